What follows belongs to an exercise in optimizing a design on an open flow for small area and a short achievable clock period; a production flow would make more cautious choices.
Where RTL was checked, it was by simulation tests only, not by an equivalence proof against the original.
Runs are listed by start time; runs that overlapped did not see each other's results, and the first one shown may already differ from the original design.
Not every run is shown, and edits may drop behaviour that the tests do not exercise.
The RTL of runs 2, 3, 8 to 11 and 13 to 17 was laid out without a check of its function.
Power is estimated from default activity; no workload was simulated.

==> design/flow/design.v <==
module spi_mem_target #(
  parameter int ADDR_W    = 8,
  parameter int MEM_DEPTH = 256
) (
  input  logic clk,
  input  logic rst,
  input  logic spi_sck,
  input  logic spi_cs_n,
  input  logic spi_mosi,
  output logic spi_miso,
  output logic spi_miso_oe,
  output logic busy,
  output logic cmd_err
);
  typedef enum logic [2:0] {
    IDLE, CMD, ADDR, READ, WRITE, STATUS, IGNORE
  } state_t;
  function automatic int plane_k(input int b);
    case (b)
      7, 6:    plane_k = 3;
      5, 4:    plane_k = 4;
      default: plane_k = 5;
    endcase
  endfunction
  state_t      state;
  logic [1:0]  sck_sync, cs_sync, mosi_sync;
  logic        sck_prev, cs_prev;
  logic        sck_s, cs_s, mosi_s;
  logic        sck_rise, sck_fall, cs_rise, cs_fall;
  logic [2:0]  bit_cnt;
  logic [6:0]  rx_sr;
  logic [7:0]  rx_byte;
  logic        miso_bit;
  logic        byte_done;
  logic [7:0]  addr;
  logic [7:0]  addr_inc;
  logic        is_read;
  logic        mem_we;
  logic        wel;
  logic        wrote;
  logic [4:0]  ph;
  logic [7:0]  wbuf;
  logic [7:0]  waddr;
  logic        wact;
  logic [4:0]  wcnt;
  logic [7:0]  txb;
  logic        tx_bit;
  logic        c_win;
  logic [4:0]  c_sel;
  logic [1:0]  c_pos;
  logic        cand0, cand1;
  logic        first1, first2;
  assign sck_s     = sck_sync[1];
  assign cs_s      = cs_sync[1];
  assign mosi_s    = mosi_sync[1];
  assign sck_rise  = sck_s & ~sck_prev;
  assign sck_fall  = ~sck_s & sck_prev;
  assign cs_rise   = cs_s & ~cs_prev;
  assign cs_fall   = ~cs_s & cs_prev;
  assign rx_byte   = {rx_sr, mosi_s};
  assign byte_done = sck_rise && (bit_cnt == 3'd7);
  assign mem_we    = (state == WRITE) && byte_done && !cs_rise;
  assign spi_miso  = miso_bit & spi_miso_oe;
  assign addr_inc  = addr + 8'd1;
  always_ff @(posedge clk or posedge rst) begin
    if (rst) begin
      sck_sync  <= 2'b00;
      cs_sync   <= 2'b00;
      mosi_sync <= 2'b00;
      sck_prev  <= 1'b0;
      cs_prev   <= 1'b0;
    end else begin
      sck_sync  <= {sck_sync[0], spi_sck};
      cs_sync   <= {cs_sync[0], spi_cs_n};
      mosi_sync <= {mosi_sync[0], spi_mosi};
      sck_prev  <= sck_s;
      cs_prev   <= cs_s;
    end
  end
  always_ff @(posedge clk) begin
    ph <= ph + 5'd1;
    if (mem_we) begin
      wbuf  <= rx_byte;
      waddr <= addr;
      wact  <= 1'b1;
      wcnt  <= 5'd0;
    end else if (wact) begin
      wcnt <= wcnt + 5'd1;
      if (wcnt == 5'd31) begin
        wact <= 1'b0;
      end
    end
  end
  always_ff @(posedge clk) begin
    c_win  <= (state == ADDR) && (bit_cnt == 3'd7);
    c_sel  <= rx_sr[6:2];
    c_pos  <= rx_sr[1:0];
    first1 <= (state == ADDR) && byte_done;
    first2 <= first1;
  end
  for (genvar b = 0; b < 8; b++) begin : g_plane
    localparam int K = plane_k(b);
    localparam int L = 1 << K;
    localparam int R = 256 >> K;
    logic         wpos;
    logic [R-1:0] taps;
    logic [7-K:0] rsel;
    logic [K-1:0] rpos;
    logic         tap;
    logic [7:0]   tgt;
    assign wpos = wact && (ph[K-1:0] == waddr[K-1:0]);
    for (genvar r = 0; r < R; r++) begin : g_ring
      logic [L-1:0] sr;
      logic         we;
      assign we = wpos && (waddr[7:K] == r);
      always_ff @(posedge clk) begin
        sr <= {sr[L-2:0], we ? wbuf[b] : sr[L-1]};
      end
      assign taps[r] = sr[L-1];
    end
    if (b == 0) begin : g_tgt0
      assign tgt = addr;
    end else begin : g_tgtn
      assign tgt = (bit_cnt >= 3'(8 - b)) ? addr_inc : addr;
    end
    if (b == 7) begin : g_sel7
      always_ff @(posedge clk) begin
        rsel <= ((state == ADDR) && (bit_cnt == 3'd7)) ? rx_sr[6:2] : tgt[7:K];
        rpos <= tgt[K-1:0];
      end
    end else begin : g_seln
      always_ff @(posedge clk) begin
        rsel <= tgt[7:K];
        rpos <= tgt[K-1:0];
      end
    end
    assign tap = taps[rsel];
    if (b == 7) begin : g_cap7
      always_ff @(posedge clk) begin
        if (c_win && ph[2:0] == {c_pos, 1'b0}) cand0 <= tap;
        if (c_win && ph[2:0] == {c_pos, 1'b1}) cand1 <= tap;
        if (first2) begin
          txb[7] <= addr[0] ? cand1 : cand0;
        end else if (!c_win && ph[K-1:0] == rpos) begin
          txb[7] <= tap;
        end
      end
    end else begin : g_capn
      always_ff @(posedge clk) begin
        if (ph[K-1:0] == rpos) txb[b] <= tap;
      end
    end
  end
  always_comb begin
    tx_bit = 1'b0;
    if (state == READ) begin
      tx_bit = txb[~bit_cnt];
    end else if (state == STATUS) begin
      tx_bit = wel && (bit_cnt == 3'd6);
    end
  end
  always_ff @(posedge clk or posedge rst) begin
    if (rst) begin
      state       <= IDLE;
      bit_cnt     <= 3'd0;
      rx_sr       <= 7'd0;
      miso_bit    <= 1'b0;
      addr        <= 8'd0;
      is_read     <= 1'b0;
      spi_miso_oe <= 1'b0;
      busy        <= 1'b0;
      cmd_err     <= 1'b0;
      wel         <= 1'b0;
      wrote       <= 1'b0;
    end else begin
      cmd_err <= 1'b0;
      if (sck_rise) begin
        rx_sr   <= rx_byte[6:0];
        bit_cnt <= bit_cnt + 3'd1;
      end
      if (sck_fall) begin
        miso_bit <= tx_bit;
      end
      if (cs_rise) begin
        if (state == WRITE && wrote) begin
          wel <= 1'b0;
        end
        state       <= IDLE;
        spi_miso_oe <= 1'b0;
        busy        <= 1'b0;
        miso_bit    <= 1'b0;
      end else begin
        case (state)
          IDLE: begin
            if (cs_fall) begin
              state    <= CMD;
              busy     <= 1'b1;
              bit_cnt  <= 3'd0;
              miso_bit <= 1'b0;
              wrote    <= 1'b0;
            end
          end
          CMD: begin
            if (byte_done) begin
              case (rx_byte)
                8'h03: begin
                  state   <= ADDR;
                  is_read <= 1'b1;
                end
                8'h02: begin
                  if (wel) begin
                    state   <= ADDR;
                    is_read <= 1'b0;
                  end else begin
                    state   <= IGNORE;
                  end
                end
                8'h05: begin
                  state       <= STATUS;
                  spi_miso_oe <= 1'b1;
                end
                8'h06: begin
                  wel   <= 1'b1;
                  state <= IGNORE;
                end
                8'h04: begin
                  wel   <= 1'b0;
                  state <= IGNORE;
                end
                default: begin
                  state   <= IGNORE;
                  cmd_err <= 1'b1;
                end
              endcase
            end
          end
          ADDR: begin
            if (byte_done) begin
              addr <= rx_byte;
              if (is_read) begin
                state       <= READ;
                spi_miso_oe <= 1'b1;
              end else begin
                state <= WRITE;
              end
            end
          end
          READ: begin
            if (byte_done) begin
              addr <= addr_inc;
            end
          end
          WRITE: begin
            if (byte_done) begin
              addr  <= addr_inc;
              wrote <= 1'b1;
            end
          end
          STATUS: begin
          end
          IGNORE: begin
          end
          default: begin
            state <= IDLE;
          end
        endcase
      end
    end
  end
endmodule
==> design/flow/run.sh <==
#!/bin/bash
# synth_recipe.tcl (not shown) runs the flow's synth.tcl, then flattens the netlist and writes it again
# the make line also repeats each setting of config.mk as NAME=value (left out here)
make -C /OpenROAD-flow-scripts/flow DESIGN_CONFIG=/design/flow/config.mk WORK_HOME=/design/flow/orfs CLKGATE_MAP_FILE= SYNTH_SCRIPT=/design/flow/synth_recipe.tcl finish
==> design/flow/config.mk <==
export PLATFORM = sky130hd
export DESIGN_NAME = spi_mem_target
export DESIGN_NICKNAME = spi_mem_target
export VERILOG_FILES = /design/flow/design.v
export SDC_FILE = /design/flow/constraint.sdc
export NUM_CORES = 4
export LEC_CHECK = 0
export CAP_MARGIN = 20
export CORE_MARGIN = 2
export CORE_UTILIZATION = 40
export SLEW_MARGIN = 20
==> design/flow/constraint.sdc <==
create_clock -name core_clock -period 5.0 [get_ports {clk}]
set_input_delay 1.0000 -clock core_clock [delete_from_list [all_inputs] [get_ports {clk}]]
set_output_delay 1.0000 -clock core_clock [all_outputs]
set_load 0.01 [all_outputs]
==> results of run 1 <==
[worst register-to-register path, stage by stage, from the launching register on]
cell,delay (ns)
dfxtp_1,0.76
xnor2_1,0.18
and4_1,0.51
nand3_2,0.35
nor3_1,0.57
mux2_2,0.39
[through the flow]
stage	hold WS [ns]	area, µm²	worst slack, ns	utilization	std cells
3_3_place_gp	0.3095	51660	2.183	0.4184	4473
3_5_place_dp	0.3121	51690	2.081	0.4186	4475
4_1_cts	0.2682	58090	2.084	0.4704	4815
5_1_grt	0.2950	58090	1.964	0.4704	4815
6_report	0.2701	58110	2.125	0.4706	4826
2_1_floorplan	0.3096	49700	2.336	-	2874
[power breakdown]
part / switching, mW / leakage [nW] / internal, mW / total (mW)
Clock: 6.11 / 3.15 / 8.32 / 14.4
Sequential: 0.366 / 17.9 / 17.7 / 18.1
Combinational: 0.375 / 2.22 / 0.369 / 0.743
[cell usage after synthesis (2+ instances only)]
| cell | n |
|---|---|
| clkbuf_1 | 26 |
| o22a_1 | 2 |
| or2_2 | 3 |
| nor3_1 | 20 |
| and3_1 | 6 |
| o22ai_1 | 4 |
| a211oi_1 | 3 |
| buf_1 | 11 |
| mux2i_1 | 21 |
| a21oi_1 | 22 |
| and2_1 | 4 |
| a22o_1 | 3 |
| o41ai_1 | 2 |
| nor2_1 | 106 |
| a31o_2 | 2 |
| nand2b_1 | 11 |
| buf_2 | 10 |
| mux4_2 | 30 |
| xor2_1 | 57 |
| mux2_2 | 147 |
| a31oi_1 | 3 |
| nor2b_1 | 6 |
| nand2_1 | 35 |
| dfxtp_1 | 2128 |
| nor4_2 | 2 |
| edfxtp_1 | 26 |
| ha_1 | 11 |
| dfrtp_1 | 36 |
| nand3_1 | 22 |
| inv_1 | 13 |
| nand3b_1 | 3 |
| nor4_1 | 5 |
| xnor2_1 | 39 |
| o21ai_0 | 16 |
| o21a_1 | 4 |
| a22oi_1 | 2 |
| nand4_1 | 8 |
[path summary, 6_finish.rpt]
path,endpoint,slack (ns),depth (start not counted)
min in group asynchronous,cs_sync[1],0.61,3
min reg2reg,g_plane[4].g_ring[9].sr[15],0.27,0
max reg2reg,g_plane[0].g_ring[3].sr[0],2.13,5
max,g_plane[0].g_ring[3].sr[0],2.13,5
max in group asynchronous,rx_sr[5],4.07,3
min,g_plane[4].g_ring[9].sr[15],0.27,0
[kinds of logic (layout without fill, tap and decap cells)]
family	Yosys count	in the layout	synth area share
AO/OA/AOI/OAI	75	75	0.009919
XOR/XNOR	96	96	0.01692
adder cells (fa/ha/maj)	11	11	0.002769
buffers and inverters	64	368	0.005337
flip-flops	2190	2190	0.8909
multiplexers	198	198	0.05113
other	0	11	0
AND/OR/NAND/NOR	240	240	0.02298
[cell type report]
type | count | area [µm²]
sequential | 2190 | 44280
clock buffer | 269 | 5433
antenna | 11 | 27.53
clock inverter | 71 | 962.2
fill | 10390 | 65360
inverter | 14 | 52.55
multi-input combinational | 620 | 5167
timing repair buffer | 14 | 140.1
tap | 1637 | 2048
[state kept, by name, indices dropped and copies added, names as in the netlist, 7 cells and up]
name,cells
g_plane.rsel,30
wbuf,8
waddr,8
rx_sr,7
g_plane.g_ring.sr,2048
g_plane.rpos,34
txb,8
addr,8
[layer usage]
metal,share of wire,track usage,routed length (µm),vias up
met1,0.51,0.1555,35090,9306
met5,0,0,0,-
met4,0.029,0.05308,1995,0
met2,0.42,0.1591,28950,310
met3,0.041,0.02875,2855,146
li1,-,-,-,9622
==> flow_summary.rst, run 1 <==
.. list-table::
   :header-rows: 1

   * - Metric
     - Value
   * - Cell type with the largest total area after synthesis
     - dfxtp_1
   * - Commonest non-fill, non-tap cell in the layout
     - dfxtp_1
   * - Max-slew violations
     - 0
   * - Clk buf depth
     - 3
   * - Die height
     - approximately 360 µm
   * - Post-layout net count
     - ~3000
   * - P per Cell Area
     - around 570 nW/µm²
   * - Num ports
     - 9
   * - Element type at the critical path start
     - register
   * - Die area
     - ~130000 µm²
   * - Count of buffer and inverter cells on the critical path
     - 0
   * - Wire length of the first global-routing pass
     - between 100000 and 150000 µm
   * - Final sum of negative setup slack
     - 0 ns
   * - Count of endpoints failing setup in the final report
     - 0
   * - Half-perimeter wire length of the detailed placement result
     - between 40000 and 50000 µm
   * - Count of maximum capacitance violations
     - 0
   * - Peak fanout along the critical path
     - 13
   * - Core area
     - 123500 µm²
   * - RSZ-0062 raised after global routing
     - false
   * - Async S/R FF share, synth
     - 0.01644
   * - Sequence of cells on the critical path
     - xnor2_1, and4_1, nand3_2, nor3_1, mux2_2
   * - Clock-pin slew on the worst setup and hold paths
     - 0.06 ns
   * - Number of buffers added by the clock tree synthesis step
     - between 150 and 200
   * - Average wire per cell in the routed design
     - between 10 and 15 µm
   * - Resized Gates After CTS
     - 0
   * - Vias per Instance
     - 4.017
   * - Post-CTS setup repair buffer count
     - 0
   * - Hold_sp
     - g_plane[4].g_ring[9].sr[14]
   * - Worst Hold Class
     - register to register
   * - Headroom to the max-slew limit
     - 0.2764
   * - Proportion of synthesized chip area in sequential cells
     - 0.8909
   * - Setup Skew
     - a little over 0.06 ns
   * - Effective utilization at floorplan
     - 0.4025
   * - Reg-to-reg critical path startpoint
     - ph[2]
   * - Insertion delay to the later sink of the worst-skew pair
     - about 0.80 ns
   * - Clock tree from TritonCTS
     - done
   * - Classification of the worst setup path
     - register to register
   * - Via count
     - between 15000 and 20000
   * - Number of warnings reported in the yosys synthesis log
     - 1
   * - Most area-consuming cells after synthesis
     - dfxtp_1, mux2_2, dfrtp_1
   * - Detail Route Antenna Nets
     - 0
   * - CP delay by family, top
     - simple AND/OR/NAND/NOR gates
   * - Number of clock sinks
     - 2190
   * - Final WL
     - 68890 µm
   * - # rows
     - 129
   * - RD Place Congestion
     - 0.8051
   * - Actual transition at the worst max-transition pin
     - ~1.1 ns
   * - Most used flip-flop cell after synthesis
     - dfxtp_1
   * - Leakage component of the power
     - 23.22 nW
   * - Worst voltage drop across the vdd grid
     - approximately 0.0005 V
   * - Proportion of netlist area held by the largest area contributor
     - 0.8571
   * - Hold violation total from the final report
     - 0
   * - Pin count of the biggest net entering global routing
     - 37
   * - Total design power
     - roughly 33 mW
   * - Avg Synthesized Cell Area
     - approximately 17 µm²
   * - Run status
     - finished clean
   * - Post-route clock period utilization
     - 0.5749
   * - Initial DRC Count
     - approximately 990
   * - Critical path origin
     - ph[2]
   * - Overall track demand over capacity in global routing
     - 0.1108
   * - Syn Inst Count
     - ~2900
   * - Hold-fix buffers, CTS
     - 0
   * - Net count of the mapped netlist
     - a little under 3000
   * - Number of flops mapped to enable cells by yosys
     - 26
   * - Number of register bits inferred by synthesis
     - 2190
   * - Number of antenna violations at the first check in global routing
     - 9
   * - IO buf count
     - 8
   * - Horizontal die dimension
     - between 300 and 400 µm
   * - Area growth, synth to finish
     - 16.92%
   * - Global route overflow
     - 0
   * - Critical Path Max Stage Delay
     - around 0.76 ns
   * - Count of cell types in the netlist
     - slightly above 60
   * - Via count of the first global-routing pass
     - ~19000
   * - Drc violations
     - 0
   * - Crit-path slowest cell
     - dfxtp_1
   * - Commonest cells after routing, fill and taps aside
     - dfxtp_1, clkbuf_16, mux2_2, nor2_1, xor2_1
   * - Endpoint class of the critical path
     - register
   * - H-tree lvl count
     - 4
   * - Share of layout cells above drive strength 1
     - 0.1558
   * - Critical Path RT
     - between 5 and 6 ns
   * - Arrival time at the worst endpoint
     - between 3 and 4 ns
   * - Min Tclk post-route
     - 2.875 ns
   * - CTS Root Buffer Type
     - clkbuf_16
   * - Post-synthesis instance area
     - 49700 µm²
   * - Fmax
     - ~0.35 GHz
   * - Number of detailed-routing iterations run before antenna repair
     - 5
==> run 2, diff against run 1 <==
--- a/design/flow/design.v
+++ b/design/flow/design.v
@@ -39,17 +39,21 @@
   logic        wel;
   logic        wrote;
   logic [4:0]  ph;
+  logic [4:0]  ph_n;
   logic [7:0]  wbuf;
-  logic [7:0]  waddr;
   logic        wact;
+  logic        wlast;
   logic [4:0]  wcnt;
+  logic [2:0]  wpos;
+  logic [2:0]  eq_a;
+  logic [2:0]  eq_i;
   logic [7:0]  txb;
   logic        tx_bit;
   logic        c_win;
-  logic [4:0]  c_sel;
-  logic [1:0]  c_pos;
+  logic        cm0, cm1;
   logic        cand0, cand1;
   logic        first1, first2;
+  logic        cwin_n;
   assign sck_s     = sck_sync[1];
   assign cs_s      = cs_sync[1];
   assign mosi_s    = mosi_sync[1];
@@ -60,8 +64,16 @@
   assign rx_byte   = {rx_sr, mosi_s};
   assign byte_done = sck_rise && (bit_cnt == 3'd7);
   assign mem_we    = (state == WRITE) && byte_done && !cs_rise;
-  assign spi_miso  = miso_bit & spi_miso_oe;
+  assign spi_miso  = miso_bit;
   assign addr_inc  = addr + 8'd1;
+  assign ph_n      = ph + 5'd1;
+  assign cwin_n    = (state == ADDR) && (bit_cnt == 3'd7);
+  assign eq_a[0] = (ph_n[2:0] == addr[2:0]);
+  assign eq_a[1] = eq_a[0] && (ph_n[3] == addr[3]);
+  assign eq_a[2] = eq_a[1] && (ph_n[4] == addr[4]);
+  assign eq_i[0] = (ph_n[2:0] == addr_inc[2:0]);
+  assign eq_i[1] = eq_i[0] && (ph_n[3] == addr_inc[3]);
+  assign eq_i[2] = eq_i[1] && (ph_n[4] == addr_inc[4]);
   always_ff @(posedge clk or posedge rst) begin
     if (rst) begin
       sck_sync  <= 2'b00;
@@ -78,23 +90,31 @@
     end
   end
   always_ff @(posedge clk) begin
-    ph <= ph + 5'd1;
+    ph    <= ph_n;
+    wlast <= wact && (wcnt == 5'd31);
     if (mem_we) begin
-      wbuf  <= rx_byte;
-      waddr <= addr;
-      wact  <= 1'b1;
-      wcnt  <= 5'd0;
+      wbuf <= rx_byte;
+      wact <= 1'b1;
+      wcnt <= 5'd0;
     end else if (wact) begin
       wcnt <= wcnt + 5'd1;
       if (wcnt == 5'd31) begin
         wact <= 1'b0;
       end
     end
+    wpos <= wact ? eq_a : 3'b000;
   end
   always_ff @(posedge clk) begin
-    c_win  <= (state == ADDR) && (bit_cnt == 3'd7);
-    c_sel  <= rx_sr[6:2];
-    c_pos  <= rx_sr[1:0];
+    if (!cs_rise && state == ADDR && byte_done) begin
+      addr <= rx_byte;
+    end else if ((!cs_rise && state == READ && byte_done) || wlast) begin
+      addr <= addr_inc;
+    end
+  end
+  always_ff @(posedge clk) begin
+    c_win  <= cwin_n;
+    cm0    <= (ph_n[2:0] == {rx_sr[1:0], 1'b0});
+    cm1    <= (ph_n[2:0] == {rx_sr[1:0], 1'b1});
     first1 <= (state == ADDR) && byte_done;
     first2 <= first1;
   end
@@ -102,52 +122,50 @@
     localparam int K = plane_k(b);
     localparam int L = 1 << K;
     localparam int R = 256 >> K;
-    logic         wpos;
     logic [R-1:0] taps;
     logic [7-K:0] rsel;
-    logic [K-1:0] rpos;
+    logic         rmatch;
     logic         tap;
-    logic [7:0]   tgt;
-    assign wpos = wact && (ph[K-1:0] == waddr[K-1:0]);
+    logic         nxt;
     for (genvar r = 0; r < R; r++) begin : g_ring
       logic [L-1:0] sr;
       logic         we;
-      assign we = wpos && (waddr[7:K] == r);
+      assign we = wpos[K-3] && (addr[7:K] == r);
       always_ff @(posedge clk) begin
         sr <= {sr[L-2:0], we ? wbuf[b] : sr[L-1]};
       end
       assign taps[r] = sr[L-1];
     end
-    if (b == 0) begin : g_tgt0
-      assign tgt = addr;
-    end else begin : g_tgtn
-      assign tgt = (bit_cnt >= 3'(8 - b)) ? addr_inc : addr;
+    if (b == 0) begin : g_nxt0
+      assign nxt = 1'b0;
+    end else begin : g_nxtn
+      assign nxt = (bit_cnt >= 3'(8 - b));
     end
     if (b == 7) begin : g_sel7
       always_ff @(posedge clk) begin
-        rsel <= ((state == ADDR) && (bit_cnt == 3'd7)) ? rx_sr[6:2] : tgt[7:K];
-        rpos <= tgt[K-1:0];
+        rsel   <= cwin_n ? rx_sr[6:2] : (nxt ? addr_inc[7:K] : addr[7:K]);
+        rmatch <= nxt ? eq_i[K-3] : eq_a[K-3];
       end
     end else begin : g_seln
       always_ff @(posedge clk) begin
-        rsel <= tgt[7:K];
-        rpos <= tgt[K-1:0];
+        rsel   <= nxt ? addr_inc[7:K] : addr[7:K];
+        rmatch <= nxt ? eq_i[K-3] : eq_a[K-3];
       end
     end
     assign tap = taps[rsel];
     if (b == 7) begin : g_cap7
       always_ff @(posedge clk) begin
-        if (c_win && ph[2:0] == {c_pos, 1'b0}) cand0 <= tap;
-        if (c_win && ph[2:0] == {c_pos, 1'b1}) cand1 <= tap;
+        if (c_win && cm0) cand0 <= tap;
+        if (c_win && cm1) cand1 <= tap;
         if (first2) begin
           txb[7] <= addr[0] ? cand1 : cand0;
-        end else if (!c_win && ph[K-1:0] == rpos) begin
+        end else if (!c_win && rmatch) begin
           txb[7] <= tap;
         end
       end
     end else begin : g_capn
       always_ff @(posedge clk) begin
-        if (ph[K-1:0] == rpos) txb[b] <= tap;
+        if (rmatch) txb[b] <= tap;
       end
     end
   end
@@ -165,7 +183,6 @@
       bit_cnt     <= 3'd0;
       rx_sr       <= 7'd0;
       miso_bit    <= 1'b0;
-      addr        <= 8'd0;
       is_read     <= 1'b0;
       spi_miso_oe <= 1'b0;
       busy        <= 1'b0;
@@ -236,7 +253,6 @@
           end
           ADDR: begin
             if (byte_done) begin
-              addr <= rx_byte;
               if (is_read) begin
                 state       <= READ;
                 spi_miso_oe <= 1'b1;
@@ -246,13 +262,9 @@
             end
           end
           READ: begin
-            if (byte_done) begin
-              addr <= addr_inc;
-            end
           end
           WRITE: begin
             if (byte_done) begin
-              addr  <= addr_inc;
               wrote <= 1'b1;
             end
           end
--- a/design/flow/config.mk
+++ b/design/flow/config.mk
@@ -7,5 +7,8 @@
 export LEC_CHECK = 0
 export CAP_MARGIN = 20
 export CORE_MARGIN = 2
-export CORE_UTILIZATION = 40
+export CORE_UTILIZATION = 70
+export CTS_CLUSTER_DIAMETER = 100
+export CTS_CLUSTER_SIZE = 25
+export SETUP_SLACK_MARGIN = 2.8
 export SLEW_MARGIN = 20
==> flow_summary.rst, run 2 <==
.. list-table::
   :header-rows: 1

   * - Metric
     - Value
   * - # rows
     - 96
   * - Min Tclk post-route
     - 2.285 ns
   * - Critical Path Max Stage Delay
     - roughly 0.47 ns
   * - CTS Root Buffer Type
     - clkbuf_16
   * - Proportion of netlist area held by the largest area contributor
     - 0.8703
   * - Global route overflow
     - 0
   * - Flop2flop setup slack
     - between 2 and 3 ns
   * - Most area-consuming cells after synthesis
     - dfxtp_1, mux2_2, edfxtp_1
   * - Final WL
     - around 73000 µm
   * - Horizontal die dimension
     - approximately 270 µm
   * - Arrival time at the worst endpoint
     - around 1.3 ns
   * - Clock tree from TritonCTS
     - done
   * - Detail Route Antenna Nets
     - 0
   * - Clock-pin slew on the worst setup and hold paths
     - 0.10 ns
   * - Net count of the mapped netlist
     - between 2000 and 3000
   * - Avg Synthesized Cell Area
     - between 15 and 20 µm²
   * - Worst voltage drop across the vdd grid
     - between 0.0003 and 0.0004 V
   * - Number of warnings reported in the yosys synthesis log
     - 1
   * - Overall track demand over capacity in global routing
     - 0.2089
   * - Number of clock sinks
     - 2160
   * - Worst setup path end
     - cmd_err
   * - Placed instance area
     - around 50000 µm²
   * - Clk buf depth
     - 3
   * - Setup Skew
     - roughly 0.025 ns
   * - Sequential Power Share
     - 0.662
   * - Capture point of the worst reg-to-reg path
     - g_plane[7].rsel[0]
   * - Critical path origin
     - cmd_err
   * - Hold-fix buffers, CTS
     - 0
   * - Classification of the worst setup path
     - register to output pin
   * - Actual transition at the worst max-transition pin
     - about 0.98 ns
   * - Share of power burned in combinational logic
     - 0.019
   * - Syn Inst Count
     - 2766
   * - Reg-to-reg critical path startpoint
     - bit_cnt[1]
   * - Commonest cells after routing, fill and taps aside
     - dfxtp_1, mux2_2, clkbuf_16, nor2_1, nand2_1
   * - Post-route cell area
     - around 52000 µm²
   * - Wire length of the first global-routing pass
     - roughly 110000 µm
   * - Core area
     - between 60000 and 70000 µm²
   * - Run status
     - finished clean
   * - Vias per Instance
     - about 4.8
   * - IO buf count
     - 8
   * - Area growth, synth to finish
     - 8.066%
   * - Library cell with the highest instance count after synthesis
     - dfxtp_1
   * - Number of buffers added by the clock tree synthesis step
     - 96
   * - Number of flops mapped to enable cells by yosys
     - 26
   * - Count of endpoints failing setup in the final report
     - 0
   * - Via count
     - ~18000
   * - Pin count of the biggest net entering global routing
     - 33
   * - Post-layout net count
     - between 2000 and 3000
   * - Num ports
     - 9
   * - Headroom to the max-slew limit
     - 0.3404
   * - Peak fanout along the critical path
     - 1
   * - Die area
     - a little over 70000 µm²
   * - Net switching fraction of the power
     - 0.2027
   * - Fmax
     - 0.4377 GHz
   * - Biggest registers after layout
     - g_plane.g_ring.sr x2048, g_plane.rsel x30
   * - Max-slew violations
     - 0
   * - Element type at the critical path start
     - register
   * - R2R cell count
     - 6
   * - Commonest non-fill, non-tap cell in the layout
     - dfxtp_1
   * - Clock power frac
     - 0.320
   * - Initial DRC Count
     - ~1100
   * - Total design power
     - around 27 mW
   * - Number of flip-flops under the largest register name
     - around 2000
   * - Endpoint class of the critical path
     - output pin
   * - Async S/R FF share, synth
     - 0.01296
   * - Insertion delay to the later sink of the worst-skew pair
     - about 0.68 ns
   * - Number of antenna violations at the first check in global routing
     - 7
   * - NetSw
     - 5.379 mW
   * - Path length in cells of the critical path
     - 1
   * - Proportion of synthesized chip area in sequential cells
     - 0.9009
   * - H-tree lvl count
     - 3
   * - Die height
     - about 270 µm
   * - Internal
     - around 21 mW
   * - Crit-path slowest cell
     - dfrtp_2
   * - Post-synthesis instance area
     - 48440 µm²
   * - Final core occ
     - 0.7633
   * - Average wire per cell in the routed design
     - roughly 19 µm
   * - Effective utilization at floorplan
     - 0.7063
   * - Final sum of negative setup slack
     - 0 ns
   * - Count of cell types in the netlist
     - 47
   * - Most used flip-flop cell after synthesis
     - dfxtp_1
   * - Drc violations
     - 0
   * - Register bank with the most flops
     - g_plane.g_ring.sr
   * - P per Cell Area
     - about 510 nW/µm²
   * - RSZ-0062 raised after global routing
     - true
   * - Sequence of cells on the critical path
     - buf_6
   * - Hold violation total from the final report
     - 0
   * - CP delay by family, top
     - flip-flops
   * - Number of register bits inferred by synthesis
     - between 2000 and 2500
   * - Via count of the first global-routing pass
     - between 15000 and 20000
   * - Cell types with the highest counts after synthesis
     - dfxtp_1, mux2_2, nor2_1
   * - Share of layout cells above drive strength 1
     - 0.1132
   * - RD Place Congestion
     - between 0.8 and 0.9
   * - Post-route clock period utilization
     - 0.4569
   * - Number of detailed-routing iterations run before antenna repair
     - 6
   * - Worst Hold Class
     - register to register
   * - Critical Path RT
     - roughly 4 ns
   * - Half-perimeter wire length of the detailed placement result
     - 40690 µm
   * - Leakage component of the power
     - ~21 nW
   * - Cell type with the largest total area after synthesis
     - dfxtp_1
   * - Count of buffer and inverter cells on the critical path
     - 1
   * - Count of maximum capacitance violations
     - 0
run 2: kinds of logic (layout without fill, tap and decap cells):
family                     count (synthesis)  after routing  synth area share
other                                      0              1                 0
muxes                                    197            197           0.05215
xor gates and xnor gates                  47             47          0.008498
buffers and inverters                     62            166          0.005114
AOI/OAI and AO/OA                         60             60          0.007749
adders and majority gates                 11             11          0.002841
DFF                                     2160           2160            0.9009
and+or+nand+nor                          229            229           0.02275
run 2: worst min path at each step:
stage	start	end	slack [ns]	depth (start not counted)
after global routing	g_plane[5].g_ring[6].sr[12]	g_plane[5].g_ring[6].sr[13]	0.31	0
after global placement	g_plane[6].g_ring[2].sr[2]	g_plane[6].g_ring[2].sr[3]	0.31	0
after detailed placement	g_plane[2].g_ring[6].sr[2]	g_plane[2].g_ring[6].sr[3]	0.31	0
after floorplan	first1	first2	0.31	0
after CTS	g_plane[5].g_ring[3].sr[2]	g_plane[5].g_ring[3].sr[3]	0.31	0
final	g_plane[5].g_ring[6].sr[12]	g_plane[5].g_ring[6].sr[13]	0.31	0
run 2: cell type report:
type / instances / area (µm²)
flip-flops and latches: 2160 / 43650
fillers: 3709 / 16240
multi-input cells: 544 / 4608
clock buffers: 106 / 2461
well taps: 931 / 1165
repair buffers: 32 / 247.7
clock inverters: 7 / 137.6
inverters: 21 / 78.83
diodes: 1 / 2.502
run 2: power by group through the flow:
stage               Sequential (mW)  Clock [mW]  Combinational (mW)
detailed placement             18.0           0               0.433
floorplan                      17.8           0               0.394
CTS                            17.6        8.69               0.436
global route                   17.6        9.24               0.547
global placement               18.0           0               0.415
finish                         17.6        8.48               0.500
run 2: what timing repair did:
| item | CTS | global route |
|---|---|---|
| setup buffers | 2 | 17 |
| gates resized for setup | 28 | 7 |
| hold endpoints to repair | 0 | 0 |
| gates cloned | 0 | 0 |
| setup endpoints to repair | 62 | 41 |
run 2: through the flow:
step | instances | hold WS [ns] | setup slack [ns]
finish | 3802 | 0.3138 | 2.715
global route | 3801 | 0.3137 | 2.670
CTS | 3784 | 0.3088 | 2.663
detailed placement | 3669 | 0.3121 | 2.420
global placement | 3669 | 0.3095 | 2.538
floorplan | 2766 | 0.3096 | 2.925
run 2: per-layer routing:
layer / routed length (µm) / global-route usage
met2: 35050 / 0.3474
met3: 2247 / 0.03200
met5: 0 / 0
met1: 33440 / 0.2864
met4: 2013 / 0.06453
==> run 3, diff against run 2 <==
--- a/design/flow/config.mk
+++ b/design/flow/config.mk
@@ -10,5 +10,4 @@
 export CORE_UTILIZATION = 70
 export CTS_CLUSTER_DIAMETER = 100
 export CTS_CLUSTER_SIZE = 25
-export SETUP_SLACK_MARGIN = 2.8
 export SLEW_MARGIN = 20
==> flow_summary.rst, run 3 <==
.. list-table::
   :header-rows: 1

   * - Metric
     - Value
   * - Post-route cell area
     - roughly 52000 µm²
   * - Proportion of netlist area held by the largest area contributor
     - 0.8703
   * - Biggest registers after layout
     - g_plane.g_ring.sr x2048, g_plane.rsel x30
   * - Leakage component of the power
     - around 21 nW
   * - Post-synthesis instance area
     - ~48000 µm²
   * - Commonest non-fill, non-tap cell in the layout
     - dfxtp_1
   * - Commonest cells after routing, fill and taps aside
     - dfxtp_1, mux2_2, clkbuf_16, nor2_1, nand2_1
   * - Insertion delay to the later sink of the worst-skew pair
     - between 0.6 and 0.7 ns
   * - Count of maximum capacitance violations
     - 0
   * - Number of antenna violations at the first check in global routing
     - 7
   * - Number of flops mapped to enable cells by yosys
     - 26
   * - Net count of the mapped netlist
     - between 2000 and 3000
   * - RD Place Congestion
     - 0.8735
   * - Clk buf depth
     - 3
   * - Min Tclk post-route
     - 2.733 ns
   * - Worst Hold Class
     - register to register
   * - Number of register bits inferred by synthesis
     - about 2200
   * - Total design power
     - between 20 and 30 mW
   * - Placed instance area
     - between 40000 and 50000 µm²
   * - Register bank with the most flops
     - g_plane.g_ring.sr
   * - Post-route clock period utilization
     - 0.5466
   * - Cell types with the highest counts after synthesis
     - dfxtp_1, mux2_2, nor2_1
   * - Wire length of the first global-routing pass
     - between 100000 and 150000 µm
   * - Basic-gate share of the synthesized area counting and, or, nand and nor cells
     - 0.02275
   * - Number of buffers added by the clock tree synthesis step
     - 96
   * - H-tree lvl count
     - 3
   * - Hold violation total from the final report
     - 0
   * - Avg Synthesized Cell Area
     - 17.51 µm²
   * - Average wire per cell in the routed design
     - around 19 µm
   * - Count of cell types in the netlist
     - 47
   * - # rows
     - between 90 and 100
   * - Classification of the worst setup path
     - register to output pin
   * - Effective utilization at floorplan
     - 0.7063
   * - Most area-consuming cells after synthesis
     - dfxtp_1, mux2_2, edfxtp_1
   * - Critical Path RT
     - about 4.0 ns
   * - Crit-path slowest cell
     - clkdlybuf4s50_1
   * - P per Cell Area
     - a little over 500 nW/µm²
   * - Number of flip-flops under the largest register name
     - about 2000
   * - Final sum of negative setup slack
     - 0 ns
   * - Peak fanout along the critical path
     - 1
   * - Post-CTS setup repair buffer count
     - 0
   * - Worst voltage drop across the vdd grid
     - 0.0003990 V
   * - Clock-pin slew on the worst setup and hold paths
     - about 0.10 ns
   * - Headroom to the max-slew limit
     - 0.3459
   * - Die area
     - 71320 µm²
   * - Horizontal die dimension
     - between 200 and 300 µm
   * - Via count of the first global-routing pass
     - roughly 19000
   * - Main combinational cell family by area after synthesis
     - multiplexers
   * - Cell type with the largest total area after synthesis
     - dfxtp_1
   * - Proportion of synthesized chip area in sequential cells
     - 0.9009
   * - RSZ-0062 raised after global routing
     - false
   * - Async S/R FF share, synth
     - 0.01296
   * - Run status
     - finished clean
   * - Min Hold Slack
     - between 0.3 and 0.4 ns
   * - Drc violations
     - 0
   * - Detail Route Antenna Nets
     - 0
   * - Post-layout net count
     - roughly 2900
   * - Count of buffer and inverter cells on the critical path
     - 1
   * - Arrival time at the worst endpoint
     - ~1.7 ns
   * - Resized Gates After CTS
     - 0
   * - Critical Path Max Stage Delay
     - 0.59 ns
   * - Half-perimeter wire length of the detailed placement result
     - between 40000 and 50000 µm
   * - Num ports
     - 9
   * - Fmax
     - about 0.37 GHz
   * - Overall track demand over capacity in global routing
     - 0.2084
   * - Share of cell area taken by muxes after synthesis
     - 0.05215
   * - Setup Skew
     - about 0.026 ns
   * - Number of warnings reported in the yosys synthesis log
     - 1
   * - Final WL
     - 72350 µm
   * - Global route overflow
     - 0
   * - Syn Inst Count
     - ~2800
   * - Clock tree from TritonCTS
     - done
   * - Actual transition at the worst max-transition pin
     - between 0.9 and 1 ns
   * - Initial DRC Count
     - between 1000 and 1500
   * - Via count
     - around 18000
   * - Die height
     - 267.1 µm
   * - Core area
     - 68590 µm²
   * - Element type at the critical path start
     - register
   * - Endpoint class of the critical path
     - output pin
   * - IO buf count
     - 8
   * - Vias per Instance
     - between 4 and 5
   * - Count of fill cells added during filler insertion
     - 3732
   * - Share of layout cells above drive strength 1
     - 0.1010
   * - CTS Root Buffer Type
     - clkbuf_16
   * - Adder and majority gate portion of the synthesized area
     - 0.002841
   * - Compound-Gate Fraction of Synth Area
     - 0.007749
   * - Most used flip-flop cell after synthesis
     - dfxtp_1
   * - Number of clock sinks
     - roughly 2200
   * - Sequence of cells on the critical path
     - clkdlybuf4s50_1
   * - Count of endpoints failing setup in the final report
     - 0
   * - CP delay by family, top
     - buffers and inverters
   * - Xor/xnor share of the synthesized area
     - 0.008498
   * - Area growth, synth to finish
     - 7.679%
   * - Pin count of the biggest net entering global routing
     - 33
   * - Hold-fix buffers, CTS
     - 0
   * - Library cell with the highest instance count after synthesis
     - dfxtp_1
   * - Max-slew violations
     - 0
   * - Number of detailed-routing iterations run before antenna repair
     - 5
-- run 3: where the power goes --
part	internal, mW	leakage (nW)	total (mW)	switching, mW
registers	17.4	17.5	17.6	0.208
logic	0.205	1.98	0.432	0.227
clock network	3.55	1.26	8.49	4.93
total	21.1	20.8	26.5	5.37
-- run 3: metrics by stage --
step,std cells,setup slack [ns],util
floorplan,2766,2.925,-
global placement,3669,2.538,0.7225
detailed placement,3669,2.420,0.7225
CTS,3782,2.216,0.7604
global route,3782,2.200,0.7605
finish,3784,2.267,0.7605
-- run 3: kinds of logic (layout without fill, tap and decap cells) --
group	after synthesis	after routing
compound gates	60	60
xor+xnor	47	47
fa+ha+maj	11	11
buf+inv	62	147
flops	2160	2160
mux	197	197
other cells	0	2
simple gates	229	229
-- run 3: final cells by class --
cell class,count,area [µm²],share of cell area
well taps,931,1165,0.02233
clock inverters,7,137.6,0.002639
repair buffers,13,117.6,0.002255
inverters,21,78.83,0.001511
clock buffers,106,2461,0.04718
flip-flops and latches,2160,43640,0.8367
multi-input cells,544,4556,0.08734
diodes,2,5.005,0.00009595
-- run 3: worst paths after layout --
| kind | from | endpoint | slack, ns | cells past startpoint |
|---|---|---|---|---|
| min in group asynchronous | rst | spi_miso_oe | 0.72 | 2 |
| worst max-delay path | cmd_err | cmd_err | 2.27 | 1 |
| worst min-delay path | g_plane[5].g_ring[6].sr[12] | g_plane[5].g_ring[6].sr[13] | 0.31 | 0 |
| max in group asynchronous | rst | state[1] | 3.88 | 2 |
| worst max register to register | bit_cnt[1] | wbuf[4] | 2.38 | 4 |
| worst min register to register | g_plane[5].g_ring[6].sr[12] | g_plane[5].g_ring[6].sr[13] | 0.31 | 0 |
-- run 3: per-layer routing --
layer / up-vias / global-route usage / wire (µm)
met1: 8862 / 0.2861 / 33510
li1: 8910 / - / -
met5: - / 0 / 0
met4: 0 / 0.06301 / 1906
met3: 132 / 0.03191 / 2103
met2: 258 / 0.3471 / 34830
==> run 4, diff against run 3 <==
--- a/design/flow/design.v
+++ b/design/flow/design.v
@@ -46,7 +46,10 @@
   logic [4:0]  wcnt;
   logic [2:0]  wpos;
   logic [2:0]  eq_a;
-  logic [2:0]  eq_i;
+  logic        eq_i;
+  logic [2:0]  rm;
+  logic [4:0]  rsel7;
+  logic        rm7;
   logic [7:0]  txb;
   logic        tx_bit;
   logic        c_win;
@@ -71,9 +74,7 @@
   assign eq_a[0] = (ph_n[2:0] == addr[2:0]);
   assign eq_a[1] = eq_a[0] && (ph_n[3] == addr[3]);
   assign eq_a[2] = eq_a[1] && (ph_n[4] == addr[4]);
-  assign eq_i[0] = (ph_n[2:0] == addr_inc[2:0]);
-  assign eq_i[1] = eq_i[0] && (ph_n[3] == addr_inc[3]);
-  assign eq_i[2] = eq_i[1] && (ph_n[4] == addr_inc[4]);
+  assign eq_i    = (ph_n[2:0] == addr_inc[2:0]);
   always_ff @(posedge clk or posedge rst) begin
     if (rst) begin
       sck_sync  <= 2'b00;
@@ -118,15 +119,17 @@
     first1 <= (state == ADDR) && byte_done;
     first2 <= first1;
   end
+  always_ff @(posedge clk) begin
+    rm    <= eq_a;
+    rsel7 <= cwin_n ? rx_sr[6:2] : addr_inc[7:3];
+    rm7   <= eq_i && (bit_cnt != 3'd0);
+  end
   for (genvar b = 0; b < 8; b++) begin : g_plane
     localparam int K = plane_k(b);
     localparam int L = 1 << K;
     localparam int R = 256 >> K;
     logic [R-1:0] taps;
-    logic [7-K:0] rsel;
-    logic         rmatch;
     logic         tap;
-    logic         nxt;
     for (genvar r = 0; r < R; r++) begin : g_ring
       logic [L-1:0] sr;
       logic         we;
@@ -136,36 +139,21 @@
       end
       assign taps[r] = sr[L-1];
     end
-    if (b == 0) begin : g_nxt0
-      assign nxt = 1'b0;
-    end else begin : g_nxtn
-      assign nxt = (bit_cnt >= 3'(8 - b));
-    end
-    if (b == 7) begin : g_sel7
-      always_ff @(posedge clk) begin
-        rsel   <= cwin_n ? rx_sr[6:2] : (nxt ? addr_inc[7:K] : addr[7:K]);
-        rmatch <= nxt ? eq_i[K-3] : eq_a[K-3];
-      end
-    end else begin : g_seln
-      always_ff @(posedge clk) begin
-        rsel   <= nxt ? addr_inc[7:K] : addr[7:K];
-        rmatch <= nxt ? eq_i[K-3] : eq_a[K-3];
-      end
-    end
-    assign tap = taps[rsel];
     if (b == 7) begin : g_cap7
+      assign tap = taps[rsel7];
       always_ff @(posedge clk) begin
         if (c_win && cm0) cand0 <= tap;
         if (c_win && cm1) cand1 <= tap;
         if (first2) begin
           txb[7] <= addr[0] ? cand1 : cand0;
-        end else if (!c_win && rmatch) begin
+        end else if (!c_win && rm7) begin
           txb[7] <= tap;
         end
       end
     end else begin : g_capn
+      assign tap = taps[addr[7:K]];
       always_ff @(posedge clk) begin
-        if (rmatch) txb[b] <= tap;
+        if (rm[K-3]) txb[b] <= tap;
       end
     end
   end
--- a/design/flow/config.mk
+++ b/design/flow/config.mk
@@ -7,7 +7,8 @@
 export LEC_CHECK = 0
 export CAP_MARGIN = 20
 export CORE_MARGIN = 2
-export CORE_UTILIZATION = 70
-export CTS_CLUSTER_DIAMETER = 100
-export CTS_CLUSTER_SIZE = 25
+export CORE_UTILIZATION = 80
+export CTS_CLUSTER_DIAMETER = 80
+export CTS_CLUSTER_SIZE = 30
+export SETUP_SLACK_MARGIN = 2.9
 export SLEW_MARGIN = 20
==> flow_summary.rst, run 4 <==
.. list-table::
   :header-rows: 1

   * - Metric
     - Value
   * - Number of buffers added by the clock tree synthesis step
     - roughly 80
   * - Number of clock sinks
     - ~2100
   * - Clk buf depth
     - 3
   * - Resized Gates After CTS
     - 44
   * - Number of warnings reported in the yosys synthesis log
     - 1
   * - Die height
     - about 250 µm
   * - # rows
     - roughly 90
   * - Placement-stage worst setup slack
     - approximately 2.4 ns
   * - Horizontal die dimension
     - about 250 µm
   * - Half-perimeter wire length of the detailed placement result
     - roughly 45000 µm
   * - Effective utilization at floorplan
     - 0.8062
   * - CTS Root Buffer Type
     - clkbuf_16
   * - Net count of the mapped netlist
     - between 2000 and 3000
   * - Post-synthesis instance area
     - between 40000 and 50000 µm²
   * - Most area-consuming cells after synthesis
     - dfxtp_1, mux2_2, edfxtp_1
   * - Most used flip-flop cell after synthesis
     - dfxtp_1
   * - Hold-fix buffers, CTS
     - 0
   * - Avg Synthesized Cell Area
     - around 18 µm²
   * - Num ports
     - 9
   * - Number of flops mapped to enable cells by yosys
     - 26
   * - Syn Inst Count
     - around 2700
   * - RD Place Congestion
     - roughly 0.84
   * - Cell types with the highest counts after synthesis
     - dfxtp_1, mux2_2, nor2_1
   * - Error that halted the flow
     - [ERROR DPL-0033] detailed placement checks failed during check placement.
   * - IO buf count
     - 8
   * - Async S/R FF share, synth
     - 0.01314
   * - H-tree lvl count
     - 3
   * - Cell type with the largest total area after synthesis
     - dfxtp_1
   * - Post-CTS setup repair buffer count
     - 19
   * - Proportion of netlist area held by the largest area contributor
     - 0.8772
   * - Run status
     - stopped before the end
   * - Count of cell types in the netlist
     - 49
   * - Proportion of synthesized chip area in sequential cells
     - 0.9084
   * - Halt Stage
     - 4_1_cts
   * - Number of register bits inferred by synthesis
     - 2131
   * - Library cell with the highest instance count after synthesis
     - dfxtp_1
-- run 4: worst max-delay path by stage --
| stage | slack (ns) | to | from |
|---|---|---|---|
| after detailed placement | 2.37 | txb[6] | addr[3] |
| after floorplan | 2.91 | txb[6] | addr[3] |
| after global placement | 2.48 | txb[6] | addr[4] |
-- run 4: logic make-up after synthesis --
group                      count (synthesis)  share of synthesized area
adders and majority gates                 10                   0.002640
DFF                                     2131                     0.9084
AOI/OAI and AO/OA                         54                   0.007628
buffers and inverters                     58                   0.004910
xor gates and xnor gates                  22                   0.004065
muxes                                    193                    0.05195
and+or+nand+nor                          192                    0.02038
-- run 4: metrics by stage --
| stage | instance area, µm² | cells | hold WS, ns | total power [mW] |
|---|---|---|---|---|
| floorplan | 47410 | 2660 | 0.3096 | 17.80 |
| global placement | 48320 | 3404 | 0.3095 | 17.87 |
| detailed placement | 48320 | 3404 | 0.3121 | 17.95 |
-- run 4: power by group through the flow --
stage	Sequential, mW	Combinational (mW)	Clock [mW]
after detailed placement	17.6	0.349	0
after global placement	17.6	0.288	0
after floorplan	17.5	0.276	0
==> run 5, diff against run 4 <==
--- a/design/flow/config.mk
+++ b/design/flow/config.mk
@@ -7,8 +7,8 @@
 export LEC_CHECK = 0
 export CAP_MARGIN = 20
 export CORE_MARGIN = 2
-export CORE_UTILIZATION = 80
-export CTS_CLUSTER_DIAMETER = 80
-export CTS_CLUSTER_SIZE = 30
-export SETUP_SLACK_MARGIN = 2.9
+export CORE_UTILIZATION = 70
+export CTS_CLUSTER_DIAMETER = 100
+export CTS_CLUSTER_SIZE = 25
+export SETUP_SLACK_MARGIN = 2.8
 export SLEW_MARGIN = 20
==> flow_summary.rst, run 5 <==
.. list-table::
   :header-rows: 1

   * - Metric
     - Value
   * - Run status
     - finished clean
   * - Syn Inst Count
     - 2660
   * - Post-layout net count
     - roughly 2800
   * - Hold violation total from the final report
     - 0
   * - Half-perimeter wire length of the detailed placement result
     - roughly 37000 µm
   * - Final core occ
     - 0.7619
   * - Register bank with the most flops
     - g_plane.g_ring.sr
   * - Setup Skew
     - 0.01650 ns
   * - Sequence of cells on the critical path
     - buf_2
   * - Total design power
     - roughly 26 mW
   * - Vias per Instance
     - roughly 4.8
   * - Number of antenna violations at the first check in global routing
     - 2
   * - Commonest cells after routing, fill and taps aside
     - dfxtp_1, mux2_2, clkbuf_16, nor2_1, nand2_1
   * - Capture endpoint of the worst hold path
     - g_plane[5].g_ring[5].sr[5]
   * - Worst voltage drop across the vdd grid
     - ~0.00039 V
   * - Arrival time at the worst endpoint
     - between 1 and 1.5 ns
   * - Overall track demand over capacity in global routing
     - 0.1816
   * - Net count of the mapped netlist
     - 2675
   * - Average wire per cell in the routed design
     - around 17 µm
   * - Number of buffers added by the clock tree synthesis step
     - 95
   * - Endpoint class of the critical path
     - output pin
   * - Min Tclk post-route
     - roughly 2.2 ns
   * - Effective utilization at floorplan
     - 0.7058
   * - Peak fanout along the critical path
     - 2
   * - Cell type with the largest total area after synthesis
     - dfxtp_1
   * - Flop2flop setup slack
     - roughly 2.9 ns
   * - IO buf count
     - 8
   * - Most area-consuming cells after synthesis
     - dfxtp_1, mux2_2, edfxtp_1
   * - H-tree lvl count
     - 3
   * - Critical Path RT
     - 4.00 ns
   * - Proportion of synthesized chip area in sequential cells
     - 0.9084
   * - Placed cells
     - ~3500
   * - Number of warnings reported in the yosys synthesis log
     - 1
   * - # rows
     - 95
   * - R2R cell count
     - 5
   * - Proportion of netlist area held by the largest area contributor
     - 0.8772
   * - Pin count of the biggest net entering global routing
     - 29
   * - Detail Route Antenna Nets
     - 0
   * - Placement-stage worst setup slack
     - about 2.3 ns
   * - Async S/R FF share, synth
     - 0.01314
   * - Share of layout cells above drive strength 1
     - 0.1135
   * - Count of endpoints failing setup in the final report
     - 0
   * - P per Cell Area
     - about 500 nW/µm²
   * - Headroom to the max-slew limit
     - 0.5443
   * - Actual transition at the worst max-transition pin
     - a little under 0.7 ns
   * - Die height
     - ~260 µm
   * - Clock-pin slew on the worst setup and hold paths
     - 0.10 ns
   * - Post-synthesis instance area
     - 47400 µm²
   * - Critical Path Max Stage Delay
     - about 0.4 ns
   * - Clock tree from TritonCTS
     - done
   * - Worst Hold Class
     - register to register
   * - Insertion delay to the later sink of the worst-skew pair
     - 0.66 ns
   * - Leakage component of the power
     - a little over 20 nW
   * - Max-slew violations
     - 0
   * - Final Instance Count excl. Fillers
     - 3632
   * - Avg Synthesized Cell Area
     - between 15 and 20 µm²
   * - Area growth, synth to finish
     - 7.945%
   * - Element type at the critical path start
     - register
   * - Commonest non-fill, non-tap cell in the layout
     - dfxtp_1
   * - Fmax
     - 0.4542 GHz
   * - Cell types with the highest counts after synthesis
     - dfxtp_1, mux2_2, nor2_1
   * - Critical path origin
     - miso_bit
   * - Initial DRC Count
     - between 800 and 900
   * - Die area
     - roughly 70000 µm²
   * - Count of maximum capacitance violations
     - 0
   * - Classification of the worst setup path
     - register to output pin
   * - Clk buf depth
     - 3
   * - Number of detailed-routing iterations run before antenna repair
     - 5
   * - Library cell with the highest instance count after synthesis
     - dfxtp_1
   * - Via count of the first global-routing pass
     - around 18000
   * - Reg-to-reg critical path startpoint
     - bit_cnt[0]
   * - CP delay by family, top
     - flip-flops
   * - Setup WS post-layout
     - around 2.8 ns
   * - RSZ-0062 raised after global routing
     - true
   * - Final sum of negative setup slack
     - 0 ns
   * - Number of clock sinks
     - ~2100
   * - Hold_sp
     - g_plane[5].g_ring[5].sr[4]
   * - Post-route clock period utilization
     - 0.4404
   * - Num ports
     - 9
   * - Global route overflow
     - 0
   * - Capture point of the worst reg-to-reg path
     - addr[1]
   * - Count of fill cells added during filler insertion
     - between 3000 and 4000
   * - Number of flip-flops under the largest register name
     - approximately 2000
   * - Most used flip-flop cell after synthesis
     - dfxtp_1
   * - Core area
     - about 67000 µm²
   * - Count of buffer and inverter cells on the critical path
     - 1
   * - Via count
     - about 17000
   * - RD Place Congestion
     - 0.8609
   * - Final WL
     - 62150 µm
   * - Worst hold path stage count
     - 0
   * - Number of flops mapped to enable cells by yosys
     - 26
   * - Count of cell types in the netlist
     - between 40 and 50
   * - Crit-path slowest cell
     - dfrtp_1
   * - CTS Root Buffer Type
     - clkbuf_16
   * - Drc violations
     - 0
   * - Wire length of the first global-routing pass
     - 97350 µm
   * - Number of register bits inferred by synthesis
     - ~2100
   * - Horizontal die dimension
     - about 260 µm
## run 5: layout make-up
| cell class | instances | area, µm² | share of cell area |
|---|---|---|---|
| antenna | 1 | 2.502 | 0.00004891 |
| clock buffer | 109 | 2494 | 0.04873 |
| clock inverter | 3 | 56.30 | 0.001100 |
| inverter | 16 | 60.06 | 0.001174 |
| multi-input combinational | 471 | 4155 | 0.08121 |
| sequential | 2131 | 43070 | 0.8417 |
| tap | 873 | 1092 | 0.02135 |
| timing repair buffer | 28 | 239.0 | 0.004670 |
## run 5: how the worst max path moves through the flow
stage | to | slack (ns) | cells after the start
final | spi_miso | 2.80 | 1
after global routing | spi_miso | 2.73 | 1
after CTS | addr[1] | 2.75 | 4
after detailed placement | wbuf[0] | 2.31 | 4
after global placement | txb[6] | 2.42 | 3
after floorplan | txb[6] | 2.91 | 4
## run 5: what timing repair did
action	4_1_cts	5_1_grt
endpoints found under the setup margin	121	17
setup buffers	11	3
cloned	0	0
gates resized for setup	25	6
hold buffers	0	0
pin swaps	1	1
## run 5: per-layer routing
layer / routed length (µm) / global-route usage / vias to the layer above
met5: 29 / 0 / -
met4: 2065 / 0.06419 / 2
met3: 1966 / 0.03169 / 153
met2: 27300 / 0.2824 / 264
met1: 30790 / 0.2609 / 8362
li1: - / - / 8613
## run 5: kinds of logic (layout without fill, tap and decap cells)
family,Yosys count,after routing,synth area share
other cells,0,1,0
buf+inv,58,156,0.004910
mux,193,193,0.05195
xor+xnor,22,22,0.004065
compound gates,54,54,0.007628
flops,2131,2131,0.9084
fa+ha+maj,10,10,0.002640
simple gates,192,192,0.02038
## run 5: where the power goes
group	total (mW)	switching, mW	internal [mW]	leakage, nW
clock	8.24	4.68	3.56	1.25
combinational	0.349	0.181	0.167	1.84
sequential	17.2	0.145	17.1	17.3
## run 5: per-stage QoR
stage	hold slack, ns	instance area [µm²]
after floorplan	0.3096	47410
after global placement	0.3096	48450
after detailed placement	0.3121	48450
after CTS	0.3168	51120
after global routing	0.3240	51170
final	0.3222	51170
==> run 6, diff against run 5 <==
--- a/design/flow/config.mk
+++ b/design/flow/config.mk
@@ -7,8 +7,9 @@
 export LEC_CHECK = 0
 export CAP_MARGIN = 20
 export CORE_MARGIN = 2
-export CORE_UTILIZATION = 70
-export CTS_CLUSTER_DIAMETER = 100
-export CTS_CLUSTER_SIZE = 25
+export CORE_UTILIZATION = 72
+export CTS_BUF_LIST = sky130_fd_sc_hd__clkbuf_8 sky130_fd_sc_hd__clkbuf_16
+export CTS_CLUSTER_DIAMETER = 80
+export CTS_CLUSTER_SIZE = 20
 export SETUP_SLACK_MARGIN = 2.8
 export SLEW_MARGIN = 20
==> flow_summary.rst, run 6 <==
.. list-table::
   :header-rows: 1

   * - Metric
     - Value
   * - Run status
     - finished clean
   * - Syn Inst Count
     - between 2000 and 3000
   * - RD Place Congestion
     - just over 0.8
   * - Final WL
     - approximately 68000 µm
   * - Detail Route Antenna Nets
     - 0
   * - Post-route clock period utilization
     - 0.4469
   * - Classification of the worst setup path
     - register to output pin
   * - Number of flops mapped to enable cells by yosys
     - 26
   * - Number of warnings reported in the yosys synthesis log
     - 1
   * - Sequence of cells on the critical path
     - buf_2
   * - Count of maximum capacitance violations
     - 0
   * - Library cell with the highest instance count after synthesis
     - dfxtp_1
   * - Die height
     - about 260 µm
   * - Headroom to the max-slew limit
     - 0.5571
   * - Commonest cells after routing, fill and taps aside
     - dfxtp_1, mux2_2, clkbuf_16, nor2_1, nand2_1
   * - Initial DRC Count
     - 1037
   * - Number of antenna violations at the first check in global routing
     - 1
   * - Vias per Instance
     - roughly 4.9
   * - Number of register bits inferred by synthesis
     - roughly 2100
   * - IO buf count
     - 8
   * - Capture point of the worst reg-to-reg path
     - is_read
   * - Area growth, synth to finish
     - 9.004%
   * - Most area-consuming cells after synthesis
     - dfxtp_1, mux2_2, edfxtp_1
   * - Flop2flop setup slack
     - roughly 2.8 ns
   * - Number of detailed-routing iterations run before antenna repair
     - 6
   * - Count of endpoints failing setup in the final report
     - 0
   * - Overall track demand over capacity in global routing
     - 0.2060
   * - Count of fill cells added during filler insertion
     - 3397
   * - Hold-fix buffers, CTS
     - 0
   * - Die area
     - between 60000 and 70000 µm²
   * - H-tree lvl count
     - 3
   * - Critical Path RT
     - roughly 4.0 ns
   * - Share of layout cells above drive strength 1
     - 0.1201
   * - Element type at the critical path start
     - register
   * - Via count
     - between 15000 and 20000
   * - R2R cell count
     - 7
   * - Endpoint class of the critical path
     - output pin
   * - Setup Skew
     - roughly 0.017 ns
   * - Number of antenna cells inserted
     - 0
   * - Global route overflow
     - 0
   * - Horizontal die dimension
     - about 260 µm
   * - Commonest non-fill, non-tap cell in the layout
     - dfxtp_1
   * - Clock-pin slew on the worst setup and hold paths
     - about 0.08 ns
   * - Count of buffer and inverter cells on the critical path
     - 1
   * - # rows
     - 94
   * - Min Tclk post-route
     - 2.235 ns
   * - Final sum of negative setup slack
     - 0 ns
   * - Average wire per cell in the routed design
     - 18.75 µm
   * - CTS Root Buffer Type
     - clkbuf_16
   * - Cell type with the largest total area after synthesis
     - dfxtp_1
   * - Count of cell types in the netlist
     - around 50
   * - CP delay by family, top
     - flip-flops
   * - Clock tree from TritonCTS
     - done
   * - Max-slew violations
     - 0
   * - Number of clock sinks
     - roughly 2100
   * - Pin count of the biggest net entering global routing
     - 35
   * - Hold violation total from the final report
     - 0
   * - Post-layout net count
     - 2780
   * - Actual transition at the worst max-transition pin
     - between 0.6 and 0.7 ns
   * - Placement-stage worst setup slack
     - 2.372 ns
   * - Setup WS post-layout
     - around 2.8 ns
   * - Register bank with the most flops
     - g_plane.g_ring.sr
   * - Avg Synthesized Cell Area
     - approximately 18 µm²
   * - Number of buffers added by the clock tree synthesis step
     - ~120
   * - Half-perimeter wire length of the detailed placement result
     - 36990 µm
   * - Leakage component of the power
     - roughly 21 nW
   * - Min Hold Slack
     - 0.3227 ns
   * - Via count of the first global-routing pass
     - around 19000
   * - Capture endpoint of the worst hold path
     - g_plane[7].g_ring[25].sr[7]
   * - Proportion of synthesized chip area in sequential cells
     - 0.9084
   * - Drc violations
     - 0
   * - Worst voltage drop across the vdd grid
     - about 0.00046 V
   * - Core area
     - approximately 66000 µm²
   * - Cell types with the highest counts after synthesis
     - dfxtp_1, mux2_2, nor2_1
   * - Net count of the mapped netlist
     - around 2700
   * - P per Cell Area
     - ~520 nW/µm²
   * - Hold_sp
     - g_plane[7].g_ring[25].sr[6]
   * - Crit-path slowest cell
     - dfrtp_1
   * - Peak fanout along the critical path
     - 2
   * - Clk buf depth
     - 3
   * - Num ports
     - 9
   * - Worst Hold Class
     - register to register
   * - Number of flip-flops under the largest register name
     - ~2000
   * - Worst hold path stage count
     - 0
   * - Critical Path Max Stage Delay
     - approximately 0.40 ns
   * - Insertion delay to the later sink of the worst-skew pair
     - just under 0.7 ns
   * - Effective utilization at floorplan
     - 0.7236
   * - Most used flip-flop cell after synthesis
     - dfxtp_1
   * - Wire length of the first global-routing pass
     - around 110000 µm
   * - Post-synthesis instance area
     - 47400 µm²
   * - RSZ-0062 raised after global routing
     - true
   * - Proportion of netlist area held by the largest area contributor
     - 0.8772
   * - Arrival time at the worst endpoint
     - between 1 and 1.5 ns
   * - Async S/R FF share, synth
     - 0.01314
   * - Reg-to-reg critical path startpoint
     - bit_cnt[1]
   * - Fmax
     - roughly 0.45 GHz
run 6: what timing repair did:
item / in CTS / in global routing
resized for setup: 19 / 10
endpoints found under the setup margin: 89 / 16
pin swaps: 1 / 1
setup buffers: 9 / 5
run 6: logic make-up after synthesis:
| logic type | synth area share |
|---|---|
| XOR/XNOR | 0.004065 |
| adder cells (fa/ha/maj) | 0.002640 |
| AND/OR/NAND/NOR | 0.02038 |
| buffers and inverters | 0.004910 |
| multiplexers | 0.05195 |
| flip-flops | 0.9084 |
| AO/OA/AOI/OAI | 0.007628 |
run 6: worst max path at each step:
stage,from,endpoint,slack [ns],cells after the start
floorplan,addr[3],txb[6],2.91,4
global placement,addr[3],txb[6],2.45,3
detailed placement,addr[3],txb[6],2.37,3
CTS,busy,busy,2.57,1
global route,bit_cnt[1],is_read,2.71,7
finish,miso_bit,spi_miso,2.77,1
run 6: cell type report:
cell class                 instances  area, µm²  share of cell area
clock buffer                     118       2953             0.05715
clock inverter                    17      110.1            0.002131
inverter                          16      60.06            0.001162
multi-input combinational        471       4153             0.08037
sequential                      2131      43070              0.8335
tap                              864       1081             0.02092
timing repair buffer              29      246.5            0.004770
run 6: per-stage QoR:
stage	utilization	total power, mW	cell area, µm²	instances
2_1_floorplan	-	17.80	47410	2660
3_3_place_gp	0.7395	17.87	48450	3497
3_5_place_dp	0.7395	17.93	48450	3497
4_1_cts	0.7878	26.91	51610	3641
5_1_grt	0.7887	27.55	51670	3646
6_report	0.7887	26.72	51670	3646
run 6: per-layer routing:
metal | up-vias | wire length, µm | global-route usage | part of all wire
li1 | 8676 | - | - | -
met5 | - | 0 | 0 | 0
met2 | 340 | 32890 | 0.3438 | 0.48
met1 | 8742 | 31220 | 0.2807 | 0.46
met3 | 159 | 2249 | 0.02855 | 0.033
met4 | 0 | 2013 | 0.07127 | 0.029
run 6: power by group:
part	switching, mW	internal (mW)
logic	0.204	0.171
clock network	4.94	4.21
registers	0.136	17.1
total	5.28	21.4
==> run 7, diff against run 6 <==
--- a/design/flow/config.mk
+++ b/design/flow/config.mk
@@ -8,8 +8,8 @@
 export CAP_MARGIN = 20
 export CORE_MARGIN = 2
 export CORE_UTILIZATION = 72
-export CTS_BUF_LIST = sky130_fd_sc_hd__clkbuf_8 sky130_fd_sc_hd__clkbuf_16
+export CTS_BUF_LIST = sky130_fd_sc_hd__clkbuf_8
 export CTS_CLUSTER_DIAMETER = 80
-export CTS_CLUSTER_SIZE = 20
+export CTS_CLUSTER_SIZE = 18
 export SETUP_SLACK_MARGIN = 2.8
 export SLEW_MARGIN = 20
==> flow_summary.rst, run 7 <==
.. list-table::
   :header-rows: 1

   * - Metric
     - Value
   * - IO buf count
     - 8
   * - Arrival time at the worst endpoint
     - ~1.3 ns
   * - Most used flip-flop cell after synthesis
     - dfxtp_1
   * - Leakage component of the power
     - about 20 nW
   * - Initial DRC Count
     - 878
   * - Element type at the critical path start
     - register
   * - RSZ-0062 raised after global routing
     - true
   * - Critical Path RT
     - around 4.0 ns
   * - H-tree lvl count
     - 4
   * - Count of cell types in the netlist
     - just under 50
   * - Number of flip-flops under the largest register name
     - slightly above 2000
   * - Share of layout cells above drive strength 1
     - 0.1271
   * - Post-route clock period utilization
     - 0.4638
   * - RD Place Congestion
     - ~0.82
   * - Effective utilization at floorplan
     - 0.7236
   * - Most area-consuming cells after synthesis
     - dfxtp_1, mux2_2, edfxtp_1
   * - Setup Skew
     - between 0.02 and 0.03 ns
   * - Hold violation total from the final report
     - 0
   * - Fmax
     - 0.4312 GHz
   * - Register bank with the most flops
     - g_plane.g_ring.sr
   * - Net count of the mapped netlist
     - ~2700
   * - Pin count of the biggest net entering global routing
     - 35
   * - Worst Hold Class
     - register to register
   * - Count of buffer and inverter cells on the critical path
     - 1
   * - CTS Root Buffer Type
     - clkbuf_8
   * - Hold-fix buffers, CTS
     - 0
   * - Number of buffers added by the clock tree synthesis step
     - about 140
   * - Count of maximum capacitance violations
     - 0
   * - Global route overflow
     - 0
   * - Vias per Instance
     - between 4 and 5
   * - Avg Synthesized Cell Area
     - 17.82 µm²
   * - Die height
     - around 260 µm
   * - Number of detailed-routing iterations run before antenna repair
     - 6
   * - Run status
     - finished clean
   * - Count of fill cells added during filler insertion
     - 3633
   * - Met2 capacity usage during global routing
     - 0.2769
   * - Post-synthesis instance area
     - approximately 47000 µm²
   * - Clock tree from TritonCTS
     - done
   * - Crit-path slowest cell
     - dfrtp_1
   * - Final WL
     - around 61000 µm
   * - Proportion of synthesized chip area in sequential cells
     - 0.9084
   * - Area growth, synth to finish
     - 6.858%
   * - Drc violations
     - 0
   * - Library cell with the highest instance count after synthesis
     - dfxtp_1
   * - Clk buf depth
     - 3
   * - Total design power
     - ~25 mW
   * - Half-perimeter wire length of the detailed placement result
     - 36990 µm
   * - Met3 Use GR
     - 0.03875
   * - Wire length of the first global-routing pass
     - 93790 µm
   * - Insertion delay to the later sink of the worst-skew pair
     - slightly below 0.8 ns
   * - Via count
     - between 15000 and 20000
   * - Average wire per cell in the routed design
     - between 15 and 20 µm
   * - # rows
     - 94
   * - Commonest non-fill, non-tap cell in the layout
     - dfxtp_1
   * - Min Tclk post-route
     - ~2.3 ns
   * - Post-route cell area
     - just over 50000 µm²
   * - P per Cell Area
     - a little under 500 nW/µm²
   * - Classification of the worst setup path
     - register to output pin
   * - Number of warnings reported in the yosys synthesis log
     - 1
   * - Post-layout net count
     - approximately 2800
   * - Async S/R FF share, synth
     - 0.01314
   * - Cell type with the largest total area after synthesis
     - dfxtp_1
   * - Headroom to the max-slew limit
     - 0.5351
   * - Critical Path Max Stage Delay
     - approximately 0.40 ns
   * - Final core occ
     - 0.7732
   * - Number of flops mapped to enable cells by yosys
     - 26
   * - Number of antenna cells inserted
     - 0
   * - Overall track demand over capacity in global routing
     - 0.1829
   * - Endpoint class of the critical path
     - output pin
   * - Placed instance area
     - between 40000 and 50000 µm²
   * - Placement-stage worst setup slack
     - approximately 2.4 ns
   * - Sequence of cells on the critical path
     - buf_2
   * - Number of register bits inferred by synthesis
     - between 2000 and 2500
   * - Clock-pin slew on the worst setup and hold paths
     - 0.10 ns
   * - Via count of the first global-routing pass
     - 17730
   * - Proportion of netlist area held by the largest area contributor
     - 0.8772
   * - CP delay by family, top
     - flip-flops
   * - Horizontal die dimension
     - ~260 µm
   * - Worst voltage drop across the vdd grid
     - 0.0003648 V
   * - Peak fanout along the critical path
     - 2
   * - Setup WS post-layout
     - roughly 2.7 ns
   * - Most used routing layer in global routing
     - met2
   * - Die area
     - just under 70000 µm²
   * - Met1 global-route usage
     - 0.2596
   * - Max-slew violations
     - 0
   * - Commonest cells after routing, fill and taps aside
     - dfxtp_1, mux2_2, clkbuf_8, nor2_1, nand2_1
   * - Number of clock sinks
     - between 2000 and 2500
   * - Core area
     - around 66000 µm²
   * - Actual transition at the worst max-transition pin
     - between 0.6 and 0.7 ns
   * - Number of antenna violations at the first check in global routing
     - 2
   * - Num ports
     - 9
   * - Syn Inst Count
     - around 2700
   * - Detail Route Antenna Nets
     - 0
   * - Final sum of negative setup slack
     - 0 ns
   * - Cell types with the highest counts after synthesis
     - dfxtp_1, mux2_2, nor2_1
   * - Count of endpoints failing setup in the final report
     - 0
-- run 7: cell counts after synthesis --
No cell type changed its count.
-- run 7: repair_timing --
| item | in CTS | in global routing |
|---|---|---|
| setup buffers | 8 | 4 |
| setup endpoints to repair | 85 | 15 |
| resized for setup | 22 | 6 |
| gates cloned | 0 | 0 |
| pin swaps | 1 | 1 |
-- run 7: area by class of cell --
type | count | area, µm² | share of cell area
clock buffer | 139 | 1913 | 0.03777
clock inverter | 24 | 141.4 | 0.002791
inverter | 16 | 60.06 | 0.001186
multi-input combinational | 471 | 4146 | 0.08186
sequential | 2131 | 43070 | 0.8502
tap | 864 | 1081 | 0.02134
timing repair buffer | 27 | 244.0 | 0.004817
-- run 7: worst paths after layout --
path                                             from                          to  slack (ns)  cells past startpoint
max in group asynchronous                         rst                  bit_cnt[1]        3.94                      2
hold / removal             g_plane[1].g_ring[0].sr[4]  g_plane[1].g_ring[0].sr[5]        0.31                      0
setup reg to reg                             rsel7[2]                      txb[7]        2.78                      5
min in group asynchronous                         rst                    state[1]        0.62                      2
hold reg to reg            g_plane[1].g_ring[0].sr[4]  g_plane[1].g_ring[0].sr[5]        0.31                      0
setup / recovery                                 busy                        busy        2.68                      1
-- run 7: metrics by stage --
stage | hold WS [ns] | std cells
finish | 0.3060 | 3672
global route | 0.3105 | 3672
CTS | 0.3027 | 3668
detailed placement | 0.3121 | 3497
global placement | 0.3096 | 3497
floorplan | 0.3096 | 2660
-- run 7: routing by layer --
layer / up-vias / wire length, µm
met5: - / 0
met4: 0 / 1831
met3: 140 / 2332
met2: 326 / 26620
met1: 8437 / 29930
li1: 8704 / -
-- run 7: logic make-up after synthesis --
| kind of cell | Yosys count | share of synthesized area |
|---|---|---|
| AO/OA/AOI/OAI | 54 | 0.007628 |
| XOR/XNOR | 22 | 0.004065 |
| adder cells (fa/ha/maj) | 10 | 0.002640 |
| buffers and inverters | 58 | 0.004910 |
| flip-flops | 2131 | 0.9084 |
| AND/OR/NAND/NOR | 192 | 0.02038 |
| multiplexers | 193 | 0.05195 |
-- run 7: where the power goes --
group | total, mW | switching, mW | internal, mW
Combinational | 0.366 | 0.196 | 0.170
Sequential | 17.2 | 0.136 | 17.1
Clock | 7.14 | 4.59 | 2.56
Total | 24.7 | 4.92 | 19.8
==> run 8, diff against run 7 <==
--- a/design/flow/design.v
+++ b/design/flow/design.v
@@ -44,11 +44,14 @@
   logic        wact;
   logic        wlast;
   logic [4:0]  wcnt;
-  logic [2:0]  wpos;
+  logic        wpos;
   logic [2:0]  eq_a;
   logic        eq_i;
   logic [2:0]  rm;
   logic [4:0]  rsel7;
+  logic [1:0]  tj3;
+  logic        tj4;
+  logic [7:0]  we;
   logic        rm7;
   logic [7:0]  txb;
   logic        tx_bit;
@@ -77,17 +80,32 @@
   assign eq_i    = (ph_n[2:0] == addr_inc[2:0]);
   always_ff @(posedge clk or posedge rst) begin
     if (rst) begin
-      sck_sync  <= 2'b00;
-      cs_sync   <= 2'b00;
-      mosi_sync <= 2'b00;
-      sck_prev  <= 1'b0;
-      cs_prev   <= 1'b0;
+      cs_sync <= 2'b00;
+      cs_prev <= 1'b0;
     end else begin
-      sck_sync  <= {sck_sync[0], spi_sck};
-      cs_sync   <= {cs_sync[0], spi_cs_n};
-      mosi_sync <= {mosi_sync[0], spi_mosi};
-      sck_prev  <= sck_s;
-      cs_prev   <= cs_s;
+      cs_sync <= {cs_sync[0], spi_cs_n};
+      cs_prev <= cs_s;
+    end
+  end
+  always_ff @(posedge clk) begin
+    sck_sync  <= {sck_sync[0], spi_sck};
+    mosi_sync <= {mosi_sync[0], spi_mosi};
+    sck_prev  <= sck_s;
+  end
+  always_ff @(posedge clk) begin
+    if (sck_rise) begin
+      rx_sr   <= rx_byte[6:0];
+      bit_cnt <= bit_cnt + 3'd1;
+    end
+    if (!cs_rise && state == IDLE && cs_fall) begin
+      bit_cnt <= 3'd0;
+      wrote   <= 1'b0;
+    end
+    if (!cs_rise && state == CMD && byte_done) begin
+      is_read <= rx_byte[0];
+    end
+    if (!cs_rise && state == WRITE && byte_done) begin
+      wrote <= 1'b1;
     end
   end
   always_ff @(posedge clk) begin
@@ -103,7 +121,7 @@
         wact <= 1'b0;
       end
     end
-    wpos <= wact ? eq_a : 3'b000;
+    wpos <= wact && eq_a[2];
   end
   always_ff @(posedge clk) begin
     if (!cs_rise && state == ADDR && byte_done) begin
@@ -111,6 +129,9 @@
     end else if ((!cs_rise && state == READ && byte_done) || wlast) begin
       addr <= addr_inc;
     end
+  end
+  for (genvar l = 0; l < 8; l++) begin : g_we
+    assign we[l] = wpos && (addr[7:5] == l);
   end
   always_ff @(posedge clk) begin
     c_win  <= cwin_n;
@@ -121,23 +142,26 @@
   end
   always_ff @(posedge clk) begin
     rm    <= eq_a;
-    rsel7 <= cwin_n ? rx_sr[6:2] : addr_inc[7:3];
+    tj3   <= ~(addr[4:3] - ph_n[4:3]);
+    tj4   <= ~(addr[4] ^ ph_n[4]);
+    rsel7 <= cwin_n ? {rx_sr[6:4], ~(rx_sr[3:2] - ph_n[4:3])}
+                    : {addr_inc[7:5], ~(addr_inc[4:3] - ph_n[4:3])};
     rm7   <= eq_i && (bit_cnt != 3'd0);
   end
   for (genvar b = 0; b < 8; b++) begin : g_plane
-    localparam int K = plane_k(b);
-    localparam int L = 1 << K;
-    localparam int R = 256 >> K;
-    logic [R-1:0] taps;
-    logic         tap;
-    for (genvar r = 0; r < R; r++) begin : g_ring
-      logic [L-1:0] sr;
-      logic         we;
-      assign we = wpos[K-3] && (addr[7:K] == r);
+    localparam int K  = plane_k(b);
+    localparam int L  = 1 << K;
+    localparam int NT = 32 >> K;
+    logic [8*NT-1:0] taps;
+    logic            tap;
+    for (genvar l = 0; l < 8; l++) begin : g_loop
+      logic [31:0] sr;
       always_ff @(posedge clk) begin
-        sr <= {sr[L-2:0], we ? wbuf[b] : sr[L-1]};
-      end
-      assign taps[r] = sr[L-1];
+        sr <= {sr[30:0], we[l] ? wbuf[b] : sr[31]};
+      end
+      for (genvar j = 0; j < NT; j++) begin : g_tap
+        assign taps[l*NT + j] = sr[L*j + L - 1];
+      end
     end
     if (b == 7) begin : g_cap7
       assign tap = taps[rsel7];
@@ -151,7 +175,13 @@
         end
       end
     end else begin : g_capn
-      assign tap = taps[addr[7:K]];
+      if (K == 3) begin : g_t3
+        assign tap = taps[{addr[7:5], tj3}];
+      end else if (K == 4) begin : g_t4
+        assign tap = taps[{addr[7:5], tj4}];
+      end else begin : g_t5
+        assign tap = taps[addr[7:5]];
+      end
       always_ff @(posedge clk) begin
         if (rm[K-3]) txb[b] <= tap;
       end
@@ -168,21 +198,13 @@
   always_ff @(posedge clk or posedge rst) begin
     if (rst) begin
       state       <= IDLE;
-      bit_cnt     <= 3'd0;
-      rx_sr       <= 7'd0;
       miso_bit    <= 1'b0;
-      is_read     <= 1'b0;
       spi_miso_oe <= 1'b0;
       busy        <= 1'b0;
       cmd_err     <= 1'b0;
       wel         <= 1'b0;
-      wrote       <= 1'b0;
     end else begin
       cmd_err <= 1'b0;
-      if (sck_rise) begin
-        rx_sr   <= rx_byte[6:0];
-        bit_cnt <= bit_cnt + 3'd1;
-      end
       if (sck_fall) begin
         miso_bit <= tx_bit;
       end
@@ -200,24 +222,20 @@
             if (cs_fall) begin
               state    <= CMD;
               busy     <= 1'b1;
-              bit_cnt  <= 3'd0;
               miso_bit <= 1'b0;
-              wrote    <= 1'b0;
             end
           end
           CMD: begin
             if (byte_done) begin
               case (rx_byte)
                 8'h03: begin
-                  state   <= ADDR;
-                  is_read <= 1'b1;
+                  state <= ADDR;
                 end
                 8'h02: begin
                   if (wel) begin
-                    state   <= ADDR;
-                    is_read <= 1'b0;
+                    state <= ADDR;
                   end else begin
-                    state   <= IGNORE;
+                    state <= IGNORE;
                   end
                 end
                 8'h05: begin
@@ -249,16 +267,7 @@
               end
             end
           end
-          READ: begin
-          end
-          WRITE: begin
-            if (byte_done) begin
-              wrote <= 1'b1;
-            end
-          end
-          STATUS: begin
-          end
-          IGNORE: begin
+          READ, WRITE, STATUS, IGNORE: begin
           end
           default: begin
             state <= IDLE;
==> design/flow/config.mk (replaced) <==
export PLATFORM = sky130hd
export DESIGN_NAME = spi_mem_target
export DESIGN_NICKNAME = spi_mem_target
export VERILOG_FILES = /design/flow/design.v
export SDC_FILE = /design/flow/constraint.sdc
export NUM_CORES = 4
export LEC_CHECK = 0
export CAP_MARGIN = 20
export CORE_MARGIN = 2
export CORE_UTILIZATION = 70
export CTS_CLUSTER_DIAMETER = 120
export CTS_CLUSTER_SIZE = 30
export SETUP_SLACK_MARGIN = 2.8
export SLEW_MARGIN = 20
==> flow_summary.rst, run 8 <==
.. list-table::
   :header-rows: 1

   * - Metric
     - Value
   * - Core area
     - ~66000 µm²
   * - Number of flip-flops under the largest register name
     - roughly 2000
   * - Proportion of synthesized chip area in sequential cells
     - 0.9324
   * - Most used flip-flop cell after synthesis
     - dfxtp_1
   * - CP delay by family, top
     - flip-flops
   * - Wire length of the first global-routing pass
     - between 90000 and 100000 µm
   * - Number of register bits inferred by synthesis
     - 2132
   * - Number of antenna violations at the first check in global routing
     - 10
   * - Total design power
     - about 25 mW
   * - Endpoint class of the critical path
     - output pin
   * - Num ports
     - 9
   * - Drc violations
     - 0
   * - Final WL
     - around 60000 µm
   * - Proportion of netlist area held by the largest area contributor
     - 0.9043
   * - Element type at the critical path start
     - register
   * - # rows
     - 94
   * - Share of layout cells above drive strength 1
     - 0.08492
   * - Setup Skew
     - 0.03012 ns
   * - Hold violation total from the final report
     - 0
   * - Critical Path RT
     - about 4.0 ns
   * - Async S/R FF share, synth
     - 0.005159
   * - Peak fanout along the critical path
     - 2
   * - Min Tclk post-route
     - 2.285 ns
   * - Post-layout net count
     - 2579
   * - Global route overflow
     - 0
   * - Net count of the mapped netlist
     - 2501
   * - Arrival time at the worst endpoint
     - roughly 1.3 ns
   * - Post-route clock period utilization
     - 0.4570
   * - Half-perimeter wire length of the detailed placement result
     - ~37000 µm
   * - Initial DRC Count
     - just under 800
   * - Area growth, synth to finish
     - 7.477%
   * - Actual transition at the worst max-transition pin
     - 0.7817 ns
   * - Cell types with the highest counts after synthesis
     - dfxtp_1, mux2_2, edfxtp_1
   * - RSZ-0062 raised after global routing
     - true
   * - Pin count of the biggest net entering global routing
     - 32
   * - Commonest cells after routing, fill and taps aside
     - dfxtp_1, clkbuf_16, mux2_2, edfxtp_1, mux4_2
   * - Hold-fix buffers, CTS
     - 0
   * - Count of endpoints failing setup in the final report
     - 0
   * - Run status
     - finished clean
   * - RD Place Congestion
     - just over 0.8
   * - Classification of the worst setup path
     - register to output pin
   * - Vias per Instance
     - ~4.7
   * - Fmax
     - between 0.4 and 0.5 GHz
   * - Horizontal die dimension
     - between 200 and 300 µm
   * - Average wire per cell in the routed design
     - approximately 18 µm
   * - Number of buffers added by the clock tree synthesis step
     - 81
   * - Register bank with the most flops
     - g_plane.g_loop.sr
   * - Sequence of cells on the critical path
     - buf_6
   * - Die area
     - approximately 68000 µm²
   * - Effective utilization at floorplan
     - 0.7052
   * - CTS Root Buffer Type
     - clkbuf_16
   * - Syn Inst Count
     - 2483
   * - Final sum of negative setup slack
     - 0 ns
   * - Count of cell types in the netlist
     - 52
   * - Post-synthesis instance area
     - ~46000 µm²
   * - Most area-consuming cells after synthesis
     - dfxtp_1, edfxtp_1, mux2_2
   * - Detail Route Antenna Nets
     - 0
   * - Clk buf depth
     - 3
   * - Number of detailed-routing iterations run before antenna repair
     - 4
   * - Number of clock sinks
     - approximately 2100
   * - Die height
     - about 260 µm
   * - Commonest non-fill, non-tap cell in the layout
     - dfxtp_1
   * - Worst Hold Class
     - register to register
   * - Avg Synthesized Cell Area
     - around 19 µm²
   * - Number of warnings reported in the yosys synthesis log
     - 1
   * - P per Cell Area
     - between 500 and 600 nW/µm²
   * - H-tree lvl count
     - 3
   * - Max-slew violations
     - 0
   * - Via count of the first global-routing pass
     - about 16000
   * - Via count
     - about 16000
   * - Count of maximum capacitance violations
     - 0
   * - Min Hold Slack
     - about 0.31 ns
   * - IO buf count
     - 8
   * - Leakage component of the power
     - 19.71 nW
   * - Library cell with the highest instance count after synthesis
     - dfxtp_1
   * - Count of buffer and inverter cells on the critical path
     - 1
   * - Crit-path slowest cell
     - dfrtp_2
   * - Critical Path Max Stage Delay
     - between 0.4 and 0.5 ns
   * - Headroom to the max-slew limit
     - 0.4760
   * - Cell type with the largest total area after synthesis
     - dfxtp_1
   * - Number of flops mapped to enable cells by yosys
     - 34
   * - Overall track demand over capacity in global routing
     - 0.1833
   * - Worst voltage drop across the vdd grid
     - around 0.00039 V
   * - Clock-pin slew on the worst setup and hold paths
     - ~0.10 ns
   * - Clock tree from TritonCTS
     - done
   * - Insertion delay to the later sink of the worst-skew pair
     - approximately 0.66 ns
==> run 8: area by class of cell <==
type                    instances  area [µm²]
diodes                          3       7.507
flip-flops and latches       2132       43080
inverters                      20       75.07
multi-input cells             311        3037
fillers                      3578       15860
clock buffers                  95        2122
clock inverters                 6       102.6
repair buffers                 15       147.6
well taps                     864        1081
==> run 8: cells by family after synthesis <==
| group | Yosys count | synth area share |
|---|---|---|
| buf+inv | 40 | 0.003710 |
| fa+ha+maj | 13 | 0.003521 |
| mux | 121 | 0.03626 |
| xor+xnor | 26 | 0.004929 |
| flops | 2132 | 0.9324 |
| compound gates | 47 | 0.006716 |
| simple gates | 104 | 0.01248 |
==> run 8: routing by layer <==
metal  global-route usage  part of all wire
met2               0.2845              0.44
met4              0.06222             0.028
met1               0.2678              0.51
met5                    0                 0
met3              0.02807             0.028
==> run 8: worst paths after layout <==
path                       slack [ns]  cells after the start                          end                   startpoint
setup / recovery                 2.72                      1                         busy                         busy
hold / removal                   0.31                      0  g_plane[1].g_loop[6].sr[18]  g_plane[1].g_loop[6].sr[17]
setup reg to reg                 2.86                      7                     state[1]                   bit_cnt[1]
hold reg to reg                  0.31                      0  g_plane[1].g_loop[6].sr[18]  g_plane[1].g_loop[6].sr[17]
max in group asynchronous        3.77                      2                         busy                          rst
min in group asynchronous        0.84                      2                     miso_bit                          rst
==> run 8: timing repair <==
action,in CTS,in global routing
resized for setup,27,19
endpoints found under the hold margin,0,0
cloned,0,0
setup buffers,5,0
pin swaps,1,0
setup endpoints to repair,91,11
==> run 8: where the power goes <==
| group | internal [mW] | total, mW | switching [mW] |
|---|---|---|---|
| clock | 3.08 | 7.71 | 4.63 |
| combinational | 0.124 | 0.267 | 0.143 |
| sequential | 17.1 | 17.1 | 0.0805 |
==> run 8: metrics by stage <==
stage	std cells	utilization	worst slack, ns	instance area [µm²]
2_1_floorplan	2483	-	2.981	46200
3_3_place_gp	3337	0.7217	2.524	47280
3_5_place_dp	3337	0.7217	2.360	47280
4_1_cts	3443	0.7568	2.435	49580
5_1_grt	3443	0.7579	2.671	49650
6_report	3446	0.7580	2.715	49660
==> run 9, diff against run 8 <==
--- a/design/flow/config.mk
+++ b/design/flow/config.mk
@@ -8,7 +8,7 @@
 export CAP_MARGIN = 20
 export CORE_MARGIN = 2
 export CORE_UTILIZATION = 70
-export CTS_CLUSTER_DIAMETER = 120
-export CTS_CLUSTER_SIZE = 30
+export CTS_CLUSTER_DIAMETER = 100
+export CTS_CLUSTER_SIZE = 25
 export SETUP_SLACK_MARGIN = 2.8
 export SLEW_MARGIN = 20
==> flow_summary.rst, run 9 <==
.. list-table::
   :header-rows: 1

   * - Metric
     - Value
   * - Run status
     - finished clean
   * - Register Area
     - roughly 43000 µm²
   * - Insertion delay to the later sink of the worst-skew pair
     - about 0.67 ns
   * - Clock tree from TritonCTS
     - done
   * - Count of endpoints failing setup in the final report
     - 0
   * - Effective utilization at floorplan
     - 0.7052
   * - Clock power frac
     - 0.323
   * - Cell type with the largest total area after synthesis
     - dfxtp_1
   * - Classification of the worst setup path
     - register to output pin
   * - NetSw
     - around 5.0 mW
   * - Headroom to the max-slew limit
     - 0.4996
   * - Library cell with the highest instance count after synthesis
     - dfxtp_1
   * - Share of cell area taken by muxes after synthesis
     - 0.03626
   * - Leakage component of the power
     - 19.88 nW
   * - Sequence of cells on the critical path
     - buf_6
   * - Actual transition at the worst max-transition pin
     - roughly 0.75 ns
   * - Critical Path RT
     - about 4 ns
   * - Number of antenna violations at the first check in global routing
     - 8
   * - RD Place Congestion
     - slightly above 0.8
   * - Commonest cells after routing, fill and taps aside
     - dfxtp_1, clkbuf_16, mux2_2, edfxtp_1, mux4_2
   * - Async S/R FF share, synth
     - 0.005159
   * - Number of flops mapped to enable cells by yosys
     - 34
   * - Num ports
     - 9
   * - Wire length of the first global-routing pass
     - about 96000 µm
   * - Die area
     - slightly below 70000 µm²
   * - Count of fill cells added during filler insertion
     - 3552
   * - IO buf count
     - 8
   * - Clk buf depth
     - 3
   * - Sequential Power Share
     - 0.666
   * - Number of buffers added by the clock tree synthesis step
     - between 90 and 100
   * - Setup Skew
     - 0.02303 ns
   * - Number of register bits inferred by synthesis
     - roughly 2100
   * - Number of detailed-routing iterations run before antenna repair
     - 5
   * - Post-route clock period utilization
     - 0.4581
   * - Initial DRC Count
     - a little over 700
   * - Main combinational cell family by area after synthesis
     - multiplexers
   * - Fmax
     - approximately 0.44 GHz
   * - Drc violations
     - 0
   * - Overall track demand over capacity in global routing
     - 0.1908
   * - Count of cell types in the netlist
     - 52
   * - Cell types with the highest counts after synthesis
     - dfxtp_1, mux2_2, edfxtp_1
   * - Hold violation total from the final report
     - 0
   * - Path length in cells of the critical path
     - 1
   * - CP delay by family, top
     - flip-flops
   * - Share of layout cells above drive strength 1
     - 0.08986
   * - Worst setup path end
     - busy
   * - Capture point of the worst reg-to-reg path
     - state[1]
   * - Count of buffer and inverter cells on the critical path
     - 1
   * - Share of power burned in combinational logic
     - 0.010
   * - Avg Synthesized Cell Area
     - 18.61 µm²
   * - Crit-path slowest cell
     - dfrtp_2
   * - Worst Hold Class
     - register to register
   * - Worst voltage drop across the vdd grid
     - 0.0004270 V
   * - Adder and majority gate portion of the synthesized area
     - 0.003521
   * - Net switching fraction of the power
     - 0.1940
   * - Pin count of the biggest net entering global routing
     - 27
   * - Commonest non-fill, non-tap cell in the layout
     - dfxtp_1
   * - P per Cell Area
     - between 500 and 600 nW/µm²
   * - Register bank with the most flops
     - g_plane.g_loop.sr
   * - Vias per Instance
     - 4.688
   * - Via count
     - between 15000 and 20000
   * - Basic-gate share of the synthesized area counting and, or, nand and nor cells
     - 0.01248
   * - Number of warnings reported in the yosys synthesis log
     - 1
   * - Horizontal die dimension
     - approximately 260 µm
   * - Critical Path Max Stage Delay
     - approximately 0.48 ns
   * - Xor/xnor share of the synthesized area
     - 0.004929
   * - Element type at the critical path start
     - register
   * - Number of clock sinks
     - 2132
   * - Final sum of negative setup slack
     - 0 ns
   * - Detail Route Antenna Nets
     - 0
   * - Net count of the mapped netlist
     - between 2000 and 3000
   * - Internal
     - 20.73 mW
   * - Max-slew violations
     - 0
   * - Average wire per cell in the routed design
     - between 15 and 20 µm
   * - Count of maximum capacitance violations
     - 0
   * - Reg-to-reg critical path startpoint
     - bit_cnt[1]
   * - Most used flip-flop cell after synthesis
     - dfxtp_1
   * - Global route overflow
     - 0
   * - Via count of the first global-routing pass
     - approximately 17000
   * - Area of combinational cells with multiple inputs
     - 3028 µm²
   * - Area growth, synth to finish
     - 8.227%
   * - H-tree lvl count
     - 3
   * - Min Tclk post-route
     - roughly 2.3 ns
   * - Proportion of netlist area held by the largest area contributor
     - 0.9043
   * - Endpoint class of the critical path
     - output pin
   * - Compound-Gate Fraction of Synth Area
     - 0.006716
   * - Die height
     - roughly 260 µm
   * - RSZ-0062 raised after global routing
     - true
   * - Critical path origin
     - busy
   * - Final WL
     - 63380 µm
   * - Proportion of synthesized chip area in sequential cells
     - 0.9324
   * - Final Instance Count excl. Fillers
     - 3460
   * - Core area
     - around 66000 µm²
   * - Number of flip-flops under the largest register name
     - 2048
   * - Post-layout net count
     - roughly 2600
   * - # rows
     - between 90 and 100
   * - Placed cells
     - between 3000 and 4000
   * - Peak fanout along the critical path
     - 2
   * - Flop2flop setup slack
     - 2.89 ns
   * - R2R cell count
     - 7
   * - Half-perimeter wire length of the detailed placement result
     - about 37000 µm
   * - Syn Inst Count
     - 2483
   * - Post-synthesis instance area
     - 46200 µm²
   * - Arrival time at the worst endpoint
     - around 1.3 ns
   * - Clock-pin slew on the worst setup and hold paths
     - 0.09 ns
   * - CTS Root Buffer Type
     - clkbuf_16
   * - Most area-consuming cells after synthesis
     - dfxtp_1, edfxtp_1, mux2_2
run 9: power by group through the flow:
stage               clock [mW]  combinational (mW)  sequential [mW]
global placement             0               0.231             17.5
CTS                       8.53               0.250             17.1
detailed placement           0               0.247             17.5
global route              9.07               0.297             17.2
floorplan                    0               0.191             17.5
finish                    8.32               0.264             17.1
run 9: what timing repair did:
action                     4_1_cts  5_1_grt
cloned                           0        0
setup endpoints to repair       91       11
hold endpoints to repair         0        0
hold buffers                     0        0
resized for setup               29       16
setup buffers                    5        0
pin swaps                        1        0
run 9: metal layers:
metal	track usage	vias up	share of wire
met5	0	-	0
met4	0.05889	0	0.023
met3	0.02836	105	0.029
met2	0.3020	216	0.45
met1	0.2766	7868	0.49
li1	-	8031	-
run 9: metrics by stage:
stage          power (mW)  utilization  setup slack [ns]  area [µm²]  hold slack [ns]
2_1_floorplan       17.69            -             2.981       46200           0.3096
3_3_place_gp        17.75       0.7217             2.524       47280           0.3096
3_5_place_dp        17.78       0.7217             2.360       47280           0.3121
4_1_cts             25.92       0.7623             2.424       49940           0.3152
5_1_grt             26.51       0.7632             2.670       49990           0.3175
6_report            25.72       0.7633             2.710       50000           0.3180
run 9: how the worst min path moves through the flow:
stage	startpoint	end	slack, ns	depth (start not counted)
after floorplan	first1	first2	0.31	0
after global placement	g_plane[2].g_loop[1].sr[12]	g_plane[2].g_loop[1].sr[13]	0.31	0
after detailed placement	g_plane[1].g_loop[2].sr[1]	g_plane[1].g_loop[2].sr[2]	0.31	0
after CTS	g_plane[1].g_loop[7].sr[11]	g_plane[1].g_loop[7].sr[12]	0.32	0
after global routing	g_plane[1].g_loop[7].sr[11]	g_plane[1].g_loop[7].sr[12]	0.32	0
final	g_plane[2].g_loop[6].sr[16]	g_plane[2].g_loop[6].sr[17]	0.32	0
run 9: cell type report:
cell class | instances | share of cell area
repair buffers | 15 | 0.002953
multi-input cells | 311 | 0.06056
flip-flops and latches | 2132 | 0.8616
inverters | 20 | 0.001501
clock buffers | 109 | 0.04945
well taps | 864 | 0.02162
diodes | 3 | 0.0001501
clock inverters | 6 | 0.002152
run 9: cells by family (layout without fill, tap and decap cells):
family	count (synthesis)	count (layout)
flops	2132	2132
mux	121	121
simple gates	104	104
compound gates	47	47
buf+inv	40	150
xor+xnor	26	26
fa+ha+maj	13	13
other cells	0	3
==> run 10, diff against run 9 <==
--- a/design/flow/design.v
+++ b/design/flow/design.v
@@ -40,7 +40,6 @@
   logic        wrote;
   logic [4:0]  ph;
   logic [4:0]  ph_n;
-  logic [7:0]  wbuf;
   logic        wact;
   logic        wlast;
   logic [4:0]  wcnt;
@@ -112,7 +111,6 @@
     ph    <= ph_n;
     wlast <= wact && (wcnt == 5'd31);
     if (mem_we) begin
-      wbuf <= rx_byte;
       wact <= 1'b1;
       wcnt <= 5'd0;
     end else if (wact) begin
@@ -157,7 +155,7 @@
     for (genvar l = 0; l < 8; l++) begin : g_loop
       logic [31:0] sr;
       always_ff @(posedge clk) begin
-        sr <= {sr[30:0], we[l] ? wbuf[b] : sr[31]};
+        sr <= {sr[30:0], we[l] ? txb[b] : sr[31]};
       end
       for (genvar j = 0; j < NT; j++) begin : g_tap
         assign taps[l*NT + j] = sr[L*j + L - 1];
@@ -168,9 +166,11 @@
       always_ff @(posedge clk) begin
         if (c_win && cm0) cand0 <= tap;
         if (c_win && cm1) cand1 <= tap;
-        if (first2) begin
+        if (mem_we) begin
+          txb[7] <= rx_byte[7];
+        end else if (first2) begin
           txb[7] <= addr[0] ? cand1 : cand0;
-        end else if (!c_win && rm7) begin
+        end else if (!wact && !c_win && rm7) begin
           txb[7] <= tap;
         end
       end
@@ -183,7 +183,11 @@
         assign tap = taps[addr[7:5]];
       end
       always_ff @(posedge clk) begin
-        if (rm[K-3]) txb[b] <= tap;
+        if (mem_we) begin
+          txb[b] <= rx_byte[b];
+        end else if (!wact && rm[K-3]) begin
+          txb[b] <= tap;
+        end
       end
     end
   end
--- a/design/flow/config.mk
+++ b/design/flow/config.mk
@@ -8,7 +8,7 @@
 export CAP_MARGIN = 20
 export CORE_MARGIN = 2
 export CORE_UTILIZATION = 70
-export CTS_CLUSTER_DIAMETER = 100
-export CTS_CLUSTER_SIZE = 25
+export CTS_CLUSTER_DIAMETER = 120
+export CTS_CLUSTER_SIZE = 30
 export SETUP_SLACK_MARGIN = 2.8
 export SLEW_MARGIN = 20
==> flow_summary.rst, run 10 <==
.. list-table::
   :header-rows: 1

   * - Metric
     - Value
   * - Run status
     - finished clean
   * - Library cell with the highest instance count after synthesis
     - dfxtp_1
   * - Critical Path RT
     - roughly 4.0 ns
   * - Peak fanout along the critical path
     - 2
   * - Number of detailed-routing iterations run before antenna repair
     - 5
   * - CTS Root Buffer Type
     - clkbuf_16
   * - Setup Skew
     - 0.02411 ns
   * - Post-synthesis instance area
     - roughly 46000 µm²
   * - Pin count of the biggest net entering global routing
     - 32
   * - Worst Hold Class
     - register to register
   * - Fmax
     - between 0.4 and 0.5 GHz
   * - RD Place Congestion
     - 0.8429
   * - Initial DRC Count
     - 926
   * - Num ports
     - 9
   * - Syn Inst Count
     - roughly 2500
   * - Share of layout cells above drive strength 1
     - 0.08021
   * - Hold_sp
     - g_plane[1].g_loop[4].sr[30]
   * - Endpoint class of the critical path
     - output pin
   * - Sequence of cells on the critical path
     - buf_6
   * - Max-slew violations
     - 0
   * - CP delay by family, top
     - flip-flops
   * - Post-route clock period utilization
     - 0.4609
   * - Count of cell types in the netlist
     - ~60
   * - Post-layout net count
     - 2618
   * - Register bank with the most flops
     - g_plane.g_loop.sr
   * - Drc violations
     - 0
   * - Commonest cells after routing, fill and taps aside
     - dfxtp_1, clkbuf_16, mux2_2, nor2_1, nand2_1
   * - Min Hold Slack
     - between 0.3 and 0.4 ns
   * - Insertion delay to the later sink of the worst-skew pair
     - 0.67 ns
   * - Headroom to the max-slew limit
     - 0.3855
   * - Final WL
     - 62670 µm
   * - Min Tclk post-route
     - roughly 2.3 ns
   * - Proportion of netlist area held by the largest area contributor
     - 0.9044
   * - Average wire per cell in the routed design
     - 17.98 µm
   * - Net count of the mapped netlist
     - approximately 2500
   * - Clock power frac
     - 0.307
   * - Half-perimeter wire length of the detailed placement result
     - 36080 µm
   * - Share of power burned in combinational logic
     - 0.009
   * - Leakage component of the power
     - 19.83 nW
   * - Via count of the first global-routing pass
     - 16760
   * - Number of flops mapped to enable cells by yosys
     - 26
   * - Critical path origin
     - miso_bit
   * - Die height
     - roughly 260 µm
   * - Final sum of negative setup slack
     - 0 ns
   * - Effective utilization at floorplan
     - 0.7052
   * - Most used flip-flop cell after synthesis
     - dfxtp_1
   * - Element type at the critical path start
     - register
   * - H-tree lvl count
     - 3
   * - Sequential Power Share
     - 0.684
   * - Arrival time at the worst endpoint
     - approximately 1.3 ns
   * - Hold violation total from the final report
     - 0
   * - Crit-path slowest cell
     - dfrtp_2
   * - P per Cell Area
     - 504.1 nW/µm²
   * - Clock-pin slew on the worst setup and hold paths
     - roughly 0.11 ns
   * - Register Area
     - around 43000 µm²
   * - Worst voltage drop across the vdd grid
     - between 0.0003 and 0.0004 V
   * - Most area-consuming cells after synthesis
     - dfxtp_1, edfxtp_1, mux2_2
   * - Classification of the worst setup path
     - register to output pin
   * - Reg-to-reg critical path startpoint
     - addr[5]
   * - Cell types with the highest counts after synthesis
     - dfxtp_1, mux2_2, nor2_1
   * - Clock tree from TritonCTS
     - done
   * - Detail Route Antenna Nets
     - 0
   * - Area of combinational cells with multiple inputs
     - 3172 µm²
   * - Number of buffers added by the clock tree synthesis step
     - 80
   * - Critical Path Max Stage Delay
     - roughly 0.50 ns
   * - Wire length of the first global-routing pass
     - 94900 µm
   * - Count of buffer and inverter cells on the critical path
     - 1
   * - Global route overflow
     - 0
   * - Vias per Instance
     - between 4 and 5
   * - Horizontal die dimension
     - around 260 µm
   * - Number of antenna violations at the first check in global routing
     - 8
   * - Net switching fraction of the power
     - 0.1942
   * - Cell type with the largest total area after synthesis
     - dfxtp_1
   * - Avg Synthesized Cell Area
     - between 15 and 20 µm²
   * - RSZ-0062 raised after global routing
     - true
   * - # rows
     - 94
   * - Count of fill cells added during filler insertion
     - ~3500
   * - Area growth, synth to finish
     - 7.318%
   * - Commonest non-fill, non-tap cell in the layout
     - dfxtp_1
   * - Number of clock sinks
     - 2124
   * - NetSw
     - 4.852 mW
   * - Number of register bits inferred by synthesis
     - between 2000 and 2500
   * - Async S/R FF share, synth
     - 0.005179
   * - Actual transition at the worst max-transition pin
     - a little over 0.9 ns
   * - Proportion of synthesized chip area in sequential cells
     - 0.9273
   * - Overall track demand over capacity in global routing
     - 0.1875
   * - Biggest registers after layout
     - g_plane.g_loop.sr x2048, addr x8, txb x8
   * - Core area
     - between 60000 and 70000 µm²
   * - Via count
     - ~16000
   * - Number of flip-flops under the largest register name
     - 2048
   * - Die area
     - ~68000 µm²
   * - Internal
     - slightly above 20 mW
   * - IO buf count
     - 8
   * - Clk buf depth
     - 3
   * - Count of maximum capacitance violations
     - 0
   * - Count of endpoints failing setup in the final report
     - 0
   * - Number of warnings reported in the yosys synthesis log
     - 1
==> run 10: changes by cell type after synthesis, moves of 4 or more <==
cell      previous run  this run
nor2_1              26        37
nand3b_1             1         5
mux4_2              30        19
mux2i_1             20        29
edfxtp_1            34        26
nand2_1             12        30
o21ai_0              4         9
clkbuf_1             7        14
buf_2                8         4
a21oi_1             17        23
mux4_1               0         7
==> run 10: power by group through the flow <==
stage | Clock, mW | Sequential [mW] | Combinational [mW]
after floorplan | 0 | 17.4 | 0.193
after global placement | 0 | 17.5 | 0.225
after detailed placement | 0 | 17.5 | 0.229
after CTS | 7.87 | 17.1 | 0.235
after global routing | 8.39 | 17.1 | 0.264
final | 7.67 | 17.1 | 0.236
==> run 10: layer usage <==
metal | share of wire | track usage | wire length (µm) | vias up
met5 | 0 | 0 | 0 | -
met2 | 0.44 | 0.2872 | 27610 | 200
met3 | 0.031 | 0.03001 | 1940 | 109
li1 | - | - | - | 8135
met4 | 0.028 | 0.06508 | 1727 | 0
met1 | 0.50 | 0.2754 | 31390 | 7812
==> run 10: through the flow <==
stage / instances / utilization / power, mW / setup WS (ns) / instance area, µm²
global route: 3482 / 0.7567 / 25.76 / 2.659 / 49570
global placement: 3373 / 0.7213 / 17.69 / 2.434 / 47250
detailed placement: 3373 / 0.7213 / 17.70 / 2.362 / 47250
finish: 3485 / 0.7568 / 24.99 / 2.696 / 49580
CTS: 3479 / 0.7556 / 25.19 / 2.522 / 49500
floorplan: 2523 / - / 17.61 / 2.904 / 46200
==> run 10: what timing repair did <==
action,CTS,global route
gates resized for setup,24,12
pin swaps,1,0
setup buffers,6,2
hold buffers,0,0
gates cloned,0,1
setup endpoints to repair,79,18
==> run 10: worst paths after layout <==
check | endpoint | slack (ns) | cells after the start
worst min-delay path | g_plane[1].g_loop[4].sr[31] | 0.32 | 0
worst max register to register | g_plane[0].g_loop[0].sr[0] | 2.88 | 4
min in group asynchronous | cs_sync[1] | 0.79 | 2
worst max-delay path | spi_miso | 2.70 | 1
worst min register to register | g_plane[1].g_loop[4].sr[31] | 0.32 | 0
max in group asynchronous | state[1] | 3.69 | 2
==> run 10: cells by family after synthesis <==
group | synth area share
simple gates | 0.01568
mux | 0.03586
flops | 0.9273
fa+ha+maj | 0.003521
buf+inv | 0.004658
compound gates | 0.008098
xor+xnor | 0.004929
==> run 10: final cells by class <==
cell class                 instances  share of cell area
antenna                            3           0.0001514
clock buffer                      94             0.04230
clock inverter                     6            0.001741
inverter                          19            0.001439
multi-input combinational        354             0.06398
sequential                      2124              0.8641
tap                              864             0.02181
timing repair buffer              21            0.004442
==> run 10: worst reg2reg max path, stage by stage, from the launching register on <==
cell,delay [ns]
edfxtp_1,0.49
buf_4,0.19
clkbuf_16,0.17
nor3_2,0.74
mux2_2,0.42
==> run 11, diff against run 10 <==
--- a/design/flow/design.v
+++ b/design/flow/design.v
@@ -41,8 +41,6 @@
   logic [4:0]  ph;
   logic [4:0]  ph_n;
   logic        wact;
-  logic        wlast;
-  logic [4:0]  wcnt;
   logic        wpos;
   logic [2:0]  eq_a;
   logic        eq_i;
@@ -55,9 +53,9 @@
   logic [7:0]  txb;
   logic        tx_bit;
   logic        c_win;
-  logic        cm0, cm1;
+  logic        cmh;
   logic        cand0, cand1;
-  logic        first1, first2;
+  logic        c_win_d;
   logic        cwin_n;
   assign sck_s     = sck_sync[1];
   assign cs_s      = cs_sync[1];
@@ -108,23 +106,18 @@
     end
   end
   always_ff @(posedge clk) begin
-    ph    <= ph_n;
-    wlast <= wact && (wcnt == 5'd31);
+    ph <= ph_n;
     if (mem_we) begin
       wact <= 1'b1;
-      wcnt <= 5'd0;
-    end else if (wact) begin
-      wcnt <= wcnt + 5'd1;
-      if (wcnt == 5'd31) begin
-        wact <= 1'b0;
-      end
+    end else if (wpos) begin
+      wact <= 1'b0;
     end
     wpos <= wact && eq_a[2];
   end
   always_ff @(posedge clk) begin
     if (!cs_rise && state == ADDR && byte_done) begin
       addr <= rx_byte;
-    end else if ((!cs_rise && state == READ && byte_done) || wlast) begin
+    end else if ((!cs_rise && state == READ && byte_done) || wpos) begin
       addr <= addr_inc;
     end
   end
@@ -132,11 +125,9 @@
     assign we[l] = wpos && (addr[7:5] == l);
   end
   always_ff @(posedge clk) begin
-    c_win  <= cwin_n;
-    cm0    <= (ph_n[2:0] == {rx_sr[1:0], 1'b0});
-    cm1    <= (ph_n[2:0] == {rx_sr[1:0], 1'b1});
-    first1 <= (state == ADDR) && byte_done;
-    first2 <= first1;
+    c_win   <= cwin_n;
+    c_win_d <= c_win;
+    cmh     <= (ph_n[2:1] == rx_sr[1:0]);
   end
   always_ff @(posedge clk) begin
     rm    <= eq_a;
@@ -164,11 +155,11 @@
     if (b == 7) begin : g_cap7
       assign tap = taps[rsel7];
       always_ff @(posedge clk) begin
-        if (c_win && cm0) cand0 <= tap;
-        if (c_win && cm1) cand1 <= tap;
+        if (c_win && cmh && !ph[0]) cand0 <= tap;
+        if (c_win && cmh && ph[0]) cand1 <= tap;
         if (mem_we) begin
           txb[7] <= rx_byte[7];
-        end else if (first2) begin
+        end else if (c_win_d && !c_win) begin
           txb[7] <= addr[0] ? cand1 : cand0;
         end else if (!wact && !c_win && rm7) begin
           txb[7] <= tap;
@@ -197,6 +188,61 @@
       tx_bit = txb[~bit_cnt];
     end else if (state == STATUS) begin
       tx_bit = wel && (bit_cnt == 3'd6);
+    end
+  end
+  state_t state_n;
+  logic   wel_n, miso_n, err_n;
+  always_comb begin
+    state_n = state;
+    wel_n   = wel;
+    miso_n  = sck_fall ? tx_bit : miso_bit;
+    err_n   = 1'b0;
+    if (cs_rise) begin
+      if (state == WRITE && wrote) begin
+        wel_n = 1'b0;
+      end
+      state_n = IDLE;
+      miso_n  = 1'b0;
+    end else begin
+      case (state)
+        IDLE: begin
+          if (cs_fall) begin
+            state_n = CMD;
+            miso_n  = 1'b0;
+          end
+        end
+        CMD: begin
+          if (byte_done) begin
+            case (rx_byte)
+              8'h03: state_n = ADDR;
+              8'h02: state_n = wel ? ADDR : IGNORE;
+              8'h05: state_n = STATUS;
+              8'h06: begin
+                wel_n   = 1'b1;
+                state_n = IGNORE;
+              end
+              8'h04: begin
+                wel_n   = 1'b0;
+                state_n = IGNORE;
+              end
+              default: begin
+                state_n = IGNORE;
+                err_n   = 1'b1;
+              end
+            endcase
+          end
+        end
+        ADDR: begin
+          if (byte_done) begin
+            state_n = is_read ? READ : WRITE;
+          end
+        end
+        READ, WRITE, STATUS, IGNORE: begin
+        end
+        default: begin
+          state_n = IDLE;
+        end
+      endcase
     end
   end
   always_ff @(posedge clk or posedge rst) begin
@@ -208,76 +254,12 @@
       cmd_err     <= 1'b0;
       wel         <= 1'b0;
     end else begin
-      cmd_err <= 1'b0;
-      if (sck_fall) begin
-        miso_bit <= tx_bit;
-      end
-      if (cs_rise) begin
-        if (state == WRITE && wrote) begin
-          wel <= 1'b0;
-        end
-        state       <= IDLE;
-        spi_miso_oe <= 1'b0;
-        busy        <= 1'b0;
-        miso_bit    <= 1'b0;
-      end else begin
-        case (state)
-          IDLE: begin
-            if (cs_fall) begin
-              state    <= CMD;
-              busy     <= 1'b1;
-              miso_bit <= 1'b0;
-            end
-          end
-          CMD: begin
-            if (byte_done) begin
-              case (rx_byte)
-                8'h03: begin
-                  state <= ADDR;
-                end
-                8'h02: begin
-                  if (wel) begin
-                    state <= ADDR;
-                  end else begin
-                    state <= IGNORE;
-                  end
-                end
-                8'h05: begin
-                  state       <= STATUS;
-                  spi_miso_oe <= 1'b1;
-                end
-                8'h06: begin
-                  wel   <= 1'b1;
-                  state <= IGNORE;
-                end
-                8'h04: begin
-                  wel   <= 1'b0;
-                  state <= IGNORE;
-                end
-                default: begin
-                  state   <= IGNORE;
-                  cmd_err <= 1'b1;
-                end
-              endcase
-            end
-          end
-          ADDR: begin
-            if (byte_done) begin
-              if (is_read) begin
-                state       <= READ;
-                spi_miso_oe <= 1'b1;
-              end else begin
-                state <= WRITE;
-              end
-            end
-          end
-          READ, WRITE, STATUS, IGNORE: begin
-          end
-          default: begin
-            state <= IDLE;
-          end
-        endcase
-      end
+      state       <= state_n;
+      miso_bit    <= miso_n;
+      spi_miso_oe <= (state_n == READ) || (state_n == STATUS);
+      busy        <= (state_n != IDLE);
+      cmd_err     <= err_n;
+      wel         <= wel_n;
     end
   end
 endmodule
==> flow_summary.rst, run 11 <==
.. list-table::
   :header-rows: 1

   * - Metric
     - Value
   * - H-tree lvl count
     - 3
   * - Syn Inst Count
     - about 2500
   * - Flop2flop setup slack
     - between 2 and 3 ns
   * - Effective utilization at floorplan
     - 0.7097
   * - Biggest registers after layout
     - g_plane.g_loop.sr x2048, addr x8, txb x8
   * - Met3 layer wire length in the routed design
     - between 2000 and 2500 µm
   * - Compound-Gate Fraction of Synth Area
     - 0.009255
   * - Leakage component of the power
     - just under 20 nW
   * - RSZ-0062 raised after global routing
     - true
   * - Cell type with the largest total area after synthesis
     - dfxtp_1
   * - Core area
     - roughly 65000 µm²
   * - Clock-pin slew on the worst setup and hold paths
     - between 0.1 and 0.15 ns
   * - Actual transition at the worst max-transition pin
     - around 1.1 ns
   * - Reg-to-reg critical path startpoint
     - addr[5]
   * - Num ports
     - 9
   * - Worst voltage drop across the vdd grid
     - about 0.00055 V
   * - Via count of the first global-routing pass
     - about 17000
   * - Wire length of the first global-routing pass
     - 103800 µm
   * - Via count
     - around 16000
   * - Register Area
     - ~43000 µm²
   * - CTS Root Buffer Type
     - clkbuf_16
   * - Count of buffer and inverter cells on the critical path
     - 1
   * - RD Place Congestion
     - just over 0.8
   * - Die area
     - about 68000 µm²
   * - Capture endpoint of the worst hold path
     - g_plane[3].g_loop[3].sr[31]
   * - Adder and majority gate portion of the synthesized area
     - 0.002457
   * - Commonest non-fill, non-tap cell in the layout
     - dfxtp_1
   * - # rows
     - 93
   * - Hold violation total from the final report
     - 0
   * - Met2 layer wire length in the routed design
     - ~32000 µm
   * - Overall track demand over capacity in global routing
     - 0.2087
   * - Most area-consuming cells after synthesis
     - dfxtp_1, edfxtp_1, mux2_2
   * - Number of antenna violations at the first check in global routing
     - 11
   * - Share of layout cells above drive strength 1
     - 0.08494
   * - R2R cell count
     - 4
   * - Avg Synthesized Cell Area
     - about 18 µm²
   * - Capture point of the worst reg-to-reg path
     - txb[5]
   * - Count of fill cells added during filler insertion
     - between 3000 and 4000
   * - Number of clock sinks
     - 2116
   * - Average wire per cell in the routed design
     - 19.80 µm
   * - Final Instance Count excl. Fillers
     - roughly 3400
   * - IO buf count
     - 8
   * - Worst Hold Class
     - register to register
   * - Clk buf depth
     - 3
   * - Net count of the mapped netlist
     - 2503
   * - Max-slew violations
     - 0
   * - Post-route cell area
     - between 40000 and 50000 µm²
   * - Min Tclk post-route
     - approximately 2.3 ns
   * - Die height
     - approximately 260 µm
   * - Setup WS post-layout
     - around 2.7 ns
   * - Commonest cells after routing, fill and taps aside
     - dfxtp_1, clkbuf_16, mux2_2, nor2_1
   * - Endpoint class of the critical path
     - output pin
   * - Async S/R FF share, synth
     - 0.005198
   * - Critical Path RT
     - about 4 ns
   * - Horizontal die dimension
     - approximately 260 µm
   * - Vias per Instance
     - approximately 4.8
   * - Cell types with the highest counts after synthesis
     - dfxtp_1, mux2_2, nor2_1
   * - Count of endpoints failing setup in the final report
     - 0
   * - Post-route clock period utilization
     - 0.4546
   * - Hold_sp
     - g_plane[3].g_loop[3].sr[30]
   * - Number of flip-flops under the largest register name
     - a little over 2000
   * - Sequence of cells on the critical path
     - buf_6
   * - Arrival time at the worst endpoint
     - 1.27 ns
   * - Library cell with the highest instance count after synthesis
     - dfxtp_1
   * - Number of warnings reported in the yosys synthesis log
     - 1
   * - Hold-fix buffers, CTS
     - 0
   * - Detail Route Antenna Nets
     - 0
   * - Drc violations
     - 0
   * - Element type at the critical path start
     - register
   * - Peak fanout along the critical path
     - 1
   * - Global route overflow
     - 0
   * - Placed instance area
     - 46890 µm²
   * - Post-layout net count
     - around 2600
   * - Placement-stage worst setup slack
     - 2.067 ns
   * - Total design power
     - between 20 and 25 mW
   * - Register bank with the most flops
     - g_plane.g_loop.sr
   * - Share of cell area taken by muxes after synthesis
     - 0.03574
   * - Headroom to the max-slew limit
     - 0.2675
   * - Post-synthesis instance area
     - roughly 46000 µm²
   * - Fmax
     - between 0.4 and 0.5 GHz
   * - Number of detailed-routing iterations run before antenna repair
     - 5
   * - Number of register bits inferred by synthesis
     - approximately 2100
   * - Uppermost signal routing layer after detailed routing
     - met4
   * - Count of cell types in the netlist
     - between 50 and 60
   * - Final WL
     - a little under 70000 µm
   * - Proportion of synthesized chip area in sequential cells
     - 0.9311
   * - Setup Skew
     - 0.02370 ns
   * - Worst hold path stage count
     - 0
   * - Final sum of negative setup slack
     - 0 ns
   * - Proportion of netlist area held by the largest area contributor
     - 0.9081
   * - Main combinational cell family by area after synthesis
     - multiplexers
   * - Met1 wire length
     - between 30000 and 40000 µm
   * - Pin count of the biggest net entering global routing
     - 32
   * - Number of flops mapped to enable cells by yosys
     - 26
   * - Area of combinational cells with multiple inputs
     - between 3000 and 4000 µm²
   * - Most used flip-flop cell after synthesis
     - dfxtp_1
   * - Half-perimeter wire length of the detailed placement result
     - around 38000 µm
   * - Count of maximum capacitance violations
     - 0
   * - Basic-gate share of the synthesized area counting and, or, nand and nor cells
     - 0.01291
   * - Crit-path slowest cell
     - dfrtp_2
   * - Initial DRC Count
     - 826
   * - Area growth, synth to finish
     - 7.636%
   * - Number of buffers added by the clock tree synthesis step
     - 80
   * - CP delay by family, top
     - flip-flops
   * - Placed cells
     - about 3300
   * - Insertion delay to the later sink of the worst-skew pair
     - about 0.65 ns
   * - Clock tree from TritonCTS
     - done
   * - Xor/xnor share of the synthesized area
     - 0.004395
   * - Run status
     - finished clean
   * - Critical Path Max Stage Delay
     - ~0.48 ns
   * - P per Cell Area
     - approximately 500 nW/µm²
   * - Classification of the worst setup path
     - register to output pin
==> run 11: changes by cell type in the layout (fill, tap and decap cells not counted), moves of 4 or more <==
cell and change:
nand2b_1 +4, ha_1 -4, nand2_1 -16, mux4_1 -5, a21o_1 -5, mux4_2 +4
xor2_1 -4, a21oi_1 +4, nor2_1 -5, nand3_1 -5, dfxtp_1 -8
==> run 11: metrics by stage <==
| step | utilization | hold WS [ns] |
|---|---|---|
| after floorplan | - | 0.3096 |
| after detailed placement | 0.7260 | 0.3121 |
| after global placement | 0.7260 | 0.3095 |
| after CTS | 0.7619 | 0.3222 |
| after global routing | 0.7637 | 0.3292 |
| final | 0.7639 | 0.3203 |
==> run 11: cell type report <==
cell class / instances / area share
flip-flops and latches: 2116 / 0.8652
multi-input cells: 330 / 0.06176
clock buffers: 93 / 0.04330
well taps: 855 / 0.02169
repair buffers: 27 / 0.005377
inverters: 21 / 0.001598
clock inverters: 3 / 0.0008370
diodes: 4 / 0.0002029
==> run 11: cells by family (layout without fill, tap and decap cells) <==
kind of cell / count (synthesis) / after routing
AO/OA/AOI/OAI: 67 / 67
XOR/XNOR: 23 / 23
adder cells (fa/ha/maj): 9 / 9
buffers and inverters: 45 / 144
flip-flops: 2116 / 2116
multiplexers: 121 / 121
other: 0 / 4
AND/OR/NAND/NOR: 108 / 110
==> run 11: routing by layer <==
metal / vias up / track usage
met5: - / 0
met4: 0 / 0.05603
met3: 113 / 0.03382
met2: 232 / 0.3322
met1: 8014 / 0.3022
li1: 8048 / -
==> run 11: power breakdown <==
part / switching [mW] / internal [mW]
logic: 0.0472 / 0.0453
clock network: 4.63 / 3.08
registers: 0.0355 / 16.9
total: 4.72 / 20.0
==> run 11: worst max path at each step <==
stage                     from  slack, ns  endpoint  depth (start not counted)
global placement    bit_cnt[0]       2.13    txb[0]                          5
CTS                    cmd_err       2.67   cmd_err                          1
global route           cmd_err       2.65   cmd_err                          1
floorplan           bit_cnt[0]       2.82    txb[0]                          7
detailed placement  bit_cnt[0]       2.07    txb[1]                          5
finish                 cmd_err       2.73   cmd_err                          1
==> run 11: repair_timing <==
action / CTS / global route
setup buffers: 10 / 7
pin swaps: 1 / 2
cloned: 1 / 1
resized for setup: 33 / 14
endpoints found under the setup margin: 106 / 25
==> run 12, diff against run 11 <==
--- a/design/flow/design.v
+++ b/design/flow/design.v
@@ -41,6 +41,8 @@
   logic [4:0]  ph;
   logic [4:0]  ph_n;
   logic        wact;
+  logic        wlast;
+  logic [4:0]  wcnt;
   logic        wpos;
   logic [2:0]  eq_a;
   logic        eq_i;
@@ -53,9 +55,9 @@
   logic [7:0]  txb;
   logic        tx_bit;
   logic        c_win;
-  logic        cmh;
+  logic        cm0, cm1;
   logic        cand0, cand1;
-  logic        c_win_d;
+  logic        first1, first2;
   logic        cwin_n;
   assign sck_s     = sck_sync[1];
   assign cs_s      = cs_sync[1];
@@ -106,18 +108,23 @@
     end
   end
   always_ff @(posedge clk) begin
-    ph <= ph_n;
+    ph    <= ph_n;
+    wlast <= wact && (wcnt == 5'd31);
     if (mem_we) begin
       wact <= 1'b1;
-    end else if (wpos) begin
-      wact <= 1'b0;
+      wcnt <= 5'd0;
+    end else if (wact) begin
+      wcnt <= wcnt + 5'd1;
+      if (wcnt == 5'd31) begin
+        wact <= 1'b0;
+      end
     end
     wpos <= wact && eq_a[2];
   end
   always_ff @(posedge clk) begin
     if (!cs_rise && state == ADDR && byte_done) begin
       addr <= rx_byte;
-    end else if ((!cs_rise && state == READ && byte_done) || wpos) begin
+    end else if ((!cs_rise && state == READ && byte_done) || wlast) begin
       addr <= addr_inc;
     end
   end
@@ -125,9 +132,11 @@
     assign we[l] = wpos && (addr[7:5] == l);
   end
   always_ff @(posedge clk) begin
-    c_win   <= cwin_n;
-    c_win_d <= c_win;
-    cmh     <= (ph_n[2:1] == rx_sr[1:0]);
+    c_win  <= cwin_n;
+    cm0    <= (ph_n[2:0] == {rx_sr[1:0], 1'b0});
+    cm1    <= (ph_n[2:0] == {rx_sr[1:0], 1'b1});
+    first1 <= (state == ADDR) && byte_done;
+    first2 <= first1;
   end
   always_ff @(posedge clk) begin
     rm    <= eq_a;
@@ -155,11 +164,11 @@
     if (b == 7) begin : g_cap7
       assign tap = taps[rsel7];
       always_ff @(posedge clk) begin
-        if (c_win && cmh && !ph[0]) cand0 <= tap;
-        if (c_win && cmh && ph[0]) cand1 <= tap;
+        if (c_win && cm0) cand0 <= tap;
+        if (c_win && cm1) cand1 <= tap;
         if (mem_we) begin
           txb[7] <= rx_byte[7];
-        end else if (c_win_d && !c_win) begin
+        end else if (first2) begin
           txb[7] <= addr[0] ? cand1 : cand0;
         end else if (!wact && !c_win && rm7) begin
           txb[7] <= tap;
==> flow_summary.rst, run 12 <==
.. list-table::
   :header-rows: 1

   * - Metric
     - Value
   * - Num ports
     - 9
   * - Run status
     - finished clean
   * - Number of antenna violations at the first check in global routing
     - 11
   * - Final Instance Count excl. Fillers
     - roughly 3500
   * - Via count of the first global-routing pass
     - around 18000
   * - Via count
     - 16470
   * - RD Place Congestion
     - between 0.8 and 0.9
   * - Share of layout cells above drive strength 1
     - 0.09264
   * - Commonest non-fill, non-tap cell in the layout
     - dfxtp_1
   * - Detail Route Antenna Nets
     - 0
   * - Peak fanout along the critical path
     - 1
   * - Proportion of synthesized chip area in sequential cells
     - 0.9311
   * - Count of maximum capacitance violations
     - 0
   * - CP delay by family, top
     - flip-flops
   * - Worst Hold Class
     - register to register
   * - Arrival time at the worst endpoint
     - about 1.3 ns
   * - Clock-pin slew on the worst setup and hold paths
     - between 0.1 and 0.15 ns
   * - Cell types with the highest counts after synthesis
     - dfxtp_1, mux2_2, nor2_1
   * - Placement-stage worst setup slack
     - approximately 2.2 ns
   * - Setup WS post-layout
     - 2.743 ns
   * - Total design power
     - approximately 25 mW
   * - P per Cell Area
     - 501.0 nW/µm²
   * - R2R cell count
     - 6
   * - Final WL
     - about 68000 µm
   * - Crit-path slowest cell
     - dfrtp_2
   * - Number of clock sinks
     - about 2100
   * - Leakage component of the power
     - roughly 20 nW
   * - Placed cells
     - 3350
   * - Sequence of cells on the critical path
     - buf_6
   * - Count of endpoints failing setup in the final report
     - 0
   * - Number of register bits inferred by synthesis
     - ~2100
   * - Final core occ
     - 0.7661
   * - Overall track demand over capacity in global routing
     - 0.2065
   * - Number of detailed-routing iterations run before antenna repair
     - 5
   * - Area growth, synth to finish
     - 7.740%
   * - # rows
     - 93
   * - H-tree lvl count
     - 3
   * - RSZ-0062 raised after global routing
     - true
   * - Library cell with the highest instance count after synthesis
     - dfxtp_1
   * - Initial DRC Count
     - slightly below 1000
   * - Post-layout net count
     - 2622
   * - Commonest cells after routing, fill and taps aside
     - dfxtp_1, clkbuf_16, mux2_2, nor2_1
   * - Insertion delay to the later sink of the worst-skew pair
     - 0.67 ns
   * - Critical Path RT
     - 4.00 ns
   * - Cell type with the largest total area after synthesis
     - dfxtp_1
   * - Pin count of the biggest net entering global routing
     - 32
   * - Hold violation total from the final report
     - 0
   * - Wire length of the first global-routing pass
     - between 100000 and 150000 µm
   * - Fmax
     - between 0.4 and 0.5 GHz
   * - Capture endpoint of the worst hold path
     - g_plane[2].g_loop[5].sr[24]
   * - Number of warnings reported in the yosys synthesis log
     - 1
   * - Vias per Instance
     - approximately 4.7
   * - Count of buffer and inverter cells on the critical path
     - 1
   * - Max-slew violations
     - 0
   * - CTS Root Buffer Type
     - clkbuf_16
   * - Critical Path Max Stage Delay
     - roughly 0.47 ns
   * - Half-perimeter wire length of the detailed placement result
     - 37360 µm
   * - Min Tclk post-route
     - 2.257 ns
   * - Horizontal die dimension
     - between 200 and 300 µm
   * - Classification of the worst setup path
     - register to output pin
   * - Core area
     - between 60000 and 70000 µm²
   * - Drc violations
     - 0
   * - Post-route clock period utilization
     - 0.4513
   * - Average wire per cell in the routed design
     - 19.52 µm
   * - Flop2flop setup slack
     - 2.83 ns
   * - IO buf count
     - 8
   * - Reg-to-reg critical path startpoint
     - rsel7[1]
   * - Final sum of negative setup slack
     - 0 ns
   * - Capture point of the worst reg-to-reg path
     - txb[7]
   * - Async S/R FF share, synth
     - 0.005179
   * - Number of flip-flops under the largest register name
     - 2048
   * - Register bank with the most flops
     - g_plane.g_loop.sr
   * - Avg Synthesized Cell Area
     - approximately 18 µm²
   * - Setup Skew
     - about 0.037 ns
   * - Clock tree from TritonCTS
     - done
   * - Hold_sp
     - g_plane[2].g_loop[5].sr[23]
   * - Worst hold path stage count
     - 0
   * - Headroom to the max-slew limit
     - 0.4638
   * - Effective utilization at floorplan
     - 0.7111
   * - Proportion of netlist area held by the largest area contributor
     - 0.9082
   * - Net count of the mapped netlist
     - between 2000 and 3000
   * - Post-synthesis instance area
     - approximately 46000 µm²
   * - Die height
     - 260.4 µm
   * - Most used flip-flop cell after synthesis
     - dfxtp_1
   * - Number of flops mapped to enable cells by yosys
     - 26
   * - Die area
     - roughly 68000 µm²
   * - Clk buf depth
     - 3
   * - Global route overflow
     - 0
   * - Count of cell types in the netlist
     - 55
   * - Hold-fix buffers, CTS
     - 0
   * - Syn Inst Count
     - 2506
   * - Actual transition at the worst max-transition pin
     - around 0.80 ns
   * - Biggest registers after layout
     - g_plane.g_loop.sr x2048, addr x8, txb x8
   * - Endpoint class of the critical path
     - output pin
   * - Worst voltage drop across the vdd grid
     - 0.0003998 V
   * - Most area-consuming cells after synthesis
     - dfxtp_1, edfxtp_1, mux2_2
   * - Element type at the critical path start
     - register
   * - Number of buffers added by the clock tree synthesis step
     - 80
==> run 12: worst register-to-register path, stage by stage (launching register included) <==
cell and delay [ns]:
dfxtp_4 0.42, mux2_4 0.32, o311ai_4 0.22, a221oi_2 0.06
a22o_1 0.22, a311o_1 0.38, a221o_1 0.31
==> run 12: layout make-up <==
type | instances | area (µm²)
inverter | 13 | 48.80
multi-input combinational | 346 | 3103
antenna | 1 | 2.502
timing repair buffer | 41 | 335.3
tap | 855 | 1070
sequential | 2124 | 42850
fill | 3397 | 15130
clock inverter | 7 | 87.58
clock buffer | 92 | 2068
==> run 12: power breakdown <==
| group | internal, mW | total [mW] | switching [mW] |
|---|---|---|---|
| logic | 0.0505 | 0.104 | 0.0532 |
| registers | 17.0 | 17.0 | 0.0349 |
| clock network | 3.01 | 7.73 | 4.72 |
==> run 12: how the worst max path moves through the flow <==
stage	cells after the start	slack, ns	endpoint	start
2_1_floorplan	8	2.85	txb[6]	bit_cnt[0]
3_3_place_gp	5	2.24	txb[4]	addr[5]
3_5_place_dp	5	2.19	txb[4]	addr[5]
4_1_cts	1	2.66	cmd_err	cmd_err
5_1_grt	1	2.68	cmd_err	cmd_err
6_report	1	2.74	cmd_err	cmd_err
==> run 12: per-layer routing <==
metal,share of wire,vias up,track usage
met3,0.035,123,0.03467
met1,0.48,8015,0.2966
li1,-,8104,-
met5,0.00019,-,0
met4,0.027,2,0.06667
met2,0.46,229,0.3259
==> run 12: stage by stage <==
stage               hold slack, ns  area, µm²
finish                      0.3127      49570
global route                0.3279      49560
CTS                         0.3177      49430
detailed placement          0.3121      47090
global placement            0.3095      47080
floorplan                   0.3096      46010
==> run 12: repair_timing <==
item / CTS / global route
endpoints found under the hold margin: 0 / 0
pin swaps: 2 / 3
endpoints found under the setup margin: 85 / 50
cloned: 1 / 0
setup buffers: 20 / 8
resized for setup: 31 / 19
==> run 12: logic make-up (layout without fill, tap and decap cells) <==
group / count (synthesis) / in the layout / synth area share
fa+ha+maj: 11 / 11 / 0.002992
xor+xnor: 26 / 26 / 0.004950
mux: 121 / 121 / 0.03511
simple gates: 130 / 130 / 0.01390
buf+inv: 36 / 153 / 0.003372
compound gates: 58 / 58 / 0.008567
flops: 2124 / 2124 / 0.9311
other cells: 0 / 1 / 0
==> run 13, diff against run 12 <==
--- a/design/flow/design.v
+++ b/design/flow/design.v
@@ -41,8 +41,6 @@
   logic [4:0]  ph;
   logic [4:0]  ph_n;
   logic        wact;
-  logic        wlast;
-  logic [4:0]  wcnt;
   logic        wpos;
   logic [2:0]  eq_a;
   logic        eq_i;
@@ -55,9 +53,9 @@
   logic [7:0]  txb;
   logic        tx_bit;
   logic        c_win;
-  logic        cm0, cm1;
+  logic        cmh;
   logic        cand0, cand1;
-  logic        first1, first2;
+  logic        c_win_d;
   logic        cwin_n;
   assign sck_s     = sck_sync[1];
   assign cs_s      = cs_sync[1];
@@ -108,23 +106,18 @@
     end
   end
   always_ff @(posedge clk) begin
-    ph    <= ph_n;
-    wlast <= wact && (wcnt == 5'd31);
+    ph <= ph_n;
     if (mem_we) begin
       wact <= 1'b1;
-      wcnt <= 5'd0;
-    end else if (wact) begin
-      wcnt <= wcnt + 5'd1;
-      if (wcnt == 5'd31) begin
-        wact <= 1'b0;
-      end
+    end else if (wpos) begin
+      wact <= 1'b0;
     end
     wpos <= wact && eq_a[2];
   end
   always_ff @(posedge clk) begin
     if (!cs_rise && state == ADDR && byte_done) begin
       addr <= rx_byte;
-    end else if ((!cs_rise && state == READ && byte_done) || wlast) begin
+    end else if ((!cs_rise && state == READ && byte_done) || wpos) begin
       addr <= addr_inc;
     end
   end
@@ -132,11 +125,9 @@
     assign we[l] = wpos && (addr[7:5] == l);
   end
   always_ff @(posedge clk) begin
-    c_win  <= cwin_n;
-    cm0    <= (ph_n[2:0] == {rx_sr[1:0], 1'b0});
-    cm1    <= (ph_n[2:0] == {rx_sr[1:0], 1'b1});
-    first1 <= (state == ADDR) && byte_done;
-    first2 <= first1;
+    c_win   <= cwin_n;
+    c_win_d <= c_win;
+    cmh     <= (ph_n[2:1] == rx_sr[1:0]);
   end
   always_ff @(posedge clk) begin
     rm    <= eq_a;
@@ -164,11 +155,11 @@
     if (b == 7) begin : g_cap7
       assign tap = taps[rsel7];
       always_ff @(posedge clk) begin
-        if (c_win && cm0) cand0 <= tap;
-        if (c_win && cm1) cand1 <= tap;
+        if (c_win && cmh && !ph[0]) cand0 <= tap;
+        if (c_win && cmh && ph[0]) cand1 <= tap;
         if (mem_we) begin
           txb[7] <= rx_byte[7];
-        end else if (first2) begin
+        end else if (c_win_d && !c_win) begin
           txb[7] <= addr[0] ? cand1 : cand0;
         end else if (!wact && !c_win && rm7) begin
           txb[7] <= tap;
--- a/design/flow/config.mk
+++ b/design/flow/config.mk
@@ -8,7 +8,7 @@
 export CAP_MARGIN = 20
 export CORE_MARGIN = 2
 export CORE_UTILIZATION = 70
-export CTS_CLUSTER_DIAMETER = 120
-export CTS_CLUSTER_SIZE = 30
+export CTS_CLUSTER_DIAMETER = 60
+export CTS_CLUSTER_SIZE = 36
 export SETUP_SLACK_MARGIN = 2.8
 export SLEW_MARGIN = 20
==> flow_summary.rst, run 13 <==
.. list-table::
   :header-rows: 1

   * - Metric
     - Value
   * - Worst voltage drop across the vdd grid
     - about 0.00043 V
   * - Final Instance Count excl. Fillers
     - ~3500
   * - CP delay by family, top
     - flip-flops
   * - Biggest registers after layout
     - g_plane.g_loop.sr x2048, addr x8, txb x8
   * - Flop2flop setup slack
     - 2.78 ns
   * - Proportion of netlist area held by the largest area contributor
     - 0.9081
   * - Critical Path RT
     - approximately 4.0 ns
   * - Number of detailed-routing iterations run before antenna repair
     - 5
   * - Post-synthesis instance area
     - between 40000 and 50000 µm²
   * - Async S/R FF share, synth
     - 0.005198
   * - Critical Path Max Stage Delay
     - around 0.48 ns
   * - Hold_sp
     - g_plane[4].g_loop[2].sr[0]
   * - Proportion of synthesized chip area in sequential cells
     - 0.9311
   * - Clock-pin slew on the worst setup and hold paths
     - about 0.12 ns
   * - Count of cell types in the netlist
     - 57
   * - Library cell with the highest instance count after synthesis
     - dfxtp_1
   * - Actual transition at the worst max-transition pin
     - 1.095 ns
   * - Via count
     - 16400
   * - Drc violations
     - 0
   * - Cell types with the highest counts after synthesis
     - dfxtp_1, mux2_2, nor2_1
   * - Commonest non-fill, non-tap cell in the layout
     - dfxtp_1
   * - Placed cells
     - between 3000 and 4000
   * - Horizontal die dimension
     - 259.9 µm
   * - Number of flip-flops under the largest register name
     - roughly 2000
   * - Insertion delay to the later sink of the worst-skew pair
     - between 0.6 and 0.7 ns
   * - Pin count of the biggest net entering global routing
     - 38
   * - Die height
     - about 260 µm
   * - Worst hold path stage count
     - 0
   * - Vias per Instance
     - roughly 4.7
   * - Wire length of the first global-routing pass
     - approximately 100000 µm
   * - Count of endpoints failing setup in the final report
     - 0
   * - Net count of the mapped netlist
     - about 2500
   * - RSZ-0062 raised after global routing
     - true
   * - Clock tree from TritonCTS
     - done
   * - Sequence of cells on the critical path
     - buf_6
   * - Min Tclk post-route
     - ~2.3 ns
   * - Number of flops mapped to enable cells by yosys
     - 26
   * - Global route overflow
     - 0
   * - Num ports
     - 9
   * - Commonest cells after routing, fill and taps aside
     - dfxtp_1, clkbuf_16, mux2_2, nor2_1
   * - Arrival time at the worst endpoint
     - around 1.3 ns
   * - Final sum of negative setup slack
     - 0 ns
   * - H-tree lvl count
     - 3
   * - Classification of the worst setup path
     - register to output pin
   * - Effective utilization at floorplan
     - 0.7097
   * - Die area
     - 67540 µm²
   * - P per Cell Area
     - just over 500 nW/µm²
   * - Hold-fix buffers, CTS
     - 0
   * - Register bank with the most flops
     - g_plane.g_loop.sr
   * - Detail Route Antenna Nets
     - 0
   * - Min Hold Slack
     - about 0.32 ns
   * - Capture endpoint of the worst hold path
     - g_plane[4].g_loop[2].sr[1]
   * - Post-route clock period utilization
     - 0.4545
   * - Via count of the first global-routing pass
     - 17190
   * - Post-layout net count
     - between 2000 and 3000
   * - Count of maximum capacitance violations
     - 0
   * - Cell type with the largest total area after synthesis
     - dfxtp_1
   * - Hold violation total from the final report
     - 0
   * - # rows
     - 93
   * - Peak fanout along the critical path
     - 1
   * - Avg Synthesized Cell Area
     - 18.41 µm²
   * - R2R cell count
     - 4
   * - Max-slew violations
     - 0
   * - Syn Inst Count
     - between 2000 and 2500
   * - Fmax
     - 0.4400 GHz
   * - Number of warnings reported in the yosys synthesis log
     - 1
   * - Crit-path slowest cell
     - dfrtp_2
   * - Setup Skew
     - 0.04623 ns
   * - Run status
     - finished clean
   * - Core area
     - 64580 µm²
   * - Endpoint class of the critical path
     - output pin
   * - Number of register bits inferred by synthesis
     - 2116
   * - Number of antenna violations at the first check in global routing
     - 8
   * - Reg-to-reg critical path startpoint
     - addr[5]
   * - CTS Root Buffer Type
     - clkbuf_16
   * - Overall track demand over capacity in global routing
     - 0.2082
   * - Share of layout cells above drive strength 1
     - 0.09154
   * - Area growth, synth to finish
     - 8.095%
   * - Average wire per cell in the routed design
     - between 15 and 20 µm
   * - RD Place Congestion
     - slightly above 0.8
   * - Number of clock sinks
     - approximately 2100
   * - Final WL
     - roughly 70000 µm
   * - IO buf count
     - 8
   * - Most used flip-flop cell after synthesis
     - dfxtp_1
   * - Leakage component of the power
     - a little under 20 nW
   * - Element type at the critical path start
     - register
   * - Most area-consuming cells after synthesis
     - dfxtp_1, edfxtp_1, mux2_2
   * - Initial DRC Count
     - ~1000
   * - Worst Hold Class
     - register to register
   * - Capture point of the worst reg-to-reg path
     - txb[4]
   * - Count of buffer and inverter cells on the critical path
     - 1
   * - Headroom to the max-slew limit
     - 0.2685
   * - Number of buffers added by the clock tree synthesis step
     - 75
   * - Half-perimeter wire length of the detailed placement result
     - 37800 µm
   * - Clk buf depth
     - 3
==> run 13: power breakdown <==
group / switching [mW] / internal [mW]
Combinational: 0.0515 / 0.0502
Clock: 4.87 / 3.16
Sequential: 0.0331 / 16.9
Total: 4.95 / 20.1
==> run 13: cell families after synthesis <==
group | share of synthesized area
flops | 0.9311
mux | 0.03574
simple gates | 0.01291
compound gates | 0.009255
buf+inv | 0.004095
xor+xnor | 0.004395
fa+ha+maj | 0.002457
==> run 13: how the worst max path moves through the flow <==
stage / startpoint / endpoint / slack (ns) / cells after the start
floorplan: bit_cnt[0] / txb[0] / 2.82 / 7
global placement: bit_cnt[0] / txb[0] / 2.13 / 5
detailed placement: bit_cnt[0] / txb[1] / 2.07 / 5
CTS: cmd_err / cmd_err / 2.68 / 1
global route: cmd_err / cmd_err / 2.65 / 1
finish: cmd_err / cmd_err / 2.73 / 1
==> run 13: cell type report <==
cell class                 count  area, µm²
clock inverter                21      321.6
multi-input combinational    329       3065
antenna                        2      5.005
sequential                  2116      42690
tap                          855       1070
fill                        3348      15040
inverter                      21      78.83
timing repair buffer          26      257.7
clock buffer                  87       2057
==> run 13: per-stage QoR <==
stage / power [mW] / area [µm²] / worst slack, ns / utilization
3_3_place_gp: 17.40 / 46890 / 2.131 / 0.7260
4_1_cts: 25.21 / 49420 / 2.681 / 0.7653
6_report: 25.07 / 49540 / 2.727 / 0.7671
3_5_place_dp: 17.40 / 46890 / 2.067 / 0.7260
5_1_grt: 25.76 / 49540 / 2.652 / 0.7670
2_1_floorplan: 17.37 / 45830 / 2.822 / -
==> run 13: what timing repair did <==
| action | in CTS | in global routing |
|---|---|---|
| setup buffers | 13 | 3 |
| resized for setup | 32 | 18 |
| endpoints found under the setup margin | 106 | 38 |
| pin swaps | 1 | 2 |
| cloned | 1 | 0 |
| hold endpoints to repair | 0 | 0 |
==> run 13: metal layers <==
metal / up-vias / track usage / part of all wire
li1: 8040 / - / -
met5: - / 0 / 0
met4: 0 / 0.05843 / 0.025
met3: 112 / 0.03645 / 0.035
met1: 8020 / 0.2998 / 0.48
met2: 225 / 0.3301 / 0.46
==> run 14, diff against run 13 <==
--- a/design/flow/config.mk
+++ b/design/flow/config.mk
@@ -7,8 +7,8 @@
 export LEC_CHECK = 0
 export CAP_MARGIN = 20
 export CORE_MARGIN = 2
-export CORE_UTILIZATION = 70
-export CTS_CLUSTER_DIAMETER = 60
-export CTS_CLUSTER_SIZE = 36
+export CORE_UTILIZATION = 75
+export CTS_CLUSTER_DIAMETER = 50
+export CTS_CLUSTER_SIZE = 40
 export SETUP_SLACK_MARGIN = 2.8
 export SLEW_MARGIN = 20
==> flow_summary.rst, run 14 <==
.. list-table::
   :header-rows: 1

   * - Metric
     - Value
   * - Error that halted the flow
     - [ERROR DPL-0033] detailed placement checks failed during check placement.
   * - Num ports
     - 9
   * - Die height
     - roughly 250 µm
   * - Cell types with the highest counts after synthesis
     - dfxtp_1, mux2_2, nor2_1
   * - Run status
     - stopped before the end
   * - Number of buffers added by the clock tree synthesis step
     - between 100 and 150
   * - Post-synthesis instance area
     - 45830 µm²
   * - Count of cell types in the netlist
     - between 50 and 60
   * - Most area-consuming cells after synthesis
     - dfxtp_1, edfxtp_1, mux2_2
   * - Resized Gates After CTS
     - 56
   * - Number of warnings reported in the yosys synthesis log
     - 1
   * - Half-perimeter wire length of the detailed placement result
     - between 40000 and 50000 µm
   * - Net count of the mapped netlist
     - approximately 2500
   * - Horizontal die dimension
     - roughly 250 µm
   * - CTS Root Buffer Type
     - clkbuf_16
   * - Most used flip-flop cell after synthesis
     - dfxtp_1
   * - Post-CTS setup repair buffer count
     - 28
   * - Number of flops mapped to enable cells by yosys
     - 26
   * - Syn Inst Count
     - 2489
   * - Hold-fix buffers, CTS
     - 0
   * - Proportion of synthesized chip area in sequential cells
     - 0.9311
   * - Number of clock sinks
     - around 2100
   * - Avg Synthesized Cell Area
     - between 15 and 20 µm²
   * - Clk buf depth
     - 3
   * - Proportion of netlist area held by the largest area contributor
     - 0.9081
   * - RD Place Congestion
     - between 0.8 and 0.9
   * - Placed cells
     - approximately 3300
   * - Async S/R FF share, synth
     - 0.005198
   * - Effective utilization at floorplan
     - 0.7593
   * - Halt Stage
     - 4_1_cts
   * - Cell type with the largest total area after synthesis
     - dfxtp_1
   * - Number of register bits inferred by synthesis
     - around 2100
   * - Library cell with the highest instance count after synthesis
     - dfxtp_1
   * - IO buf count
     - 8
   * - H-tree lvl count
     - 3
   * - # rows
     - 90
run 14: stage by stage:
step,area (µm²),power [mW],worst slack (ns),hold WS (ns),util
detailed placement,46790,17.41,2.156,0.3121,0.7752
floorplan,45830,17.37,2.822,0.3096,-
global placement,46790,17.40,2.255,0.3095,0.7752
run 14: how the worst max path moves through the flow:
stage	to	slack, ns	cells past startpoint
3_5_place_dp	txb[0]	2.16	5
3_3_place_gp	txb[0]	2.25	5
2_1_floorplan	txb[0]	2.82	7
run 14: logic make-up after synthesis:
logic type / synth area share
AO/OA/AOI/OAI: 0.009255
XOR/XNOR: 0.004395
flip-flops: 0.9311
AND/OR/NAND/NOR: 0.01291
buffers and inverters: 0.004095
adder cells (fa/ha/maj): 0.002457
multiplexers: 0.03574
run 14: power groups by stage:
| stage | registers [mW] | logic [mW] | clock network [mW] |
|---|---|---|---|
| floorplan | 17.3 | 0.0677 | 0 |
| global placement | 17.3 | 0.0850 | 0 |
| detailed placement | 17.3 | 0.0903 | 0 |
==> run 15, diff against run 14 <==
--- a/design/flow/config.mk
+++ b/design/flow/config.mk
@@ -7,8 +7,9 @@
 export LEC_CHECK = 0
 export CAP_MARGIN = 20
 export CORE_MARGIN = 2
-export CORE_UTILIZATION = 75
-export CTS_CLUSTER_DIAMETER = 50
-export CTS_CLUSTER_SIZE = 40
-export SETUP_SLACK_MARGIN = 2.8
+export CORE_UTILIZATION = 70
+export CTS_CLUSTER_DIAMETER = 120
+export CTS_CLUSTER_SIZE = 30
+export PLACE_DENSITY = 0.8
+export SETUP_SLACK_MARGIN = 3.0
 export SLEW_MARGIN = 20
==> flow_summary.rst, run 15 <==
.. list-table::
   :header-rows: 1

   * - Metric
     - Value
   * - Cell types with the highest counts after synthesis
     - dfxtp_1, mux2_2, nor2_1
   * - Post-synthesis instance area
     - 45830 µm²
   * - Actual transition at the worst max-transition pin
     - 0.9868 ns
   * - P per Cell Area
     - around 500 nW/µm²
   * - Syn Inst Count
     - about 2500
   * - Crit-path slowest cell
     - dfrtp_1
   * - Proportion of synthesized chip area in sequential cells
     - 0.9311
   * - Count of fill cells added during filler insertion
     - 3276
   * - Die height
     - 259.9 µm
   * - Detail Route Antenna Nets
     - 0
   * - Avg Synthesized Cell Area
     - between 15 and 20 µm²
   * - Peak fanout along the critical path
     - 1
   * - Leakage component of the power
     - between 15 and 20 nW
   * - Run status
     - finished clean
   * - Wire length of the first global-routing pass
     - between 100000 and 150000 µm
   * - Number of flops mapped to enable cells by yosys
     - 26
   * - Fmax
     - between 0.4 and 0.5 GHz
   * - Classification of the worst setup path
     - register to output pin
   * - CP delay by family, top
     - flip-flops
   * - Register bank with the most flops
     - g_plane.g_loop.sr
   * - Post-layout net count
     - 2609
   * - Max-slew violations
     - 0
   * - Area growth, synth to finish
     - 8.144%
   * - Headroom to the max-slew limit
     - 0.3407
   * - Final sum of negative setup slack
     - 0 ns
   * - Critical Path RT
     - ~4 ns
   * - Count of cell types in the netlist
     - 57
   * - Number of antenna violations at the first check in global routing
     - 7
   * - Num ports
     - 9
   * - Min Hold Slack
     - 0.3121 ns
   * - Cell type with the largest total area after synthesis
     - dfxtp_1
   * - Count of buffer and inverter cells on the critical path
     - 1
   * - CTS Root Buffer Type
     - clkbuf_16
   * - Worst Hold Class
     - register to register
   * - IO buf count
     - 8
   * - Async S/R FF share, synth
     - 0.005198
   * - Biggest registers after layout
     - g_plane.g_loop.sr x2048, addr x8, txb x8
   * - Effective utilization at floorplan
     - 0.7097
   * - Number of buffers added by the clock tree synthesis step
     - 80
   * - Commonest non-fill, non-tap cell in the layout
     - dfxtp_1
   * - Drc violations
     - 0
   * - Global route overflow
     - 0
   * - Net count of the mapped netlist
     - roughly 2500
   * - Proportion of netlist area held by the largest area contributor
     - 0.9081
   * - Via count of the first global-routing pass
     - ~18000
   * - Hold violation total from the final report
     - 0
   * - Initial DRC Count
     - between 1000 and 1500
   * - Number of antenna cells inserted
     - 0
   * - H-tree lvl count
     - 3
   * - Most used flip-flop cell after synthesis
     - dfxtp_1
   * - Count of endpoints failing setup in the final report
     - 0
   * - Library cell with the highest instance count after synthesis
     - dfxtp_1
   * - Horizontal die dimension
     - approximately 260 µm
   * - RD Place Congestion
     - 0.8577
   * - Clock tree from TritonCTS
     - done
   * - Element type at the critical path start
     - register
   * - Vias per Instance
     - 4.848
   * - Arrival time at the worst endpoint
     - approximately 1.3 ns
   * - Overall track demand over capacity in global routing
     - 0.2193
   * - Number of clock sinks
     - about 2100
   * - Pin count of the biggest net entering global routing
     - 32
   * - Most area-consuming cells after synthesis
     - dfxtp_1, edfxtp_1, mux2_2
   * - Half-perimeter wire length of the detailed placement result
     - slightly above 40000 µm
   * - Average wire per cell in the routed design
     - approximately 21 µm
   * - Clk buf depth
     - 3
   * - Number of warnings reported in the yosys synthesis log
     - 1
   * - Post-route clock period utilization
     - 0.4543
   * - Die area
     - 67540 µm²
   * - Min Tclk post-route
     - between 2 and 2.5 ns
   * - Final WL
     - just over 70000 µm
   * - Area of combinational cells with multiple inputs
     - 3136 µm²
   * - Sequence of cells on the critical path
     - buf_2
   * - Share of layout cells above drive strength 1
     - 0.09923
   * - Commonest cells after routing, fill and taps aside
     - dfxtp_1, clkbuf_16, mux2_2, nor2_1, buf_4
   * - Worst voltage drop across the vdd grid
     - 0.0004175 V
   * - Register Area
     - ~43000 µm²
   * - Critical Path Max Stage Delay
     - 0.44 ns
   * - Clock-pin slew on the worst setup and hold paths
     - roughly 0.12 ns
   * - Core area
     - roughly 65000 µm²
   * - Count of maximum capacitance violations
     - 0
   * - Setup Skew
     - approximately 0.027 ns
   * - Number of detailed-routing iterations run before antenna repair
     - 6
   * - Via count
     - between 15000 and 20000
   * - # rows
     - 93
   * - Number of flip-flops under the largest register name
     - 2048
   * - Endpoint class of the critical path
     - output pin
   * - Insertion delay to the later sink of the worst-skew pair
     - 0.67 ns
   * - Number of register bits inferred by synthesis
     - between 2000 and 2500
   * - RSZ-0062 raised after global routing
     - true
==> run 15: layout make-up <==
type	count	area share
inverter	21	0.001590
clock buffer	91	0.04208
timing repair buffer	46	0.008280
multi-input combinational	330	0.06326
tap	855	0.02158
clock inverter	6	0.001818
sequential	2116	0.8614
==> run 15: power by group <==
group	switching (mW)	leakage (nW)	internal (mW)
Combinational	0.0589	1.56	0.0611
Sequential	0.0347	17.1	16.9
Clock	4.72	1.06	3.04
Total	4.82	19.7	20.0
==> run 15: through the flow <==
step | util | power, mW | instances | setup slack (ns) | instance area (µm²)
floorplan | - | 17.37 | 2489 | 2.962 | 45830
global placement | 0.7261 | 17.40 | 3331 | 2.320 | 46890
detailed placement | 0.7261 | 17.41 | 3331 | 2.218 | 46890
CTS | 0.7632 | 24.92 | 3448 | 2.685 | 49280
global route | 0.7675 | 25.50 | 3465 | 2.680 | 49560
finish | 0.7675 | 24.82 | 3465 | 2.728 | 49560
==> run 15: what timing repair did <==
action,CTS,global route
hold buffers,0,0
pin swaps,2,10
endpoints found under the setup margin,109,72
gates resized for setup,43,35
cloned,2,0
setup buffers,18,17
==> run 15: layer usage <==
metal / part of all wire / GRT usage
met1: 0.43 / 0.2849
met2: 0.50 / 0.3813
met5: 0.00018 / 0
met3: 0.037 / 0.03441
met4: 0.028 / 0.06817
==> run 15: logic make-up (layout without fill, tap and decap cells) <==
kind of cell    after synthesis  count (layout)  synth area share
buf+inv                      45             164          0.004095
fa+ha+maj                     9               9          0.002457
mux                         121             121           0.03574
compound gates               67              67          0.009255
flops                      2116            2116            0.9311
simple gates                108             110           0.01291
xor+xnor                     23              23          0.004395
==> run 15: path summary, 6_finish.rpt <==
path	start	end	slack [ns]	cells after the start
setup / recovery	busy	busy	2.73	1
hold reg to reg	g_plane[1].g_loop[1].sr[5]	g_plane[1].g_loop[1].sr[6]	0.31	0
hold / removal	g_plane[1].g_loop[1].sr[5]	g_plane[1].g_loop[1].sr[6]	0.31	0
min in group asynchronous	rst	busy	0.66	2
max in group asynchronous	rst	state[0]	3.96	2
setup reg to reg	addr[5]	txb[4]	2.86	5
==> run 16, diff against run 15 <==
--- a/design/flow/config.mk
+++ b/design/flow/config.mk
@@ -10,6 +10,6 @@
 export CORE_UTILIZATION = 70
 export CTS_CLUSTER_DIAMETER = 120
 export CTS_CLUSTER_SIZE = 30
-export PLACE_DENSITY = 0.8
-export SETUP_SLACK_MARGIN = 3.0
+export GPL_ROUTABILITY_DRIVEN = 0
+export SETUP_SLACK_MARGIN = 2.8
 export SLEW_MARGIN = 20
==> flow_summary.rst, run 16 <==
.. list-table::
   :header-rows: 1

   * - Metric
     - Value
   * - Capture point of the worst reg-to-reg path
     - txb[4]
   * - Detail Route Antenna Nets
     - 0
   * - Headroom to the max-slew limit
     - 0.3231
   * - Run status
     - finished clean
   * - Max-slew violations
     - 0
   * - Number of clock sinks
     - approximately 2100
   * - Number of warnings reported in the yosys synthesis log
     - 1
   * - Die height
     - between 200 and 300 µm
   * - Count of maximum capacitance violations
     - 0
   * - Half-perimeter wire length of the detailed placement result
     - about 36000 µm
   * - Num ports
     - 9
   * - Capture endpoint of the worst hold path
     - g_plane[4].g_loop[4].sr[31]
   * - Leakage component of the power
     - roughly 20 nW
   * - Number of flops mapped to enable cells by yosys
     - 26
   * - Placed instance area
     - 46880 µm²
   * - Final WL
     - around 63000 µm
   * - Min Tclk post-route
     - 2.291 ns
   * - R2R cell count
     - 5
   * - Hold-fix buffers, CTS
     - 0
   * - Initial DRC Count
     - 1060
   * - H-tree lvl count
     - 3
   * - Die area
     - approximately 68000 µm²
   * - Clock tree from TritonCTS
     - done
   * - Async S/R FF share, synth
     - 0.005198
   * - Clock-pin slew on the worst setup and hold paths
     - between 0.1 and 0.15 ns
   * - Fmax
     - about 0.44 GHz
   * - Commonest cells after routing, fill and taps aside
     - dfxtp_1, clkbuf_16, mux2_2, nor2_1
   * - Via count of the first global-routing pass
     - roughly 17000
   * - Worst voltage drop across the vdd grid
     - 0.0004086 V
   * - Avg Synthesized Cell Area
     - between 15 and 20 µm²
   * - Actual transition at the worst max-transition pin
     - approximately 1 ns
   * - Peak fanout along the critical path
     - 2
   * - Post-route clock period utilization
     - 0.4583
   * - Net count of the mapped netlist
     - about 2500
   * - Hold_sp
     - g_plane[4].g_loop[4].sr[30]
   * - Pin count of the biggest net entering global routing
     - 32
   * - Classification of the worst setup path
     - register to output pin
   * - Drc violations
     - 0
   * - Cell types with the highest counts after synthesis
     - dfxtp_1, mux2_2, nor2_1
   * - Crit-path slowest cell
     - dfrtp_2
   * - Number of detailed-routing iterations run before antenna repair
     - 5
   * - Element type at the critical path start
     - register
   * - Final sum of negative setup slack
     - 0 ns
   * - Biggest registers after layout
     - g_plane.g_loop.sr x2048, addr x8, txb x8
   * - P per Cell Area
     - 498.9 nW/µm²
   * - Placement-stage worst setup slack
     - roughly 2.1 ns
   * - Proportion of synthesized chip area in sequential cells
     - 0.9311
   * - Core area
     - around 65000 µm²
   * - Syn Inst Count
     - 2489
   * - Critical Path RT
     - approximately 4 ns
   * - # rows
     - 93
   * - Hold violation total from the final report
     - 0
   * - Number of flip-flops under the largest register name
     - about 2000
   * - Wire length of the first global-routing pass
     - roughly 96000 µm
   * - Most area-consuming cells after synthesis
     - dfxtp_1, edfxtp_1, mux2_2
   * - Global route overflow
     - 0
   * - Commonest non-fill, non-tap cell in the layout
     - dfxtp_1
   * - Placed cells
     - roughly 3300
   * - Worst hold path stage count
     - 0
   * - Setup WS post-layout
     - about 2.7 ns
   * - Library cell with the highest instance count after synthesis
     - dfxtp_1
   * - Final Instance Count excl. Fillers
     - 3455
   * - Count of endpoints failing setup in the final report
     - 0
   * - Insertion delay to the later sink of the worst-skew pair
     - ~0.65 ns
   * - Number of buffers added by the clock tree synthesis step
     - 80
   * - Area growth, synth to finish
     - 7.625%
   * - Post-layout net count
     - 2600
   * - Cell type with the largest total area after synthesis
     - dfxtp_1
   * - Via count
     - 16380
   * - Flop2flop setup slack
     - about 2.8 ns
   * - Clk buf depth
     - 3
   * - RSZ-0062 raised after global routing
     - true
   * - Average wire per cell in the routed design
     - 18.10 µm
   * - Count of cell types in the netlist
     - 57
   * - CTS Root Buffer Type
     - clkbuf_16
   * - Min Hold Slack
     - between 0.3 and 0.4 ns
   * - Vias per Instance
     - roughly 4.7
   * - Overall track demand over capacity in global routing
     - 0.1891
   * - Path length in cells of the critical path
     - 1
   * - Horizontal die dimension
     - 259.9 µm
   * - Proportion of netlist area held by the largest area contributor
     - 0.9081
   * - CP delay by family, top
     - flip-flops
   * - Count of buffer and inverter cells on the critical path
     - 1
   * - Sequence of cells on the critical path
     - buf_6
   * - Arrival time at the worst endpoint
     - 1.29 ns
   * - Share of layout cells above drive strength 1
     - 0.08814
   * - Register bank with the most flops
     - g_plane.g_loop.sr
   * - Number of antenna violations at the first check in global routing
     - 4
   * - Critical Path Max Stage Delay
     - between 0.4 and 0.5 ns
   * - Post-synthesis instance area
     - approximately 46000 µm²
   * - Setup Skew
     - between 0.03 and 0.04 ns
   * - Number of register bits inferred by synthesis
     - around 2100
   * - Reg-to-reg critical path startpoint
     - addr[5]
   * - Worst Hold Class
     - register to register
   * - IO buf count
     - 8
   * - Endpoint class of the critical path
     - output pin
   * - Most used flip-flop cell after synthesis
     - dfxtp_1
   * - Effective utilization at floorplan
     - 0.7097
   * - Post-route cell area
     - 49330 µm²
run 16: power breakdown:
part	internal (mW)	switching, mW
Combinational	0.0466	0.0490
Clock	3.01	4.56
Sequential	16.9	0.0365
Total	20.0	4.65
run 16: cell type report:
| class | count | area, µm² |
|---|---|---|
| multi-input cells | 329 | 3029 |
| clock inverters | 4 | 50.05 |
| well taps | 855 | 1070 |
| clock buffers | 90 | 2082 |
| fillers | 3463 | 15250 |
| inverters | 21 | 78.83 |
| flip-flops and latches | 2116 | 42680 |
| diodes | 2 | 5.005 |
| repair buffers | 38 | 327.8 |
run 16: logic make-up (layout without fill, tap and decap cells):
logic type,count (synthesis),after routing,share of synthesized area
AOI/OAI and AO/OA,67,67,0.009255
xor gates and xnor gates,23,23,0.004395
adders and majority gates,9,9,0.002457
buffers and inverters,45,153,0.004095
DFF,2116,2116,0.9311
muxes,121,121,0.03574
other,0,2,0
and+or+nand+nor,108,109,0.01291
run 16: timing repair:
action,CTS,global route
pin swaps,3,1
cloned,1,0
endpoints found under the setup margin,107,32
resized for setup,31,13
setup buffers,17,12
run 16: how the worst max path moves through the flow:
stage / slack (ns) / start / endpoint
after floorplan: 2.82 / bit_cnt[0] / txb[0]
final: 2.71 / miso_bit / spi_miso
after global routing: 2.66 / miso_bit / spi_miso
after detailed placement: 2.08 / bit_cnt[0] / txb[0]
after global placement: 2.28 / bit_cnt[0] / txb[2]
after CTS: 2.68 / miso_bit / spi_miso
run 16: per-stage QoR:
stage,util,power (mW)
3_3_place_gp,0.7259,17.40
3_5_place_dp,0.7259,17.41
2_1_floorplan,-,17.37
5_1_grt,0.7637,25.38
4_1_cts,0.7617,24.79
6_report,0.7638,24.61
run 16: layer usage:
metal | routed length [µm] | track usage
met1 | 30770 | 0.2792
met2 | 27760 | 0.2900
met3 | 2239 | 0.03119
met4 | 1767 | 0.06114
met5 | 0 | 0
==> run 17, diff against run 16 <==
==> design/flow/flow/run.sh (new file) <==
#!/bin/bash
# The standard layout, with one change after placement: the flip-flops that
# drive the output ports are moved next to the ports' buffers (and the
# placement re-legalized and improved) before clock tree synthesis.
set -euo pipefail
bash standard.sh place > place.log 2>&1
PULL_RESULTS="$PWD/orfs/results/sky130hd/spi_mem_target/base" \
  openroad -no_init -exit flow/pull_outputs.tcl > pull_outputs.log 2>&1
bash standard.sh finish > finish.log 2>&1
==> design/flow/flow/pull_outputs.tcl (new file) <==
# Move the flip-flop that drives each output port next to the port's
# buffer, then legalize: the output paths are the design's critical ones
# and otherwise carry a long wire on the flip-flop's Q.
set results $::env(PULL_RESULTS)
read_db $results/3_place.odb
set block [ord::get_db_block]
set held {}
foreach port {spi_miso spi_miso_oe busy cmd_err} {
  set net [[$block findBTerm $port] getNet]
  set buf ""
  foreach it [$net getITerms] {
    if {[$it isOutputSignal]} { set buf [$it getInst] }
  }
  set innet ""
  foreach it [$buf getITerms] {
    if {[$it isInputSignal] && [$it getNet] ne "NULL"} { set innet [$it getNet] }
  }
  set ff ""
  foreach it [$innet getITerms] {
    if {[$it isOutputSignal]} { set ff [$it getInst] }
  }
  lassign [$buf getLocation] x y
  lassign [$ff getLocation] fx fy
  puts "port $port: buffer [$buf getName] at $x $y, driver [$ff getName] moved from $fx $fy"
  $ff setLocation $x $y
  $ff setPlacementStatus PLACED
  lappend held $ff $buf
}
detailed_placement
foreach inst $held { $inst setPlacementStatus FIRM }
improve_placement
optimize_mirroring
foreach inst $held { $inst setPlacementStatus PLACED }
check_placement -verbose
foreach port {spi_miso spi_miso_oe busy cmd_err} {
  set net [[$block findBTerm $port] getNet]
  foreach it [$net getITerms] {
    if {[$it isOutputSignal]} { set buf [$it getInst] }
  }
  puts "port $port buffer at [$buf getLocation]"
}
write_db $results/3_place.odb
==> design/flow/standard.sh (new file) <==
#!/bin/bash
# synth_recipe.tcl (not shown) runs the flow's synth.tcl, then flattens the netlist and writes it again
# the make line also repeats each setting of config.mk as NAME=value (left out here)
make -C /OpenROAD-flow-scripts/flow DESIGN_CONFIG=/design/flow/config.mk WORK_HOME=/design/flow/orfs CLKGATE_MAP_FILE= SYNTH_SCRIPT=/design/flow/synth_recipe.tcl "${@:-finish}"
--- a/design/flow/config.mk
+++ b/design/flow/config.mk
@@ -10,6 +10,5 @@
 export CORE_UTILIZATION = 70
 export CTS_CLUSTER_DIAMETER = 120
 export CTS_CLUSTER_SIZE = 30
-export GPL_ROUTABILITY_DRIVEN = 0
 export SETUP_SLACK_MARGIN = 2.8
 export SLEW_MARGIN = 20
removed: design/flow/run.sh
==> flow_summary.rst, run 17 <==
.. list-table::
   :header-rows: 1

   * - Metric
     - Value
   * - Critical Path RT
     - approximately 5.4 ns
   * - Biggest registers after layout
     - g_plane.g_loop.sr x2048, addr x8, txb x8
   * - Number of flops mapped to enable cells by yosys
     - 26
   * - Worst Hold Class
     - register to register
   * - Element type at the critical path start
     - register
   * - Placed instance area
     - 46890 µm²
   * - Classification of the worst setup path
     - register to register
   * - Syn Inst Count
     - around 2500
   * - Via count of the first global-routing pass
     - between 15000 and 20000
   * - Register bank with the most flops
     - g_plane.g_loop.sr
   * - Net count of the mapped netlist
     - between 2000 and 3000
   * - Clock-pin slew on the worst setup and hold paths
     - 0.12 ns
   * - Hold violation total from the final report
     - 0
   * - H-tree lvl count
     - 3
   * - Detail Route Antenna Nets
     - 0
   * - Pin count of the biggest net entering global routing
     - 32
   * - Half-perimeter wire length of the detailed placement result
     - 37800 µm
   * - Proportion of netlist area held by the largest area contributor
     - 0.9081
   * - Final core occ
     - 0.7649
   * - Commonest cells after routing, fill and taps aside
     - dfxtp_1, clkbuf_16, mux2_2, nor2_1
   * - Insertion delay to the later sink of the worst-skew pair
     - roughly 0.66 ns
   * - Final WL
     - about 63000 µm
   * - Flop2flop setup slack
     - 2.80 ns
   * - Setup Skew
     - 0.02215 ns
   * - Placed cells
     - 3330
   * - Wire length of the first global-routing pass
     - 97150 µm
   * - Count of maximum capacitance violations
     - 0
   * - Vias per Instance
     - about 4.7
   * - Min Hold Slack
     - about 0.32 ns
   * - RSZ-0062 raised after global routing
     - true
   * - Cell types with the highest counts after synthesis
     - dfxtp_1, mux2_2, nor2_1
   * - Final Instance Count excl. Fillers
     - between 3000 and 4000
   * - Number of flip-flops under the largest register name
     - just over 2000
   * - Number of register bits inferred by synthesis
     - between 2000 and 2500
   * - Share of layout cells above drive strength 1
     - 0.08574
   * - Final sum of negative setup slack
     - 0 ns
   * - Setup WS post-layout
     - ~2.8 ns
   * - Initial DRC Count
     - between 900 and 1000
   * - CTS Root Buffer Type
     - clkbuf_16
   * - Clock tree from TritonCTS
     - done
   * - Die height
     - around 260 µm
   * - Most used flip-flop cell after synthesis
     - dfxtp_1
   * - Count of endpoints failing setup in the final report
     - 0
   * - Die area
     - 67540 µm²
   * - Horizontal die dimension
     - 259.9 µm
   * - Commonest non-fill, non-tap cell in the layout
     - dfxtp_1
   * - Post-route clock period utilization
     - 0.4391
   * - Post-synthesis instance area
     - approximately 46000 µm²
   * - Via count
     - around 16000
   * - Post-layout net count
     - 2597
   * - IO buf count
     - 8
   * - Num ports
     - 9
   * - Global route overflow
     - 0
   * - Leakage component of the power
     - around 20 nW
   * - Most area-consuming cells after synthesis
     - dfxtp_1, edfxtp_1, mux2_2
   * - Clk buf depth
     - 3
   * - Number of clock sinks
     - ~2100
   * - Total design power
     - 24.74 mW
   * - P per Cell Area
     - approximately 500 nW/µm²
   * - Average wire per cell in the routed design
     - 18.29 µm
   * - Number of detailed-routing iterations run before antenna repair
     - 5
   * - Number of warnings reported in the yosys synthesis log
     - 1
   * - Avg Synthesized Cell Area
     - between 15 and 20 µm²
   * - Post-route cell area
     - 49400 µm²
   * - Critical Path Max Stage Delay
     - ~0.52 ns
   * - Number of buffers added by the clock tree synthesis step
     - 80
   * - RD Place Congestion
     - between 0.8 and 0.9
   * - Library cell with the highest instance count after synthesis
     - dfxtp_1
   * - Count of buffer and inverter cells on the critical path
     - 0
   * - Core area
     - 64580 µm²
   * - Max-slew violations
     - 0
   * - Endpoint class of the critical path
     - register
   * - Cell type with the largest total area after synthesis
     - dfxtp_1
   * - Actual transition at the worst max-transition pin
     - 1.036 ns
   * - Count of cell types in the netlist
     - 57
   * - Proportion of synthesized chip area in sequential cells
     - 0.9311
   * - Arrival time at the worst endpoint
     - about 2.6 ns
   * - Worst voltage drop across the vdd grid
     - roughly 0.00043 V
   * - Sequence of cells on the critical path
     - ha_1, and3b_2, nand2_1, or3_4, mux2_2
   * - # rows
     - 93
   * - Fmax
     - between 0.4 and 0.5 GHz
   * - Crit-path slowest cell
     - dfxtp_1
   * - Min Tclk post-route
     - around 2.2 ns
   * - Drc violations
     - 0
   * - Headroom to the max-slew limit
     - 0.3079
   * - Effective utilization at floorplan
     - 0.7097
   * - Area growth, synth to finish
     - 7.778%
   * - Placement-stage worst setup slack
     - between 2 and 2.5 ns
   * - Overall track demand over capacity in global routing
     - 0.1937
   * - Run status
     - finished clean
   * - Async S/R FF share, synth
     - 0.005198
   * - CP delay by family, top
     - simple AND/OR/NAND/NOR gates
   * - Number of antenna violations at the first check in global routing
     - 10
   * - Peak fanout along the critical path
     - 15
run 17: cell counts after synthesis:
No cell type changed its count.
run 17: per-layer routing:
layer	up-vias	track usage	wire [µm]
li1	8069	-	-
met1	7731	0.2949	32420
met2	229	0.2884	27190
met3	96	0.03558	2234
met4	0	0.05428	1401
met5	-	0	0
run 17: logic make-up after synthesis:
family	share of synthesized area
buffers and inverters	0.004095
and+or+nand+nor	0.01291
DFF	0.9311
adders and majority gates	0.002457
muxes	0.03574
xor gates and xnor gates	0.004395
AOI/OAI and AO/OA	0.009255
run 17: cell type report:
cell class,count,area (µm²)
Sequential cell,2116,42680
Fill cell,3352,15180
Tap cell,855,1070
Inverter,21,78.83
Timing Repair Buffer,35,320.3
Clock buffer,97,2151
Antenna cell,3,7.507
Multi-Input combinational cell,329,3048
Clock inverter,3,41.29
run 17: timing repair:
| item | CTS | global route |
|---|---|---|
| setup buffers | 17 | 8 |
| cloned | 1 | 0 |
| hold buffers | 0 | 0 |
| endpoints found under the setup margin | 108 | 30 |
| gates resized for setup | 34 | 2 |
| pin swaps | 2 | 3 |
run 17: power by group:
group / internal, mW / total [mW] / switching (mW)
Sequential: 16.9 / 16.9 / 0.0367
Clock: 3.09 / 7.71 / 4.62
Combinational: 0.0459 / 0.0969 / 0.0509
Total: 20.0 / 24.7 / 4.71
run 17: path summary, 6_finish.rpt:
check	startpoint	end	cells after the start
worst max-delay path	bit_cnt[2]	addr[1]	5
worst max register to register	bit_cnt[2]	addr[1]	5
min in group asynchronous	rst	cs_sync[1]	2
worst min register to register	g_plane[3].g_loop[5].sr[13]	g_plane[3].g_loop[5].sr[14]	0
worst min-delay path	g_plane[3].g_loop[5].sr[13]	g_plane[3].g_loop[5].sr[14]	0
max in group asynchronous	rst	state[2]	2
==> run 18, diff against run 17 <==
--- a/design/flow/design.v
+++ b/design/flow/design.v
@@ -39,7 +39,8 @@
   logic        wel;
   logic        wrote;
   logic [4:0]  ph;
-  logic [4:0]  ph_n;
+  logic [2:0]  lsel;
+  logic        bc7;
   logic        wact;
   logic        wpos;
   logic [2:0]  eq_a;
@@ -65,16 +66,15 @@
   assign cs_rise   = cs_s & ~cs_prev;
   assign cs_fall   = ~cs_s & cs_prev;
   assign rx_byte   = {rx_sr, mosi_s};
-  assign byte_done = sck_rise && (bit_cnt == 3'd7);
+  assign byte_done = sck_rise && bc7;
   assign mem_we    = (state == WRITE) && byte_done && !cs_rise;
   assign spi_miso  = miso_bit;
   assign addr_inc  = addr + 8'd1;
-  assign ph_n      = ph + 5'd1;
-  assign cwin_n    = (state == ADDR) && (bit_cnt == 3'd7);
-  assign eq_a[0] = (ph_n[2:0] == addr[2:0]);
-  assign eq_a[1] = eq_a[0] && (ph_n[3] == addr[3]);
-  assign eq_a[2] = eq_a[1] && (ph_n[4] == addr[4]);
-  assign eq_i    = (ph_n[2:0] == addr_inc[2:0]);
+  assign cwin_n    = (state == ADDR) && bc7;
+  assign eq_a[0] = (ph[2:0] == addr[2:0]);
+  assign eq_a[1] = eq_a[0] && (ph[3] == addr[3]);
+  assign eq_a[2] = eq_a[1] && (ph[4] == addr[4]);
+  assign eq_i    = (ph[2:0] == addr_inc[2:0]);
   always_ff @(posedge clk or posedge rst) begin
     if (rst) begin
       cs_sync <= 2'b00;
@@ -93,9 +93,11 @@
     if (sck_rise) begin
       rx_sr   <= rx_byte[6:0];
       bit_cnt <= bit_cnt + 3'd1;
+      bc7     <= (bit_cnt == 3'd6);
     end
     if (!cs_rise && state == IDLE && cs_fall) begin
       bit_cnt <= 3'd0;
+      bc7     <= 1'b0;
       wrote   <= 1'b0;
     end
     if (!cs_rise && state == CMD && byte_done) begin
@@ -106,7 +108,7 @@
     end
   end
   always_ff @(posedge clk) begin
-    ph <= ph_n;
+    ph <= ph + 5'd1;
     if (mem_we) begin
       wact <= 1'b1;
     end else if (wpos) begin
@@ -122,19 +124,20 @@
     end
   end
   for (genvar l = 0; l < 8; l++) begin : g_we
-    assign we[l] = wpos && (addr[7:5] == l);
+    assign we[l] = wpos && (lsel == l);
   end
   always_ff @(posedge clk) begin
     c_win   <= cwin_n;
     c_win_d <= c_win;
-    cmh     <= (ph_n[2:1] == rx_sr[1:0]);
+    cmh     <= (ph[2:1] == rx_sr[1:0]);
   end
   always_ff @(posedge clk) begin
     rm    <= eq_a;
-    tj3   <= ~(addr[4:3] - ph_n[4:3]);
-    tj4   <= ~(addr[4] ^ ph_n[4]);
-    rsel7 <= cwin_n ? {rx_sr[6:4], ~(rx_sr[3:2] - ph_n[4:3])}
-                    : {addr_inc[7:5], ~(addr_inc[4:3] - ph_n[4:3])};
+    lsel  <= addr[7:5];
+    tj3   <= ~(addr[4:3] - ph[4:3]);
+    tj4   <= ~(addr[4] ^ ph[4]);
+    rsel7 <= cwin_n ? {rx_sr[6:4], ~(rx_sr[3:2] - ph[4:3])}
+                    : {addr_inc[7:5], ~(addr_inc[4:3] - ph[4:3])};
     rm7   <= eq_i && (bit_cnt != 3'd0);
   end
   for (genvar b = 0; b < 8; b++) begin : g_plane
@@ -155,8 +158,8 @@
     if (b == 7) begin : g_cap7
       assign tap = taps[rsel7];
       always_ff @(posedge clk) begin
-        if (c_win && cmh && !ph[0]) cand0 <= tap;
-        if (c_win && cmh && ph[0]) cand1 <= tap;
+        if (c_win && cmh && ph[0]) cand0 <= tap;
+        if (c_win && cmh && !ph[0]) cand1 <= tap;
         if (mem_we) begin
           txb[7] <= rx_byte[7];
         end else if (c_win_d && !c_win) begin
@@ -167,11 +170,11 @@
       end
     end else begin : g_capn
       if (K == 3) begin : g_t3
-        assign tap = taps[{addr[7:5], tj3}];
+        assign tap = taps[{lsel, tj3}];
       end else if (K == 4) begin : g_t4
-        assign tap = taps[{addr[7:5], tj4}];
+        assign tap = taps[{lsel, tj4}];
       end else begin : g_t5
-        assign tap = taps[addr[7:5]];
+        assign tap = taps[lsel];
       end
       always_ff @(posedge clk) begin
         if (mem_we) begin
==> flow_summary.rst, run 18 <==
.. list-table::
   :header-rows: 1

   * - Metric
     - Value
   * - Clock tree from TritonCTS
     - done
   * - Avg Synthesized Cell Area
     - 18.38 µm²
   * - Detail Route Antenna Nets
     - 0
   * - Horizontal die dimension
     - 260.0 µm
   * - Drc violations
     - 0
   * - RD Place Congestion
     - ~0.80
   * - Number of antenna violations at the first check in global routing
     - 7
   * - Worst Hold Class
     - register to register
   * - Hold violation total from the final report
     - 0
   * - P per Cell Area
     - 501.8 nW/µm²
   * - Syn Inst Count
     - ~2500
   * - Placed instance area
     - 46910 µm²
   * - Number of flops mapped to enable cells by yosys
     - 26
   * - Sequence of cells on the critical path
     - buf_2
   * - Share of layout cells above drive strength 1
     - 0.07960
   * - Clk buf depth
     - 3
   * - Cell types with the highest counts after synthesis
     - dfxtp_1, mux2_2, mux2i_1
   * - Core area
     - 64580 µm²
   * - Net count of the mapped netlist
     - between 2000 and 3000
   * - Count of cell types in the netlist
     - 50
   * - Final sum of negative setup slack
     - 0 ns
   * - Overall track demand over capacity in global routing
     - 0.1813
   * - Critical Path Max Stage Delay
     - approximately 0.40 ns
   * - Number of detailed-routing iterations run before antenna repair
     - 5
   * - Library cell with the highest instance count after synthesis
     - dfxtp_1
   * - Number of buffers added by the clock tree synthesis step
     - 80
   * - Proportion of synthesized chip area in sequential cells
     - 0.9320
   * - Area growth, synth to finish
     - 7.230%
   * - Number of register bits inferred by synthesis
     - approximately 2100
   * - Proportion of netlist area held by the largest area contributor
     - 0.9090
   * - Pin count of the biggest net entering global routing
     - 32
   * - Num ports
     - 9
   * - Count of maximum capacitance violations
     - 0
   * - Via count of the first global-routing pass
     - 15790
   * - CTS Root Buffer Type
     - clkbuf_16
   * - Effective utilization at floorplan
     - 0.7104
   * - Die height
     - 260.0 µm
   * - Number of flip-flops under the largest register name
     - between 2000 and 2500
   * - Count of endpoints failing setup in the final report
     - 0
   * - # rows
     - 93
   * - Commonest non-fill, non-tap cell in the layout
     - dfxtp_1
   * - Final WL
     - between 50000 and 60000 µm
   * - Number of clock sinks
     - 2120
   * - Vias per Instance
     - between 4 and 5
   * - Peak fanout along the critical path
     - 2
   * - Classification of the worst setup path
     - register to output pin
   * - Biggest registers after layout
     - g_plane.g_loop.sr x2048, addr x8, txb x8
   * - Final Instance Count excl. Fillers
     - roughly 3400
   * - Worst voltage drop across the vdd grid
     - 0.0004796 V
   * - Final core occ
     - 0.7617
   * - Post-layout net count
     - roughly 2600
   * - Endpoint class of the critical path
     - output pin
   * - Clock-pin slew on the worst setup and hold paths
     - approximately 0.12 ns
   * - Headroom to the max-slew limit
     - 0.5633
   * - Register bank with the most flops
     - g_plane.g_loop.sr
   * - Setup Skew
     - roughly 0.028 ns
   * - Run status
     - finished clean
   * - Actual transition at the worst max-transition pin
     - between 0.6 and 0.7 ns
   * - Min Tclk post-route
     - around 2.2 ns
   * - Initial DRC Count
     - 932
   * - Half-perimeter wire length of the detailed placement result
     - 36710 µm
   * - Number of warnings reported in the yosys synthesis log
     - 1
   * - Via count
     - around 16000
   * - Cell type with the largest total area after synthesis
     - dfxtp_1
   * - Post-route clock period utilization
     - 0.4373
   * - CP delay by family, top
     - flip-flops
   * - Wire length of the first global-routing pass
     - between 90000 and 100000 µm
   * - H-tree lvl count
     - 3
   * - Count of buffer and inverter cells on the critical path
     - 1
   * - Hold-fix buffers, CTS
     - 0
   * - Critical Path RT
     - approximately 4.0 ns
   * - Die area
     - between 60000 and 70000 µm²
   * - Arrival time at the worst endpoint
     - roughly 1.2 ns
   * - Placed cells
     - 3336
   * - Fmax
     - approximately 0.46 GHz
   * - Most used flip-flop cell after synthesis
     - dfxtp_1
   * - Insertion delay to the later sink of the worst-skew pair
     - ~0.66 ns
   * - Post-synthesis instance area
     - ~46000 µm²
   * - RSZ-0062 raised after global routing
     - true
   * - Global route overflow
     - 0
   * - IO buf count
     - 8
   * - Post-route cell area
     - between 40000 and 50000 µm²
   * - Async S/R FF share, synth
     - 0.005189
   * - Element type at the critical path start
     - register
   * - Leakage component of the power
     - about 20 nW
   * - Max-slew violations
     - 0
   * - Average wire per cell in the routed design
     - between 15 and 20 µm
   * - Most area-consuming cells after synthesis
     - dfxtp_1, edfxtp_1, mux2_2
   * - Count of fill cells added during filler insertion
     - roughly 3400
   * - Crit-path slowest cell
     - dfrtp_1
   * - Commonest cells after routing, fill and taps aside
     - dfxtp_1, clkbuf_16, mux2_2, mux2i_1, nor2_1
==> run 18: cells by family (layout without fill, tap and decap cells) <==
kind of cell / Yosys count / count (layout) / synth area share
AO/OA/AOI/OAI: 50 / 50 / 0.006628
XOR/XNOR: 24 / 24 / 0.004582
adder cells (fa/ha/maj): 8 / 8 / 0.002182
buffers and inverters: 39 / 131 / 0.003873
flip-flops: 2120 / 2120 / 0.9320
multiplexers: 129 / 129 / 0.03652
other: 0 / 5 / 0
AND/OR/NAND/NOR: 126 / 126 / 0.01424
==> run 18: timing repair <==
action / in CTS / in global routing
endpoints found under the setup margin: 76 / 42
pin swaps: 3 / 3
cloned: 0 / 0
hold endpoints to repair: 0 / 0
resized for setup: 22 / 6
setup buffers: 7 / 4
==> run 18: through the flow <==
step | power (mW) | hold slack, ns | worst slack [ns]
3_5_place_dp | 17.45 | 0.3121 | 2.472
2_1_floorplan | 17.41 | 0.3096 | 3.071
5_1_grt | 25.47 | 0.3178 | 2.750
3_3_place_gp | 17.44 | 0.3096 | 2.521
6_report | 24.68 | 0.3121 | 2.814
4_1_cts | 24.87 | 0.3076 | 2.744
==> run 18: final cells by class <==
| cell class | instances | area (µm²) | area share |
|---|---|---|---|
| timing repair buffer | 20 | 176.4 | 0.003586 |
| multi-input combinational | 337 | 2978 | 0.06053 |
| tap | 855 | 1070 | 0.02175 |
| clock inverter | 4 | 45.04 | 0.0009156 |
| clock buffer | 92 | 2090 | 0.04248 |
| sequential | 2120 | 42770 | 0.8693 |
| antenna | 5 | 12.51 | 0.0002543 |
| inverter | 15 | 56.30 | 0.001145 |
==> run 18: worst paths after layout <==
kind / from / end / slack [ns] / cells past startpoint
setup / recovery: miso_bit / spi_miso / 2.81 / 1
hold / removal: g_plane[6].g_loop[4].sr[30] / g_plane[6].g_loop[4].sr[31] / 0.31 / 0
setup reg to reg: txb[7] / miso_bit / 2.88 / 4
hold reg to reg: g_plane[6].g_loop[4].sr[30] / g_plane[6].g_loop[4].sr[31] / 0.31 / 0
max in group asynchronous: rst / cs_sync[0] / 4.08 / 2
min in group asynchronous: rst / state[2] / 0.62 / 2
==> run 18: power breakdown <==
| part | switching [mW] | internal (mW) |
|---|---|---|
| registers | 0.0427 | 16.9 |
| logic | 0.0470 | 0.0446 |
| clock network | 4.61 | 3.02 |
| total | 4.69 | 20.0 |
==> run 18: per-layer routing <==
metal  wire length, µm  track usage  part of all wire  vias to the layer above
li1                  -            -                 -                     8035
met1             31760       0.2912              0.54                     7623
met2             24300       0.2566              0.41                      199
met3              1870      0.03177             0.032                       93
met4              1258      0.04630             0.021                        0
met5                 0            0                 0                        -
==> run 19, diff against run 18 <==
--- a/design/flow/flow/run.sh
+++ b/design/flow/flow/run.sh
@@ -6,4 +6,5 @@
 bash standard.sh place > place.log 2>&1
 PULL_RESULTS="$PWD/orfs/results/sky130hd/spi_mem_target/base" \
   openroad -no_init -exit flow/pull_outputs.tcl > pull_outputs.log 2>&1
+export CTS_ARGS="-sink_clustering_enable -repair_clock_nets -sink_clustering_size 30 -sink_clustering_max_diameter 120 -apply_ndr full"
 bash standard.sh finish > finish.log 2>&1
==> flow_summary.rst, run 19 <==
.. list-table::
   :header-rows: 1

   * - Metric
     - Value
   * - Overall track demand over capacity in global routing
     - 0.1813
   * - Proportion of netlist area held by the largest area contributor
     - 0.9090
   * - Commonest cells after routing, fill and taps aside
     - dfxtp_1, clkbuf_16, mux2_2, mux2i_1, nor2_1
   * - Pin count of the biggest net entering global routing
     - 32
   * - IO buf count
     - 8
   * - Worst hold path stage count
     - 0
   * - Number of clock sinks
     - around 2100
   * - Cell type with the largest total area after synthesis
     - dfxtp_1
   * - Capture endpoint of the worst hold path
     - g_plane[6].g_loop[4].sr[31]
   * - Leakage component of the power
     - 19.64 nW
   * - Post-layout net count
     - ~2600
   * - Min Hold Slack
     - roughly 0.31 ns
   * - Post-route clock period utilization
     - 0.4373
   * - Number of warnings reported in the yosys synthesis log
     - 1
   * - Flop2flop setup slack
     - between 2 and 3 ns
   * - Clock-pin slew on the worst setup and hold paths
     - 0.12 ns
   * - Number of detailed-routing iterations run before antenna repair
     - 5
   * - Clk buf depth
     - 3
   * - Setup Skew
     - 0.02821 ns
   * - Async S/R FF share, synth
     - 0.005189
   * - Die area
     - 67600 µm²
   * - Critical Path Max Stage Delay
     - 0.40 ns
   * - Hold violation total from the final report
     - 0
   * - Critical path origin
     - miso_bit
   * - Element type at the critical path start
     - register
   * - Net count of the mapped netlist
     - approximately 2500
   * - P per Cell Area
     - 501.8 nW/µm²
   * - Count of fill cells added during filler insertion
     - about 3400
   * - Core area
     - between 60000 and 70000 µm²
   * - Hold-fix buffers, CTS
     - 0
   * - Count of cell types in the netlist
     - 50
   * - Biggest registers after layout
     - g_plane.g_loop.sr x2048, addr x8, txb x8
   * - Arrival time at the worst endpoint
     - between 1 and 1.5 ns
   * - Area of combinational cells with multiple inputs
     - between 2000 and 3000 µm²
   * - CP delay by family, top
     - flip-flops
   * - Avg Synthesized Cell Area
     - 18.38 µm²
   * - Min Tclk post-route
     - about 2.2 ns
   * - Most area-consuming cells after synthesis
     - dfxtp_1, edfxtp_1, mux2_2
   * - RSZ-0062 raised after global routing
     - true
   * - Via count of the first global-routing pass
     - 15790
   * - Number of register bits inferred by synthesis
     - 2120
   * - Worst voltage drop across the vdd grid
     - 0.0004796 V
   * - Vias per Instance
     - 4.626
   * - Final WL
     - about 60000 µm
   * - Endpoint class of the critical path
     - output pin
   * - Proportion of synthesized chip area in sequential cells
     - 0.9320
   * - Headroom to the max-slew limit
     - 0.5633
   * - Final sum of negative setup slack
     - 0 ns
   * - Setup WS post-layout
     - about 2.8 ns
   * - Final core occ
     - 0.7617
   * - Reg-to-reg critical path startpoint
     - txb[7]
   * - Sequence of cells on the critical path
     - buf_2
   * - Capture point of the worst reg-to-reg path
     - miso_bit
   * - Area growth, synth to finish
     - 7.230%
   * - Run status
     - finished clean
   * - Global route overflow
     - 0
   * - Horizontal die dimension
     - ~260 µm
   * - Cell types with the highest counts after synthesis
     - dfxtp_1, mux2_2, mux2i_1
   * - Half-perimeter wire length of the detailed placement result
     - around 37000 µm
   * - RD Place Congestion
     - 0.8043
   * - Syn Inst Count
     - between 2000 and 2500
   * - Average wire per cell in the routed design
     - about 17 µm
   * - R2R cell count
     - 4
   * - Placed cells
     - ~3300
   * - Register bank with the most flops
     - g_plane.g_loop.sr
   * - Hold_sp
     - g_plane[6].g_loop[4].sr[30]
   * - Num ports
     - 9
   * - Max-slew violations
     - 0
   * - Classification of the worst setup path
     - register to output pin
   * - Post-synthesis instance area
     - 45880 µm²
   * - Count of endpoints failing setup in the final report
     - 0
   * - Number of antenna violations at the first check in global routing
     - 7
   * - Most used flip-flop cell after synthesis
     - dfxtp_1
   * - Insertion delay to the later sink of the worst-skew pair
     - 0.66 ns
   * - Die height
     - approximately 260 µm
   * - # rows
     - 93
   * - Count of buffer and inverter cells on the critical path
     - 1
   * - Initial DRC Count
     - 932
   * - Placement-stage worst setup slack
     - between 2 and 2.5 ns
   * - Number of buffers added by the clock tree synthesis step
     - 80
   * - H-tree lvl count
     - 3
   * - Detail Route Antenna Nets
     - 0
   * - Number of flops mapped to enable cells by yosys
     - 26
   * - Wire length of the first global-routing pass
     - just over 90000 µm
   * - CTS Root Buffer Type
     - clkbuf_16
   * - Via count
     - 15950
   * - Crit-path slowest cell
     - dfrtp_1
   * - Fmax
     - 0.4574 GHz
   * - Register Area
     - approximately 43000 µm²
   * - Final Instance Count excl. Fillers
     - about 3400
   * - Commonest non-fill, non-tap cell in the layout
     - dfxtp_1
   * - Peak fanout along the critical path
     - 2
   * - Effective utilization at floorplan
     - 0.7104
   * - Share of layout cells above drive strength 1
     - 0.07960
   * - Count of maximum capacitance violations
     - 0
   * - Actual transition at the worst max-transition pin
     - 0.6516 ns
   * - Number of flip-flops under the largest register name
     - 2048
   * - Library cell with the highest instance count after synthesis
     - dfxtp_1
   * - Worst Hold Class
     - register to register
   * - Critical Path RT
     - around 4.0 ns
   * - Drc violations
     - 0
   * - Clock tree from TritonCTS
     - done
-- run 19: cell counts after synthesis --
No cell type changed its count.
-- run 19: stage by stage --
stage | total power, mW | cell area [µm²]
after floorplan | 17.41 | 45880
after global placement | 17.44 | 46910
after detailed placement | 17.45 | 46910
after CTS | 24.87 | 49120
after global routing | 25.47 | 49180
final | 24.68 | 49190
-- run 19: worst reg2reg max path, stage by stage, from the launching register on --
cell,delay (ns)
edfxtp_1,0.63
mux4_2,0.59
nor2b_1,0.16
a2111oi_1,0.48
o22ai_1,0.14
-- run 19: final cells by class --
| type | instances | area share |
|---|---|---|
| sequential | 2120 | 0.8693 |
| multi-input combinational | 337 | 0.06053 |
| clock buffer | 92 | 0.04248 |
| tap | 855 | 0.02175 |
| timing repair buffer | 20 | 0.003586 |
| inverter | 15 | 0.001145 |
| clock inverter | 4 | 0.0009156 |
| antenna | 5 | 0.0002543 |
-- run 19: cells by family after synthesis --
| family | count (synthesis) | share of synthesized area |
|---|---|---|
| DFF | 2120 | 0.9320 |
| muxes | 129 | 0.03652 |
| and+or+nand+nor | 126 | 0.01424 |
| AOI/OAI and AO/OA | 50 | 0.006628 |
| buffers and inverters | 39 | 0.003873 |
| xor gates and xnor gates | 24 | 0.004582 |
| adders and majority gates | 8 | 0.002182 |
-- run 19: report_power, final --
part,internal (mW),switching (mW),total (mW)
combinational,0.0446,0.0470,0.0917
clock,3.02,4.61,7.62
sequential,16.9,0.0427,17.0
-- run 19: how the worst max path moves through the flow --
stage | end | slack [ns] | cells past startpoint
6_report | spi_miso | 2.81 | 1
5_1_grt | spi_miso | 2.75 | 1
4_1_cts | g_plane[5].g_loop[0].sr[0] | 2.74 | 3
3_5_place_dp | txb[4] | 2.47 | 4
3_3_place_gp | txb[4] | 2.52 | 4
2_1_floorplan | txb[4] | 3.07 | 6
-- run 19: metal layers --
| layer | GRT usage | vias up | wire, µm |
|---|---|---|---|
| li1 | - | 8035 | - |
| met1 | 0.2912 | 7623 | 31760 |
| met2 | 0.2566 | 199 | 24300 |
| met3 | 0.03177 | 93 | 1870 |
| met4 | 0.04630 | 0 | 1258 |
| met5 | 0 | - | 0 |
-- run 19: repair_timing --
item                       in CTS  in global routing
setup endpoints to repair      76                 42
setup buffers                   7                  4
gates resized for setup        22                  6
pin swaps                       3                  3
==> run 20, diff against run 19 <==
--- a/design/flow/flow/run.sh
+++ b/design/flow/flow/run.sh
@@ -6,5 +6,4 @@
 bash standard.sh place > place.log 2>&1
 PULL_RESULTS="$PWD/orfs/results/sky130hd/spi_mem_target/base" \
   openroad -no_init -exit flow/pull_outputs.tcl > pull_outputs.log 2>&1
-export CTS_ARGS="-sink_clustering_enable -repair_clock_nets -sink_clustering_size 30 -sink_clustering_max_diameter 120 -apply_ndr full"
 bash standard.sh finish > finish.log 2>&1
--- a/design/flow/config.mk
+++ b/design/flow/config.mk
@@ -10,5 +10,5 @@
 export CORE_UTILIZATION = 70
 export CTS_CLUSTER_DIAMETER = 120
 export CTS_CLUSTER_SIZE = 30
-export SETUP_SLACK_MARGIN = 2.8
+export SETUP_SLACK_MARGIN = 3.0
 export SLEW_MARGIN = 20
==> flow_summary.rst, run 20 <==
.. list-table::
   :header-rows: 1

   * - Metric
     - Value
   * - Hold violation total from the final report
     - 0
   * - Hold_sp
     - g_plane[6].g_loop[4].sr[30]
   * - Global route overflow
     - 0
   * - Die area
     - about 68000 µm²
   * - CP delay by family, top
     - flip-flops
   * - Pin count of the biggest net entering global routing
     - 32
   * - Area growth, synth to finish
     - 7.653%
   * - Count of buffer and inverter cells on the critical path
     - 1
   * - # rows
     - 93
   * - Core area
     - 64580 µm²
   * - Min Tclk post-route
     - ~2.2 ns
   * - Count of fill cells added during filler insertion
     - approximately 3400
   * - Horizontal die dimension
     - 260.0 µm
   * - Commonest cells after routing, fill and taps aside
     - dfxtp_1, clkbuf_16, mux2_2, mux2i_1, nor2_1
   * - Cell types with the highest counts after synthesis
     - dfxtp_1, mux2_2, mux2i_1
   * - Worst voltage drop across the vdd grid
     - roughly 0.00048 V
   * - Library cell with the highest instance count after synthesis
     - dfxtp_1
   * - Count of maximum capacitance violations
     - 0
   * - Commonest non-fill, non-tap cell in the layout
     - dfxtp_1
   * - Final WL
     - about 60000 µm
   * - P per Cell Area
     - between 400 and 500 nW/µm²
   * - Wire length of the first global-routing pass
     - a little over 90000 µm
   * - Number of flip-flops under the largest register name
     - about 2000
   * - Capture point of the worst reg-to-reg path
     - txb[5]
   * - Critical Path Max Stage Delay
     - around 0.4 ns
   * - NetSw
     - 4.696 mW
   * - Post-route clock period utilization
     - 0.4374
   * - Num ports
     - 9
   * - Reg-to-reg critical path startpoint
     - lsel[0]
   * - Clock tree from TritonCTS
     - done
   * - Via count
     - between 15000 and 20000
   * - Net switching fraction of the power
     - 0.1902
   * - Clock-pin slew on the worst setup and hold paths
     - roughly 0.12 ns
   * - Share of layout cells above drive strength 1
     - 0.08829
   * - Clk buf depth
     - 3
   * - Count of endpoints failing setup in the final report
     - 0
   * - Initial DRC Count
     - roughly 900
   * - Number of buffers added by the clock tree synthesis step
     - 80
   * - Number of detailed-routing iterations run before antenna repair
     - 5
   * - Capture endpoint of the worst hold path
     - g_plane[6].g_loop[4].sr[31]
   * - Post-route cell area
     - around 49000 µm²
   * - Min Hold Slack
     - 0.3098 ns
   * - Async S/R FF share, synth
     - 0.005189
   * - Max-slew violations
     - 0
   * - Classification of the worst setup path
     - register to output pin
   * - Register bank with the most flops
     - g_plane.g_loop.sr
   * - Post-layout net count
     - roughly 2600
   * - Biggest registers after layout
     - g_plane.g_loop.sr x2048, addr x8, txb x8
   * - Overall track demand over capacity in global routing
     - 0.1824
   * - Sequential Power Share
     - 0.687
   * - Leakage component of the power
     - between 15 and 20 nW
   * - Headroom to the max-slew limit
     - 0.5834
   * - Worst Hold Class
     - register to register
   * - Die height
     - about 260 µm
   * - R2R cell count
     - 5
   * - IO buf count
     - 8
   * - Run status
     - finished clean
   * - Most area-consuming cells after synthesis
     - dfxtp_1, edfxtp_1, mux2_2
   * - Number of flops mapped to enable cells by yosys
     - 26
   * - Number of register bits inferred by synthesis
     - 2120
   * - Number of clock sinks
     - 2120
   * - Clock power frac
     - 0.309
   * - Count of cell types in the netlist
     - 50
   * - Worst hold path stage count
     - 0
   * - Half-perimeter wire length of the detailed placement result
     - between 30000 and 40000 µm
   * - Syn Inst Count
     - between 2000 and 2500
   * - Avg Synthesized Cell Area
     - about 18 µm²
   * - Arrival time at the worst endpoint
     - 1.19 ns
   * - Number of warnings reported in the yosys synthesis log
     - 1
   * - CTS Root Buffer Type
     - clkbuf_16
   * - Cell type with the largest total area after synthesis
     - dfxtp_1
   * - Effective utilization at floorplan
     - 0.7104
   * - Internal
     - 19.99 mW
   * - H-tree lvl count
     - 3
   * - Post-synthesis instance area
     - approximately 46000 µm²
   * - Vias per Instance
     - between 4 and 5
   * - Number of antenna violations at the first check in global routing
     - 7
   * - Average wire per cell in the routed design
     - around 17 µm
   * - Net count of the mapped netlist
     - roughly 2500
   * - Share of power burned in combinational logic
     - 0.004
   * - Crit-path slowest cell
     - dfrtp_1
   * - Insertion delay to the later sink of the worst-skew pair
     - approximately 0.66 ns
   * - Proportion of netlist area held by the largest area contributor
     - 0.9090
   * - Via count of the first global-routing pass
     - about 16000
   * - Critical Path RT
     - roughly 4 ns
   * - Endpoint class of the critical path
     - output pin
   * - Setup Skew
     - around 0.028 ns
   * - RSZ-0062 raised after global routing
     - true
   * - Flop2flop setup slack
     - approximately 3 ns
   * - Sequence of cells on the critical path
     - buf_2
   * - Detail Route Antenna Nets
     - 0
   * - Element type at the critical path start
     - register
   * - Proportion of synthesized chip area in sequential cells
     - 0.9320
   * - Drc violations
     - 0
   * - Final sum of negative setup slack
     - 0 ns
   * - RD Place Congestion
     - between 0.8 and 0.9
   * - Peak fanout along the critical path
     - 2
   * - Actual transition at the worst max-transition pin
     - about 0.62 ns
   * - Placed instance area
     - around 47000 µm²
   * - Most used flip-flop cell after synthesis
     - dfxtp_1
   * - Fmax
     - between 0.4 and 0.5 GHz
-- run 20: per-stage QoR --
stage                     total power, mW  utilization  worst slack, ns  cells
after CTS                           24.88       0.7629            2.768   3456
after global routing                25.47       0.7646            2.750   3460
after detailed placement            17.45       0.7264            2.472   3336
after global placement              17.44       0.7264            2.521   3336
final                               24.69       0.7647            2.813   3464
after floorplan                     17.41            -            3.071   2496
-- run 20: worst max path at each step --
stage                         from        to  slack (ns)  cells past startpoint
after floorplan            lsel[0]    txb[4]        3.07                      6
after global routing      miso_bit  spi_miso        2.75                      1
final                     miso_bit  spi_miso        2.81                      1
after CTS                 miso_bit  spi_miso        2.77                      1
after detailed placement   lsel[0]    txb[4]        2.47                      4
after global placement     lsel[0]    txb[4]        2.52                      4
-- run 20: cells by family after synthesis --
logic type      Yosys count  synth area share
simple gates            126           0.01424
xor+xnor                 24          0.004582
flops                  2120            0.9320
fa+ha+maj                 8          0.002182
compound gates           50          0.006628
mux                     129           0.03652
buf+inv                  39          0.003873
-- run 20: cell type report --
cell class	instances	area, µm²	area share
repair buffers	37	336.6	0.006815
inverters	15	56.30	0.001140
diodes	4	10.01	0.0002027
flip-flops and latches	2120	42770	0.8660
multi-input cells	337	3009	0.06093
well taps	855	1070	0.02166
clock buffers	92	2090	0.04231
clock inverters	4	45.04	0.0009120
-- run 20: routing by layer --
layer	wire length, µm	vias to the layer above	part of all wire	GRT usage
met1	31730	7666	0.53	0.2931
met3	1942	93	0.033	0.03177
li1	-	8066	-	-
met2	24560	208	0.41	0.2577
met5	0	-	0	0
met4	1327	0	0.022	0.04757
-- run 20: power groups by stage --
stage / clock network [mW] / logic, mW / registers [mW]
3_3_place_gp: 0 / 0.0869 / 17.4
4_1_cts: 7.82 / 0.0909 / 17.0
5_1_grt: 8.38 / 0.110 / 17.0
6_report: 7.62 / 0.0955 / 17.0
2_1_floorplan: 0 / 0.0676 / 17.3
3_5_place_dp: 0 / 0.0874 / 17.4
-- run 20: timing repair --
| item | in CTS | in global routing |
|---|---|---|
| gates resized for setup | 26 | 12 |
| setup buffers | 24 | 4 |
| pin swaps | 4 | 1 |
| hold buffers | 0 | 0 |
| endpoints found under the setup margin | 81 | 20 |
==> run 21, diff against run 20 <==
--- a/design/flow/config.mk
+++ b/design/flow/config.mk
@@ -7,8 +7,8 @@
 export LEC_CHECK = 0
 export CAP_MARGIN = 20
 export CORE_MARGIN = 2
-export CORE_UTILIZATION = 70
+export CORE_UTILIZATION = 73
 export CTS_CLUSTER_DIAMETER = 120
 export CTS_CLUSTER_SIZE = 30
-export SETUP_SLACK_MARGIN = 3.0
+export SETUP_SLACK_MARGIN = 2.8
 export SLEW_MARGIN = 20
==> flow_summary.rst, run 21 <==
.. list-table::
   :header-rows: 1

   * - Metric
     - Value
   * - Critical Path RT
     - ~4 ns
   * - Biggest registers after layout
     - g_plane.g_loop.sr x2048, addr x8, txb x8
   * - CTS Root Buffer Type
     - clkbuf_16
   * - Total design power
     - ~25 mW
   * - Avg Synthesized Cell Area
     - approximately 18 µm²
   * - H-tree lvl count
     - 3
   * - Effective utilization at floorplan
     - 0.7407
   * - Setup WS post-layout
     - 2.789 ns
   * - Reg-to-reg critical path startpoint
     - lsel[2]
   * - Register bank with the most flops
     - g_plane.g_loop.sr
   * - Actual transition at the worst max-transition pin
     - around 0.86 ns
   * - Insertion delay to the later sink of the worst-skew pair
     - ~0.66 ns
   * - Path length in cells of the critical path
     - 1
   * - Worst setup path end
     - spi_miso
   * - Worst voltage drop across the vdd grid
     - about 0.00041 V
   * - Proportion of netlist area held by the largest area contributor
     - 0.9090
   * - Half-perimeter wire length of the detailed placement result
     - ~36000 µm
   * - Commonest cells after routing, fill and taps aside
     - dfxtp_1, clkbuf_16, mux2_2, mux2i_1, nor2_1
   * - Count of maximum capacitance violations
     - 0
   * - R2R cell count
     - 3
   * - Placement-stage worst setup slack
     - roughly 2.5 ns
   * - Share of layout cells above drive strength 1
     - 0.08111
   * - Count of cell types in the netlist
     - 50
   * - Wire length of the first global-routing pass
     - around 90000 µm
   * - Commonest non-fill, non-tap cell in the layout
     - dfxtp_1
   * - Headroom to the max-slew limit
     - 0.4245
   * - Via count of the first global-routing pass
     - about 16000
   * - Hold-fix buffers, CTS
     - 0
   * - Count of fill cells added during filler insertion
     - ~3200
   * - Critical path origin
     - miso_bit
   * - Horizontal die dimension
     - between 200 and 300 µm
   * - Die area
     - between 60000 and 70000 µm²
   * - Count of endpoints failing setup in the final report
     - 0
   * - Post-layout net count
     - between 2000 and 3000
   * - Run status
     - finished clean
   * - Sequence of cells on the critical path
     - buf_2
   * - Number of flops mapped to enable cells by yosys
     - 26
   * - Net count of the mapped netlist
     - between 2000 and 3000
   * - Syn Inst Count
     - 2496
   * - Post-synthesis instance area
     - approximately 46000 µm²
   * - Min Tclk post-route
     - about 2.2 ns
   * - Cell types with the highest counts after synthesis
     - dfxtp_1, mux2_2, mux2i_1
   * - Post-route clock period utilization
     - 0.4423
   * - Max-slew violations
     - 0
   * - Final WL
     - ~59000 µm
   * - Number of buffers added by the clock tree synthesis step
     - 80
   * - Element type at the critical path start
     - register
   * - Endpoint class of the critical path
     - output pin
   * - Setup Skew
     - roughly 0.029 ns
   * - RSZ-0062 raised after global routing
     - true
   * - Via count
     - ~16000
   * - Async S/R FF share, synth
     - 0.005189
   * - Initial DRC Count
     - 891
   * - Most area-consuming cells after synthesis
     - dfxtp_1, edfxtp_1, mux2_2
   * - CP delay by family, top
     - flip-flops
   * - Number of warnings reported in the yosys synthesis log
     - 1
   * - Die height
     - roughly 250 µm
   * - Final Instance Count excl. Fillers
     - about 3400
   * - Count of buffer and inverter cells on the critical path
     - 1
   * - Classification of the worst setup path
     - register to output pin
   * - Number of flip-flops under the largest register name
     - between 2000 and 2500
   * - Clock-pin slew on the worst setup and hold paths
     - between 0.1 and 0.15 ns
   * - Critical Path Max Stage Delay
     - 0.42 ns
   * - Cell type with the largest total area after synthesis
     - dfxtp_1
   * - Worst Hold Class
     - register to register
   * - Proportion of synthesized chip area in sequential cells
     - 0.9320
   * - Number of register bits inferred by synthesis
     - 2120
   * - Area growth, synth to finish
     - 7.293%
   * - Library cell with the highest instance count after synthesis
     - dfxtp_1
   * - Vias per Instance
     - 4.669
   * - Crit-path slowest cell
     - dfrtp_1
   * - Detail Route Antenna Nets
     - 0
   * - Average wire per cell in the routed design
     - between 15 and 20 µm
   * - Number of clock sinks
     - around 2100
   * - Hold violation total from the final report
     - 0
   * - Peak fanout along the critical path
     - 2
   * - Core area
     - ~62000 µm²
   * - Capture point of the worst reg-to-reg path
     - g_plane[2].g_loop[2].sr[0]
   * - Leakage component of the power
     - 19.68 nW
   * - Arrival time at the worst endpoint
     - ~1.2 ns
   * - Num ports
     - 9
   * - Placed cells
     - 3317
   * - Final core occ
     - 0.7947
   * - Number of antenna violations at the first check in global routing
     - 6
   * - Most used flip-flop cell after synthesis
     - dfxtp_1
   * - Final sum of negative setup slack
     - 0 ns
   * - Number of detailed-routing iterations run before antenna repair
     - 4
   * - Clock tree from TritonCTS
     - done
   * - Overall track demand over capacity in global routing
     - 0.1861
   * - RD Place Congestion
     - 0.8152
   * - Pin count of the biggest net entering global routing
     - 32
   * - IO buf count
     - 8
   * - Flop2flop setup slack
     - about 2.9 ns
   * - Clk buf depth
     - 3
   * - Global route overflow
     - 0
   * - Drc violations
     - 0
   * - # rows
     - 91
   * - Fmax
     - between 0.4 and 0.5 GHz
   * - P per Cell Area
     - ~500 nW/µm²
## run 21: cell counts after synthesis
Identical to the previous run, type by type.
## run 21: power by group
group / internal (mW) / switching, mW
Clock: 3.07 / 4.56
Combinational: 0.0431 / 0.0467
Sequential: 16.9 / 0.0387
## run 21: metrics by stage
step / cell area (µm²) / hold WS [ns]
after floorplan: 45880 / 0.3096
after global placement: 46880 / 0.3096
after detailed placement: 46890 / 0.3121
after CTS: 49150 / 0.3190
after global routing: 49220 / 0.3211
final: 49220 / 0.3191
## run 21: cells by family after synthesis
group / after synthesis / share of synthesized area
AND/OR/NAND/NOR: 126 / 0.01424
buffers and inverters: 39 / 0.003873
AO/OA/AOI/OAI: 50 / 0.006628
adder cells (fa/ha/maj): 8 / 0.002182
XOR/XNOR: 24 / 0.004582
flip-flops: 2120 / 0.9320
multiplexers: 129 / 0.03652
## run 21: metal layers
layer / GRT usage / up-vias / share of wire
met3: 0.03297 / 97 / 0.038
met4: 0.05698 / 0 / 0.025
met2: 0.2634 / 255 / 0.41
met5: 0 / - / 0
li1: - / 8007 / -
met1: 0.2957 / 7640 / 0.52
## run 21: worst min-delay path by stage
stage | slack [ns] | from | cells past startpoint | to
2_1_floorplan | 0.31 | g_plane[0].g_loop[0].sr[9] | 0 | g_plane[0].g_loop[0].sr[10]
3_3_place_gp | 0.31 | g_plane[7].g_loop[6].sr[6] | 0 | g_plane[7].g_loop[6].sr[7]
3_5_place_dp | 0.31 | g_plane[0].g_loop[5].sr[25] | 0 | g_plane[0].g_loop[5].sr[26]
4_1_cts | 0.32 | g_plane[1].g_loop[2].sr[30] | 0 | g_plane[1].g_loop[2].sr[31]
5_1_grt | 0.32 | g_plane[2].g_loop[5].sr[0] | 0 | g_plane[2].g_loop[5].sr[1]
6_report | 0.32 | g_plane[1].g_loop[2].sr[30] | 0 | g_plane[1].g_loop[2].sr[31]
## run 21: timing repair
item | in CTS | in global routing
cloned | 0 | 0
setup buffers | 9 | 6
endpoints found under the setup margin | 77 | 38
pin swaps | 3 | 1
gates resized for setup | 24 | 4
## run 21: final cells by class
| type | count | area (µm²) | share of cell area |
|---|---|---|---|
| repair buffers | 23 | 205.2 | 0.004169 |
| clock inverters | 3 | 36.28 | 0.0007372 |
| diodes | 1 | 2.502 | 0.00005084 |
| clock buffers | 91 | 2128 | 0.04324 |
| multi-input cells | 337 | 2982 | 0.06057 |
| flip-flops and latches | 2120 | 42760 | 0.8688 |
| inverters | 15 | 56.30 | 0.001144 |
| well taps | 837 | 1047 | 0.02128 |
==> run 22, diff against run 21 <==
--- a/design/flow/config.mk
+++ b/design/flow/config.mk
@@ -5,9 +5,10 @@
 export SDC_FILE = /design/flow/constraint.sdc
 export NUM_CORES = 4
 export LEC_CHECK = 0
+export ABC_AREA = 1
 export CAP_MARGIN = 20
 export CORE_MARGIN = 2
-export CORE_UTILIZATION = 73
+export CORE_UTILIZATION = 70
 export CTS_CLUSTER_DIAMETER = 120
 export CTS_CLUSTER_SIZE = 30
 export SETUP_SLACK_MARGIN = 2.8
==> flow_summary.rst, run 22 <==
.. list-table::
   :header-rows: 1

   * - Metric
     - Value
   * - Wire length of the first global-routing pass
     - about 97000 µm
   * - Pin count of the biggest net entering global routing
     - 32
   * - Die height
     - ~260 µm
   * - Critical Path RT
     - approximately 4 ns
   * - Post-synthesis instance area
     - roughly 46000 µm²
   * - Vias per Instance
     - around 4.6
   * - CP delay by family, top
     - flip-flops
   * - RD Place Congestion
     - approximately 0.87
   * - Min Hold Slack
     - roughly 0.31 ns
   * - Initial DRC Count
     - approximately 1000
   * - Number of clock sinks
     - approximately 2100
   * - Headroom to the max-slew limit
     - 0.5109
   * - Sequence of cells on the critical path
     - buf_2
   * - Via count of the first global-routing pass
     - ~17000
   * - Area growth, synth to finish
     - 6.854%
   * - Most used flip-flop cell after synthesis
     - dfxtp_1
   * - Post-route clock period utilization
     - 0.4354
   * - Cell types with the highest counts after synthesis
     - dfxtp_1, nand2_1, o21ai_0
   * - Commonest non-fill, non-tap cell in the layout
     - dfxtp_1
   * - Horizontal die dimension
     - roughly 260 µm
   * - Syn Inst Count
     - between 2000 and 3000
   * - Num ports
     - 9
   * - Post-route cell area
     - between 40000 and 50000 µm²
   * - Library cell with the highest instance count after synthesis
     - dfxtp_1
   * - Arrival time at the worst endpoint
     - 1.18 ns
   * - Global route overflow
     - 0
   * - Detail Route Antenna Nets
     - 0
   * - Post-layout net count
     - 2851
   * - Flop2flop setup slack
     - 3.00 ns
   * - Placed instance area
     - between 40000 and 50000 µm²
   * - Async S/R FF share, synth
     - 0.005189
   * - Number of flops mapped to enable cells by yosys
     - 26
   * - Post-CTS setup repair buffer count
     - 0
   * - Half-perimeter wire length of the detailed placement result
     - 38520 µm
   * - Commonest cells after routing, fill and taps aside
     - dfxtp_1, nand2_1, clkbuf_16, o21ai_0, inv_1
   * - Cell type with the largest total area after synthesis
     - dfxtp_1
   * - Count of cell types in the netlist
     - 42
   * - Core area
     - 64700 µm²
   * - Worst voltage drop across the vdd grid
     - 0.0003985 V
   * - Classification of the worst setup path
     - register to output pin
   * - Peak fanout along the critical path
     - 2
   * - Number of flip-flops under the largest register name
     - 2048
   * - Via count
     - approximately 17000
   * - Effective utilization at floorplan
     - 0.7096
   * - Final Instance Count excl. Fillers
     - about 3700
   * - Count of maximum capacitance violations
     - 0
   * - Critical Path Max Stage Delay
     - approximately 0.4 ns
   * - Number of warnings reported in the yosys synthesis log
     - 1
   * - Clock tree from TritonCTS
     - done
   * - Hold violation total from the final report
     - 0
   * - Endpoint class of the critical path
     - output pin
   * - Proportion of synthesized chip area in sequential cells
     - 0.9313
   * - Net count of the mapped netlist
     - between 2000 and 3000
   * - Element type at the critical path start
     - register
   * - Biggest registers after layout
     - g_plane.g_loop.sr x2048, addr x8, txb x8
   * - Leakage component of the power
     - 19.70 nW
   * - Fmax
     - ~0.46 GHz
   * - Placed cells
     - about 3600
   * - Setup WS post-layout
     - 2.823 ns
   * - Proportion of netlist area held by the largest area contributor
     - 0.9083
   * - Clk buf depth
     - 3
   * - Hold-fix buffers, CTS
     - 0
   * - Die area
     - between 60000 and 70000 µm²
   * - CTS Root Buffer Type
     - clkbuf_16
   * - Average wire per cell in the routed design
     - about 17 µm
   * - Run status
     - finished clean
   * - Count of buffer and inverter cells on the critical path
     - 1
   * - Final core occ
     - 0.7583
   * - Crit-path slowest cell
     - dfrtp_1
   * - P per Cell Area
     - 501.7 nW/µm²
   * - Setup Skew
     - between 0.02 and 0.025 ns
   * - Min Tclk post-route
     - ~2.2 ns
   * - Actual transition at the worst max-transition pin
     - 0.7259 ns
   * - RSZ-0062 raised after global routing
     - true
   * - # rows
     - 93
   * - Max-slew violations
     - 0
   * - Drc violations
     - 0
   * - Clock-pin slew on the worst setup and hold paths
     - 0.11 ns
   * - Share of layout cells above drive strength 1
     - 0.04667
   * - Number of antenna violations at the first check in global routing
     - 4
   * - IO buf count
     - 8
   * - Overall track demand over capacity in global routing
     - 0.1895
   * - Avg Synthesized Cell Area
     - 16.54 µm²
   * - H-tree lvl count
     - 3
   * - Number of register bits inferred by synthesis
     - about 2100
   * - Total design power
     - 24.61 mW
   * - Number of detailed-routing iterations run before antenna repair
     - 6
   * - Count of endpoints failing setup in the final report
     - 0
   * - Most area-consuming cells after synthesis
     - dfxtp_1, edfxtp_1, nand2_1
   * - Final WL
     - between 60000 and 70000 µm
   * - Placement-stage worst setup slack
     - around 2.9 ns
   * - Worst Hold Class
     - register to register
   * - Register bank with the most flops
     - g_plane.g_loop.sr
   * - Final sum of negative setup slack
     - 0 ns
   * - Number of buffers added by the clock tree synthesis step
     - 80
   * - Insertion delay to the later sink of the worst-skew pair
     - 0.66 ns
run 22: timing repair:
| action | CTS | global route |
|---|---|---|
| cloned | 0 | 0 |
| gates resized for setup | 17 | 2 |
| endpoints found under the setup margin | 4 | 6 |
run 22: worst paths after layout:
path,end,startpoint,cells after the start
min in group asynchronous,wel,rst,2
max in group asynchronous,cs_prev,rst,2
min reg2reg,g_plane[5].g_loop[5].sr[20],g_plane[5].g_loop[5].sr[19],0
max,spi_miso,miso_bit,1
max reg2reg,g_plane[1].g_loop[1].sr[0],lsel[0],4
min,g_plane[5].g_loop[5].sr[20],g_plane[5].g_loop[5].sr[19],0
run 22: metal layers:
metal  track usage  share of wire  wire length [µm]  up-vias
li1              -              -                 -     8723
met2        0.2821           0.43             26850      327
met5             0              0                 0        -
met1        0.2823           0.49             30710     8050
met4       0.06508          0.031              1901        0
met3       0.03626          0.046              2842      118
run 22: kinds of logic (layout without fill, tap and decap cells):
group | after synthesis | after routing | share of synthesized area
flip-flops | 2120 | 2120 | 0.9313
XOR/XNOR | 16 | 16 | 0.003216
AND/OR/NAND/NOR | 356 | 356 | 0.03325
other | 0 | 1 | 0
adder cells (fa/ha/maj) | 8 | 8 | 0.002180
buffers and inverters | 107 | 181 | 0.01011
AO/OA/AOI/OAI | 169 | 169 | 0.01998
run 22: where the power goes:
part	leakage [nW]	total [mW]	internal, mW	switching, mW
clock	1.06	7.61	3.02	4.59
combinational	1.39	0.0623	0.0231	0.0392
sequential	17.3	16.9	16.9	0.0167
total	19.7	24.6	20.0	4.65
run 22: layout make-up:
class	count	area (µm²)
Antenna cell	1	2.502
Clock buffer	88	2074
Fill cell	3643	15640
Multi-Input combinational cell	549	2698
Clock inverter	6	91.34
Timing Repair Buffer	8	66.31
Tap cell	855	1070
Inverter	79	299.0
Sequential cell	2120	42760
==> run 23, diff against run 22 <==
--- a/design/flow/config.mk
+++ b/design/flow/config.mk
@@ -9,7 +9,7 @@
 export CAP_MARGIN = 20
 export CORE_MARGIN = 2
 export CORE_UTILIZATION = 70
-export CTS_CLUSTER_DIAMETER = 120
-export CTS_CLUSTER_SIZE = 30
+export CTS_CLUSTER_DIAMETER = 100
+export CTS_CLUSTER_SIZE = 34
 export SETUP_SLACK_MARGIN = 2.8
 export SLEW_MARGIN = 20
==> flow_summary.rst, run 23 <==
.. list-table::
   :header-rows: 1

   * - Metric
     - Value
   * - Run status
     - finished clean
   * - Clk buf depth
     - 3
   * - Biggest registers after layout
     - g_plane.g_loop.sr x2048, addr x8, txb x8
   * - Min Tclk post-route
     - ~2.2 ns
   * - Syn Inst Count
     - between 2000 and 3000
   * - Sequence of cells on the critical path
     - buf_2
   * - Final core occ
     - 0.7560
   * - Share of layout cells above drive strength 1
     - 0.04398
   * - Commonest cells after routing, fill and taps aside
     - dfxtp_1, nand2_1, clkbuf_16, o21ai_0, inv_1
   * - RD Place Congestion
     - 0.8693
   * - Effective utilization at floorplan
     - 0.7096
   * - Via count of the first global-routing pass
     - 16880
   * - Hold violation total from the final report
     - 0
   * - Proportion of synthesized chip area in sequential cells
     - 0.9313
   * - Number of detailed-routing iterations run before antenna repair
     - 6
   * - H-tree lvl count
     - 3
   * - Count of cell types in the netlist
     - 42
   * - Count of buffer and inverter cells on the critical path
     - 1
   * - Async S/R FF share, synth
     - 0.005189
   * - Worst Hold Class
     - register to register
   * - Element type at the critical path start
     - register
   * - Num ports
     - 9
   * - CTS Root Buffer Type
     - clkbuf_16
   * - Die area
     - between 60000 and 70000 µm²
   * - Drc violations
     - 0
   * - Flop2flop setup slack
     - around 3.1 ns
   * - Vias per Instance
     - between 4 and 5
   * - Hold-fix buffers, CTS
     - 0
   * - Library cell with the highest instance count after synthesis
     - dfxtp_1
   * - Number of flops mapped to enable cells by yosys
     - 26
   * - Number of clock sinks
     - 2120
   * - Net count of the mapped netlist
     - 2789
   * - Number of warnings reported in the yosys synthesis log
     - 1
   * - Classification of the worst setup path
     - register to output pin
   * - Peak fanout along the critical path
     - 2
   * - Register bank with the most flops
     - g_plane.g_loop.sr
   * - Actual transition at the worst max-transition pin
     - between 0.7 and 0.8 ns
   * - Pin count of the biggest net entering global routing
     - 36
   * - Most used flip-flop cell after synthesis
     - dfxtp_1
   * - Max-slew violations
     - 0
   * - Detail Route Antenna Nets
     - 0
   * - Proportion of netlist area held by the largest area contributor
     - 0.9083
   * - Number of register bits inferred by synthesis
     - roughly 2100
   * - Most area-consuming cells after synthesis
     - dfxtp_1, edfxtp_1, nand2_1
   * - Global route overflow
     - 0
   * - Crit-path slowest cell
     - dfrtp_1
   * - Count of endpoints failing setup in the final report
     - 0
   * - Insertion delay to the later sink of the worst-skew pair
     - approximately 0.64 ns
   * - IO buf count
     - 8
   * - Setup Skew
     - around 0.026 ns
   * - Headroom to the max-slew limit
     - 0.5206
   * - RSZ-0062 raised after global routing
     - true
   * - Final sum of negative setup slack
     - 0 ns
   * - Placed cells
     - between 3000 and 4000
   * - Core area
     - about 65000 µm²
   * - Number of flip-flops under the largest register name
     - 2048
   * - Average wire per cell in the routed design
     - around 17 µm
   * - Wire length of the first global-routing pass
     - 97410 µm
   * - Via count
     - about 17000
   * - Number of antenna violations at the first check in global routing
     - 3
   * - Overall track demand over capacity in global routing
     - 0.1920
   * - Met3 layer wire length in the routed design
     - between 3000 and 4000 µm
   * - Met1 wire length
     - 31310 µm
   * - Critical Path Max Stage Delay
     - approximately 0.4 ns
   * - Avg Synthesized Cell Area
     - approximately 17 µm²
   * - Area growth, synth to finish
     - 6.538%
   * - Met2 layer wire length in the routed design
     - ~27000 µm
   * - Number of buffers added by the clock tree synthesis step
     - 72
   * - Commonest non-fill, non-tap cell in the layout
     - dfxtp_1
   * - CP delay by family, top
     - flip-flops
   * - Clock tree from TritonCTS
     - done
   * - # rows
     - 93
   * - Count of maximum capacitance violations
     - 0
   * - Critical Path RT
     - about 4.0 ns
   * - Cell type with the largest total area after synthesis
     - dfxtp_1
   * - Fmax
     - 0.4596 GHz
   * - Final WL
     - ~64000 µm
   * - Horizontal die dimension
     - 260.1 µm
   * - Post-route clock period utilization
     - 0.4351
   * - Post-layout net count
     - 2843
   * - Arrival time at the worst endpoint
     - between 1 and 1.5 ns
   * - Die height
     - 260.1 µm
   * - Half-perimeter wire length of the detailed placement result
     - between 30000 and 40000 µm
   * - Initial DRC Count
     - about 1200
   * - Final Instance Count excl. Fillers
     - between 3000 and 4000
   * - Uppermost signal routing layer after detailed routing
     - met4
   * - Clock-pin slew on the worst setup and hold paths
     - 0.12 ns
   * - Cell types with the highest counts after synthesis
     - dfxtp_1, nand2_1, o21ai_0
   * - Endpoint class of the critical path
     - output pin
   * - Post-synthesis instance area
     - ~46000 µm²
==> run 23: kinds of logic (layout without fill, tap and decap cells) <==
group,after synthesis,count (layout),share of synthesized area
XOR/XNOR,16,16,0.003216
adder cells (fa/ha/maj),8,8,0.002180
buffers and inverters,107,173,0.01011
AO/OA/AOI/OAI,169,169,0.01998
AND/OR/NAND/NOR,356,356,0.03325
flip-flops,2120,2120,0.9313
other,0,1,0
==> run 23: timing repair <==
action,CTS,global route
pin swaps,0,0
resized for setup,16,2
setup endpoints to repair,4,5
setup buffers,0,0
cloned,0,0
==> run 23: final timing paths <==
| path | start | endpoint | cells after the start |
|---|---|---|---|
| max reg2reg | tj3[0] | txb[6] | 7 |
| min in group asynchronous | rst | cs_sync[1] | 2 |
| max in group asynchronous | rst | cs_sync[0] | 2 |
| max | miso_bit | spi_miso | 1 |
| min | g_plane[2].g_loop[3].sr[12] | g_plane[2].g_loop[3].sr[13] | 0 |
| min reg2reg | g_plane[2].g_loop[3].sr[12] | g_plane[2].g_loop[3].sr[13] | 0 |
==> run 23: routing by layer <==
layer  vias up  track usage
met2       356       0.2886
li1       8708            -
met1      7988       0.2853
met3        98      0.03363
met4         0      0.06683
met5         -            0
==> run 23: through the flow <==
stage | hold WS, ns | worst slack [ns] | instance area [µm²]
finish | 0.3149 | 2.824 | 48910
CTS | 0.3221 | 2.788 | 48900
global placement | 0.3097 | 2.948 | 46900
floorplan | 0.3096 | 3.533 | 45910
detailed placement | 0.3121 | 2.949 | 46900
global route | 0.3219 | 2.770 | 48910
==> run 23: area by class of cell <==
class,instances,area [µm²]
Inverter,79,299.0
Clock buffer,84,1974
Fill cell,3620,15780
Antenna cell,1,2.502
Sequential cell,2120,42760
Clock inverter,2,46.29
Multi-Input combinational cell,549,2698
Timing Repair Buffer,8,66.31
Tap cell,855,1070
Power of run 23 is not shown: the default activity estimate is doubtful for this run.

## static timing again, ports no longer ideal
The flow's constraints put no driver on any port. The routed layouts listed below were extracted and timed again, unchanged, in two steps. Step 1 assumes that a clkbuf_16 drives the clock port and a buf_2 every other input. Step 2 also shifts input and output timing later by t, the mid clock arrival at the registers, as if the neighbouring blocks saw the same clock. Three values: ideal ports, drivers, drivers and shift; two values: the first two.
run	shift t [ns]	setup slack, ns	worst setup path at the end	latest minus earliest clock arrival (ns)	slew at the worst register clock pin (ns)
run 1	0.836	2.125 / 2.101 / 2.125	register to register	0.066 / 0.066	0.07 / 0.07
run 2	0.736	2.715 / 2.649 / 2.911	register to register	0.033 / 0.034	0.10 / 0.10
run 3	0.737	2.267 / 2.201 / 2.383	register to register	0.034 / 0.034	0.10 / 0.10
run 5	0.712	2.798 / 2.737 / 2.872	register to register	0.025 / 0.024	0.10 / 0.10
run 6	0.735	2.765 / 2.705 / 2.791	register to register	0.020 / 0.020	0.09 / 0.09
run 7	0.827	2.681 / 2.626 / 2.784	register to register	0.033 / 0.033	0.11 / 0.11
run 8	0.707	2.715 / 2.653 / 2.856	register to register	0.032 / 0.032	0.11 / 0.11
run 9	0.722	2.710 / 2.644 / 2.888	register to register	0.029 / 0.029	0.10 / 0.10
run 10	0.718	2.696 / 2.632 / 2.879	register to register	0.028 / 0.028	0.11 / 0.11
run 11	0.704	2.727 / 2.666 / 2.808	register to register	0.031 / 0.031	0.12 / 0.12
run 12	0.720	2.743 / 2.678 / 2.829	register to register	0.039 / 0.039	0.11 / 0.11
run 13	0.698	2.727 / 2.663 / 2.782	register to register	0.048 / 0.048	0.13 / 0.13
run 15	0.720	2.728 / 2.662 / 2.862	register to register	0.036 / 0.035	0.12 / 0.12
run 16	0.700	2.709 / 2.647 / 2.817	register to register	0.036 / 0.035	0.12 / 0.12
run 17	0.712	2.804 / 2.743 / 2.804	register to register	0.028 / 0.029	0.12 / 0.12
run 18	0.709	2.813 / 2.750 / 2.884	register to register	0.044 / 0.044	0.12 / 0.12
run 19	0.709	2.813 / 2.750 / 2.884	register to register	0.044 / 0.044	0.12 / 0.12
run 20	0.705	2.813 / 2.753 / 3.038	register to register	0.045 / 0.044	0.12 / 0.12
run 21	0.707	2.789 / 2.728 / 2.852	register to register	0.030 / 0.030	0.11 / 0.11
run 22	0.708	2.823 / 2.758 / 3.001	register to register	0.033 / 0.032	0.11 / 0.11
run 23	0.694	2.824 / 2.757 / 3.061	register to register	0.038 / 0.038	0.12 / 0.12
After both steps setup and hold are still met in every run listed.
